This design comes from an exercise in tuning for small area on the open sky130 flow, not from production work.
At most, simulation tests tie the RTL to the original design; equivalence was not proved.
The runs stand in the order in which they began. Some may have run side by side, so a run need not build on the results above it, and the first need not be the original design.
The series may have gaps, and a smaller design here may also do less where the tests do not look.
Only the layout flow was run in runs 1 and 3 to 5; the RTL was not checked for function there.
Power is estimated from default activity; no workload was simulated.

==> flow/config.mk <==
export PLATFORM = sky130hd
export DESIGN_NAME = vid_top
export DESIGN_NICKNAME = vid_top
export VERILOG_FILES = /design/flow/design.v
export SDC_FILE = /design/flow/constraint.sdc
export NUM_CORES = 4
export LEC_CHECK = 0
export CAP_MARGIN = 20
export CORE_MARGIN = 2
export CORE_UTILIZATION = 40
export SLEW_MARGIN = 20
==> flow/constraint.sdc <==
create_clock -name core_clock -period 5.0 [get_ports {clk}]
set_input_delay 1.0000 -clock core_clock [delete_from_list [all_inputs] [get_ports {clk}]]
set_output_delay 1.0000 -clock core_clock [all_outputs]
set_load 0.01 [all_outputs]
==> flow/design.v <==
package vid_pkg;
    typedef enum logic [1:0] {
        MODE_RGB24  = 2'd0,
        MODE_RGB565 = 2'd1,
        MODE_RSVD2  = 2'd2,
        MODE_RSVD3  = 2'd3
    } color_mode_e;
    typedef struct packed {
        logic [21:0]  spare;
        logic [5:0]   pclk;      
        logic         enable;
        logic         rsvd;
        color_mode_e  mode;
    } ctrl_word_t;
    typedef struct packed {
        logic [32-2*13-1:0] spare;
        logic [13-1:0]               first;
        logic [13-1:0]               second;
    } span_word_t;
    typedef union packed {
        ctrl_word_t ctrl;
        span_word_t span;
    } reg_word_u;
    typedef struct packed {
        logic [5:0]            pclk;
        logic                  enable;
        color_mode_e           mode;
        logic [13-1:0] h_size;
        logic [13-1:0] h_end;
        logic [13-1:0] hsync_start;
        logic [13-1:0] hsync_end;
        logic [13-1:0] v_size;
        logic [13-1:0] v_end;
        logic [13-1:0] vsync_start;
        logic [13-1:0] vsync_end;
    } vid_cfg_t;
    typedef struct packed {
        logic slot_start;    
        logic active;
        logic hsync;
        logic vsync;
    } vid_tick_t;
endpackage
`timescale 1ns/1ps
module vid_regs (
    input  logic                   clk,
    input  logic                   reset,
    input  logic                   reg_wr,
    input  logic [8-1:0] reg_addr,
    input  vid_pkg::reg_word_u     reg_data,
    output vid_pkg::vid_cfg_t      cfg
);
    always_ff @(posedge clk or posedge reset) begin
        if (reset) begin
            cfg <= '0;
        end else if (reg_wr) begin
            case (reg_addr)
                8'h00: begin
                    cfg.pclk   <= reg_data.ctrl.pclk;
                    cfg.enable <= reg_data.ctrl.enable;
                    cfg.mode   <= reg_data.ctrl.mode;
                end
                8'h28: begin
                    cfg.h_size <= reg_data.span.first;   
                    cfg.h_end  <= reg_data.span.second;  
                end
                8'h30: begin
                    cfg.hsync_start <= reg_data.span.first;
                    cfg.hsync_end   <= reg_data.span.second;
                end
                8'h38: begin
                    cfg.v_size <= reg_data.span.first;
                    cfg.v_end  <= reg_data.span.second;
                end
                8'h40: begin
                    cfg.vsync_start <= reg_data.span.first;
                    cfg.vsync_end   <= reg_data.span.second;
                end
                default: begin
                end
            endcase
        end
    end
endmodule
`timescale 1ns/1ps
module vid_timing (
    input  logic              clk,
    input  logic              reset,
    input  vid_pkg::vid_cfg_t cfg,
    output vid_pkg::vid_tick_t tick
);
    logic [5:0]            div_cnt;     
    logic [5:0]            slot_last;
    logic                  slot_end;
    logic [13-1:0] hcnt;
    logic [13-1:0] vcnt;
    assign slot_last = (cfg.pclk == 6'd0) ? 6'd0 : cfg.pclk - 6'd1;
    assign slot_end = (div_cnt >= slot_last);
    always_ff @(posedge clk or posedge reset) begin
        if (reset) begin
            div_cnt <= '0;
            hcnt    <= '0;
            vcnt    <= '0;
        end else if (!cfg.enable) begin
            div_cnt <= '0;        
            hcnt    <= '0;
            vcnt    <= '0;
        end else if (slot_end) begin
            div_cnt <= '0;
            if (hcnt >= cfg.h_end) begin
                hcnt <= '0;
                if (vcnt >= cfg.v_end) begin
                    vcnt <= '0;
                end else begin
                    vcnt <= vcnt + 1'b1;
                end
            end else begin
                hcnt <= hcnt + 1'b1;
            end
        end else begin
            div_cnt <= div_cnt + 6'd1;
        end
    end
    always_comb begin
        tick = '0;
        if (cfg.enable) begin
            tick.slot_start = (div_cnt == 6'd0);
            tick.active     = (hcnt < cfg.h_size) && (vcnt < cfg.v_size);
            tick.hsync      = (hcnt >= cfg.hsync_start) && (hcnt < cfg.hsync_end);
            tick.vsync      = (vcnt >= cfg.vsync_start) && (vcnt < cfg.vsync_end);
        end
    end
endmodule
`timescale 1ns/1ps
module pixel_fifo (
    input  logic                   clk,
    input  logic                   reset,
    input  logic                   push,
    input  logic [32-1:0] push_data,
    input  logic                   pop,
    output logic [32-1:0] head,
    output logic                   empty,
    output logic                   full
);
    logic [32-1:0] mem [32];
    logic [5-1:0] wr_ptr;
    logic [5-1:0] rd_ptr;
    logic [5:0]   count;    
    logic                    push_ok;
    logic                    pop_ok;
    assign push_ok = push && !full;  
    assign pop_ok  = pop && !empty;
    assign empty = (count == '0);
    assign full  = (count == (5+1)'(32));
    assign head = mem[rd_ptr];
    always_ff @(posedge clk) begin
        if (push_ok) begin
            mem[wr_ptr] <= push_data;
        end
    end
    always_ff @(posedge clk or posedge reset) begin
        if (reset) begin
            wr_ptr <= '0;
            rd_ptr <= '0;
            count  <= '0;
        end else begin
            if (push_ok) begin
                wr_ptr <= wr_ptr + 1'b1;  
            end
            if (pop_ok) begin
                rd_ptr <= rd_ptr + 1'b1;
            end
            case ({push_ok, pop_ok})
                2'b10:   count <= count + 1'b1;
                2'b01:   count <= count - 1'b1;
                default: count <= count;
            endcase
        end
    end
endmodule
`timescale 1ns/1ps
module pixel_out (
    input  logic                   clk,
    input  logic                   reset,
    input  vid_pkg::vid_tick_t     tick,
    input  vid_pkg::color_mode_e   mode,
    input  logic [32-1:0] head,
    input  logic                   empty,
    output logic                   pop,
    output logic                   hsync,
    output logic                   vsync,
    output logic                   blank,
    output logic [7:0]             r,
    output logic [7:0]             g,
    output logic [7:0]             b,
    output logic                   underrun
);
    logic [32-1:0] hold_word;    
    logic [32-1:0] next_word;
    logic [32-1:0] cur_word;
    logic                   starve;
    logic [7:0]             r_dec;
    logic [7:0]             g_dec;
    logic [7:0]             b_dec;
    assign starve = tick.slot_start && tick.active && empty;
    assign pop    = tick.slot_start && tick.active && !empty;
    assign next_word = pop ? head : '0;
    assign cur_word  = tick.slot_start ? next_word : hold_word;
    always_ff @(posedge clk) begin
        if (tick.slot_start) begin
            hold_word <= next_word;
        end
    end
    always_comb begin
        case (mode)
            vid_pkg::MODE_RGB565: begin
                r_dec = {cur_word[15:11], 3'b000};
                g_dec = {cur_word[10:5], 2'b00};
                b_dec = {cur_word[4:0], 3'b000};
            end
            default: begin   
                r_dec = cur_word[23:16];
                g_dec = cur_word[15:8];
                b_dec = cur_word[7:0];
            end
        endcase
    end
    always_ff @(posedge clk or posedge reset) begin
        if (reset) begin
            hsync    <= 1'b0;
            vsync    <= 1'b0;
            blank    <= 1'b1;
            r        <= '0;
            g        <= '0;
            b        <= '0;
            underrun <= 1'b0;
        end else begin
            hsync    <= tick.hsync;
            vsync    <= tick.vsync;
            blank    <= !tick.active;
            r        <= tick.active ? r_dec : 8'd0;
            g        <= tick.active ? g_dec : 8'd0;
            b        <= tick.active ? b_dec : 8'd0;
            underrun <= underrun || starve;    
        end
    end
endmodule
`timescale 1ns/1ps
module vid_top (
    input  logic                   clk,
    input  logic                   reset,
    input  logic                   reg_wr,
    input  logic [8-1:0] reg_addr,
    input  vid_pkg::reg_word_u     reg_data,
    input  logic                   pix_wr,
    input  logic [32-1:0] pix_data,
    output logic                   pix_full,
    output logic                   hsync,
    output logic                   vsync,
    output logic                   blank,
    output logic [7:0]             r,
    output logic [7:0]             g,
    output logic [7:0]             b,
    output logic                   underrun
);
    vid_pkg::vid_cfg_t               cfg;
    vid_pkg::vid_tick_t              tick;
    logic [32-1:0] fifo_head;
    logic                   fifo_empty;
    logic                   fifo_pop;
    vid_regs u_regs (
        .clk      (clk),
        .reset    (reset),
        .reg_wr   (reg_wr),
        .reg_addr (reg_addr),
        .reg_data (reg_data),
        .cfg      (cfg)
    );
    vid_timing u_timing (
        .clk   (clk),
        .reset (reset),
        .cfg   (cfg),
        .tick  (tick)
    );
    pixel_fifo u_fifo (
        .clk       (clk),
        .reset     (reset),
        .push      (pix_wr),
        .push_data (pix_data),
        .pop       (fifo_pop),
        .head      (fifo_head),
        .empty     (fifo_empty),
        .full      (pix_full)
    );
    pixel_out u_out (
        .clk      (clk),
        .reset    (reset),
        .tick     (tick),
        .mode     (cfg.mode),
        .head     (fifo_head),
        .empty    (fifo_empty),
        .pop      (fifo_pop),
        .hsync    (hsync),
        .vsync    (vsync),
        .blank    (blank),
        .r        (r),
        .g        (g),
        .b        (b),
        .underrun (underrun)
    );
endmodule
==> flow/run.sh <==
#!/bin/bash
# synth_recipe.tcl (not shown) runs the flow's synth.tcl, then flattens the netlist and writes it again
# the make line also repeats each setting of config.mk as NAME=value (left out here)
make -C /OpenROAD-flow-scripts/flow DESIGN_CONFIG=/design/flow/config.mk WORK_HOME=/design/flow/orfs CLKGATE_MAP_FILE= SYNTH_SCRIPT=/design/flow/synth_recipe.tcl finish
==> run_results.csv, run 1 <==
group,metric,value,unit
sta,timing_hold_violations_final,0,
sta,fin_crit_sh,75.43,%
drt,routed_wl,101.2,mm
drt,vias_per_cell,5.459,
final_layout,area_growth,15.58,%
setup_path,critPathMaxFanout,10,
synthesis,synth_cell_types,66,
floorplan,design.core.area,100300,µm²
drt,drt-wirelength-per-cell,24.80,µm
sta,rsz0062_at_grt,"no",
synthesis,synth.yosys.seq_area_share,69.81,%
synthesis,synthFlopType,"edfxtp_1",
power_and_ir_drop,switching_power,0.004197,W
clock_network,ctsHoldBuffers,0,
setup_path,end_kind,"register",
final_layout,final_common_cell,"edfxtp_1",
hold_path,min_from,"u_out.hold_word[16]",
clock_network,cts_tree,"built",
setup_path,rrSetupSlack,1.23,ns
sta,setup_tns,0,ns
setup_path,slowest_stage,"a2111oi_0",
setup_path,r2r_start,"u_timing.vcnt[10]",
setup_path,slowest_delay,0.66,ns
power_and_ir_drop,irDropWorstVdd,0.2992,mV
setup_path,critPathKind,"register to register",
synthesis,async_flop_share,19.27,%
final_layout,layout_common_cells,"edfxtp_1 (768), dfrtp_1 (186), mux2i_1 (156), inv_1 (150), ha_1 (121)",
final_layout,drive_above_1_share,19.29,%
clock_network,h-tree-depth,3,
floorplan,dieArea,103800,µm²
drt,drt_first_pass_iters,5,
final_layout,stdcell_count,4080,
grt,grt_pass1_wl,150.1,mm
synthesis,syn_area,40500,µm²
clock_network,cts_buffer_depth,3,
flow_run,maxCapViolCount,0,
clock_network,postCtsSetupBuffers,0,
grt,grt_pass1_vias,23000,
synthesis,synth-edff-count,768,
clock_network,cts_root_buffer,"clkbuf_16",
synthesis,synth_fp_nets,2662,
placed_design,place_hpwl,64.74,mm
sta,setup-violations-final,0,
grt,grt.overflow.total,0,
drt,route.detailed.drc,0,
power_and_ir_drop,clkPwrFrac,40.8,%
grt,antenna_found_initial,4,
clock_network,clock_latency,0.68,ns
clock_network,cts.repair.resized,0,
drt,drtIter0Drc,1921,
setup_path,worstPathCellList,"ha_1, nand4_1, a2111oi_0, nand2_1, nand4_1, nor2_1, ha_1, ha_1, a21o_1, a21oi_1, o21bai_1, a21oi_1, xnor2_1, nor2_1, xor2_1",
synthesis,syn_area_per_cell,16.44,µm²
sta,skew,0.03593,ns
power_and_ir_drop,p_int,0.01391,W
final_layout,nets,2838,
clock_network,cts-buffers-inserted,101,
floorplan,dieWidth,322.2,µm
floorplan,rows,116,
hold_path,hold_class,"register to register",
sta,worst_pin_slew,1.171,ns
setup_path,critPathMostFrequentCell,"ha_1",
clock_network,clk_pin_slew,0.06,ns
synthesis,ys_seq_elements,981,
setup_path,crit_path_start,"u_timing.vcnt[10]",
power_and_ir_drop,totalPowerFinal,0.01811,W
drt,vias,22270,
sta,fmax,265.2,MHz
sta,slew_headroom,21.83,%
floorplan,pin_count,105,
power_and_ir_drop,combPwrFrac,7.1,%
power_and_ir_drop,p_per_area,386.9,nW/µm²
setup_path,worstSetupStartpointType,"register",
setup_path,worstPathRequired,5.53,ns
sta,fin_ws,1.229,ns
power_and_ir_drop,total_leakage_power,16.21,nW
grt,grt_max_degree,106,
placed_design,place_ws,0.9693,ns
placed_design,dp.cells,3894,
run_status,status,"finished clean",
placed_design,portBuffers,90,
power_and_ir_drop,p_seq_share,52.1,%
drt,postRouteAntennaNets,0,
synthesis,synthCells,2464,
synthesis,ys_warn_count,4,
power_and_ir_drop,p_sw_share,23.18,%
clock_network,cts_sinks,981,
grt,grt_use_total,19.61,%
setup_path,cp_data_arrival_time,4.31,ns
sta,drv_slew,0,
floorplan,start_util,40.38,%
sta,whs,0.4768,ns
sta,finalCriticalPeriod,3.771,ns
placed_design,gp_congestion,0.8445,
floorplan,chipHeight,322.2,µm
==> power by group through the flow <==
stage          Sequential, W  Clock, W  Combinational [W]
2_1_floorplan        0.00954         0           0.000671
5_1_grt              0.00947   0.00787            0.00139
6_report             0.00944   0.00739            0.00128
4_1_cts              0.00944   0.00751            0.00130
3_3_place_gp         0.00958         0            0.00126
3_5_place_dp         0.00960         0            0.00130
==> registers in the layout, summed over array words and instances, names as in the netlist, 6 cells and up <==
name and flops:
u_fifo.count 6, u_fifo.mem 768, u_out.b 8, u_out.g 8, u_out.hold_word 24, u_out.r 8
u_regs.cfg 113, u_timing.div_cnt 6, u_timing.hcnt 13, u_timing.vcnt 13
==> stage by stage <==
| stage | util, % | cell area [µm²] |
|---|---|---|
| after global placement | 43.46 | 43590 |
| after detailed placement | 43.47 | 43590 |
| final | 46.68 | 46810 |
| after global routing | 46.67 | 46810 |
| after CTS | 46.75 | 46890 |
| after floorplan | - | 40510 |
==> worst paths after layout <==
path | end | cells past startpoint
hold reg to reg | u_out.hold_word[16] | 1
setup / recovery | u_fifo.count[5] | 15
min in group asynchronous | u_regs.cfg[18] | 2
max in group asynchronous | u_timing.div_cnt[3] | 3
hold / removal | u_out.hold_word[16] | 1
setup reg to reg | u_fifo.count[5] | 15
==> cells by family after synthesis <==
family                     synth area share (%)
DFF                                       69.81
buffers and inverters                     2.768
adders and majority gates                 3.787
and+or+nand+nor                           4.174
xor gates and xnor gates                 0.4974
AOI/OAI and AO/OA                         6.049
muxes                                     12.92
==> routing by layer <==
metal | global-route usage, % | vias to the layer above | share of wire, % | routed length (µm)
met5 | 0 | - | 0.039 | 39
met4 | 6.355 | 6 | 2.9 | 2939
met3 | 2.951 | 161 | 4.8 | 4891
met2 | 34.91 | 593 | 52 | 52380
met1 | 24.52 | 11580 | 40 | 40910
li1 | - | 9930 | - | -
==> critical path, delay by kind of cell (launching register included) <==
kind | cells | cell delay, ns
simple gates | 5 | 0.52
xor+xnor | 2 | 0.29
flops | 1 | 0.53
compound gates | 5 | 1.36
fa+ha+maj | 3 | 0.96
==> Yosys cell counts, drive strengths merged, types with 6 or more instances <==
cell type / instances / share of area, %
edfxtp: 768 / 57
dfrtp: 188 / 12
mux2i: 156 / 3.9
inv: 152 / 1.4
ha: 121 / 3.7
mux4: 111 / 6.2
mux2: 104 / 2.9
nand2: 96 / 0.90
a22oi: 86 / 1.6
nor2: 81 / 0.76
o21ai: 72 / 0.89
buf: 64 / 1.0
nand3: 61 / 0.75
o22ai: 58 / 0.90
a21oi: 56 / 0.69
clkbuf: 37 / 0.34
dfxtp: 24 / 1.2
nand2b: 21 / 0.32
a211oi: 18 / 0.33
nor2b: 18 / 0.28
nand4: 15 / 0.23
o221ai: 15 / 0.32
xnor2: 15 / 0.32
a21o: 13 / 0.24
o211ai: 9 / 0.17
nor3: 8 / 0.099
xor2: 8 / 0.17
and2: 7 / 0.11
and3: 6 / 0.093
o2111ai: 6 / 0.13
==> final cells by class <==
class | count | area, µm²
Tap cell | 1357 | 1698
Clock buffer | 126 | 2768
Multi-Input combinational cell | 1229 | 11370
Fill cell | 8515 | 53480
Antenna cell | 1 | 2.502
Inverter | 153 | 578.1
Clock inverter | 59 | 523.0
Timing Repair Buffer | 174 | 1592
Sequential cell | 981 | 28280
==> run 2: changes to the inputs <==
==> flow/design.v (replaced) <==
package vid_pkg;
    typedef struct packed {
        logic [5:0]            pclk;      
        logic                  enable;
        logic                  rgb565;    
        logic [13-1:0] h_size;
        logic [13-1:0] h_end;
        logic [13-1:0] hsync_start;
        logic [13-1:0] hsync_end;
        logic [13-1:0] v_size;
        logic [13-1:0] v_end;
        logic [13-1:0] vsync_start;
        logic [13-1:0] vsync_end;
    } vid_cfg_t;
    typedef struct packed {
        logic slot_start;    
        logic active;
        logic hsync;
        logic vsync;
    } vid_tick_t;
endpackage
`timescale 1ns/1ps
module vid_regs (
    input  logic                   clk,
    input  logic                   reset,
    input  logic                   reg_wr,
    input  logic [8-1:0] reg_addr,
    input  logic [32-1:0] reg_data,
    output vid_pkg::vid_cfg_t      cfg
);
    always_ff @(posedge clk or posedge reset) begin
        if (reset) begin
            cfg <= '0;
        end else if (reg_wr) begin
            case (reg_addr)
                8'h00: begin
                    cfg.pclk   <= reg_data[9:4];
                    cfg.enable <= reg_data[3];
                    cfg.rgb565 <= (reg_data[1:0] == 2'd1);
                end
                8'h28: begin
                    cfg.h_size <= reg_data[25:13];
                    cfg.h_end  <= reg_data[12:0];
                end
                8'h30: begin
                    cfg.hsync_start <= reg_data[25:13];
                    cfg.hsync_end   <= reg_data[12:0];
                end
                8'h38: begin
                    cfg.v_size <= reg_data[25:13];
                    cfg.v_end  <= reg_data[12:0];
                end
                8'h40: begin
                    cfg.vsync_start <= reg_data[25:13];
                    cfg.vsync_end   <= reg_data[12:0];
                end
                default: begin
                end
            endcase
        end
    end
endmodule
`timescale 1ns/1ps
module vid_timing (
    input  logic              clk,
    input  logic              reset,
    input  vid_pkg::vid_cfg_t cfg,
    output vid_pkg::vid_tick_t tick
);
    logic [5:0]            div_cnt;
    logic [6:0]            div_inc;
    logic                  slot_end;
    logic [13-1:0] hcnt;
    logic [13-1:0] vcnt;
    assign div_inc  = {1'b0, div_cnt} + 7'd1;
    assign slot_end = (div_inc >= {1'b0, cfg.pclk});
    always_ff @(posedge clk or posedge reset) begin
        if (reset) begin
            div_cnt <= '0;
            hcnt    <= '0;
            vcnt    <= '0;
        end else if (!cfg.enable) begin
            div_cnt <= '0;
            hcnt    <= '0;
            vcnt    <= '0;
        end else if (slot_end) begin
            div_cnt <= '0;
            if (hcnt >= cfg.h_end) begin
                hcnt <= '0;
                if (vcnt >= cfg.v_end) begin
                    vcnt <= '0;
                end else begin
                    vcnt <= vcnt + 1'b1;
                end
            end else begin
                hcnt <= hcnt + 1'b1;
            end
        end else begin
            div_cnt <= div_inc[5:0];
        end
    end
    always_comb begin
        tick = '0;
        if (cfg.enable) begin
            tick.slot_start = (div_cnt == 6'd0);
            tick.active     = (hcnt < cfg.h_size) && (vcnt < cfg.v_size);
            tick.hsync      = (hcnt >= cfg.hsync_start) && (hcnt < cfg.hsync_end);
            tick.vsync      = (vcnt >= cfg.vsync_start) && (vcnt < cfg.vsync_end);
        end
    end
endmodule
`timescale 1ns/1ps
module pixel_fifo (
    input  logic        clk,
    input  logic        reset,
    input  logic        push,
    input  logic [23:0] push_data,
    input  logic        pop,
    output logic [23:0] head,
    output logic        empty,
    output logic        full
);
    logic [23:0] mem [32];
    logic [5:0] last;
    logic                  push_ok;
    logic                  pop_ok;
    assign empty   = last[5];
    assign full    = (last == (5+1)'(32 - 1));
    assign push_ok = push && !full;
    assign pop_ok  = pop && !empty;
    assign head    = mem[last[5-1:0]];
    always_ff @(posedge clk) begin
        if (push_ok) begin
            mem[0] <= push_data;
            for (int i = 1; i < 32; i++) begin
                mem[i] <= mem[i-1];
            end
        end
    end
    always_ff @(posedge clk or posedge reset) begin
        if (reset) begin
            last <= '1;
        end else begin
            case ({push_ok, pop_ok})
                2'b10:   last <= last + 1'b1;
                2'b01:   last <= last - 1'b1;
                default: last <= last;
            endcase
        end
    end
endmodule
`timescale 1ns/1ps
module pixel_out (
    input  logic               clk,
    input  logic               reset,
    input  vid_pkg::vid_tick_t tick,
    input  logic               rgb565,
    input  logic [23:0]        head,
    input  logic               empty,
    output logic               pop,
    output logic               hsync,
    output logic               vsync,
    output logic               blank,
    output logic [7:0]         r,
    output logic [7:0]         g,
    output logic [7:0]         b,
    output logic               underrun
);
    logic [23:0] hold_word;
    logic        hold_nz;
    logic        rgb565_q;
    logic        show;
    logic        starve;
    assign starve = tick.slot_start && tick.active && empty;
    assign pop    = tick.slot_start && tick.active && !empty;
    always_ff @(posedge clk) begin
        if (pop) begin
            hold_word <= head;
        end
        if (tick.slot_start) begin
            hold_nz <= pop;
        end
        rgb565_q <= rgb565;
    end
    always_ff @(posedge clk or posedge reset) begin
        if (reset) begin
            hsync    <= 1'b0;
            vsync    <= 1'b0;
            blank    <= 1'b1;
            underrun <= 1'b0;
        end else begin
            hsync    <= tick.hsync;
            vsync    <= tick.vsync;
            blank    <= !tick.active;
            underrun <= underrun || starve;
        end
    end
    assign show = !blank && hold_nz;
    always_comb begin
        if (!show) begin
            r = 8'd0;
            g = 8'd0;
            b = 8'd0;
        end else if (rgb565_q) begin
            r = {hold_word[15:11], 3'b000};
            g = {hold_word[10:5], 2'b00};
            b = {hold_word[4:0], 3'b000};
        end else begin
            r = hold_word[23:16];
            g = hold_word[15:8];
            b = hold_word[7:0];
        end
    end
endmodule
`timescale 1ns/1ps
module vid_top (
    input  logic                   clk,
    input  logic                   reset,
    input  logic                   reg_wr,
    input  logic [8-1:0] reg_addr,
    input  logic [32-1:0] reg_data,
    input  logic                   pix_wr,
    input  logic [32-1:0] pix_data,
    output logic                   pix_full,
    output logic                   hsync,
    output logic                   vsync,
    output logic                   blank,
    output logic [7:0]             r,
    output logic [7:0]             g,
    output logic [7:0]             b,
    output logic                   underrun
);
    vid_pkg::vid_cfg_t  cfg;
    vid_pkg::vid_tick_t tick;
    logic [23:0]        fifo_head;
    logic               fifo_empty;
    logic               fifo_pop;
    vid_regs u_regs (
        .clk      (clk),
        .reset    (reset),
        .reg_wr   (reg_wr),
        .reg_addr (reg_addr),
        .reg_data (reg_data),
        .cfg      (cfg)
    );
    vid_timing u_timing (
        .clk   (clk),
        .reset (reset),
        .cfg   (cfg),
        .tick  (tick)
    );
    pixel_fifo u_fifo (
        .clk       (clk),
        .reset     (reset),
        .push      (pix_wr),
        .push_data (pix_data[23:0]),
        .pop       (fifo_pop),
        .head      (fifo_head),
        .empty     (fifo_empty),
        .full      (pix_full)
    );
    pixel_out u_out (
        .clk      (clk),
        .reset    (reset),
        .tick     (tick),
        .rgb565   (cfg.rgb565),
        .head     (fifo_head),
        .empty    (fifo_empty),
        .pop      (fifo_pop),
        .hsync    (hsync),
        .vsync    (vsync),
        .blank    (blank),
        .r        (r),
        .g        (g),
        .b        (b),
        .underrun (underrun)
    );
endmodule
==> run 2 against run 1 <==
  * Highest routed layer unchanged
  * Total power is 12% higher
  * Critical endpoint is now pix_full
  * Register-to-register slack got worse by 0.11 ns
  * Global-route usage rose by 2.0 points
  * Clock-buffer cell count increased by 9
  * Critical path type is now register to output pin
  * Sequential power is 3.6% higher
  * Via count grew 6.2%
  * Utilization increased by 0.48 points
  * First-iteration DRC count is 74% higher
  * Clock power shrank 2%
  * Synthesized cell count grew 0.93%
==> run_results.csv, run 2 <==
group,metric,value,unit
sta,drv_slew,0,
final_layout,stdcell_count,3996,
sta,skew,0.05649,ns
drt,drtIter0Drc,3342,
sta,fin_ws,0.8028,ns
final_layout,area_growth,16.32,%
sta,worst_pin_slew,1.171,ns
final_layout,largest_reg_flops,768,
final_layout,nets,2851,
setup_path,worstSetupStartpointType,"register",
synthesis,async_flop_share,16.24,%
placed_design,dp.cells,3812,
synthesis,ys_warn_count,5,
drt,route.detailed.drc,0,
power_and_ir_drop,total_leakage_power,16.22,nW
placed_design,place_hpwl,67.89,mm
synthesis,synth-edff-count,793,
sta,fmax,238.3,MHz
synthesis,synthCells,2487,
grt,grt_pass1_wl,157.0,mm
drt,routed_wl,107.6,mm
setup_path,slowest_stage,"dfstp_2",
synthesis,synthFlopType,"edfxtp_1",
run_status,status,"finished clean",
clock_network,cts-buffers-inserted,98,
final_layout,layout_common_cells,"edfxtp_1 (793), a22oi_1 (286), dfrtp_1 (147), nand2_1 (143), inv_1 (119)",
sta,slew_headroom,21.88,%
power_and_ir_drop,p_per_area,458.9,nW/µm²
drt,vias_per_cell,5.921,
floorplan,dieWidth,312.0,µm
synthesis,synth_top_cell_by_area,"edfxtp_1",
setup_path,crit_buf_inv,1,
setup_path,cp_data_arrival_time,3.20,ns
clock_network,cts.repair.resized,0,
sta,setup-violations-final,0,
setup_path,worstPathCellList,"and2_0, nand3_2, nor2_1, clkdlybuf4s50_1",
synthesis,syn_area,37950,µm²
grt,grt_use_total,21.65,%
drt,vias,23660,
synthesis,synth_top_cell_area_share,62.75,%
synthesis,ys_seq_elements,948,
synthesis,netlist_top_cells_count,"edfxtp_1 (793), a22oi_1 (286), dfrtp_1 (147)",
floorplan,chipHeight,312.0,µm
grt,grt_max_degree,209,
final_layout,antennaDiodeCount,0,
clock_network,cts_tree,"built",
setup_path,critPathMaxFanout,25,
synthesis,synth_fp_nets,2679,
floorplan,dieArea,97360,µm²
clock_network,cts_sinks,948,
setup_path,critPathKind,"register to output pin",
synthesis,synth.yosys.seq_area_share,72.98,%
sta,timing_hold_violations_final,0,
floorplan,start_util,40.54,%
clock_network,clock_latency,0.69,ns
clock_network,h-tree-depth,3,
final_layout,drive_above_1_share,13.60,%
drt,postRouteAntennaNets,0,
clock_network,cts_root_buffer,"clkbuf_16",
power_and_ir_drop,totalPowerFinal,0.02026,W
final_layout,regMostFlops,"u_fifo.mem",
final_layout,top_regs,"u_fifo.mem x768, u_regs.cfg x112, u_out.hold_word x24",
clock_network,clk_pin_slew,0.06,ns
synthesis,synthTopCellsByArea,"edfxtp_1 (63%), dfrtp_1 (9.7%), a22oi_1 (5.7%)",
setup_path,rrSetupSlack,1.12,ns
sta,rsz0062_at_grt,"no",
grt,antenna_found_initial,2,
setup_path,slowest_delay,0.95,ns
flow_run,maxCapViolCount,0,
placed_design,place_ws,1.091,ns
synthesis,syn_area_per_cell,15.26,µm²
sta,whs,0.3653,ns
final_layout,nFillCells,8076,
placed_design,gp_congestion,0.8709,
floorplan,design.core.area,93610,µm²
grt,grt_pass1_vias,23350,
setup_path,worstPathRequired,4.00,ns
placed_design,portBuffers,90,
final_layout,final_common_cell,"edfxtp_1",
grt,grt.overflow.total,0,
floorplan,pin_count,105,
setup_path,critPathTopFamily,"simple AND/OR/NAND/NOR gates",
drt,drt_first_pass_iters,6,
drt,drt-wirelength-per-cell,26.93,µm
synthesis,synth_cell_types,63,
sta,fin_crit_sh,83.94,%
power_and_ir_drop,irDropWorstVdd,0.2443,mV
clock_network,ctsHoldBuffers,0,
sta,finalCriticalPeriod,4.197,ns
clock_network,cts_buffer_depth,3,
setup_path,end_kind,"output pin",
synthesis,yosysMostFrequentCell,"edfxtp_1",
hold_path,hold_class,"register to register",
floorplan,rows,112,
final_layout,final_util,47.16,%
clock_network,postCtsSetupBuffers,0,
-- run 2: final timing paths --
path                                 start             end  depth (start not counted)
max                         u_fifo.last[3]        pix_full                          4
min reg2reg                u_regs.cfg[104]  u_out.rgb565_q                          0
max in group asynchronous            reset  u_regs.cfg[53]                          3
max reg2reg                 u_fifo.last[3]  u_fifo.last[5]                         10
min                        u_regs.cfg[104]  u_out.rgb565_q                          0
min in group asynchronous            reset  u_out.underrun                          2
-- run 2: power by group --
group | switching (W) | internal (W)
Sequential | 0.000461 | 0.00932
Clock | 0.00315 | 0.00410
Combinational | 0.00220 | 0.00104
-- run 2: layer usage --
layer  global-route usage [%]  wire [µm]  up-vias  part of all wire (%)
met3                    4.161      10460      177                   9.7
met4                    5.660       2566        4                   2.4
met2                    34.65      50160     1364                    47
li1                         -          -    10070                     -
met1                    30.45      44390    12050                    41
met5                        0         25        -                 0.023
-- run 2: cells by family (layout without fill, tap and decap cells) --
family	Yosys count	count (layout)	share of synthesized area, %
buffers and inverters	232	487	2.486
DFF	948	948	72.98
xor gates and xnor gates	20	20	0.4616
and+or+nand+nor	507	507	6.653
adders and majority gates	116	116	3.844
AOI/OAI and AO/OA	551	551	10.30
muxes	113	113	3.274
-- run 2: layout make-up --
| type | instances | area, µm² | area share [%] |
|---|---|---|---|
| multi-input cells | 1307 | 9490 | 21.50 |
| repair buffers | 183 | 1744 | 3.951 |
| inverters | 121 | 461.7 | 1.046 |
| flip-flops and latches | 948 | 27700 | 62.74 |
| clock inverters | 48 | 499.2 | 1.131 |
| clock buffers | 135 | 2683 | 6.077 |
| well taps | 1254 | 1569 | 3.554 |
-- run 2: stage by stage --
stage / instance area (µm²) / setup TNS, ns
2_1_floorplan: 38000 / -6292.82
3_3_place_gp: 40930 / 0
3_5_place_dp: 40930 / 0
4_1_cts: 44110 / 0
5_1_grt: 44140 / 0
6_report: 44140 / 0
==> run 3: changes to the inputs <==
--- a/flow/design.v
+++ b/flow/design.v
@@ -18,6 +18,21 @@
         logic hsync;
         logic vsync;
     } vid_tick_t;
+    function automatic logic lt13(input logic [13-1:0] a,
+                                  input logic [13-1:0] b);
+        lt13 = 1'b0;
+        for (int i = 0; i < 13; i++) begin
+            lt13 = a[i] ? (b[i] & lt13) : (b[i] | lt13);
+        end
+    endfunction
+    function automatic logic [13-1:0] inc13(input logic [13-1:0] a);
+        logic c;
+        c = 1'b1;
+        for (int i = 0; i < 13; i++) begin
+            inc13[i] = a[i] ^ c;
+            c        = c & a[i];
+        end
+    endfunction
 endpackage
 `timescale 1ns/1ps
 module vid_regs (
@@ -28,35 +43,49 @@
     input  logic [32-1:0] reg_data,
     output vid_pkg::vid_cfg_t      cfg
 );
+    logic       wr_ctrl;
+    logic [3:0] wr_span;     
+    logic [3:0] span_valid;  
+    logic [3:0] span_en;
+    logic [25:0] span_data;
+    assign wr_ctrl    = reg_wr && (reg_addr == 8'h00);
+    assign wr_span[0] = reg_wr && (reg_addr == 8'h28);
+    assign wr_span[1] = reg_wr && (reg_addr == 8'h30);
+    assign wr_span[2] = reg_wr && (reg_addr == 8'h38);
+    assign wr_span[3] = reg_wr && (reg_addr == 8'h40);
+    assign span_en    = wr_span | ({4{wr_ctrl}} & ~span_valid);
+    assign span_data  = wr_ctrl ? 26'd0 : reg_data[25:0];
     always_ff @(posedge clk or posedge reset) begin
         if (reset) begin
-            cfg <= '0;
-        end else if (reg_wr) begin
-            case (reg_addr)
-                8'h00: begin
-                    cfg.pclk   <= reg_data[9:4];
-                    cfg.enable <= reg_data[3];
-                    cfg.rgb565 <= (reg_data[1:0] == 2'd1);
-                end
-                8'h28: begin
-                    cfg.h_size <= reg_data[25:13];
-                    cfg.h_end  <= reg_data[12:0];
-                end
-                8'h30: begin
-                    cfg.hsync_start <= reg_data[25:13];
-                    cfg.hsync_end   <= reg_data[12:0];
-                end
-                8'h38: begin
-                    cfg.v_size <= reg_data[25:13];
-                    cfg.v_end  <= reg_data[12:0];
-                end
-                8'h40: begin
-                    cfg.vsync_start <= reg_data[25:13];
-                    cfg.vsync_end   <= reg_data[12:0];
-                end
-                default: begin
-                end
-            endcase
+            cfg.enable <= 1'b0;
+            span_valid <= '0;
+        end else begin
+            if (wr_ctrl) begin
+                cfg.enable <= reg_data[3];
+            end
+            span_valid <= span_valid | wr_span | {4{wr_ctrl}};
+        end
+    end
+    always_ff @(posedge clk) begin
+        if (wr_ctrl) begin
+            cfg.pclk   <= reg_data[9:4];
+            cfg.rgb565 <= (reg_data[1:0] == 2'd1);
+        end
+        if (span_en[0]) begin
+            cfg.h_size <= span_data[25:13];
+            cfg.h_end  <= span_data[12:0];
+        end
+        if (span_en[1]) begin
+            cfg.hsync_start <= span_data[25:13];
+            cfg.hsync_end   <= span_data[12:0];
+        end
+        if (span_en[2]) begin
+            cfg.v_size <= span_data[25:13];
+            cfg.v_end  <= span_data[12:0];
+        end
+        if (span_en[3]) begin
+            cfg.vsync_start <= span_data[25:13];
+            cfg.vsync_end   <= span_data[12:0];
         end
     end
 endmodule
@@ -72,28 +101,35 @@
     logic                  slot_end;
     logic [13-1:0] hcnt;
     logic [13-1:0] vcnt;
-    assign div_inc  = {1'b0, div_cnt} + 7'd1;
-    assign slot_end = (div_inc >= {1'b0, cfg.pclk});
-    always_ff @(posedge clk or posedge reset) begin
-        if (reset) begin
-            div_cnt <= '0;
-            hcnt    <= '0;
-            vcnt    <= '0;
-        end else if (!cfg.enable) begin
+    logic [6:0] div_c;
+    logic [6:0] div_l;
+    assign div_c[0] = 1'b1;
+    assign div_l[0] = ~div_inc[0] & cfg.pclk[0];
+    for (genvar i = 0; i < 6; i++) begin : g_div
+        assign div_inc[i] = div_cnt[i] ^ div_c[i];
+        assign div_c[i+1] = div_c[i] & div_cnt[i];
+        if (i > 0) begin : g_lt
+            assign div_l[i] = div_inc[i] ? (cfg.pclk[i] & div_l[i-1]) : (cfg.pclk[i] | div_l[i-1]);
+        end
+    end
+    assign div_inc[6] = div_c[6];
+    assign slot_end = div_inc[6] | ~div_l[5];
+    always_ff @(posedge clk) begin
+        if (!cfg.enable) begin
             div_cnt <= '0;
             hcnt    <= '0;
             vcnt    <= '0;
         end else if (slot_end) begin
             div_cnt <= '0;
-            if (hcnt >= cfg.h_end) begin
+            if (!vid_pkg::lt13(hcnt, cfg.h_end)) begin
                 hcnt <= '0;
-                if (vcnt >= cfg.v_end) begin
+                if (!vid_pkg::lt13(vcnt, cfg.v_end)) begin
                     vcnt <= '0;
                 end else begin
-                    vcnt <= vcnt + 1'b1;
+                    vcnt <= vid_pkg::inc13(vcnt);
                 end
             end else begin
-                hcnt <= hcnt + 1'b1;
+                hcnt <= vid_pkg::inc13(hcnt);
             end
         end else begin
             div_cnt <= div_inc[5:0];
@@ -103,9 +139,9 @@
         tick = '0;
         if (cfg.enable) begin
             tick.slot_start = (div_cnt == 6'd0);
-            tick.active     = (hcnt < cfg.h_size) && (vcnt < cfg.v_size);
-            tick.hsync      = (hcnt >= cfg.hsync_start) && (hcnt < cfg.hsync_end);
-            tick.vsync      = (vcnt >= cfg.vsync_start) && (vcnt < cfg.vsync_end);
+            tick.active     = vid_pkg::lt13(hcnt, cfg.h_size) && vid_pkg::lt13(vcnt, cfg.v_size);
+            tick.hsync      = !vid_pkg::lt13(hcnt, cfg.hsync_start) && vid_pkg::lt13(hcnt, cfg.hsync_end);
+            tick.vsync      = !vid_pkg::lt13(vcnt, cfg.vsync_start) && vid_pkg::lt13(vcnt, cfg.vsync_end);
         end
     end
 endmodule
==> run 3 against run 2 <==
  * Still clean on timing, DRC and antenna
  * Synthesized cell count is 17% lower
  * Worst hold slack worse by 0.00094 ns
  * Utilization is 0.24 points higher
  * Maximum frequency is 3.8% higher
  * Via count is 10% lower
  * Clock power hardly changed
  * Critical path type is now register to register
  * Largest cell class unchanged
==> run_results.csv, run 3 <==
group,metric,value,unit
clock_network,h-tree-depth,3,
drt,route.detailed.drc,0,
synthesis,synth.yosys.seq_area_share,78.64,%
setup_path,critPathMaxFanout,5,
setup_path,worstSetupStartpointType,"register",
setup_path,worstPathRequired,5.59,ns
grt,grt_pass1_wl,140.8,mm
final_layout,drive_above_1_share,12.50,%
final_layout,area_growth,17.19,%
drt,drtIter0Drc,2688,
synthesis,synthFlopType,"edfxtp_1",
final_layout,top_regs,"u_fifo.mem x768, u_regs.cfg x112, u_out.hold_word x24",
final_layout,layout_common_cells,"edfxtp_1 (904), a22o_1 (135), a221oi_1 (127), a22oi_1 (125), clkbuf_16 (98)",
placed_design,portBuffers,90,
sta,worst_pin_slew,1.206,ns
clock_network,cts_sinks,952,
synthesis,syn_area_per_cell,17.38,µm²
sta,fmax,247.3,MHz
final_layout,nets,2341,
floorplan,pin_count,105,
sta,slew_headroom,19.38,%
grt,grt_use_total,20.96,%
synthesis,synthTopCellsByArea,"edfxtp_1 (76%), a22o_1 (3.3%), a221oi_1 (3.1%)",
setup_path,cp_data_arrival_time,4.64,ns
floorplan,dieArea,92030,µm²
synthesis,ys_warn_count,5,
floorplan,chipHeight,303.4,µm
sta,skew,0.03517,ns
drt,vias_per_cell,6.107,
synthesis,synth_top_cell_by_area,"edfxtp_1",
synthesis,synth_fp_nets,2173,
sta,fin_crit_sh,80.88,%
drt,routed_wl,97.45,mm
setup_path,critPathKind,"register to register",
clock_network,cts_buffer_depth,3,
clock_network,cts.repair.resized,0,
final_layout,stdcell_count,3477,
clock_network,cts_tree,"built",
synthesis,netlist_top_cells_count,"edfxtp_1 (904), a22o_1 (135), a221oi_1 (127)",
placed_design,gp_congestion,0.8851,
clock_network,cts-buffers-inserted,96,
floorplan,start_util,40.44,%
final_layout,regMostFlops,"u_fifo.mem",
clock_network,cts_root_buffer,"clkbuf_16",
grt,grt_max_degree,81,
final_layout,final_common_cell,"edfxtp_1",
setup_path,crit_buf_inv,1,
synthesis,synth_top_cell_area_share,75.73,%
clock_network,clk_pin_slew,0.06,ns
drt,vias,21230,
final_layout,nFillCells,7456,
clock_network,postCtsSetupBuffers,0,
synthesis,ys_seq_elements,952,
floorplan,design.core.area,88650,µm²
final_layout,largest_reg_flops,768,
grt,grt_pass1_vias,21200,
grt,grt.overflow.total,0,
floorplan,dieWidth,303.4,µm
drt,drt-wirelength-per-cell,28.03,µm
power_and_ir_drop,total_leakage_power,14.11,nW
synthesis,async_flop_share,1.576,%
flow_run,maxCapViolCount,0,
sta,drv_slew,0,
drt,postRouteAntennaNets,0,
placed_design,dp.cells,3297,
synthesis,synth_cell_types,70,
setup_path,slowest_delay,0.39,ns
power_and_ir_drop,p_per_area,480.4,nW/µm²
synthesis,synthCells,2063,
clock_network,clock_latency,0.68,ns
floorplan,rows,109,
placed_design,place_hpwl,58.22,mm
setup_path,end_kind,"register",
sta,timing_hold_violations_final,0,
setup_path,critPathMostFrequentCell,"a21oi_1",
drt,drt_first_pass_iters,7,
sta,setup-violations-final,0,
hold_path,hold_class,"register to register",
grt,antenna_found_initial,0,
power_and_ir_drop,irDropWorstVdd,0.2823,mV
clock_network,ctsHoldBuffers,0,
sta,setup_tns,0,ns
setup_path,worstPathCellList,"inv_1, maj3_1, a21oi_1, a221oi_1, a311oi_1, o221ai_1, o21ai_0, a21oi_1, and4b_2, ha_1, ha_1, a21o_1, a21oi_1, o21bai_1, a21oi_1, xnor2_1, nor2_1, xor2_1",
run_status,status,"finished clean",
sta,rsz0062_at_grt,"no",
final_layout,antennaDiodeCount,0,
synthesis,yosysMostFrequentCell,"edfxtp_1",
synthesis,synth-edff-count,904,
sta,finalCriticalPeriod,4.044,ns
synthesis,syn_area,35850,µm²
setup_path,critPathTopFamily,"compound AO/OA/AOI/OAI gates",
setup_path,slowest_stage,"dfxtp_1",
## run 3: cells by family (layout without fill, tap and decap cells)
logic type | count (synthesis) | count (layout) | synth area share (%)
AOI/OAI and AO/OA | 544 | 544 | 12.13
xor gates and xnor gates | 8 | 8 | 0.1955
adders and majority gates | 61 | 61 | 1.993
buffers and inverters | 149 | 398 | 1.623
DFF | 952 | 952 | 78.64
muxes | 18 | 18 | 0.5061
and+or+nand+nor | 331 | 331 | 4.918
## run 3: path summary, 6_finish.rpt
kind,startpoint,endpoint,slack (ns),cells past startpoint
setup / recovery,u_timing.hcnt[3],u_fifo.last[5],0.96,18
hold / removal,u_regs.cfg[104],u_out.rgb565_q,0.36,0
setup reg to reg,u_timing.hcnt[3],u_fifo.last[5],0.96,18
hold reg to reg,u_regs.cfg[104],u_out.rgb565_q,0.36,0
max in group asynchronous,reset,u_out.hsync,3.69,2
min in group asynchronous,reset,u_regs.span_valid[3],0.79,2
## run 3: where the power goes
| part | total (W) | switching (W) | internal, W |
|---|---|---|---|
| combinational | 0.00302 | 0.00192 | 0.00110 |
| sequential | 0.00991 | 0.000393 | 0.00952 |
| clock | 0.00725 | 0.00312 | 0.00412 |
| total | 0.0202 | 0.00544 | 0.0147 |
## run 3: cell type report
cell class	instances	area (µm²)	area share (%)
Inverter	57	217.7	0.5182
Tap cell	1165	1458	3.470
Clock buffer	116	2540	6.046
Timing Repair Buffer	162	1592	3.788
Clock inverter	63	645.6	1.537
Multi-Input combinational cell	962	7368	17.54
Sequential cell	952	28190	67.10
## run 3: stage by stage
step	worst slack (ns)	hold slack (ns)	area [µm²]	utilization (%)	total power (W)
3_5_place_dp	1.021	0.3604	38810	43.78	0.01303
4_1_cts	1.010	0.3737	41990	47.37	0.02027
5_1_grt	0.5444	0.3707	42010	47.39	0.02086
3_3_place_gp	0.9808	0.3663	38800	43.77	0.01299
6_report	0.9559	0.3643	42010	47.39	0.02018
2_1_floorplan	-8.090	0.3233	35890	-	0.01176
## run 3: routing by layer
layer,vias up,part of all wire [%],track usage [%],wire length (µm)
met5,-,0,0,0
met4,0,2.5,6.151,2402
met3,173,10,4.819,10130
met2,1243,46,32.87,45080
met1,10930,41,29.32,39840
li1,8885,-,-,-
==> run 4: changes to the inputs <==
--- a/flow/config.mk
+++ b/flow/config.mk
@@ -7,5 +7,6 @@
 export LEC_CHECK = 0
 export CAP_MARGIN = 20
 export CORE_MARGIN = 2
-export CORE_UTILIZATION = 40
+export CORE_UTILIZATION = 60
+export CTS_BUF_LIST = sky130_fd_sc_hd__clkbuf_8
 export SLEW_MARGIN = 20
==> run 4 against run 3 <==
  * Still clean on timing, DRC and antenna
  * Utilization increased by 22 points
  * Synthesized cell count did not move
  * Register-to-register slack improved by 0.04 ns
  * Sequential power about the same
  * Die area is 33% lower
  * First-iteration DRC count grew 19%
  * Total power decreased by 5.3%
  * Sequential share of layout area rose by 1.9 points
  * Worst setup slack better by 0.013 ns
  * Clock-buffer cell count up 43
  * Non-clock buffer count down 14
  * Largest power group unchanged
==> run_results.csv, run 4 <==
group,metric,value,unit
grt,grt_use_total,31.04,%
sta,rsz0062_at_grt,"no",
setup_path,end_kind,"output pin",
final_layout,layout_common_cells,"edfxtp_1 (904), clkbuf_8 (159), a22o_1 (135), a221oi_1 (127), a22oi_1 (125)",
final_layout,multi_input_area,7366,µm²
floorplan,start_util,60.74,%
synthesis,synth-edff-count,904,
floorplan,pin_count,105,
grt,grt.overflow.total,0,
clock_network,cts_tree,"built",
drt,wl_met1,38.75,mm
floorplan,dieWidth,248.4,µm
floorplan,chipHeight,248.4,µm
setup_path,worstReg2RegEnd,"u_fifo.last[5]",
placed_design,place_hpwl,57.95,mm
synthesis,synth_top_cell_by_area,"edfxtp_1",
setup_path,cp_data_arrival_time,3.03,ns
drt,postRouteAntennaNets,0,
placed_design,gp_congestion,0.8648,
setup_path,critPathKind,"register to output pin",
sta,finalCriticalPeriod,4.031,ns
synthesis,async_flop_share,1.576,%
synthesis,yosysMostFrequentCell,"edfxtp_1",
final_layout,drive_above_1_share,13.34,%
clock_network,cts_root_buffer,"clkbuf_8",
final_layout,regArea,28190,µm²
final_layout,nets,2382,
clock_network,cts.repair.resized,0,
synthesis,synth_cell_types,70,
clock_network,cts_sinks,952,
grt,grt_max_degree,162,
floorplan,design.core.area,59020,µm²
drt,met2_length,43.47,mm
drt,routed_wl,96.21,mm
drt,maxUsedRoutingLayer,"met5",
run_status,status,"finished clean",
final_layout,regMostFlops,"u_fifo.mem",
power_and_ir_drop,p_per_area,467.6,nW/µm²
power_and_ir_drop,irDropWorstVdd,0.3190,mV
setup_path,worstPathCellList,"buf_4, mux2i_1, nor2_1, clkdlybuf4s50_1",
clock_network,cts-buffers-inserted,151,
final_layout,final_util,69.24,%
placed_design,portBuffers,90,
floorplan,dieArea,61720,µm²
drt,dr_wl_met3,10.74,mm
sta,timing_hold_violations_final,0,
synthesis,syn_area_per_cell,17.38,µm²
final_layout,largest_reg_flops,768,
sta,worst_pin_slew,1.202,ns
setup_path,rrSetupSlack,1.00,ns
sta,drv_slew,0,
setup_path,slowest_delay,0.84,ns
drt,vias_per_cell,6.835,
synthesis,synthCells,2063,
final_layout,area_growth,13.99,%
setup_path,slowest_stage,"dfxtp_1",
floorplan,rows,89,
clock_network,h-tree-depth,4,
sta,setup_tns,0,ns
setup_path,reg2reg_depth,18,
sta,setup-violations-final,0,
clock_network,ctsHoldBuffers,0,
setup_path,worstPathRequired,4.00,ns
sta,skew,0.02693,ns
synthesis,ys_seq_elements,952,
hold_path,hold_class,"register to register",
drt,drt_first_pass_iters,6,
clock_network,clock_latency,0.80,ns
grt,antenna_found_initial,2,
sta,whs,0.3416,ns
final_layout,top_regs,"u_fifo.mem x768, u_regs.cfg x112, u_out.hold_word x24",
synthesis,synth_fp_nets,2173,
setup_path,r2r_start,"u_timing.hcnt[3]",
final_layout,nFillCells,3918,
synthesis,syn_area,35850,µm²
synthesis,synth.yosys.seq_area_share,78.64,%
synthesis,synth_top_cell_area_share,75.73,%
power_and_ir_drop,total_leakage_power,14.01,nW
setup_path,crit_path_start,"u_out.rgb565_q",
clock_network,cts_buffer_depth,3,
drt,vias,21580,
synthesis,synthFlopType,"edfxtp_1",
setup_path,critPathMaxFanout,9,
synthesis,ys_warn_count,5,
final_layout,final_common_cell,"edfxtp_1",
drt,drt-wirelength-per-cell,30.46,µm
setup_path,worstSetupStartpointType,"register",
sta,fmax,248.1,MHz
grt,grt_pass1_vias,21300,
synthesis,netlist_top_cells_count,"edfxtp_1 (904), a22o_1 (135), a221oi_1 (127)",
grt,grt_pass1_wl,138.8,mm
flow_run,maxCapViolCount,0,
clock_network,postCtsSetupBuffers,0,
setup_path,cp-endpoint,"r[7]",
drt,drtIter0Drc,3199,
sta,fin_crit_sh,80.63,%
sta,slew_headroom,19.70,%
synthesis,synthTopCellsByArea,"edfxtp_1 (76%), a22o_1 (3.3%), a221oi_1 (3.1%)",
clock_network,clk_pin_slew,0.07,ns
drt,route.detailed.drc,0,
run 4: cell count changes in the layout (fill, tap and decap cells not counted), sizes merged:
cell      change
diode         +1
buf          -14
clkinvlp      +1
clkinv        +8
clkbuf       +43
inv          +41
bufinv        -7
run 4: report_power, final:
part	internal [W]	switching, W	total, W
sequential	0.00953	0.000385	0.00991
combinational	0.00110	0.00199	0.00309
clock	0.00304	0.00306	0.00611
total	0.0137	0.00544	0.0191
run 4: worst min-delay path by stage:
stage,end,startpoint,cells past startpoint,slack [ns]
after floorplan,u_out.rgb565_q,u_regs.cfg[104],0,0.32
after global placement,u_out.rgb565_q,u_regs.cfg[104],0,0.33
after detailed placement,u_out.rgb565_q,u_regs.cfg[104],0,0.33
after CTS,u_out.rgb565_q,u_regs.cfg[104],0,0.34
after global routing,u_out.rgb565_q,u_regs.cfg[104],0,0.35
final,u_out.rgb565_q,u_regs.cfg[104],0,0.34
run 4: final cells by class:
| cell class | instances | area share [%] |
|---|---|---|
| antenna | 1 | 0.006124 |
| clock buffer | 159 | 5.355 |
| clock inverter | 106 | 1.274 |
| inverter | 57 | 0.5328 |
| multi-input combinational | 962 | 18.03 |
| sequential | 952 | 68.99 |
| tap | 773 | 2.367 |
| timing repair buffer | 148 | 3.454 |
run 4: metal layers:
layer,vias to the layer above,track usage [%]
li1,8986,-
met1,10960,44.94
met2,1415,46.08
met3,220,7.799
met4,4,11.84
met5,-,0
run 4: kinds of logic (layout without fill, tap and decap cells):
kind of cell / Yosys count / count (layout) / share of synthesized area, %
buf+inv: 149 / 470 / 1.623
simple gates: 331 / 331 / 4.918
compound gates: 544 / 544 / 12.13
xor+xnor: 8 / 8 / 0.1955
other cells: 0 / 1 / 0
mux: 18 / 18 / 0.5061
fa+ha+maj: 61 / 61 / 1.993
flops: 952 / 952 / 78.64
run 4: worst max-delay path, delay by kind of cell (launching register included):
family	cells	cell delay (ns)
buffers and inverters	2	1.00
muxes	1	0.10
and+or+nand+nor	1	0.29
DFF	1	0.84
run 4: through the flow:
| stage | power [W] | setup slack (ns) | instances | area (µm²) |
|---|---|---|---|---|
| after CTS | 0.01911 | 0.9016 | 3157 | 40860 |
| final | 0.01911 | 0.9686 | 3158 | 40860 |
| after floorplan | 0.01176 | -8.090 | 2063 | 35890 |
| after global placement | 0.01302 | 0.9725 | 2892 | 38150 |
| after global routing | 0.01973 | 0.6189 | 3158 | 40860 |
| after detailed placement | 0.01307 | 0.9917 | 2892 | 38150 |
==> run 5: changes to the inputs <==
--- a/flow/config.mk
+++ b/flow/config.mk
@@ -7,6 +7,6 @@
 export LEC_CHECK = 0
 export CAP_MARGIN = 20
 export CORE_MARGIN = 2
-export CORE_UTILIZATION = 60
-export CTS_BUF_LIST = sky130_fd_sc_hd__clkbuf_8
+export CORE_UTILIZATION = 40
+export CTS_BUF_LIST = sky130_fd_sc_hd__clkbuf_4
 export SLEW_MARGIN = 20
==> run 5 against run 4 <==
  * Still clean on timing, DRC and antenna
  * Worst setup slack worse by 0.24 ns
  * Clock-buffer cell count is 171 higher
  * Worst hold slack worse by 0.0098 ns
  * Critical endpoint is now b[1]
==> run_results.csv, run 5 <==
group,metric,value,unit
sta,setup-violations-final,0,
setup_path,r2r_start,"u_timing.hcnt[3]",
synthesis,ys_seq_elements,952,
floorplan,pin_count,105,
synthesis,yosysMostFrequentCell,"edfxtp_1",
synthesis,synth_fp_nets,2173,
floorplan,dieWidth,303.4,µm
grt,grt_pass1_wl,143.9,mm
power_and_ir_drop,combPwrFrac,15.7,%
placed_design,place_hpwl,58.22,mm
sta,drv_slew,0,
clock_network,postCtsSetupBuffers,0,
synthesis,synth_cell_types,70,
floorplan,start_util,40.44,%
grt,grt.overflow.total,0,
grt,grt_use_total,21.43,%
drt,drtIter0Drc,2914,
grt,antenna_found_initial,2,
final_layout,fin_area,41800,µm²
setup_path,cp-endpoint,"b[1]",
setup_path,critPathMaxFanout,17,
grt,grt_max_degree,81,
clock_network,ctsHoldBuffers,0,
synthesis,ys_warn_count,5,
final_layout,top_regs,"u_fifo.mem x768, u_regs.cfg x112, u_out.hold_word x24",
floorplan,chipHeight,303.4,µm
sta,rsz0062_at_grt,"no",
power_and_ir_drop,irDropWorstVdd,0.2835,mV
setup_path,worstPathCellList,"nand2b_1, buf_4, nor2_2, and2_1, clkdlybuf4s50_1",
sta,slew_headroom,20.20,%
synthesis,synth_top_cell_area_share,75.73,%
flow_run,maxCapViolCount,0,
floorplan,design.core.area,88650,µm²
sta,finalCriticalPeriod,4.275,ns
final_layout,regMostFlops,"u_fifo.mem",
grt,grt_pass1_vias,22420,
setup_path,cp_data_arrival_time,3.27,ns
power_and_ir_drop,p_int,0.01379,W
synthesis,synthTopCellsByArea,"edfxtp_1 (76%), a22o_1 (3.3%), a221oi_1 (3.1%)",
synthesis,synth-edff-count,904,
clock_network,clock_latency,1.17,ns
clock_network,cts_root_buffer,"clkbuf_4",
synthesis,synth_top_cell_by_area,"edfxtp_1",
final_layout,drive_above_1_share,19.59,%
clock_network,h-tree-depth,4,
synthesis,synthFlopType,"edfxtp_1",
sta,skew,0.1314,ns
clock_network,cts_tree,"built",
setup_path,critPathTopFamily,"simple AND/OR/NAND/NOR gates",
power_and_ir_drop,clkPwrFrac,33.2,%
setup_path,slowest_delay,0.66,ns
setup_path,slowest_stage,"nor2_2",
setup_path,worstReg2RegEnd,"u_fifo.last[5]",
clock_network,cts_sinks,952,
drt,routed_wl,99.17,mm
power_and_ir_drop,switching_power,0.005586,W
drt,drt-wirelength-per-cell,26.70,µm
synthesis,syn_area_per_cell,17.38,µm²
final_layout,stdcell_count,3714,
floorplan,dieArea,92030,µm²
clock_network,cts_buffer_depth,3,
placed_design,gp_congestion,0.8851,
clock_network,clk_pin_slew,0.07,ns
sta,worst_pin_slew,1.194,ns
synthesis,synthCells,2063,
placed_design,portBuffers,90,
setup_path,cp.depth,5,
drt,vias,22200,
placed_design,place_area,38810,µm²
drt,vias_per_cell,5.978,
setup_path,crit_buf_inv,2,
synthesis,async_flop_share,1.576,%
final_layout,layout_common_cells,"edfxtp_1 (904), clkbuf_4 (330), a22o_1 (135), a221oi_1 (127), a22oi_1 (125)",
setup_path,reg2reg_depth,18,
power_and_ir_drop,p_sw_share,28.83,%
drt,drt_first_pass_iters,5,
clock_network,cts.repair.resized,0,
floorplan,rows,109,
power_and_ir_drop,p_per_area,463.5,nW/µm²
sta,timing_hold_violations_final,0,
synthesis,netlist_top_cells_count,"edfxtp_1 (904), a22o_1 (135), a221oi_1 (127)",
clock_network,cts-buffers-inserted,234,
setup_path,end_kind,"output pin",
setup_path,crit_path_start,"u_out.blank",
hold_path,hold_class,"register to register",
drt,postRouteAntennaNets,0,
setup_path,worstPathRequired,4.00,ns
synthesis,syn_area,35850,µm²
run_status,status,"finished clean",
final_layout,largest_reg_flops,768,
power_and_ir_drop,total_leakage_power,14.29,nW
final_layout,area_growth,16.59,%
final_layout,nets,2479,
drt,route.detailed.drc,0,
sta,fin_crit_sh,85.49,%
sta,fmax,233.9,MHz
placed_design,dp.cells,3297,
setup_path,critPathKind,"register to output pin",
final_layout,final_common_cell,"edfxtp_1",
synthesis,synth.yosys.seq_area_share,78.64,%
setup_path,rrSetupSlack,0.99,ns
setup_path,worstSetupStartpointType,"register",
power_and_ir_drop,p_seq_share,51.1,%
sta,whs,0.3319,ns
run 5: cell counts after synthesis:
No cell type changed its count.
run 5: cells by family after synthesis:
group           synth area share [%]
mux                           0.5061
fa+ha+maj                      1.993
flops                          78.64
compound gates                 12.13
simple gates                   4.918
xor+xnor                      0.1955
buf+inv                        1.623
run 5: worst min-delay path by stage:
| stage | startpoint | to | slack [ns] | cells after the start |
|---|---|---|---|---|
| global route | pix_data[11] | u_fifo.mem[0][11] | 0.33 | 1 |
| CTS | reset | u_out.underrun | 0.28 | 2 |
| finish | u_fifo.mem[13][6] | u_fifo.mem[14][6] | 0.33 | 0 |
| global placement | u_regs.cfg[104] | u_out.rgb565_q | 0.37 | 0 |
| floorplan | u_regs.cfg[104] | u_out.rgb565_q | 0.32 | 0 |
| detailed placement | u_regs.cfg[104] | u_out.rgb565_q | 0.36 | 0 |
run 5: power by group through the flow:
| stage | Clock, W | Combinational (W) | Sequential (W) |
|---|---|---|---|
| 2_1_floorplan | 0 | 0.00171 | 0.0100 |
| 3_3_place_gp | 0 | 0.00297 | 0.0100 |
| 3_5_place_dp | 0 | 0.00298 | 0.0101 |
| 4_1_cts | 0.00658 | 0.00300 | 0.00989 |
| 5_1_grt | 0.00698 | 0.00321 | 0.00995 |
| 6_report | 0.00643 | 0.00303 | 0.00991 |
run 5: cell type report:
class                   count  area (µm²)
repair buffers            162        1599
inverters                  57       217.7
clock buffers             330        2477
diodes                      7       17.52
clock inverters            79       467.9
multi-input cells         962        7368
flip-flops and latches    952       28190
well taps                1165        1458
fillers                  7609       46850
run 5: through the flow:
step	setup TNS, ns	setup WS, ns	power (W)	utilization [%]
2_1_floorplan	-6212.82	-8.090	0.01176	-
3_5_place_dp	0	1.021	0.01303	43.78
4_1_cts	0	0.6027	0.01947	47.10
6_report	0	0.7254	0.01937	47.15
5_1_grt	0	0.5267	0.02015	47.15
3_3_place_gp	0	0.9808	0.01299	43.77
run 5: metal layers:
metal,track usage (%),share of wire (%)
met1,29.55,40
met3,5.569,11
met4,8.123,2.7
met5,0,0
met2,32.76,46
==> run 6: changes to the inputs <==
--- a/flow/design.v
+++ b/flow/design.v
@@ -1,16 +1,16 @@
 package vid_pkg;
     typedef struct packed {
-        logic [5:0]            pclk;      
+        logic [5:0]            pclk_n;    
         logic                  enable;
         logic                  rgb565;    
-        logic [13-1:0] h_size;
-        logic [13-1:0] h_end;
-        logic [13-1:0] hsync_start;
-        logic [13-1:0] hsync_end;
-        logic [13-1:0] v_size;
-        logic [13-1:0] v_end;
-        logic [13-1:0] vsync_start;
-        logic [13-1:0] vsync_end;
+        logic [13-1:0] h_size_n;
+        logic [13-1:0] h_end_n;
+        logic [13-1:0] hsync_start_n;
+        logic [13-1:0] hsync_end_n;
+        logic [13-1:0] v_size_n;
+        logic [13-1:0] v_end_n;
+        logic [13-1:0] vsync_start_n;
+        logic [13-1:0] vsync_end_n;
     } vid_cfg_t;
     typedef struct packed {
         logic slot_start;    
@@ -18,11 +18,11 @@
         logic hsync;
         logic vsync;
     } vid_tick_t;
-    function automatic logic lt13(input logic [13-1:0] a,
-                                  input logic [13-1:0] b);
-        lt13 = 1'b0;
+    function automatic logic ge13(input logic [13-1:0] a,
+                                  input logic [13-1:0] b_n);
+        ge13 = 1'b1;
         for (int i = 0; i < 13; i++) begin
-            lt13 = a[i] ? (b[i] & lt13) : (b[i] | lt13);
+            ge13 = (a[i] & b_n[i]) | (a[i] & ge13) | (b_n[i] & ge13);
         end
     endfunction
     function automatic logic [13-1:0] inc13(input logic [13-1:0] a);
@@ -54,7 +54,7 @@
     assign wr_span[2] = reg_wr && (reg_addr == 8'h38);
     assign wr_span[3] = reg_wr && (reg_addr == 8'h40);
     assign span_en    = wr_span | ({4{wr_ctrl}} & ~span_valid);
-    assign span_data  = wr_ctrl ? 26'd0 : reg_data[25:0];
+    assign span_data  = wr_ctrl ? '1 : ~reg_data[25:0];
     always_ff @(posedge clk or posedge reset) begin
         if (reset) begin
             cfg.enable <= 1'b0;
@@ -68,24 +68,24 @@
     end
     always_ff @(posedge clk) begin
         if (wr_ctrl) begin
-            cfg.pclk   <= reg_data[9:4];
+            cfg.pclk_n <= ~reg_data[9:4];
             cfg.rgb565 <= (reg_data[1:0] == 2'd1);
         end
         if (span_en[0]) begin
-            cfg.h_size <= span_data[25:13];
-            cfg.h_end  <= span_data[12:0];
+            cfg.h_size_n <= span_data[25:13];
+            cfg.h_end_n  <= span_data[12:0];
         end
         if (span_en[1]) begin
-            cfg.hsync_start <= span_data[25:13];
-            cfg.hsync_end   <= span_data[12:0];
+            cfg.hsync_start_n <= span_data[25:13];
+            cfg.hsync_end_n <= span_data[12:0];
         end
         if (span_en[2]) begin
-            cfg.v_size <= span_data[25:13];
-            cfg.v_end  <= span_data[12:0];
+            cfg.v_size_n <= span_data[25:13];
+            cfg.v_end_n  <= span_data[12:0];
         end
         if (span_en[3]) begin
-            cfg.vsync_start <= span_data[25:13];
-            cfg.vsync_end   <= span_data[12:0];
+            cfg.vsync_start_n <= span_data[25:13];
+            cfg.vsync_end_n <= span_data[12:0];
         end
     end
 endmodule
@@ -102,18 +102,16 @@
     logic [13-1:0] hcnt;
     logic [13-1:0] vcnt;
     logic [6:0] div_c;
-    logic [6:0] div_l;
+    logic [6:0] div_g;
     assign div_c[0] = 1'b1;
-    assign div_l[0] = ~div_inc[0] & cfg.pclk[0];
+    assign div_g[0] = 1'b1;
     for (genvar i = 0; i < 6; i++) begin : g_div
-        assign div_inc[i] = div_cnt[i] ^ div_c[i];
-        assign div_c[i+1] = div_c[i] & div_cnt[i];
-        if (i > 0) begin : g_lt
-            assign div_l[i] = div_inc[i] ? (cfg.pclk[i] & div_l[i-1]) : (cfg.pclk[i] | div_l[i-1]);
-        end
+        assign div_inc[i]   = div_cnt[i] ^ div_c[i];
+        assign div_c[i+1]   = div_c[i] & div_cnt[i];
+        assign div_g[i+1]   = (div_inc[i] & cfg.pclk_n[i]) | (div_inc[i] & div_g[i]) | (cfg.pclk_n[i] & div_g[i]);
     end
     assign div_inc[6] = div_c[6];
-    assign slot_end = div_inc[6] | ~div_l[5];
+    assign slot_end = div_inc[6] | div_g[6];
     always_ff @(posedge clk) begin
         if (!cfg.enable) begin
             div_cnt <= '0;
@@ -121,9 +119,9 @@
             vcnt    <= '0;
         end else if (slot_end) begin
             div_cnt <= '0;
-            if (!vid_pkg::lt13(hcnt, cfg.h_end)) begin
+            if (vid_pkg::ge13(hcnt, cfg.h_end_n)) begin
                 hcnt <= '0;
-                if (!vid_pkg::lt13(vcnt, cfg.v_end)) begin
+                if (vid_pkg::ge13(vcnt, cfg.v_end_n)) begin
                     vcnt <= '0;
                 end else begin
                     vcnt <= vid_pkg::inc13(vcnt);
@@ -139,9 +137,9 @@
         tick = '0;
         if (cfg.enable) begin
             tick.slot_start = (div_cnt == 6'd0);
-            tick.active     = vid_pkg::lt13(hcnt, cfg.h_size) && vid_pkg::lt13(vcnt, cfg.v_size);
-            tick.hsync      = !vid_pkg::lt13(hcnt, cfg.hsync_start) && vid_pkg::lt13(hcnt, cfg.hsync_end);
-            tick.vsync      = !vid_pkg::lt13(vcnt, cfg.vsync_start) && vid_pkg::lt13(vcnt, cfg.vsync_end);
+            tick.active     = !vid_pkg::ge13(hcnt, cfg.h_size_n) && !vid_pkg::ge13(vcnt, cfg.v_size_n);
+            tick.hsync      = vid_pkg::ge13(hcnt, cfg.hsync_start_n) && !vid_pkg::ge13(hcnt, cfg.hsync_end_n);
+            tick.vsync      = vid_pkg::ge13(vcnt, cfg.vsync_start_n) && !vid_pkg::ge13(vcnt, cfg.vsync_end_n);
         end
     end
 endmodule
@@ -164,7 +162,17 @@
     assign full    = (last == (5+1)'(32 - 1));
     assign push_ok = push && !full;
     assign pop_ok  = pop && !empty;
-    assign head    = mem[last[5-1:0]];
+    logic [32-1:0] rd_sel;
+    for (genvar i = 0; i < 32; i++) begin : g_sel
+        assign rd_sel[i] = (last[5-1:0] == i);
+    end
+    for (genvar b = 0; b < 24; b++) begin : g_rd
+        logic [32-1:0] col;
+        for (genvar i = 0; i < 32; i++) begin : g_col
+            assign col[i] = mem[i][b];
+        end
+        fifo_rd_bit u_bit (.d(col), .sel(rd_sel), .y(head[b]));
+    end
     always_ff @(posedge clk) begin
         if (push_ok) begin
             mem[0] <= push_data;
@@ -185,6 +193,47 @@
         end
     end
 endmodule
+module fifo_rd_bit (
+    input  logic [31:0] d,
+    input  logic [31:0] sel,
+    output logic        y
+);
+    logic [10:0] t;    
+    for (genvar j = 0; j < 10; j++) begin : g_aoi
+        fifo_aoi3 u_aoi (.a(d[3*j +: 3]), .s(sel[3*j +: 3]), .y(t[j]));
+    end
+    fifo_aoi3 u_aoi_last (.a(d[31:29]), .s(sel[31:29]), .y(t[10]));
+    logic [2:0] o;
+    fifo_nand4 u_n0 (.a(t[3:0]), .y(o[0]));
+    fifo_nand4 u_n1 (.a(t[7:4]), .y(o[1]));
+    fifo_nand3 u_n2 (.a(t[10:8]), .y(o[2]));
+    fifo_or3   u_o  (.a(o), .y(y));
+endmodule
+module fifo_aoi3 (
+    input  logic [2:0] a,
+    input  logic [2:0] s,
+    output logic       y
+);
+    assign y = ~|(a & s);
+endmodule
+module fifo_nand3 (
+    input  logic [2:0] a,
+    output logic       y
+);
+    assign y = ~&a;
+endmodule
+module fifo_or3 (
+    input  logic [2:0] a,
+    output logic       y
+);
+    assign y = |a;
+endmodule
+module fifo_nand4 (
+    input  logic [3:0] a,
+    output logic       y
+);
+    assign y = ~&a;
+endmodule
 `timescale 1ns/1ps
 module pixel_out (
     input  logic               clk,
--- a/flow/config.mk
+++ b/flow/config.mk
@@ -7,6 +7,8 @@
 export LEC_CHECK = 0
 export CAP_MARGIN = 20
 export CORE_MARGIN = 2
-export CORE_UTILIZATION = 40
-export CTS_BUF_LIST = sky130_fd_sc_hd__clkbuf_4
+export CORE_UTILIZATION = 70
+export CTS_CLUSTER_DIAMETER = 50
+export CTS_CLUSTER_SIZE = 25
 export SLEW_MARGIN = 20
+export SYNTH_HIERARCHICAL = 1
==> run 6 against run 5 <==
  * Global-route usage grew 7.3 points
  * Synthesized cell count decreased by 7.8%
  * Non-clock buffer count down 9
  * Design area down 5.0%
  * Sequential share of layout area is 3.5 points higher
  * Sequential cell count unchanged
  * Maximum frequency shrank 3.7%
  * Die area is 44% lower
  * Area after synthesis is 2.1% lower
  * Via count down 9.3%
  * Clock power shrank 6.8%
  * Register-to-register slack got worse by 0.43 ns
==> run_results.csv, run 6 <==
group,metric,value,unit
floorplan,dieWidth,227.9,µm
synthesis,ys_seq_elements,952,
drt,route.detailed.drc,0,
power_and_ir_drop,total_leakage_power,13.53,nW
setup_path,cp-endpoint,"u_fifo.last[5]",
drt,vias,20150,
clock_network,cts_buffer_depth,3,
hold_path,hold_class,"register to register",
setup_path,critPathKind,"register to register",
synthesis,async_flop_share,1.576,%
setup_path,critPathMaxFanout,10,
synthesis,synth-edff-count,904,
sta,timing_hold_violations_final,0,
floorplan,chipHeight,227.9,µm
placed_design,portBuffers,90,
floorplan,rows,82,
final_layout,top_regs,"u_fifo.mem x768, u_regs.cfg x112, u_out.hold_word x24",
final_layout,area_growth,13.15,%
setup_path,worstPathRequired,5.51,ns
clock_network,clock_latency,0.62,ns
final_layout,layout_common_cells,"edfxtp_1 (904), a222oi_1 (266), clkdlybuf4s50_1 (90), nor2_1 (84), nand2_1 (81)",
clock_network,cts.repair.resized,0,
clock_network,h-tree-depth,3,
floorplan,start_util,70.40,%
clock_network,cts-buffers-inserted,69,
final_layout,regArea,28190,µm²
floorplan,pin_count,105,
sta,worst_pin_slew,1.119,ns
setup_path,slowest_stage,"dfxtp_1",
drt,drtIter0Drc,3950,
final_layout,final_util,79.65,%
setup_path,worstReg2RegEnd,"u_fifo.last[5]",
floorplan,design.core.area,49860,µm²
final_layout,nets,2187,
run_status,status,"finished clean",
setup_path,worstSetupStartpointType,"register",
grt,antenna_found_initial,8,
clock_network,clk_pin_slew,0.08,ns
synthesis,synth.yosys.seq_area_share,80.31,%
synthesis,synth_cell_types,79,
grt,grt_pass1_vias,19290,
final_layout,fin_area,39720,µm²
sta,setup_tns,0,ns
sta,rsz0062_at_grt,"no",
sta,setup-violations-final,0,
final_layout,nFillCells,2740,
grt,grt.overflow.total,0,
grt,grt_pass1_wl,114.0,mm
sta,fin_crit_sh,88.80,%
sta,drv_slew,0,
sta,finalCriticalPeriod,4.440,ns
flow_run,maxCapViolCount,0,
synthesis,synth_top_cell_area_share,77.33,%
sta,fmax,225.2,MHz
synthesis,synthFlopType,"edfxtp_1",
synthesis,synth_top_cell_by_area,"edfxtp_1",
synthesis,ys_warn_count,11,
clock_network,postCtsSetupBuffers,0,
final_layout,drive_above_1_share,10.75,%
clock_network,ctsHoldBuffers,0,
synthesis,synth_fp_nets,2012,
clock_network,cts_root_buffer,"clkbuf_16",
final_layout,multi_input_area,6630,µm²
synthesis,netlist_top_cells_count,"edfxtp_1 (904), a222oi_1 (266), nor2_1 (88)",
setup_path,rrSetupSlack,0.56,ns
final_layout,largest_reg_flops,768,
setup_path,r2r_start,"u_timing.vcnt[1]",
placed_design,place_area,37220,µm²
drt,routed_wl,74.67,mm
setup_path,crit_path_start,"u_timing.vcnt[1]",
placed_design,place_hpwl,47.13,mm
sta,skew,0.02641,ns
setup_path,end_kind,"register",
synthesis,synthCells,1902,
final_layout,final_common_cell,"edfxtp_1",
synthesis,synthTopCellsByArea,"edfxtp_1 (77%), a222oi_1 (7.6%), dfxtp_1 (1.9%)",
clock_network,cts_tree,"built",
synthesis,syn_area_per_cell,18.46,µm²
setup_path,reg2reg_depth,18,
setup_path,slowest_delay,0.40,ns
setup_path,worstPathCellList,"a211oi_1, nor2_1, maj3_2, maj3_1, maj3_1, a221oi_1, nor4_1, a211oi_1, buf_4, nand2_1, nor2_2, nor2b_1, ha_1, ha_1, o211ai_1, or3b_1, nand4_1, a221oi_2",
drt,vias_per_cell,7.188,
grt,grt_max_degree,113,
sta,slew_headroom,25.11,%
clock_network,cts_sinks,952,
floorplan,dieArea,51950,µm²
final_layout,regMostFlops,"u_fifo.mem",
power_and_ir_drop,p_per_area,451.8,nW/µm²
synthesis,syn_area,35100,µm²
synthesis,yosysMostFrequentCell,"edfxtp_1",
power_and_ir_drop,irDropWorstVdd,0.3928,mV
setup_path,cp_data_arrival_time,4.95,ns
grt,grt_use_total,28.71,%
drt,postRouteAntennaNets,0,
placed_design,gp_congestion,0.8365,
drt,drt_first_pass_iters,13,
drt,drt-wirelength-per-cell,26.64,µm
## run 6: changes by cell type after synthesis, sizes merged, moves of 34 or more
cell,delta
nand2,+44
a22o,-122
inv,-34
nor2b,-50
clkbuf,-55
a22oi,-114
a222oi,+266
a221oi,-121
## run 6: worst min-delay path by stage
stage	cells after the start	endpoint	start
floorplan	0	u_out.rgb565_q	u_regs.cfg[104]
global placement	0	u_out.rgb565_q	u_regs.cfg[104]
detailed placement	0	u_out.rgb565_q	u_regs.cfg[104]
CTS	0	u_out.rgb565_q	u_regs.cfg[104]
global route	0	u_out.rgb565_q	u_regs.cfg[104]
finish	0	u_out.rgb565_q	u_regs.cfg[104]
## run 6: Yosys stat by module, one instance, submodules excluded, excerpt
module,area (µm²),flip-flops and latches,copies in the design
vid_regs,3825,116,1
vid_timing,3017,32,1
pixel_out,1240,30,1
fifo_nand4,6.256,0,48
fifo_aoi3,10.01,0,264
fifo_nand3,5.005,0,24
pixel_fifo,23810,774,1
fifo_or3,6.256,0,24
## run 6: where the power goes
| group | leakage [nW] | switching, W | internal (W) |
|---|---|---|---|
| clock | 1.19 | 0.00289 | 0.00309 |
| sequential | 9.18 | 0.000327 | 0.00939 |
| combinational | 3.16 | 0.00150 | 0.000742 |
## run 6: through the flow
step / setup slack [ns] / hold slack, ns / cells / power [W]
3_3_place_gp: 0.6853 / 0.3248 / 2677 / 0.01193
5_1_grt: 0.2098 / 0.3475 / 2802 / 0.01852
6_report: 0.5602 / 0.3439 / 2803 / 0.01795
2_1_floorplan: -8.116 / 0.3233 / 1902 / 0.01114
4_1_cts: 0.5272 / 0.3439 / 2801 / 0.01797
3_5_place_dp: 0.5459 / 0.3303 / 2677 / 0.01204
## run 6: layout make-up
type	count	area share [%]
antenna	1	0.006300
clock buffer	77	4.662
clock inverter	47	1.544
inverter	23	0.2268
multi-input combinational	878	16.69
sequential	952	70.98
tap	672	2.117
timing repair buffer	153	3.774
## run 6: routing by layer
layer | GRT usage, % | wire [µm] | share of wire [%]
met1 | 43.39 | 30000 | 40
met2 | 43.50 | 34710 | 46
met3 | 6.275 | 8326 | 11
met4 | 7.782 | 1626 | 2.2
met5 | 0 | 18 | 0.024
## run 6: worst max-delay path, delay by kind of cell, from the launching register on
family	cells	cell delay (ns)
AO/OA/AOI/OAI	5	1.18
flip-flops	1	0.40
AND/OR/NAND/NOR	7	0.78
buffers and inverters	1	0.19
adder cells (fa/ha/maj)	5	1.79
## run 6: cell families after synthesis
family | Yosys count | synth area share, %
buffers and inverters | 72 | 0.9802
XOR/XNOR | 6 | 0.1497
AO/OA/AOI/OAI | 435 | 10.94
AND/OR/NAND/NOR | 373 | 5.503
flip-flops | 952 | 80.31
adder cells (fa/ha/maj) | 45 | 1.561
multiplexers | 19 | 0.5631
==> run 7: changes to the inputs <==
--- a/flow/config.mk
+++ b/flow/config.mk
@@ -7,8 +7,8 @@
 export LEC_CHECK = 0
 export CAP_MARGIN = 20
 export CORE_MARGIN = 2
-export CORE_UTILIZATION = 70
-export CTS_CLUSTER_DIAMETER = 50
-export CTS_CLUSTER_SIZE = 25
+export CORE_UTILIZATION = 60
+export CTS_CLUSTER_DIAMETER = 60
+export CTS_CLUSTER_SIZE = 30
 export SLEW_MARGIN = 20
 export SYNTH_HIERARCHICAL = 1
==> run 7 against run 6 <==
  * Sequential share of layout area up 0.93 points
  * First-iteration DRC count down 16%
  * Register-to-register slack about the same
  * Sequential power hardly changed
  * Utilization is 12 points lower
  * Non-clock buffer count up 1
  * Via count decreased by 3.0%
  * Maximum frequency fell by 0.19%
  * Global-route usage decreased by 4.4 points
  * Final cell count up 2.1%
  * Clock skew down 0.0033 ns
  * Sequential cell count unchanged
  * Largest power group unchanged
==> run_results.csv, run 7 <==
group,metric,value,unit
run_status,status,"finished clean",
floorplan,chipHeight,245.9,µm
sta,skew,0.02314,ns
synthesis,synth-edff-count,904,
synthesis,yosysMostFrequentCell,"edfxtp_1",
power_and_ir_drop,irDropWorstVdd,0.3999,mV
setup_path,critPathKind,"register to register",
setup_path,critPathTopFamily,"adder cells",
drt,drt-wirelength-per-cell,25.64,µm
setup_path,cp_data_arrival_time,4.99,ns
hold_path,min_from,"u_regs.cfg[104]",
final_layout,drive_above_1_share,10.30,%
drt,vias,19550,
synthesis,syn_area_per_cell,18.46,µm²
clock_network,h-tree-depth,2,
floorplan,design.core.area,57810,µm²
grt,grt_use_total,24.27,%
power_and_ir_drop,total_leakage_power,13.19,nW
synthesis,synth_cell_types,79,
sta,drv_slew,0,
drt,drtIter0Drc,3310,
sta,fin_ws,0.5516,ns
floorplan,dieWidth,245.9,µm
synthesis,synthCells,1902,
sta,worst_pin_slew,0.9420,ns
setup_path,r2r_start,"u_timing.vcnt[1]",
final_layout,stdcell_count,2863,
synthesis,netlist_top_cells_count,"edfxtp_1 (904), a222oi_1 (266), nor2_1 (88)",
synthesis,ys_seq_elements,952,
synthesis,synth_top_cell_area_share,77.33,%
floorplan,rows,88,
final_layout,final_util,67.82,%
synthesis,synth_top_cell_by_area,"edfxtp_1",
hold_path,whs_endpoint,"u_out.rgb565_q",
drt,routed_wl,73.41,mm
setup_path,crit_buf_inv,1,
setup_path,slowest_stage,"dfxtp_1",
placed_design,gp_congestion,0.8178,
setup_path,worstReg2RegEnd,"u_fifo.last[5]",
synthesis,ys_warn_count,11,
synthesis,syn_area,35100,µm²
drt,route.detailed.drc,0,
clock_network,clock_latency,0.64,ns
clock_network,ctsHoldBuffers,0,
drt,drt_first_pass_iters,9,
power_and_ir_drop,p_per_area,430.5,nW/µm²
sta,fmax,224.8,MHz
floorplan,start_util,60.73,%
final_layout,fin_area,39210,µm²
grt,grt_pass1_vias,18400,
clock_network,cts_tree,"built",
setup_path,critPathMaxFanout,10,
placed_design,place_area,37380,µm²
placed_design,place_hpwl,47.39,mm
sta,finalCriticalPeriod,4.448,ns
setup_path,rrSetupSlack,0.55,ns
synthesis,synthTopCellsByArea,"edfxtp_1 (77%), a222oi_1 (7.6%), dfxtp_1 (1.9%)",
grt,grt_pass1_wl,111.5,mm
setup_path,worstPathCellList,"a211oi_1, nor2_1, maj3_2, maj3_1, maj3_1, a221oi_1, nor4_1, a211oi_1, buf_4, nand2_1, nor2_2, nor2b_1, ha_1, ha_1, o211ai_1, or3b_1, nand4_1, a221oi_2",
final_layout,final_common_cell,"edfxtp_1",
final_layout,antennaDiodeCount,0,
synthesis,synthFlopType,"edfxtp_1",
hold_path,holdPathStages,0,
placed_design,dp.cells,2772,
synthesis,synth_fp_nets,2012,
floorplan,pin_count,105,
final_layout,top_regs,"u_fifo.mem x768, u_regs.cfg x112, u_out.hold_word x24",
final_layout,area_growth,11.68,%
drt,postRouteAntennaNets,0,
power_and_ir_drop,totalPowerFinal,0.01688,W
placed_design,place_ws,0.5783,ns
setup_path,slowest_delay,0.41,ns
sta,setup-violations-final,0,
clock_network,cts_buffer_depth,3,
synthesis,async_flop_share,1.576,%
grt,grt.overflow.total,0,
clock_network,cts_sinks,952,
sta,slew_headroom,37.07,%
synthesis,synth.yosys.seq_area_share,80.31,%
grt,grt_max_degree,109,
setup_path,worstPathRequired,5.54,ns
sta,timing_hold_violations_final,0,
hold_path,hold_class,"register to register",
setup_path,end_kind,"register",
floorplan,dieArea,60460,µm²
placed_design,portBuffers,90,
final_layout,nets,2169,
sta,fin_crit_sh,88.97,%
clock_network,clk_pin_slew,0.10,ns
clock_network,postCtsSetupBuffers,0,
final_layout,largest_reg_flops,768,
drt,vias_per_cell,6.827,
clock_network,cts-buffers-inserted,50,
grt,antenna_found_initial,5,
setup_path,reg2reg_depth,18,
sta,rsz0062_at_grt,"no",
final_layout,regMostFlops,"u_fifo.mem",
clock_network,cts.repair.resized,0,
setup_path,worstSetupStartpointType,"register",
flow_run,maxCapViolCount,0,
clock_network,cts_root_buffer,"clkbuf_16",
final_layout,nFillCells,3843,
final_layout,layout_common_cells,"edfxtp_1 (904), a222oi_1 (266), clkdlybuf4s50_1 (90), nand2_1 (81), nor2_1 (66)",
## run 7: cell counts after synthesis
Identical to the previous run, type by type.
## run 7: how the worst max path moves through the flow
stage | depth (start not counted) | endpoint | slack [ns] | from
2_1_floorplan | 5 | u_fifo.mem[0][0] | -8.12 | u_fifo.last[4]
3_3_place_gp | 18 | u_fifo.last[5] | 0.65 | u_regs.cfg[40]
3_5_place_dp | 18 | u_fifo.last[5] | 0.58 | u_regs.cfg[40]
4_1_cts | 18 | u_fifo.last[5] | 0.53 | u_regs.cfg[40]
5_1_grt | 18 | u_fifo.last[5] | 0.16 | u_timing.vcnt[1]
6_report | 18 | u_fifo.last[5] | 0.55 | u_timing.vcnt[1]
## run 7: cell families after synthesis
| group | Yosys count | share of synthesized area [%] |
|---|---|---|
| AO/OA/AOI/OAI | 435 | 10.94 |
| XOR/XNOR | 6 | 0.1497 |
| adder cells (fa/ha/maj) | 45 | 1.561 |
| buffers and inverters | 72 | 0.9802 |
| flip-flops | 952 | 80.31 |
| multiplexers | 19 | 0.5631 |
| AND/OR/NAND/NOR | 373 | 5.503 |
## run 7: metal layers
layer / share of wire, % / GRT usage [%]
met3: 8.6 / 3.645
met1: 44 / 37.94
met2: 45 / 36.13
met5: 0 / 0
met4: 2.4 / 6.524
## run 7: cell type report
class / instances / area, µm² / area share (%)
repair buffers: 154 / 1469 / 3.747
flip-flops and latches: 952 / 28190 / 71.91
inverters: 23 / 90.09 / 0.2298
clock buffers: 52 / 1280 / 3.265
clock inverters: 39 / 538.0 / 1.372
well taps: 765 / 957.2 / 2.441
multi-input cells: 878 / 6680 / 17.04
## run 7: report_power, final
part,total (W),internal (W),switching [W],leakage [nW]
Combinational,0.00225,0.000748,0.00151,3.15
Clock,0.00493,0.00216,0.00277,0.866
Sequential,0.00970,0.00939,0.000306,9.18
Total,0.0169,0.0123,0.00458,13.2
## run 7: per-stage QoR
stage | hold WS, ns | setup TNS (ns)
6_report | 0.3609 | 0
3_3_place_gp | 0.3268 | 0
2_1_floorplan | 0.3233 | -6233.10
5_1_grt | 0.3744 | 0
3_5_place_dp | 0.3389 | 0
4_1_cts | 0.3615 | 0
## run 7: per-module statistics from Yosys (local to each module, per instance), a selection
module      times used  area, µm²
pixel_fifo           1      23810
vid_regs             1       3825
vid_timing           1       3017
pixel_out            1       1240
fifo_aoi3          264      10.01
fifo_nand4          48      6.256
fifo_or3            24      6.256
fifo_nand3          24      5.005
==> run 8: changes to the inputs <==
==> flow/flow/run.sh (new file) <==
#!/bin/bash
# The standard layout (standard.sh, unchanged synthesis, floorplan,
# power grid and routing) with two changes to how cells are added:
# - the port buffers are the platform's smallest buffer (buf_1) instead of
#   the resizer's default choice;
# - clock tree synthesis adds no dummy loads to balance the leaf nets.
# Each tool's full output is in the ORFS logs under orfs/logs; make's own
# output is in standard_flow.log.
set -euo pipefail
export BUFFER_PORTS_ARGS="-buffer_cell sky130_fd_sc_hd__buf_1"
export CTS_ARGS="-sink_clustering_enable -repair_clock_nets -dont_use_dummy_load -sink_clustering_size 30 -sink_clustering_max_diameter 60"
bash standard.sh finish > standard_flow.log 2>&1
==> flow/standard.sh (new file) <==
#!/bin/bash
# synth_recipe.tcl (not shown) runs the flow's synth.tcl, then flattens the netlist and writes it again
# the make line also repeats each setting of config.mk as NAME=value (left out here)
make -C /OpenROAD-flow-scripts/flow DESIGN_CONFIG=/design/flow/config.mk WORK_HOME=/design/flow/orfs CLKGATE_MAP_FILE= SYNTH_SCRIPT=/design/flow/synth_recipe.tcl "${@:-finish}"
removed: flow/run.sh
==> run 8 against run 7 <==
  * Sequential power barely moved
  * Worst hold slack got worse by 0.015 ns
  * Worst setup slack got worse by 0.074 ns
  * Clock-buffer cell count fell by 1
  * Sequential cell count did not move
  * Synthesized cell count did not move
  * Critical endpoint unchanged
  * Highest routed layer is now met5
==> run_results.csv, run 8 <==
group,metric,value,unit
power_and_ir_drop,irDropWorstVdd,0.3487,mV
clock_network,cts_buffer_depth,3,
synthesis,synthTopCellsByArea,"edfxtp_1 (77%), a222oi_1 (7.6%), dfxtp_1 (1.9%)",
sta,worst_pin_slew,0.9965,ns
sta,skew,0.06905,ns
setup_path,cp_data_arrival_time,5.05,ns
final_layout,drive_above_1_share,8.541,%
drt,drt_first_pass_iters,13,
drt,postRouteAntennaNets,0,
synthesis,synthCells,1902,
clock_network,h-tree-depth,2,
clock_network,cts.repair.resized,0,
placed_design,portBuffers,90,
setup_path,critPathKind,"register to register",
sta,fin_crit_sh,90.46,%
sta,fmax,221.1,MHz
power_and_ir_drop,totalPowerFinal,0.01602,W
synthesis,synthFlopType,"edfxtp_1",
setup_path,r2r_start,"u_regs.cfg[40]",
drt,vias_per_cell,6.907,
clock_network,cts-buffers-inserted,51,
sta,setup-violations-final,0,
power_and_ir_drop,p_per_area,421.6,nW/µm²
setup_path,slowest_delay,0.40,ns
grt,antenna_found_initial,7,
placed_design,gp_congestion,0.8163,
final_layout,top_regs,"u_fifo.mem x768, u_regs.cfg x112, u_out.hold_word x24",
setup_path,worstPathRequired,5.52,ns
setup_path,worstSetupStartpointType,"register",
synthesis,async_flop_share,1.576,%
synthesis,synth_fp_nets,2012,
sta,slew_headroom,33.56,%
clock_network,clk_pin_slew,0.09,ns
sta,timing_hold_violations_final,0,
clock_network,cts_tree,"built",
floorplan,rows,88,
sta,whs,0.3460,ns
setup_path,critPathMaxFanout,9,
hold_path,hold_class,"primary input to async pin",
clock_network,postCtsSetupBuffers,0,
synthesis,synth_cell_types,79,
setup_path,crit_path_start,"u_regs.cfg[40]",
clock_network,cts_root_buffer,"clkbuf_16",
synthesis,synth.yosys.seq_area_share,80.31,%
run_status,status,"finished clean",
grt,grt.overflow.total,0,
setup_path,end_kind,"register",
synthesis,yosysMostFrequentCell,"edfxtp_1",
grt,grt_pass1_wl,111.9,mm
setup_path,worstPathCellList,"a211oi_1, nor2_1, maj3_2, maj3_1, maj3_1, a221oi_1, nor4_1, a211oi_1, buf_4, nand2_1, nor2_2, nor2b_1, ha_1, ha_1, o211ai_1, or3b_1, nand4_1, a221oi_2",
final_layout,area_growth,8.280,%
synthesis,synth-edff-count,904,
sta,rsz0062_at_grt,"no",
synthesis,netlist_top_cells_count,"edfxtp_1 (904), a222oi_1 (266), nor2_1 (88)",
clock_network,ctsHoldBuffers,0,
floorplan,chipHeight,245.9,µm
floorplan,start_util,60.73,%
floorplan,dieArea,60460,µm²
sta,finalCriticalPeriod,4.523,ns
drt,drtIter0Drc,3327,
grt,grt_use_total,24.29,%
floorplan,pin_count,105,
flow_run,maxCapViolCount,0,
final_layout,nets,2161,
clock_network,clock_latency,0.65,ns
final_layout,layout_common_cells,"edfxtp_1 (904), a222oi_1 (266), buf_1 (90), nand2_1 (81), nor2_1 (60)",
synthesis,synth_top_cell_by_area,"edfxtp_1",
setup_path,slowest_stage,"edfxtp_1",
synthesis,synth_top_cell_area_share,77.33,%
floorplan,design.core.area,57810,µm²
grt,grt_pass1_vias,18620,
synthesis,ys_warn_count,11,
grt,grt_max_degree,195,
synthesis,syn_area_per_cell,18.46,µm²
sta,drv_slew,0,
clock_network,cts_sinks,952,
drt,route.detailed.drc,0,
drt,vias,19450,
drt,drt-wirelength-per-cell,26.12,µm
synthesis,syn_area,35100,µm²
placed_design,place_hpwl,47.73,mm
final_layout,final_common_cell,"edfxtp_1",
synthesis,ys_seq_elements,952,
drt,routed_wl,73.55,mm
power_and_ir_drop,total_leakage_power,12.66,nW
final_layout,regMostFlops,"u_fifo.mem",
final_layout,largest_reg_flops,768,
floorplan,dieWidth,245.9,µm
[run 8: cell count changes in the layout (fill, tap and decap cells not counted), sizes merged]
cell | previous run | this run
clkdlybuf4s50 | 90 | 0
inv | 42 | 22
clkinvlp | 5 | 1
clkbuf | 52 | 51
buf | 64 | 145
bufinv | 2 | 0
diode | 0 | 2
clkinv | 13 | 0
[run 8: kinds of logic (layout without fill, tap and decap cells)]
family / after synthesis / count (layout) / synth area share, %
mux: 19 / 19 / 0.5631
buf+inv: 72 / 219 / 0.9802
xor+xnor: 6 / 6 / 0.1497
simple gates: 373 / 373 / 5.503
flops: 952 / 952 / 80.31
other cells: 0 / 2 / 0
compound gates: 435 / 435 / 10.94
fa+ha+maj: 45 / 45 / 1.561
[run 8: per-stage QoR]
stage	instances	worst slack (ns)	TNS [ns]	area (µm²)	util [%]
5_1_grt	2814	0.2036	0	38010	65.75
2_1_floorplan	1902	-8.116	-6233.10	35160	-
6_report	2816	0.4772	0	38010	65.76
4_1_cts	2814	0.5139	0	38000	65.74
3_3_place_gp	2762	0.6824	0	36700	63.49
3_5_place_dp	2763	0.5443	0	36720	63.53
[run 8: per-module statistics from Yosys (local to each module, per instance), excerpt]
| module | flops+latches | cell area, µm² | cells inside | copies in the design |
|---|---|---|---|---|
| pixel_out | 30 | 1240 | 81 | 1 |
| vid_regs | 116 | 3825 | 185 | 1 |
| vid_timing | 32 | 3017 | 408 | 1 |
| fifo_aoi3 | 0 | 10.01 | 1 | 264 |
| fifo_nand3 | 0 | 5.005 | 1 | 24 |
| fifo_nand4 | 0 | 6.256 | 1 | 48 |
| fifo_or3 | 0 | 6.256 | 1 | 24 |
| pixel_fifo | 774 | 23810 | 868 | 1 |
[run 8: worst paths after layout]
check                                        to  cells after the start  slack (ns)
hold / removal                   u_out.underrun                      2        0.35
max in group asynchronous  u_regs.span_valid[1]                      2        4.34
min in group core_clock          u_out.rgb565_q                      0        0.35
setup reg to reg                 u_fifo.last[5]                     18        0.48
hold reg to reg                  u_out.rgb565_q                      0        0.35
setup / recovery                 u_fifo.last[5]                     18        0.48
[run 8: cell type report]
| type | instances | area [µm²] |
|---|---|---|
| flip-flops and latches | 952 | 28190 |
| fillers | 4000 | 19800 |
| multi-input cells | 878 | 6690 |
| clock buffers | 51 | 1276 |
| well taps | 765 | 957.2 |
| repair buffers | 145 | 800.8 |
| inverters | 23 | 90.09 |
| diodes | 2 | 5.005 |
[run 8: per-layer routing]
layer  global-route usage [%]  up-vias  share of wire [%]  wire [µm]
li1                         -     8547                  -          -
met1                    37.24     9885                 43      31620
met2                    36.72      925                 46      33600
met3                    4.049       90                9.2       6738
met4                    6.399        2                2.1       1578
met5                        0        -              0.011          8
[run 8: critical path: cells and delay by family, from the launching register on]
kind            cells  cell delay, ns
simple gates        7            0.81
compound gates      5            1.27
flops               1            0.40
fa+ha+maj           5            1.78
buf+inv             1            0.19
[run 8: power by group]
group / internal, W / switching, W / total, W
sequential: 0.00940 / 0.000305 / 0.00970
clock: 0.00181 / 0.00229 / 0.00410
combinational: 0.000704 / 0.00152 / 0.00222
==> run 9: changes to the inputs <==
--- a/flow/design.v
+++ b/flow/design.v
@@ -133,16 +133,41 @@
             div_cnt <= div_inc[5:0];
         end
     end
+    logic hs_ge_start, hs_ge_end, vs_ge_start, vs_ge_end;
+    cmp_ge13 u_c0 (.a(hcnt), .b_n(cfg.hsync_start_n), .ge(hs_ge_start));
+    cmp_ge13 u_c1 (.a(hcnt), .b_n(cfg.hsync_end_n),   .ge(hs_ge_end));
+    cmp_ge13 u_c2 (.a(vcnt), .b_n(cfg.vsync_start_n), .ge(vs_ge_start));
+    cmp_ge13 u_c3 (.a(vcnt), .b_n(cfg.vsync_end_n),   .ge(vs_ge_end));
     always_comb begin
         tick = '0;
         if (cfg.enable) begin
             tick.slot_start = (div_cnt == 6'd0);
             tick.active     = !vid_pkg::ge13(hcnt, cfg.h_size_n) && !vid_pkg::ge13(vcnt, cfg.v_size_n);
-            tick.hsync      = vid_pkg::ge13(hcnt, cfg.hsync_start_n) && !vid_pkg::ge13(hcnt, cfg.hsync_end_n);
-            tick.vsync      = vid_pkg::ge13(vcnt, cfg.vsync_start_n) && !vid_pkg::ge13(vcnt, cfg.vsync_end_n);
+            tick.hsync      = hs_ge_start && !hs_ge_end;
+            tick.vsync      = vs_ge_start && !vs_ge_end;
         end
     end
 endmodule
+module cmp_ge13 (
+    input  logic [12:0] a,
+    input  logic [12:0] b_n,
+    output logic        ge
+);
+    logic [13:1] g;
+    assign g[1] = a[0] | b_n[0];
+    for (genvar i = 1; i < 13; i++) begin : g_m
+        maj3 u_m (.a(a[i]), .b(b_n[i]), .c(g[i]), .y(g[i+1]));
+    end
+    assign ge = g[13];
+endmodule
+module maj3 (
+    input  logic a,
+    input  logic b,
+    input  logic c,
+    output logic y
+);
+    assign y = (a & b) | (a & c) | (b & c);
+endmodule
 `timescale 1ns/1ps
 module pixel_fifo (
     input  logic        clk,
--- a/flow/flow/run.sh
+++ b/flow/flow/run.sh
@@ -8,5 +8,5 @@
 # output is in standard_flow.log.
 set -euo pipefail
 export BUFFER_PORTS_ARGS="-buffer_cell sky130_fd_sc_hd__buf_1"
-export CTS_ARGS="-sink_clustering_enable -repair_clock_nets -dont_use_dummy_load -sink_clustering_size 30 -sink_clustering_max_diameter 60"
+export CTS_ARGS="-sink_clustering_enable -repair_clock_nets -dont_use_dummy_load -sink_clustering_size 35 -sink_clustering_max_diameter 50"
 bash standard.sh finish > standard_flow.log 2>&1
--- a/flow/config.mk
+++ b/flow/config.mk
@@ -8,7 +8,7 @@
 export CAP_MARGIN = 20
 export CORE_MARGIN = 2
 export CORE_UTILIZATION = 60
-export CTS_CLUSTER_DIAMETER = 60
-export CTS_CLUSTER_SIZE = 30
+export CTS_CLUSTER_DIAMETER = 50
+export CTS_CLUSTER_SIZE = 35
 export SLEW_MARGIN = 20
 export SYNTH_HIERARCHICAL = 1
==> run 9 against run 8 <==
  * Still clean on timing, DRC and antenna
  * Maximum frequency decreased by 4.1%
  * Final cell count decreased by 2.1%
  * Combinational power shrank 2%
==> run_results.csv, run 9 <==
group,metric,value,unit
synthesis,synthFlopType,"edfxtp_1",
sta,finalCriticalPeriod,4.717,ns
clock_network,h-tree-depth,3,
sta,timing_hold_violations_final,0,
sta,slew_headroom,32.74,%
floorplan,start_util,60.65,%
run_status,status,"finished clean",
synthesis,ys_warn_count,11,
final_layout,regArea,28190,µm²
final_layout,final_common_cell,"edfxtp_1",
synthesis,synthTopCellsByArea,"edfxtp_1 (78%), a222oi_1 (7.6%), dfxtp_1 (1.9%)",
setup_path,r2r_start,"u_timing.hcnt[0]",
synthesis,synth_fp_nets,1911,
clock_network,cts_sinks,952,
final_layout,layout_common_cells,"edfxtp_1 (904), a222oi_1 (265), buf_1 (90), clkbuf_16 (76), nand2_1 (63)",
sta,skew,0.04358,ns
grt,antenna_found_initial,5,
grt,grt_max_degree,201,
sta,fmax,212.0,MHz
synthesis,ys_seq_elements,952,
synthesis,yosysMostFrequentCell,"edfxtp_1",
grt,grt_pass1_vias,18080,
drt,drt_first_pass_iters,14,
clock_network,postCtsSetupBuffers,0,
final_layout,regMostFlops,"u_fifo.mem",
synthesis,synth-edff-count,904,
drt,route.detailed.drc,0,
floorplan,design.core.area,57590,µm²
power_and_ir_drop,p_per_area,442.7,nW/µm²
clock_network,cts.repair.resized,0,
grt,grt_use_total,23.72,%
synthesis,synth_cell_types,86,
clock_network,cts-buffers-inserted,76,
synthesis,netlist_top_cells_count,"edfxtp_1 (904), a222oi_1 (265), nor2_1 (68)",
clock_network,cts_tree,"built",
flow_run,maxCapViolCount,0,
floorplan,pin_count,105,
drt,drtIter0Drc,3206,
grt,grt_pass1_wl,108.4,mm
hold_path,hold_class,"primary input to async pin",
power_and_ir_drop,irDropWorstVdd,0.3038,mV
placed_design,gp_congestion,0.7945,
final_layout,drive_above_1_share,11.35,%
sta,drv_slew,0,
floorplan,rows,88,
sta,whs,0.3280,ns
synthesis,synth_top_cell_by_area,"edfxtp_1",
setup_path,critPathKind,"register to register",
sta,setup_tns,0,ns
setup_path,critPathMaxFanout,8,
final_layout,nFillCells,3855,
grt,grt.overflow.total,0,
drt,vias_per_cell,6.817,
placed_design,place_hpwl,44.12,mm
setup_path,cp_data_arrival_time,5.22,ns
final_layout,area_growth,10.19,%
synthesis,synth_top_cell_area_share,77.73,%
setup_path,worstSetupStartpointType,"register",
clock_network,ctsHoldBuffers,0,
final_layout,nets,2104,
setup_path,end_kind,"register",
sta,fin_crit_sh,94.34,%
drt,routed_wl,71.09,mm
power_and_ir_drop,total_leakage_power,13.03,nW
placed_design,portBuffers,90,
setup_path,worstPathRequired,5.50,ns
final_layout,final_util,66.83,%
clock_network,clk_pin_slew,0.06,ns
clock_network,cts_root_buffer,"clkbuf_16",
floorplan,dieArea,60150,µm²
clock_network,clock_latency,0.63,ns
floorplan,dieWidth,245.3,µm
setup_path,crit_path_start,"u_timing.hcnt[0]",
sta,worst_pin_slew,1.005,ns
sta,setup-violations-final,0,
final_layout,largest_reg_flops,768,
synthesis,synthCells,1801,
placed_design,place_area,36550,µm²
floorplan,chipHeight,245.3,µm
clock_network,cts_buffer_depth,3,
synthesis,async_flop_share,1.576,%
final_layout,fin_area,38480,µm²
synthesis,synth.yosys.seq_area_share,80.72,%
drt,vias,18800,
final_layout,multi_input_area,6576,µm²
synthesis,syn_area,34920,µm²
synthesis,syn_area_per_cell,19.39,µm²
drt,postRouteAntennaNets,0,
drt,drt-wirelength-per-cell,25.78,µm
sta,rsz0062_at_grt,"no",
final_layout,top_regs,"u_fifo.mem x768, u_regs.cfg x112, u_out.hold_word x24",
## run 9: per-module statistics from Yosys, one instance, submodules excluded, excerpt
module      area, µm²  flops+latches
fifo_aoi3       10.01              0
fifo_nand3      5.005              0
fifo_nand4      6.256              0
fifo_or3        6.256              0
maj3            11.26              0
pixel_fifo      23810            774
pixel_out        1240             30
## run 9: area by class of cell
type	instances	share of cell area, %
clock buffers	76	4.942
diodes	1	0.006502
inverters	23	0.2341
flip-flops and latches	952	73.25
well taps	765	2.487
repair buffers	136	1.990
multi-input cells	805	17.09
## run 9: logic make-up after synthesis
logic type | Yosys count | synth area share [%]
buffers and inverters | 44 | 0.6699
adders and majority gates | 92 | 3.074
AOI/OAI and AO/OA | 380 | 10.15
xor gates and xnor gates | 6 | 0.1505
DFF | 952 | 80.72
and+or+nand+nor | 307 | 4.639
muxes | 20 | 0.5983
## run 9: critical path, stage by stage (launching register included)
cell and delay [ns]:
dfxtp_1 0.37, or2_1 0.25, maj3_2 0.33, maj3_2 0.31, maj3_2 0.31, maj3_2 0.31, maj3_2 0.32, maj3_2 0.31
maj3_2 0.33, maj3_2 0.31, maj3_2 0.32, maj3_2 0.31, maj3_2 0.31, maj3_2 0.30, nor3b_1 0.22
## run 9: path summary, 6_finish.rpt
check | endpoint | slack (ns) | cells after the start
setup / recovery | u_out.hsync | 0.28 | 14
max in group asynchronous | u_regs.span_valid[3] | 4.23 | 2
min in group core_clock | u_out.rgb565_q | 0.35 | 0
setup reg to reg | u_out.hsync | 0.28 | 14
hold / removal | u_out.underrun | 0.33 | 2
hold reg to reg | u_out.rgb565_q | 0.35 | 0
## run 9: routing by layer
metal / routed length (µm) / global-route usage (%) / part of all wire, % / vias to the layer above
met1: 32080 / 38.08 / 45 / 9625
met4: 1120 / 5.219 / 1.6 / 0
met5: 0 / 0 / 0 / -
li1: - / - / - / 8279
met2: 31210 / 33.62 / 44 / 813
met3: 6682 / 5.117 / 9.4 / 85
## run 9: through the flow
stage / instances / setup slack [ns] / total power (W)
floorplan: 1801 / -8.116 / 0.01114
global route: 2757 / 0.05119 / 0.01765
global placement: 2679 / 0.4027 / 0.01193
finish: 2758 / 0.2830 / 0.01704
detailed placement: 2680 / 0.3147 / 0.01200
CTS: 2756 / 0.2899 / 0.01713
## run 9: power breakdown
part	internal [W]	total, W	switching, W
Clock	0.00268	0.00515	0.00247
Combinational	0.000693	0.00217	0.00148
Sequential	0.00941	0.00972	0.000311
Total	0.0128	0.0170	0.00426
==> run 10: changes to the inputs <==
--- a/flow/flow/run.sh
+++ b/flow/flow/run.sh
@@ -8,5 +8,5 @@
 # output is in standard_flow.log.
 set -euo pipefail
 export BUFFER_PORTS_ARGS="-buffer_cell sky130_fd_sc_hd__buf_1"
-export CTS_ARGS="-sink_clustering_enable -repair_clock_nets -dont_use_dummy_load -sink_clustering_size 35 -sink_clustering_max_diameter 50"
+export CTS_ARGS="-sink_clustering_enable -repair_clock_nets -dont_use_dummy_load -sink_clustering_size 34 -sink_clustering_max_diameter 70"
 bash standard.sh finish > standard_flow.log 2>&1
--- a/flow/config.mk
+++ b/flow/config.mk
@@ -8,7 +8,7 @@
 export CAP_MARGIN = 20
 export CORE_MARGIN = 2
 export CORE_UTILIZATION = 60
-export CTS_CLUSTER_DIAMETER = 50
-export CTS_CLUSTER_SIZE = 35
+export CTS_CLUSTER_DIAMETER = 70
+export CTS_CLUSTER_SIZE = 34
 export SLEW_MARGIN = 20
 export SYNTH_HIERARCHICAL = 1
==> run 10 against run 9 <==
  * Still clean on timing, DRC and antenna
  * Critical path depth stayed put
  * First-iteration DRC count is 1.5% higher
  * Utilization is 1.4 points lower
  * Worst setup slack worse by 0.032 ns
  * Area after synthesis stayed put
  * Final cell count is 1.2% lower
  * Maximum frequency is 0.67% lower
  * Clock-buffer cell count is 32 lower
  * Critical path type unchanged
==> run_results.csv, run 10 <==
group,metric,value,unit
setup_path,cp_data_arrival_time,5.22,ns
synthesis,syn_area_per_cell,19.39,µm²
drt,route.detailed.drc,0,
sta,fin_crit_sh,94.98,%
setup_path,worstPathCellList,"or2_1, maj3_2, maj3_2, maj3_2, maj3_2, maj3_2, maj3_2, maj3_2, maj3_2, maj3_2, maj3_2, maj3_2, maj3_2, nor3b_1",
clock_network,ctsHoldBuffers,0,
clock_network,cts.repair.resized,0,
setup_path,slowest_delay,0.38,ns
floorplan,start_util,60.65,%
synthesis,synth.yosys.seq_area_share,80.72,%
sta,fmax,210.6,MHz
power_and_ir_drop,total_leakage_power,12.64,nW
final_layout,nFillCells,3932,
setup_path,critPathTopFamily,"adder cells",
sta,setup-violations-final,0,
setup_path,end_kind,"register",
grt,use_met3,4.384,%
floorplan,rows,88,
sta,slew_headroom,30.71,%
setup_path,crit_path_start,"u_timing.hcnt[0]",
sta,drv_slew,0,
setup_path,critPathMostFrequentCell,"maj3_2",
setup_path,slowest_stage,"dfxtp_1",
power_and_ir_drop,totalPowerFinal,0.01568,W
sta,worst_pin_slew,1.035,ns
final_layout,largest_reg_flops,768,
synthesis,synth-edff-count,904,
synthesis,synth_top_cell_area_share,77.73,%
setup_path,crit_buf_inv,0,
floorplan,dieWidth,245.3,µm
grt,grt_use_total,23.34,%
synthesis,synth_fp_nets,1911,
synthesis,yosysMostFrequentCell,"edfxtp_1",
final_layout,nets,2072,
grt,grt.overflow.total,0,
sta,finalCriticalPeriod,4.749,ns
final_layout,antennaDiodeCount,0,
grt,grt_pass1_wl,107.2,mm
final_layout,regArea,28190,µm²
final_layout,top_regs,"u_fifo.mem x768, u_regs.cfg x112, u_out.hold_word x24",
synthesis,synthFlopType,"edfxtp_1",
synthesis,synth_cell_types,86,
drt,drtIter0Drc,3255,
synthesis,netlist_top_cells_count,"edfxtp_1 (904), a222oi_1 (265), nor2_1 (68)",
drt,drt-wirelength-per-cell,25.80,µm
clock_network,cts_sinks,952,
placed_design,portBuffers,90,
placed_design,place_ws,0.3147,ns
final_layout,area_growth,7.892,%
grt,grt_max_degree,201,
final_layout,final_common_cell,"edfxtp_1",
clock_network,h-tree-depth,2,
synthesis,synth_top_cell_by_area,"edfxtp_1",
setup_path,critPathKind,"register to register",
hold_path,hold_class,"primary input to async pin",
final_layout,drive_above_1_share,9.898,%
placed_design,gp_congestion,0.7945,
grt,antenna_found_initial,4,
drt,drt_first_pass_iters,11,
sta,skew,0.08491,ns
sta,rsz0062_at_grt,"no",
synthesis,ys_warn_count,11,
synthesis,syn_area,34920,µm²
power_and_ir_drop,irDropWorstVdd,0.3529,mV
drt,routed_wl,70.30,mm
clock_network,cts-buffers-inserted,44,
setup_path,r2r_start,"u_timing.hcnt[0]",
clock_network,cts_root_buffer,"clkbuf_16",
grt,use_met2,33.33,%
floorplan,design.core.area,57590,µm²
sta,timing_hold_violations_final,0,
setup_path,worstSetupStartpointType,"register",
synthesis,synthTopCellsByArea,"edfxtp_1 (78%), a222oi_1 (7.6%), dfxtp_1 (1.9%)",
sta,fin_ws,0.2510,ns
clock_network,cts_tree,"built",
grt,grtUsageMet1,37.85,%
clock_network,clk_pin_slew,0.09,ns
power_and_ir_drop,p_per_area,416.1,nW/µm²
final_layout,layout_common_cells,"edfxtp_1 (904), a222oi_1 (265), buf_1 (90), nand2_1 (63), nor2_1 (57)",
floorplan,pin_count,105,
run_status,status,"finished clean",
drt,vias,18750,
floorplan,dieArea,60150,µm²
final_layout,regMostFlops,"u_fifo.mem",
setup_path,worstPathRequired,5.47,ns
setup_path,critPathMaxFanout,8,
final_layout,multi_input_area,6576,µm²
flow_run,maxCapViolCount,0,
clock_network,clock_latency,0.63,ns
clock_network,cts_buffer_depth,3,
drt,postRouteAntennaNets,0,
clock_network,postCtsSetupBuffers,0,
grt,grt_pass1_vias,17740,
placed_design,place_hpwl,44.12,mm
floorplan,chipHeight,245.3,µm
synthesis,async_flop_share,1.576,%
grt,grt-busiest-layer,"met1",
drt,vias_per_cell,6.880,
synthesis,synthCells,1801,
synthesis,ys_seq_elements,952,
## run 10: path summary, 6_finish.rpt
kind / endpoint / cells after the start / slack, ns
setup / recovery: u_out.hsync / 14 / 0.25
hold / removal: u_out.vsync / 2 / 0.36
setup reg to reg: u_out.hsync / 14 / 0.25
hold reg to reg: u_out.rgb565_q / 0 / 0.36
max in group asynchronous: u_regs.cfg[105] / 2 / 4.24
min in group core_clock: u_out.rgb565_q / 0 / 0.36
## run 10: layout make-up
| class | instances | area share, % |
|---|---|---|
| tap | 765 | 2.540 |
| multi-input combinational | 805 | 17.45 |
| inverter | 23 | 0.2391 |
| timing repair buffer | 136 | 2.032 |
| clock buffer | 44 | 2.922 |
| sequential | 952 | 74.81 |
## run 10: Yosys stat by module (local to each module, per instance), excerpt
module,cells inside,flops+latches,copies in the design
fifo_or3,1,0,24
vid_regs,185,116,1
pixel_out,81,30,1
vid_timing,255,32,1
maj3,1,0,48
cmp_ge13,1,0,4
fifo_nand4,1,0,48
## run 10: metrics by stage
stage	cell area (µm²)	instances	util [%]	hold WS, ns	setup TNS [ns]
after floorplan	34980	1801	-	0.3233	-6233.11
after global placement	36530	2679	63.43	0.3320	0
after detailed placement	36550	2680	63.48	0.3357	0
after CTS	37650	2724	65.39	0.3369	0
after global routing	37680	2725	65.44	0.3560	0
final	37680	2725	65.44	0.3553	0
## run 10: logic make-up (layout without fill, tap and decap cells)
logic type      count (synthesis)  after routing  share of synthesized area [%]
xor+xnor                        6              6                         0.1505
mux                            20             20                         0.5983
fa+ha+maj                      92             92                          3.074
simple gates                  307            307                          4.639
flops                         952            952                          80.72
buf+inv                        44            203                         0.6699
compound gates                380            380                          10.15
## run 10: layer usage
metal  part of all wire (%)  up-vias
met4                    1.4        0
met3                    8.9       69
li1                       -     8212
met1                     46     9713
met2                     44      753
met5                      0        -
## run 10: power breakdown
group          switching, W  total, W  internal, W
combinational       0.00147   0.00216     0.000693
sequential         0.000311   0.00971      0.00940
clock               0.00223   0.00381      0.00158
## run 10: worst reg2reg max path: cells and delay by family (launching register included)
| family | cells | cell delay, ns |
|---|---|---|
| DFF | 1 | 0.38 |
| and+or+nand+nor | 2 | 0.46 |
| adders and majority gates | 12 | 3.77 |
==> run 11: changes to the inputs <==
==> flow/flow/run.sh (replaced) <==
#!/bin/bash
# The standard layout (standard.sh, unchanged synthesis, floorplan,
# power grid and routing) with two changes to how cells are added:
# - the port buffers are the platform's smallest buffer (buf_1) instead of
#   the resizer's default choice;
# - clock tree synthesis adds no dummy loads to balance the leaf nets;
# - after global routing, gates off the critical paths are downsized
#   (repair_timing -recover_power).
# Each tool's full output is in the ORFS logs under orfs/logs; make's own
# output is in standard_flow.log.
set -euo pipefail
export BUFFER_PORTS_ARGS="-buffer_cell sky130_fd_sc_hd__buf_1"
export RECOVER_POWER=100
export CTS_ARGS="-sink_clustering_enable -repair_clock_nets -dont_use_dummy_load -sink_clustering_size 34 -sink_clustering_max_diameter 70"
bash standard.sh finish > standard_flow.log 2>&1
==> run 11 against run 10 <==
  * The layout now fails its checks (max-capacitance violations, max-slew violations)
  * Total power about the same
  * Critical path type unchanged
  * Utilization decreased by 0.31 points
  * Combinational power about the same
  * Synthesized cell count unchanged
  * Via count decreased by 0.38%
  * Global-route usage unchanged
  * Routed wire length decreased by 0.13%
  * First-iteration DRC count decreased by 4.6%
  * Clock skew decreased by 0.0035 ns
==> run_results.csv, run 11 <==
group,metric,value,unit
clock_network,cts_root_buffer,"clkbuf_16",
grt,grt_use_total,23.34,%
final_layout,top_regs,"u_fifo.mem x768, u_regs.cfg x112, u_out.hold_word x24",
setup_path,worstPathCellList,"or2_1, maj3_1, maj3_2, maj3_2, maj3_2, maj3_2, maj3_2, maj3_2, maj3_2, maj3_2, maj3_2, maj3_2, maj3_2, nor3b_1",
synthesis,synthTopCellsByArea,"edfxtp_1 (78%), a222oi_1 (7.6%), dfxtp_1 (1.9%)",
placed_design,gp_congestion,0.7945,
synthesis,syn_area_per_cell,19.39,µm²
synthesis,async_flop_share,1.576,%
setup_path,worstPathRequired,5.49,ns
synthesis,synth.yosys.seq_area_share,80.72,%
setup_path,cp_data_arrival_time,5.24,ns
synthesis,synthCells,1801,
clock_network,postCtsSetupBuffers,0,
clock_network,cts.repair.resized,0,
placed_design,place_hpwl,44.12,mm
drt,postRouteAntennaNets,0,
synthesis,synth_fp_nets,1911,
power_and_ir_drop,p_per_area,417.7,nW/µm²
run_status,so_faults,"max-capacitance violations, max-slew violations",
final_layout,nets,2072,
hold_path,hold_class,"primary input to async pin",
grt,antenna_found_initial,4,
drt,vias,18680,
synthesis,ys_seq_elements,952,
setup_path,end_kind,"register",
sta,timing_hold_violations_final,0,
synthesis,syn_area,34920,µm²
floorplan,pin_count,105,
flow_run,maxCapViolCount,6,
setup_path,slowest_stage,"maj3_1",
drt,drt-wirelength-per-cell,25.76,µm
power_and_ir_drop,totalPowerFinal,0.01567,W
grt,grt_pass1_vias,17740,
setup_path,worstSetupStartpointType,"register",
final_layout,regMostFlops,"u_fifo.mem",
drt,drt_first_pass_iters,13,
sta,slew_headroom,-37.73,%
grt,grt.overflow.total,0,
setup_path,critPathKind,"register to register",
final_layout,largest_reg_flops,768,
sta,drv_slew,289,
drt,drtIter0Drc,3104,
floorplan,design.core.area,57590,µm²
grt,grt_pass1_wl,107.2,mm
final_layout,drive_above_1_share,8.724,%
final_layout,final_common_cell,"edfxtp_1",
sta,skew,0.08143,ns
final_layout,final_util,65.13,%
final_layout,layout_common_cells,"edfxtp_1 (904), a222oi_1 (265), buf_1 (89), nand2_1 (63), nor2_1 (58)",
placed_design,portBuffers,90,
synthesis,synth_top_cell_by_area,"edfxtp_1",
setup_path,critPathMostFrequentCell,"maj3_2",
grt,grt_max_degree,201,
clock_network,cts_buffer_depth,3,
power_and_ir_drop,irDropWorstVdd,0.3528,mV
clock_network,cts_sinks,952,
clock_network,ctsHoldBuffers,0,
final_layout,antennaDiodeCount,0,
final_layout,regArea,28190,µm²
power_and_ir_drop,total_leakage_power,12.56,nW
sta,fmax,210.6,MHz
sta,rsz0062_at_grt,"no",
final_layout,stdcell_count,2725,
synthesis,yosysMostFrequentCell,"edfxtp_1",
sta,worst_pin_slew,2.066,ns
clock_network,h-tree-depth,2,
synthesis,ys_warn_count,11,
setup_path,critPathMaxFanout,6,
synthesis,synth-edff-count,904,
run_status,status,"complete, but fails checks",
drt,route.detailed.drc,0,
clock_network,clk_pin_slew,0.09,ns
clock_network,cts-buffers-inserted,44,
floorplan,rows,88,
clock_network,clock_latency,0.63,ns
floorplan,dieArea,60150,µm²
synthesis,netlist_top_cells_count,"edfxtp_1 (904), a222oi_1 (265), nor2_1 (68)",
final_layout,nFillCells,3961,
floorplan,dieWidth,245.3,µm
synthesis,synth_cell_types,86,
synthesis,synth_top_cell_area_share,77.73,%
sta,setup-violations-final,0,
placed_design,dp.cells,2680,
floorplan,start_util,60.65,%
sta,fin_crit_sh,94.98,%
setup_path,slowest_delay,0.39,ns
drt,vias_per_cell,6.853,
final_layout,multi_input_area,6462,µm²
floorplan,chipHeight,245.3,µm
synthesis,synthFlopType,"edfxtp_1",
clock_network,cts_tree,"built",
drt,routed_wl,70.21,mm
sta,finalCriticalPeriod,4.749,ns
final_layout,area_growth,7.387,%
-- run 11: per-stage QoR --
step	setup slack [ns]	instance area (µm²)	hold WS [ns]	TNS, ns
4_1_cts	0.2407	37650	0.3369	0
3_3_place_gp	0.4027	36530	0.3320	0
3_5_place_dp	0.3147	36550	0.3357	0
5_1_grt	0.006751	37500	0.3561	0
6_report	0.2511	37500	0.3518	0
2_1_floorplan	-8.116	34980	0.3233	-6233.11
-- run 11: logic make-up (layout without fill, tap and decap cells) --
kind of cell               count (synthesis)  after routing  share of synthesized area [%]
AOI/OAI and AO/OA                        380            380                          10.15
adders and majority gates                 92             92                          3.074
xor gates and xnor gates                   6              6                         0.1505
and+or+nand+nor                          307            307                          4.639
muxes                                     20             20                         0.5983
buffers and inverters                     44            203                         0.6699
DFF                                      952            952                          80.72
-- run 11: area by class of cell --
| cell class | instances | share of cell area (%) |
|---|---|---|
| well taps | 765 | 2.552 |
| multi-input cells | 805 | 17.23 |
| inverters | 23 | 0.2402 |
| flip-flops and latches | 952 | 75.17 |
| clock buffers | 44 | 2.936 |
| repair buffers | 136 | 1.875 |
-- run 11: per-module statistics from Yosys, one instance, submodules excluded, a selection --
module / cells / cell area [µm²] / flops+latches
cmp_ge13: 1 / 6.256 / 0
fifo_nand3: 1 / 5.005 / 0
fifo_nand4: 1 / 6.256 / 0
pixel_fifo: 868 / 23810 / 774
pixel_out: 81 / 1240 / 30
vid_regs: 185 / 3825 / 116
vid_timing: 255 / 2272 / 32
-- run 11: worst max-delay path, delay by kind of cell, from the launching register on --
family / cells / cell delay, ns
adder cells (fa/ha/maj): 12 / 3.85
flip-flops: 1 / 0.37
AND/OR/NAND/NOR: 2 / 0.43
-- run 11: power breakdown --
part / internal, W / switching, W
logic: 0.000682 / 0.00147
registers: 0.00940 / 0.000304
clock network: 0.00158 / 0.00224
-- run 11: worst paths after layout --
kind                       depth (start not counted)  slack (ns)        startpoint               to
max                                               14        0.25  u_timing.vcnt[0]      u_out.vsync
min                                                2        0.35             reset      u_out.vsync
max reg2reg                                       14        0.25  u_timing.vcnt[0]      u_out.vsync
min reg2reg                                        0        0.36   u_regs.cfg[104]   u_out.rgb565_q
max in group asynchronous                          2        4.23             reset  u_regs.cfg[105]
min in group core_clock                            0        0.36   u_regs.cfg[104]   u_out.rgb565_q
-- run 11: routing by layer --
layer  vias up  global-route usage (%)  wire (µm)
met5         -                       0          0
met4         0                   4.878       1085
li1       8212                       -          -
met3        76                   4.384       6217
met2       771                   33.33      30820
met1      9616                   37.85      32080
==> run 12: changes to the inputs <==
==> flow/flow/run.sh (replaced) <==
#!/bin/bash
# The standard layout (standard.sh, unchanged synthesis, floorplan,
# power grid and routing) with two changes to how cells are added:
# - the port buffers are the platform's smallest buffer (buf_1) instead of
#   the resizer's default choice;
# - clock tree synthesis adds no dummy loads to balance the leaf nets.
# Each tool's full output is in the ORFS logs under orfs/logs; make's own
# output is in standard_flow.log.
set -euo pipefail
export BUFFER_PORTS_ARGS="-buffer_cell sky130_fd_sc_hd__buf_1"
export CTS_ARGS="-sink_clustering_enable -repair_clock_nets -dont_use_dummy_load -sink_clustering_size 34 -sink_clustering_max_diameter 70"
bash standard.sh finish > standard_flow.log 2>&1
--- a/flow/config.mk
+++ b/flow/config.mk
@@ -10,5 +10,6 @@
 export CORE_UTILIZATION = 60
 export CTS_CLUSTER_DIAMETER = 70
 export CTS_CLUSTER_SIZE = 34
+export GPL_TIMING_DRIVEN = 0
 export SLEW_MARGIN = 20
 export SYNTH_HIERARCHICAL = 1
==> run 12 against run 11 <==
  * Now clean on timing, DRC and antenna
  * Design area increased by 2.2%
  * Area after synthesis unchanged
  * Routed wire length increased by 0.87%
  * Non-clock buffer count increased by 13
  * Die area unchanged
  * First-iteration DRC count increased by 9.3%
  * Register-to-register slack about the same
  * Worst setup slack got worse by 0.012 ns
  * Total power increased by 1.1%
  * Critical path depth unchanged
==> run_results.csv, run 12 <==
group,metric,value,unit
run_status,status,"finished clean",
synthesis,syn_area,34920,µm²
synthesis,synthCells,1801,
final_layout,final_common_cell,"edfxtp_1",
placed_design,dp.cells,2694,
synthesis,synth.yosys.seq_area_share,80.72,%
synthesis,synthFlopType,"edfxtp_1",
drt,drtIter0Drc,3394,
floorplan,start_util,60.65,%
floorplan,design.core.area,57590,µm²
placed_design,place_ws,0.2062,ns
setup_path,critPathKind,"register to register",
grt,grt_pass1_wl,107.7,mm
clock_network,cts_root_buffer,"clkbuf_16",
synthesis,synth_top_cell_by_area,"edfxtp_1",
synthesis,synth_fp_nets,1911,
final_layout,regMostFlops,"u_fifo.mem",
placed_design,place_hpwl,46.91,mm
clock_network,cts-buffers-inserted,44,
final_layout,largest_reg_flops,768,
sta,timing_hold_violations_final,0,
setup_path,worstReg2RegEnd,"u_out.vsync",
synthesis,synth_cell_types,86,
grt,antenna_found_initial,10,
synthesis,synthTopCellsByArea,"edfxtp_1 (78%), a222oi_1 (7.6%), dfxtp_1 (1.9%)",
sta,worst_pin_slew,1.092,ns
power_and_ir_drop,p_int,0.01172,W
power_and_ir_drop,switching_power,0.004113,W
final_layout,nets,2085,
setup_path,critPathMaxFanout,6,
sta,fin_crit_sh,95.21,%
floorplan,rows,88,
setup_path,reg2reg_depth,14,
sta,drv_slew,0,
sta,slew_headroom,27.23,%
synthesis,netlist_top_cells_count,"edfxtp_1 (904), a222oi_1 (265), nor2_1 (68)",
drt,drt_first_pass_iters,12,
grt,grt.overflow.total,0,
hold_path,hold_class,"primary input to async pin",
synthesis,async_flop_share,1.576,%
power_and_ir_drop,p_per_area,413.2,nW/µm²
sta,fin_ws,0.2396,ns
placed_design,place_area,37210,µm²
setup_path,r2r_start,"u_timing.vcnt[0]",
power_and_ir_drop,combPwrFrac,14.9,%
sta,whs,0.3618,ns
synthesis,ys_warn_count,11,
setup_path,worstPathRequired,5.49,ns
final_layout,layout_common_cells,"edfxtp_1 (904), a222oi_1 (265), buf_1 (87), nand2_1 (63), nand4_1 (50)",
drt,postRouteAntennaNets,0,
floorplan,pin_count,105,
floorplan,dieArea,60150,µm²
floorplan,chipHeight,245.3,µm
sta,skew,0.07732,ns
grt,grt_pass1_vias,17840,
synthesis,syn_area_per_cell,19.39,µm²
power_and_ir_drop,total_leakage_power,12.81,nW
clock_network,clock_latency,0.64,ns
final_layout,drive_above_1_share,11.56,%
floorplan,dieWidth,245.3,µm
clock_network,cts_sinks,952,
placed_design,gp_congestion,0.8761,
setup_path,end_kind,"register",
synthesis,synth_top_cell_area_share,77.73,%
grt,grt_max_degree,40,
synthesis,ys_seq_elements,952,
drt,vias,18750,
final_layout,stdcell_count,2738,
clock_network,cts_buffer_depth,3,
synthesis,synth-edff-count,904,
sta,setup-violations-final,0,
final_layout,fin_area,38320,µm²
power_and_ir_drop,irDropWorstVdd,0.3058,mV
setup_path,worstSetupStartpointType,"register",
drt,vias_per_cell,6.849,
clock_network,ctsHoldBuffers,0,
sta,rsz0062_at_grt,"no",
clock_network,cts_tree,"built",
sta,fmax,210.1,MHz
power_and_ir_drop,clkPwrFrac,24.2,%
synthesis,yosysMostFrequentCell,"edfxtp_1",
drt,route.detailed.drc,0,
drt,routed_wl,70.82,mm
drt,drt-wirelength-per-cell,25.87,µm
power_and_ir_drop,p_seq_share,60.9,%
sta,finalCriticalPeriod,4.760,ns
setup_path,cp_data_arrival_time,5.25,ns
final_layout,top_regs,"u_fifo.mem x768, u_regs.cfg x112, u_out.hold_word x24",
clock_network,h-tree-depth,2,
clock_network,clk_pin_slew,0.11,ns
final_layout,final_util,66.55,%
final_layout,area_growth,9.734,%
power_and_ir_drop,p_sw_share,25.98,%
grt,grt_use_total,23.44,%
placed_design,portBuffers,87,
final_layout,antennaDiodeCount,0,
setup_path,rrSetupSlack,0.24,ns
flow_run,maxCapViolCount,0,
run 12: cell count changes in the layout (fill, tap and decap cells not counted), sizes merged:
cell,before,now
buf,126,142
clkbuf,54,51
run 12: power by group through the flow:
stage | sequential, W | combinational, W | clock (W)
CTS | 0.00964 | 0.00235 | 0.00394
detailed placement | 0.00981 | 0.00234 | 0
global route | 0.00969 | 0.00255 | 0.00419
floorplan | 0.00989 | 0.00125 | 0
global placement | 0.0100 | 0.00212 | 0
finish | 0.00964 | 0.00236 | 0.00383
run 12: cell type report:
cell class | count | area [µm²]
Sequential cell | 952 | 28190
Inverter | 23 | 90.09
Buffer | 21 | 168.9
Timing Repair Buffer | 128 | 1055
Tap cell | 765 | 957.2
Clock buffer | 44 | 1101
Fill cell | 3804 | 19260
Multi-Input combinational cell | 805 | 6761
run 12: cell families after synthesis:
logic type	share of synthesized area [%]
AOI/OAI and AO/OA	10.15
adders and majority gates	3.074
DFF	80.72
and+or+nand+nor	4.639
xor gates and xnor gates	0.1505
muxes	0.5983
buffers and inverters	0.6699
run 12: through the flow:
stage          total power [W]  setup TNS [ns]
2_1_floorplan          0.01114        -6233.11
3_3_place_gp           0.01213        -9218.23
3_5_place_dp           0.01215               0
4_1_cts                0.01592               0
5_1_grt                0.01643               0
6_report               0.01584               0
run 12: metal layers:
metal  up-vias  share of wire [%]  GRT usage [%]
li1       8257                  -              -
met1      9556                 46          38.45
met2       868                 44          33.76
met3        70                8.6          3.696
met4         2                1.5          4.394
met5         -              0.018              0
run 12: worst max-delay path by stage:
stage | start | endpoint | depth (start not counted)
3_3_place_gp | u_fifo.last[0] | u_fifo.mem[0][16] | 5
2_1_floorplan | u_fifo.last[4] | u_fifo.mem[0][0] | 5
5_1_grt | u_timing.vcnt[1] | u_fifo.last[5] | 17
4_1_cts | u_timing.vcnt[0] | u_out.vsync | 14
3_5_place_dp | u_timing.vcnt[0] | u_out.vsync | 14
6_report | u_timing.vcnt[0] | u_out.vsync | 14
run 12: critical path: stages (launching register included):
cell and delay (ns):
dfxtp_1 0.39, or2_1 0.23, maj3_2 0.31, maj3_2 0.31, maj3_2 0.33, maj3_2 0.32, maj3_2 0.31, maj3_2 0.31
maj3_2 0.32, maj3_2 0.32, maj3_2 0.32, maj3_2 0.32, maj3_2 0.32, maj3_2 0.31, nor3b_2 0.19
run 12: per-module statistics from Yosys (local to each module, per instance), excerpt:
module      cell area (µm²)  times used
fifo_or3              6.256          24
fifo_nand4            6.256          48
vid_regs               3825           1
maj3                  11.26          48
pixel_fifo            23810           1
fifo_aoi3             10.01         264
vid_timing             2272           1
cmp_ge13              6.256           4
fifo_nand3            5.005          24
pixel_out              1240           1
run 12: what timing repair did:
item | CTS | global route
setup endpoints to repair | 0 | 2
resized for setup | 0 | 2
setup buffers | 0 | 0
==> run 13: changes to the inputs <==
==> flow/config.mk (replaced) <==
export PLATFORM = sky130hd
export DESIGN_NAME = vid_top
export DESIGN_NICKNAME = vid_top
export VERILOG_FILES = /design/flow/design.v
export SDC_FILE = /design/flow/constraint.sdc
export NUM_CORES = 4
export LEC_CHECK = 0
export CAP_MARGIN = 5
export CORE_MARGIN = 2
export CORE_UTILIZATION = 60
export CTS_CLUSTER_DIAMETER = 70
export CTS_CLUSTER_SIZE = 34
export SLEW_MARGIN = 5
export SYNTH_HIERARCHICAL = 1
==> run 13 against run 12 <==
  * Still clean on timing, DRC and antenna
  * Clock skew down 0.0075 ns
  * Register-to-register slack better by 0.06 ns
  * Sequential cell count stayed put
  * Design area fell by 1.8%
  * Sequential power rose by 0.7%
  * Critical path type unchanged
  * Largest cell class unchanged
==> run_results.csv, run 13 <==
group,metric,value,unit
hold_path,hold_class,"primary input to async pin",
floorplan,design.core.area,57590,µm²
drt,postRouteAntennaNets,0,
flow_run,maxCapViolCount,0,
grt,grt_max_degree,201,
power_and_ir_drop,p_per_area,417.1,nW/µm²
sta,whs,0.3411,ns
sta,fin_ws,0.2949,ns
clock_network,cts_tree,"built",
clock_network,postCtsSetupBuffers,0,
clock_network,cts_sinks,952,
clock_network,cts_buffer_depth,3,
grt,grt_pass1_wl,106.9,mm
final_layout,nFillCells,3968,
floorplan,start_util,60.65,%
clock_network,cts_root_buffer,"clkbuf_16",
synthesis,ys_seq_elements,952,
setup_path,end_kind,"register",
final_layout,stdcell_count,2723,
floorplan,dieArea,60150,µm²
synthesis,synth_top_cell_by_area,"edfxtp_1",
setup_path,critPathMaxFanout,8,
synthesis,synth_comb_area_leader,"compound AO/OA/AOI/OAI gates",
drt,route.detailed.drc,0,
grt,grt.overflow.total,0,
sta,skew,0.06984,ns
synthesis,synth-compound-area-share,10.15,%
drt,vias,18570,
placed_design,place_hpwl,44.04,mm
synthesis,synthAdderAreaFrac,3.074,%
final_layout,area_growth,7.745,%
drt,drtIter0Drc,3175,
clock_network,clock_latency,0.63,ns
synthesis,synth_cell_types,86,
sta,finalCriticalPeriod,4.705,ns
clock_network,clk_pin_slew,0.09,ns
power_and_ir_drop,total_leakage_power,12.62,nW
drt,vias_per_cell,6.818,
floorplan,dieWidth,245.3,µm
clock_network,cts.repair.resized,0,
synthesis,synthFlopType,"edfxtp_1",
final_layout,nets,2070,
sta,fin_crit_sh,94.10,%
sta,timing_hold_violations_final,0,
setup_path,critPathMostFrequentCell,"maj3_2",
sta,rsz0062_at_grt,"no",
synthesis,synthCells,1801,
setup_path,slowest_stage,"dfxtp_1",
synthesis,ys_warn_count,11,
floorplan,rows,88,
clock_network,h-tree-depth,2,
grt,grt_pass1_vias,17690,
synthesis,synth-simple-area-share,4.639,%
sta,fmax,212.5,MHz
setup_path,critPathKind,"register to register",
power_and_ir_drop,totalPowerFinal,0.01570,W
setup_path,cp_data_arrival_time,5.20,ns
synthesis,synthMuxAreaShare,0.5983,%
synthesis,synth_top_cell_area_share,77.73,%
sta,worst_pin_slew,1.352,ns
final_layout,largest_reg_flops,768,
run_status,status,"finished clean",
synthesis,synth_fp_nets,1911,
synthesis,async_flop_share,1.576,%
placed_design,dp.cells,2679,
clock_network,cts-buffers-inserted,44,
synthesis,synthTopCellsByArea,"edfxtp_1 (78%), a222oi_1 (7.6%), dfxtp_1 (1.9%)",
placed_design,portBuffers,90,
synthesis,synth-edff-count,904,
drt,routed_wl,70.18,mm
placed_design,place_ws,0.3210,ns
grt,antenna_found_initial,4,
synthesis,syn_area_per_cell,19.39,µm²
setup_path,worstSetupStartpointType,"register",
synthesis,netlist_top_cells_count,"edfxtp_1 (904), a222oi_1 (265), nor2_1 (68)",
synthesis,syn_area,34920,µm²
placed_design,gp_congestion,0.7945,
grt,grt_use_total,23.30,%
final_layout,top_regs,"u_fifo.mem x768, u_regs.cfg x112, u_out.hold_word x24",
synthesis,yosysMostFrequentCell,"edfxtp_1",
sta,setup-violations-final,0,
floorplan,pin_count,105,
final_layout,final_common_cell,"edfxtp_1",
setup_path,worstPathRequired,5.49,ns
synthesis,synth.yosys.seq_area_share,80.72,%
drt,drt-wirelength-per-cell,25.77,µm
drt,drt_first_pass_iters,9,
floorplan,chipHeight,245.3,µm
sta,slew_headroom,9.890,%
final_layout,final_util,65.35,%
sta,drv_slew,0,
setup_path,worstPathCellList,"or2_1, maj3_2, maj3_2, maj3_2, maj3_2, maj3_2, maj3_2, maj3_2, maj3_2, maj3_2, maj3_2, maj3_2, maj3_2, nor3b_1",
final_layout,antennaDiodeCount,0,
final_layout,layout_common_cells,"edfxtp_1 (904), a222oi_1 (265), buf_1 (90), nand2_1 (63), nor2_1 (57)",
final_layout,drive_above_1_share,9.755,%
synthesis,synth_xor_area_share,0.1505,%
setup_path,slowest_delay,0.38,ns
final_layout,regMostFlops,"u_fifo.mem",
power_and_ir_drop,irDropWorstVdd,0.3235,mV
clock_network,ctsHoldBuffers,0,
==> run 13: worst paths after layout <==
path                       slack (ns)  depth (start not counted)              end        startpoint
setup reg to reg                 0.29                         14      u_out.hsync  u_timing.hcnt[0]
hold / removal                   0.34                          2      u_out.vsync             reset
max in group asynchronous        4.21                          2  u_regs.cfg[105]             reset
setup / recovery                 0.29                         14      u_out.hsync  u_timing.hcnt[0]
min in group core_clock          0.36                          0   u_out.rgb565_q   u_regs.cfg[104]
hold reg to reg                  0.36                          0   u_out.rgb565_q   u_regs.cfg[104]
==> run 13: metal layers <==
metal  up-vias  share of wire, %  GRT usage [%]  wire [µm]
met5         -                 0              0          0
li1       8206                 -              -          -
met1      9525                46          37.93      32060
met4         0               1.4          4.268       1011
met2       771                44          33.47      30870
met3        64               8.9          4.253       6234
==> run 13: logic make-up after synthesis <==
| family | after synthesis |
|---|---|
| simple gates | 307 |
| fa+ha+maj | 92 |
| mux | 20 |
| flops | 952 |
| compound gates | 380 |
| buf+inv | 44 |
| xor+xnor | 6 |
==> run 13: critical path: cells and delay by family (launching register included) <==
family / cells / cell delay, ns
flops: 1 / 0.38
simple gates: 2 / 0.44
fa+ha+maj: 12 / 3.78
==> run 13: through the flow <==
step	area, µm²	setup TNS (ns)
after global placement	36530	0
after floorplan	34980	-6233.11
final	37630	0
after CTS	37630	0
after detailed placement	36530	0
after global routing	37630	0
==> run 13: final cells by class <==
class,count,area [µm²],area share (%)
Sequential cell,952,28190,74.92
Multi-Input combinational cell,805,6573,17.47
Clock buffer,44,1101,2.926
Tap cell,765,957.2,2.544
Timing Repair Buffer,134,718.2,1.909
Inverter,23,90.09,0.2394
==> run 13: where the power goes <==
part	internal [W]	switching, W
sequential	0.00940	0.000311
clock	0.00158	0.00225
combinational	0.000689	0.00147
==> run 13: Yosys stat by module (local to each module, per instance), a selection <==
module      cell area [µm²]  copies in the design
fifo_or3              6.256                    24
maj3                  11.26                    48
fifo_nand3            5.005                    24
cmp_ge13              6.256                     4
pixel_fifo            23810                     1
vid_timing             2272                     1
pixel_out              1240                     1
==> run 14: changes to the inputs <==
==> flow/config.mk (replaced) <==
export PLATFORM = sky130hd
export DESIGN_NAME = vid_top
export DESIGN_NICKNAME = vid_top
export VERILOG_FILES = /design/flow/design.v
export SDC_FILE = /design/flow/constraint.sdc
export NUM_CORES = 4
export LEC_CHECK = 0
export CAP_MARGIN = 10
export CORE_MARGIN = 2
export CORE_UTILIZATION = 55
export CTS_CLUSTER_DIAMETER = 70
export CTS_CLUSTER_SIZE = 34
export SLEW_MARGIN = 10
export SYNTH_HIERARCHICAL = 1
==> run 14 against run 13 <==
  * Largest cell class unchanged
  * Still clean
  * Critical path depth is the same
  * Register-to-register slack about the same
  * Largest power group unchanged
  * Worst setup slack worse by 0.0014 ns
  * Sequential cell count unchanged
  * Die area grew 8.9%
  * Area after synthesis unchanged
  * Maximum frequency barely moved
  * Worst hold slack lost 0.0066 ns
  * First-iteration DRC count down 0.38%
  * Sequential power about the same
  * Utilization fell by 5.2 points
==> run_results.csv, run 14 <==
group,metric,value,unit
synthesis,synth_fp_nets,1911,
grt,grt_max_degree,164,
clock_network,cts.repair.resized,0,
drt,drt_first_pass_iters,13,
flow_run,maxCapViolCount,0,
synthesis,synth_top_cell_by_area,"edfxtp_1",
clock_network,clock_latency,0.63,ns
final_layout,regArea,28190,µm²
synthesis,synthCells,1801,
floorplan,dieArea,65530,µm²
setup_path,worstPathRequired,5.49,ns
setup_path,slowest_stage,"dfxtp_1",
floorplan,rows,92,
drt,drt-wirelength-per-cell,25.12,µm
power_and_ir_drop,irDropWorstVdd,0.2527,mV
clock_network,h-tree-depth,2,
clock_network,cts_tree,"built",
sta,finalCriticalPeriod,4.707,ns
final_layout,drive_above_1_share,10.37,%
clock_network,cts_sinks,952,
clock_network,cts_buffer_depth,3,
final_layout,fin_area,37870,µm²
placed_design,place_hpwl,45.32,mm
sta,slew_headroom,17.65,%
clock_network,cts_root_buffer,"clkbuf_16",
drt,vias_per_cell,6.603,
synthesis,synthFlopType,"edfxtp_1",
synthesis,syn_area_per_cell,19.39,µm²
power_and_ir_drop,p_per_area,417.6,nW/µm²
grt,grt.overflow.total,0,
setup_path,slowest_delay,0.38,ns
placed_design,portBuffers,90,
setup_path,critPathMaxFanout,8,
synthesis,synth-edff-count,904,
setup_path,critPathTopFamily,"adder cells",
clock_network,ctsHoldBuffers,0,
floorplan,start_util,55.47,%
drt,routed_wl,70.70,mm
synthesis,ys_warn_count,11,
final_layout,nFillCells,4648,
sta,fmax,212.5,MHz
sta,skew,0.06490,ns
setup_path,end_kind,"register",
placed_design,gp_congestion,0.7974,
power_and_ir_drop,total_leakage_power,12.68,nW
sta,fin_ws,0.2935,ns
placed_design,place_ws,0.3271,ns
sta,rsz0062_at_grt,"no",
floorplan,design.core.area,62970,µm²
sta,worst_pin_slew,1.234,ns
synthesis,syn_area,34920,µm²
floorplan,pin_count,105,
final_layout,multi_input_area,6584,µm²
setup_path,worstSetupStartpointType,"register",
synthesis,ys_seq_elements,952,
drt,route.detailed.drc,0,
synthesis,synth.yosys.seq_area_share,80.72,%
final_layout,largest_reg_flops,768,
setup_path,critPathKind,"register to register",
clock_network,postCtsSetupBuffers,0,
final_layout,layout_common_cells,"edfxtp_1 (904), a222oi_1 (265), buf_1 (90), nand2_1 (63), nor2_1 (56)",
hold_path,hold_class,"primary input to async pin",
final_layout,nets,2080,
clock_network,clk_pin_slew,0.08,ns
drt,drtIter0Drc,3163,
final_layout,regMostFlops,"u_fifo.mem",
grt,antenna_found_initial,2,
synthesis,synth_top_cell_area_share,77.73,%
setup_path,worstPathCellList,"or2_1, maj3_2, maj3_2, maj3_2, maj3_2, maj3_2, maj3_2, maj3_2, maj3_2, maj3_2, maj3_2, maj3_2, maj3_2, nor3b_1",
grt,grt_pass1_wl,107.1,mm
floorplan,dieWidth,256.0,µm
sta,fin_crit_sh,94.13,%
final_layout,final_common_cell,"edfxtp_1",
sta,timing_hold_violations_final,0,
sta,drv_slew,0,
grt,grt_pass1_vias,17430,
drt,vias,18580,
synthesis,synth_cell_types,86,
placed_design,place_area,36710,µm²
drt,postRouteAntennaNets,0,
synthesis,yosysMostFrequentCell,"edfxtp_1",
floorplan,chipHeight,256.0,µm
synthesis,async_flop_share,1.576,%
sta,setup_tns,0,ns
setup_path,critPathMostFrequentCell,"maj3_2",
final_layout,area_growth,8.419,%
sta,setup-violations-final,0,
setup_path,crit_buf_inv,0,
grt,grt_use_total,21.03,%
synthesis,netlist_top_cells_count,"edfxtp_1 (904), a222oi_1 (265), nor2_1 (68)",
run_status,status,"finished clean",
final_layout,antennaDiodeCount,0,
clock_network,cts-buffers-inserted,46,
setup_path,cp_data_arrival_time,5.20,ns
final_layout,top_regs,"u_fifo.mem x768, u_regs.cfg x112, u_out.hold_word x24",
synthesis,synthTopCellsByArea,"edfxtp_1 (78%), a222oi_1 (7.6%), dfxtp_1 (1.9%)",
-- run 14: cell counts after synthesis --
No cell type changed its count.
-- run 14: layout make-up --
type / count / area share (%)
clock buffer: 46 / 3.040
tap: 846 / 2.796
sequential: 952 / 74.45
multi-input combinational: 805 / 17.39
inverter: 23 / 0.2379
timing repair buffer: 142 / 2.088
-- run 14: worst register-to-register path: cells and delay by family, from the launching register on --
kind | cells | cell delay [ns]
adders and majority gates | 12 | 3.79
and+or+nand+nor | 2 | 0.43
DFF | 1 | 0.38
-- run 14: kinds of logic after synthesis --
family	Yosys count	synth area share, %
flops	952	80.72
compound gates	380	10.15
buf+inv	44	0.6699
simple gates	307	4.639
fa+ha+maj	92	3.074
xor+xnor	6	0.1505
mux	20	0.5983
-- run 14: final timing paths --
| path | slack [ns] | endpoint | cells past startpoint | startpoint |
|---|---|---|---|---|
| max | 0.29 | u_out.hsync | 14 | u_timing.hcnt[0] |
| min | 0.33 | u_out.hsync | 2 | reset |
| max reg2reg | 0.29 | u_out.hsync | 14 | u_timing.hcnt[0] |
| min reg2reg | 0.38 | u_out.rgb565_q | 0 | u_regs.cfg[104] |
| max in group asynchronous | 4.22 | u_regs.cfg[105] | 2 | reset |
| min in group core_clock | 0.38 | u_out.rgb565_q | 0 | u_regs.cfg[104] |
-- run 14: per-module statistics from Yosys, one instance, submodules excluded, a selection --
module | cell area (µm²) | flops+latches | copies in the design | cells
pixel_fifo | 23810 | 774 | 1 | 868
pixel_out | 1240 | 30 | 1 | 81
maj3 | 11.26 | 0 | 48 | 1
cmp_ge13 | 6.256 | 0 | 4 | 1
fifo_nand4 | 6.256 | 0 | 48 | 1
fifo_or3 | 6.256 | 0 | 24 | 1
-- run 14: routing by layer --
metal	vias up	wire (µm)	share of wire (%)	GRT usage [%]
met5	-	0	0	0
met4	0	806	1.1	3.346
met3	55	6076	8.6	4.080
met2	809	30800	44	30.26
met1	9495	33020	47	34.08
li1	8221	-	-	-
-- run 14: where the power goes --
group / switching [W] / internal (W) / leakage, nW
Combinational: 0.00151 / 0.000700 / 2.94
Sequential: 0.000308 / 0.00939 / 9.18
Clock: 0.00226 / 0.00165 / 0.567
Total: 0.00407 / 0.0117 / 12.7
-- run 14: stage by stage --
step / utilization [%] / power [W] / std cells / hold WS, ns
final: 60.14 / 0.01581 / 2814 / 0.3345
after detailed placement: 58.30 / 0.01203 / 2768 / 0.3478
after CTS: 60.13 / 0.01590 / 2814 / 0.3007
after floorplan: - / 0.01114 / 1801 / 0.3233
after global routing: 60.14 / 0.01642 / 2814 / 0.3035
after global placement: 58.30 / 0.01196 / 2768 / 0.3506
==> run 15: changes to the inputs <==
--- a/flow/config.mk
+++ b/flow/config.mk
@@ -7,7 +7,7 @@
 export LEC_CHECK = 0
 export CAP_MARGIN = 10
 export CORE_MARGIN = 2
-export CORE_UTILIZATION = 55
+export CORE_UTILIZATION = 60
 export CTS_CLUSTER_DIAMETER = 70
 export CTS_CLUSTER_SIZE = 34
 export SLEW_MARGIN = 10
==> run 15 against run 14 <==
  * Design area is 0.61% lower
  * Maximum frequency about the same
  * Utilization up 5.2 points
  * Largest cell class unchanged
  * Still clean on timing, DRC and antenna
  * Critical path depth unchanged
  * Clock power is 2% lower
  * Routed wire length fell by 0.81%
  * Via count hardly changed
  * Combinational power fell by 2%
  * Final cell count shrank 3.2%
  * Sequential share of layout area rose by 0.46 points
  * Synthesized cell count unchanged
  * Worst setup slack better by 0.0025 ns
==> run_results.csv, run 15 <==
group,metric,value,unit
final_layout,largest_reg_flops,768,
setup_path,worstPathRequired,5.49,ns
clock_network,h-tree-depth,2,
drt,routed_wl,70.12,mm
drt,route.detailed.drc,0,
sta,finalCriticalPeriod,4.704,ns
floorplan,pin_count,105,
clock_network,cts_buffer_depth,3,
synthesis,synthCells,1801,
synthesis,ys_warn_count,11,
grt,antenna_found_initial,4,
synthesis,syn_area,34920,µm²
setup_path,rrSetupSlack,0.30,ns
synthesis,synth-edff-count,904,
power_and_ir_drop,totalPowerFinal,0.01569,W
clock_network,clock_latency,0.63,ns
run_status,status,"finished clean",
sta,whs,0.3474,ns
floorplan,chipHeight,245.3,µm
clock_network,cts_tree,"built",
drt,drt_first_pass_iters,11,
grt,grt_pass1_wl,106.9,mm
placed_design,place_ws,0.3210,ns
synthesis,synthTopCellsByArea,"edfxtp_1 (78%), a222oi_1 (7.6%), dfxtp_1 (1.9%)",
final_layout,final_common_cell,"edfxtp_1",
clock_network,postCtsSetupBuffers,0,
drt,drt-wirelength-per-cell,25.75,µm
synthesis,async_flop_share,1.576,%
final_layout,layout_common_cells,"edfxtp_1 (904), a222oi_1 (265), buf_1 (90), nand2_1 (63), nor2_1 (57)",
grt,grt_max_degree,201,
setup_path,cp_data_arrival_time,5.20,ns
clock_network,ctsHoldBuffers,0,
floorplan,dieArea,60150,µm²
drt,vias_per_cell,6.829,
flow_run,maxCapViolCount,0,
drt,drtIter0Drc,3179,
sta,slew_headroom,19.11,%
clock_network,cts-buffers-inserted,44,
setup_path,critPathMaxFanout,8,
grt,grt.overflow.total,0,
power_and_ir_drop,total_leakage_power,12.62,nW
synthesis,synth_top_cell_area_share,77.73,%
synthesis,yosysMostFrequentCell,"edfxtp_1",
synthesis,netlist_top_cells_count,"edfxtp_1 (904), a222oi_1 (265), nor2_1 (68)",
floorplan,start_util,60.65,%
placed_design,place_hpwl,44.04,mm
final_layout,antennaDiodeCount,0,
placed_design,gp_congestion,0.7945,
setup_path,end_kind,"register",
clock_network,cts.repair.resized,0,
final_layout,drive_above_1_share,9.806,%
synthesis,synth_top_cell_by_area,"edfxtp_1",
synthesis,synth_cell_types,86,
sta,skew,0.06966,ns
synthesis,ys_seq_elements,952,
sta,drv_slew,0,
synthesis,synthFlopType,"edfxtp_1",
clock_network,clk_pin_slew,0.09,ns
floorplan,dieWidth,245.3,µm
clock_network,cts_sinks,952,
final_layout,regMostFlops,"u_fifo.mem",
final_layout,top_regs,"u_fifo.mem x768, u_regs.cfg x112, u_out.hold_word x24",
power_and_ir_drop,p_per_area,417.0,nW/µm²
sta,fmax,212.6,MHz
placed_design,portBuffers,90,
setup_path,worstSetupStartpointType,"register",
grt,grt_pass1_vias,17690,
drt,postRouteAntennaNets,0,
sta,worst_pin_slew,1.211,ns
clock_network,cts_root_buffer,"clkbuf_16",
sta,timing_hold_violations_final,0,
synthesis,synth.yosys.seq_area_share,80.72,%
floorplan,design.core.area,57590,µm²
sta,rsz0062_at_grt,"no",
synthesis,syn_area_per_cell,19.39,µm²
sta,setup-violations-final,0,
final_layout,area_growth,7.756,%
sta,fin_crit_sh,94.08,%
setup_path,critPathKind,"register to register",
floorplan,rows,88,
sta,fin_ws,0.2960,ns
grt,grt_use_total,23.30,%
synthesis,synth_fp_nets,1911,
power_and_ir_drop,irDropWorstVdd,0.3238,mV
hold_path,hold_class,"primary input to async pin",
drt,vias,18600,
final_layout,nets,2070,
==> run 15: cell counts after synthesis <==
Identical to the previous run, type by type.
==> run 15: worst max-delay path, cell delays in order (launching register included) <==
cell and delay (ns):
dfxtp_1 0.38, or2_1 0.24, maj3_2 0.33, maj3_2 0.31, maj3_2 0.32, maj3_2 0.31, maj3_2 0.32, maj3_2 0.31
maj3_2 0.33, maj3_2 0.31, maj3_2 0.32, maj3_2 0.31, maj3_2 0.31, maj3_2 0.30, nor3b_1 0.20
==> run 15: modules after synthesis, one instance, submodules excluded, a selection <==
module      cells  flip-flops and latches  copies in the design
pixel_fifo    868                     774                     1
vid_regs      185                     116                     1
vid_timing    255                      32                     1
pixel_out      81                      30                     1
maj3            1                       0                    48
fifo_aoi3       1                       0                   264
cmp_ge13        1                       0                     4
fifo_nand4      1                       0                    48
fifo_or3        1                       0                    24
fifo_nand3      1                       0                    24
==> run 15: path summary, 6_finish.rpt <==
| path | cells after the start | startpoint | endpoint |
|---|---|---|---|
| max | 14 | u_timing.hcnt[0] | u_out.hsync |
| min | 2 | reset | u_out.vsync |
| max reg2reg | 14 | u_timing.hcnt[0] | u_out.hsync |
| min reg2reg | 0 | u_regs.cfg[104] | u_out.rgb565_q |
| max in group asynchronous | 2 | reset | u_regs.cfg[105] |
| min in group core_clock | 0 | u_regs.cfg[104] | u_out.rgb565_q |
==> run 15: through the flow <==
stage | setup TNS, ns | utilization [%] | area [µm²] | std cells
global placement | 0 | 63.43 | 36530 | 2679
finish | 0 | 65.35 | 37630 | 2723
floorplan | -6233.11 | - | 34980 | 1801
detailed placement | 0 | 63.43 | 36530 | 2679
global route | 0 | 65.35 | 37630 | 2723
CTS | 0 | 65.35 | 37630 | 2723
==> run 15: final cells by class <==
cell class / count / area [µm²]
Sequential cell: 952 / 28190
Inverter: 23 / 90.09
Multi-Input combinational cell: 805 / 6576
Timing Repair Buffer: 134 / 718.2
Clock buffer: 44 / 1101
Tap cell: 765 / 957.2
Fill cell: 3966 / 19950
==> run 15: kinds of logic (layout without fill, tap and decap cells) <==
family	Yosys count	count (layout)	synth area share, %
flops	952	952	80.72
compound gates	380	380	10.15
simple gates	307	307	4.639
fa+ha+maj	92	92	3.074
buf+inv	44	201	0.6699
mux	20	20	0.5983
xor+xnor	6	6	0.1505
==> run 15: layer usage <==
layer | wire (µm) | global-route usage, % | part of all wire [%]
met4 | 1018 | 4.268 | 1.5
met5 | 0 | 0 | 0
met3 | 6033 | 4.253 | 8.6
met1 | 32210 | 37.93 | 46
met2 | 30860 | 33.47 | 44
==> run 15: power breakdown <==
part | switching, W | internal (W)
Combinational | 0.00147 | 0.000689
Sequential | 0.000309 | 0.00940
Clock | 0.00225 | 0.00158
==> run 16: changes to the inputs <==
--- a/flow/flow/run.sh
+++ b/flow/flow/run.sh
@@ -8,5 +8,5 @@
 # output is in standard_flow.log.
 set -euo pipefail
 export BUFFER_PORTS_ARGS="-buffer_cell sky130_fd_sc_hd__buf_1"
-export CTS_ARGS="-sink_clustering_enable -repair_clock_nets -dont_use_dummy_load -sink_clustering_size 34 -sink_clustering_max_diameter 70"
+export CTS_ARGS="-sink_clustering_enable -repair_clock_nets -dont_use_dummy_load -sink_clustering_size 36 -sink_clustering_max_diameter 70"
 bash standard.sh finish > standard_flow.log 2>&1
--- a/flow/config.mk
+++ b/flow/config.mk
@@ -9,6 +9,6 @@
 export CORE_MARGIN = 2
 export CORE_UTILIZATION = 60
 export CTS_CLUSTER_DIAMETER = 70
-export CTS_CLUSTER_SIZE = 34
+export CTS_CLUSTER_SIZE = 36
 export SLEW_MARGIN = 10
 export SYNTH_HIERARCHICAL = 1
==> run 16 against run 15 <==
  * Sequential share of layout area stayed put
  * Die area stayed put
  * Total power is 0.18% lower
  * Combinational power hardly changed
  * Clock power hardly changed
  * Via count is 0.34% lower
  * Clock skew is 0.019 ns higher
  * Sequential cell count stayed put
  * Maximum frequency is 0.30% lower
  * Synthesized cell count stayed put
  * Critical path type unchanged
  * Critical endpoint unchanged
  * Largest power group unchanged
==> run_results.csv, run 16 <==
group,metric,value,unit
final_layout,top_regs,"u_fifo.mem x768, u_regs.cfg x112, u_out.hold_word x24",
floorplan,chipHeight,245.3,µm
sta,slew_headroom,17.14,%
synthesis,synth_fp_nets,1911,
clock_network,cts_tree,"built",
synthesis,ys_warn_count,11,
synthesis,syn_area,34920,µm²
grt,grt_pass1_vias,17670,
drt,route.detailed.drc,0,
power_and_ir_drop,totalPowerFinal,0.01567,W
sta,drv_slew,0,
sta,setup-violations-final,0,
setup_path,critPathKind,"register to register",
setup_path,worstPathRequired,5.48,ns
drt,drt_first_pass_iters,12,
sta,worst_pin_slew,1.240,ns
floorplan,design.core.area,57590,µm²
drt,postRouteAntennaNets,0,
placed_design,place_hpwl,44.04,mm
synthesis,synthCells,1801,
setup_path,end_kind,"register",
placed_design,gp_congestion,0.7945,
setup_path,r2r_start,"u_timing.hcnt[0]",
setup_path,worstSetupStartpointType,"register",
synthesis,synthFlopType,"edfxtp_1",
drt,vias_per_cell,6.806,
sta,timing_hold_violations_final,0,
final_layout,regMostFlops,"u_fifo.mem",
run_status,status,"finished clean",
clock_network,cts.repair.resized,0,
drt,vias,18530,
setup_path,worstReg2RegEnd,"u_out.hsync",
sta,rsz0062_at_grt,"no",
final_layout,largest_reg_flops,768,
flow_run,maxCapViolCount,0,
floorplan,start_util,60.65,%
setup_path,crit_path_start,"u_timing.hcnt[0]",
grt,antenna_found_initial,3,
setup_path,cp-endpoint,"u_out.hsync",
power_and_ir_drop,total_leakage_power,12.62,nW
grt,grt_pass1_wl,106.9,mm
setup_path,reg2reg_depth,14,
synthesis,syn_area_per_cell,19.39,µm²
synthesis,synth_top_cell_by_area,"edfxtp_1",
sta,setup_tns,0,ns
final_layout,layout_common_cells,"edfxtp_1 (904), a222oi_1 (265), buf_1 (90), nand2_1 (63), nor2_1 (57)",
grt,grt.overflow.total,0,
synthesis,synth_top_cell_area_share,77.73,%
drt,routed_wl,69.96,mm
synthesis,yosysMostFrequentCell,"edfxtp_1",
grt,grt_max_degree,201,
final_layout,drive_above_1_share,9.806,%
clock_network,cts_root_buffer,"clkbuf_16",
clock_network,clk_pin_slew,0.09,ns
grt,grt_use_total,23.30,%
synthesis,synth_cell_types,86,
sta,fmax,212.0,MHz
clock_network,postCtsSetupBuffers,0,
drt,drtIter0Drc,3062,
final_layout,nets,2070,
sta,skew,0.08897,ns
synthesis,synth.yosys.seq_area_share,80.72,%
sta,finalCriticalPeriod,4.718,ns
power_and_ir_drop,p_per_area,416.3,nW/µm²
setup_path,critPathMaxFanout,8,
setup_path,cp_data_arrival_time,5.19,ns
clock_network,cts_buffer_depth,3,
placed_design,portBuffers,90,
clock_network,cts-buffers-inserted,44,
power_and_ir_drop,irDropWorstVdd,0.3795,mV
clock_network,clock_latency,0.63,ns
hold_path,hold_class,"primary input to async pin",
sta,fin_crit_sh,94.36,%
floorplan,rows,88,
clock_network,ctsHoldBuffers,0,
final_layout,final_common_cell,"edfxtp_1",
setup_path,rrSetupSlack,0.28,ns
drt,drt-wirelength-per-cell,25.69,µm
synthesis,ys_seq_elements,952,
final_layout,nFillCells,3966,
synthesis,synthTopCellsByArea,"edfxtp_1 (78%), a222oi_1 (7.6%), dfxtp_1 (1.9%)",
floorplan,dieWidth,245.3,µm
synthesis,synth-edff-count,904,
clock_network,cts_sinks,952,
clock_network,h-tree-depth,2,
final_layout,antennaDiodeCount,0,
final_layout,area_growth,7.756,%
synthesis,netlist_top_cells_count,"edfxtp_1 (904), a222oi_1 (265), nor2_1 (68)",
floorplan,dieArea,60150,µm²
synthesis,async_flop_share,1.576,%
floorplan,pin_count,105,
run 16: cell counts in the layout (fill, tap and decap cells not counted):
Identical to the previous run, type by type.
run 16: cells by family (layout without fill, tap and decap cells):
logic type               Yosys count  after routing  share of synthesized area (%)
buffers and inverters             44            201                         0.6699
adder cells (fa/ha/maj)           92             92                          3.074
flip-flops                       952            952                          80.72
XOR/XNOR                           6              6                         0.1505
AO/OA/AOI/OAI                    380            380                          10.15
AND/OR/NAND/NOR                  307            307                          4.639
multiplexers                      20             20                         0.5983
run 16: metal layers:
layer	vias to the layer above	wire length, µm	part of all wire [%]	global-route usage [%]
li1	8201	-	-	-
met1	9559	32060	46	37.74
met2	712	30810	44	33.52
met3	61	6082	8.7	4.275
met4	0	1007	1.4	4.555
met5	-	0	0	0
run 16: area by class of cell:
type | count | area (µm²) | share of cell area, %
multi-input cells | 805 | 6576 | 17.47
clock buffers | 44 | 1101 | 2.926
well taps | 765 | 957.2 | 2.543
repair buffers | 134 | 718.2 | 1.908
inverters | 23 | 90.09 | 0.2394
flip-flops and latches | 952 | 28190 | 74.91
run 16: power breakdown:
group | switching (W) | internal, W
Combinational | 0.00146 | 0.000689
Clock | 0.00223 | 0.00158
Sequential | 0.000309 | 0.00940
Total | 0.00400 | 0.0117
run 16: worst max-delay path, cell delays in order, from the launching register on:
cell,delay (ns)
dfxtp_1,0.38
or2_1,0.24
maj3_2,0.33
maj3_2,0.31
maj3_2,0.32
maj3_2,0.31
maj3_2,0.32
maj3_2,0.31
maj3_2,0.33
maj3_2,0.32
maj3_2,0.32
maj3_2,0.31
maj3_2,0.31
maj3_2,0.30
nor3b_1,0.20
run 16: modules after synthesis, one instance, submodules excluded, excerpt:
module | area (µm²) | flip-flops and latches | cells | copies in the design
fifo_aoi3 | 10.01 | 0 | 1 | 264
fifo_or3 | 6.256 | 0 | 1 | 24
fifo_nand4 | 6.256 | 0 | 1 | 48
pixel_out | 1240 | 30 | 81 | 1
pixel_fifo | 23810 | 774 | 868 | 1
fifo_nand3 | 5.005 | 0 | 1 | 24
run 16: through the flow:
| step | hold slack, ns | worst slack (ns) | area [µm²] | utilization, % | std cells |
|---|---|---|---|---|---|
| after floorplan | 0.3233 | -8.116 | 34980 | - | 1801 |
| after global placement | 0.3320 | 0.4027 | 36530 | 63.43 | 2679 |
| after detailed placement | 0.3450 | 0.3210 | 36530 | 63.43 | 2679 |
| after CTS | 0.3207 | 0.2596 | 37630 | 65.35 | 2723 |
| after global routing | 0.3671 | 0.06867 | 37630 | 65.35 | 2723 |
| final | 0.3618 | 0.2819 | 37630 | 65.35 | 2723 |
run 16: worst min-delay path by stage:
stage                                from  slack [ns]             end  depth (start not counted)
after detailed placement  u_regs.cfg[104]        0.34  u_out.rgb565_q                          0
after global routing                reset        0.37     u_out.vsync                          2
final                               reset        0.36     u_out.vsync                          2
after global placement    u_regs.cfg[104]        0.33  u_out.rgb565_q                          0
after CTS                           reset        0.32     u_out.vsync                          2
after floorplan           u_regs.cfg[104]        0.32  u_out.rgb565_q                          0
==> run 17: changes to the inputs <==
--- a/flow/design.v
+++ b/flow/design.v
@@ -187,16 +187,15 @@
     assign full    = (last == (5+1)'(32 - 1));
     assign push_ok = push && !full;
     assign pop_ok  = pop && !empty;
-    logic [32-1:0] rd_sel;
-    for (genvar i = 0; i < 32; i++) begin : g_sel
-        assign rd_sel[i] = (last[5-1:0] == i);
-    end
+    logic [32-1:0] rd_sel [2];
+    fifo_rd_dec u_dec0 (.idx(last[5-1:0]), .sel(rd_sel[0]));
+    fifo_rd_dec u_dec1 (.idx(last[5-1:0]), .sel(rd_sel[1]));
     for (genvar b = 0; b < 24; b++) begin : g_rd
         logic [32-1:0] col;
         for (genvar i = 0; i < 32; i++) begin : g_col
             assign col[i] = mem[i][b];
         end
-        fifo_rd_bit u_bit (.d(col), .sel(rd_sel), .y(head[b]));
+        fifo_rd_bit u_bit (.d(col), .sel(rd_sel[b / 12]), .y(head[b]));
     end
     always_ff @(posedge clk) begin
         if (push_ok) begin
@@ -218,6 +217,14 @@
         end
     end
 endmodule
+module fifo_rd_dec (
+    input  logic [4:0]  idx,
+    output logic [31:0] sel
+);
+    for (genvar i = 0; i < 32; i++) begin : g_sel
+        assign sel[i] = (idx == i);
+    end
+endmodule
 module fifo_rd_bit (
     input  logic [31:0] d,
     input  logic [31:0] sel,
--- a/flow/flow/run.sh
+++ b/flow/flow/run.sh
@@ -8,5 +8,5 @@
 # output is in standard_flow.log.
 set -euo pipefail
 export BUFFER_PORTS_ARGS="-buffer_cell sky130_fd_sc_hd__buf_1"
-export CTS_ARGS="-sink_clustering_enable -repair_clock_nets -dont_use_dummy_load -sink_clustering_size 36 -sink_clustering_max_diameter 70"
+export CTS_ARGS="-sink_clustering_enable -repair_clock_nets -dont_use_dummy_load -sink_clustering_size 34 -sink_clustering_max_diameter 70"
 bash standard.sh finish > standard_flow.log 2>&1
--- a/flow/config.mk
+++ b/flow/config.mk
@@ -9,6 +9,6 @@
 export CORE_MARGIN = 2
 export CORE_UTILIZATION = 60
 export CTS_CLUSTER_DIAMETER = 70
-export CTS_CLUSTER_SIZE = 36
+export CTS_CLUSTER_SIZE = 34
 export SLEW_MARGIN = 10
 export SYNTH_HIERARCHICAL = 1
==> run 17 against run 16 <==
  * Clock skew shrank 0.025 ns
  * Sequential cell count unchanged
  * Area after synthesis is 0.58% higher
  * Combinational power grew 2%
  * Routed wire length fell by 4.0%
  * Utilization down 0.34 points
  * Critical path type unchanged
==> run_results.csv, run 17 <==
group,metric,value,unit
run_status,status,"finished clean",
drt,vias_per_cell,6.804,
floorplan,rows,88,
sta,fin_crit_sh,93.56,%
floorplan,pin_count,105,
setup_path,critPathMostFrequentCell,"maj3_2",
sta,whs,0.3498,ns
drt,routed_wl,67.19,mm
final_layout,drive_above_1_share,8.182,%
sta,setup_tns,0,ns
setup_path,critPathMaxFanout,6,
placed_design,dp.cells,2703,
clock_network,clk_pin_slew,0.11,ns
sta,setup-violations-final,0,
placed_design,portBuffers,90,
clock_network,h-tree-depth,2,
synthesis,synth_top_cell_by_area,"edfxtp_1",
hold_path,whs_endpoint,"u_out.rgb565_q",
setup_path,end_kind,"register",
sta,timing_hold_violations_final,0,
clock_network,clock_latency,0.62,ns
drt,drtIter0Drc,3130,
synthesis,yosysMostFrequentCell,"edfxtp_1",
synthesis,synth_fp_nets,1958,
final_layout,regMostFlops,"u_fifo.mem",
sta,skew,0.06410,ns
grt,antenna_found_initial,5,
final_layout,top_regs,"u_fifo.mem x768, u_regs.cfg x112, u_out.hold_word x24",
setup_path,r2r_start,"u_timing.vcnt[0]",
final_layout,multi_input_area,6741,µm²
clock_network,cts_tree,"built",
grt,grt_pass1_vias,17980,
setup_path,cp_data_arrival_time,5.18,ns
synthesis,synth.yosys.seq_area_share,80.25,%
setup_path,critPathTopFamily,"adder cells",
synthesis,synth-edff-count,904,
grt,grt_use_total,22.14,%
synthesis,ys_warn_count,13,
clock_network,ctsHoldBuffers,0,
synthesis,ys_seq_elements,952,
sta,fmax,213.8,MHz
setup_path,worstPathCellList,"or2_1, maj3_2, maj3_2, maj3_2, maj3_2, maj3_2, maj3_2, maj3_2, maj3_2, maj3_2, maj3_2, maj3_2, maj3_2, nor3b_1",
flow_run,maxCapViolCount,0,
final_layout,layout_common_cells,"edfxtp_1 (904), a222oi_1 (265), nor2_1 (96), buf_1 (90), nand2_1 (64)",
synthesis,synth_top_cell_area_share,77.28,%
final_layout,nFillCells,4022,
final_layout,nets,2092,
final_layout,stdcell_count,2745,
placed_design,place_hpwl,45.19,mm
setup_path,reg2reg_depth,14,
synthesis,synth_cell_types,83,
drt,drt_first_pass_iters,12,
synthesis,syn_area_per_cell,19.01,µm²
synthesis,syn_area,35130,µm²
drt,vias,18680,
synthesis,synthCells,1848,
placed_design,gp_congestion,0.8206,
final_layout,largest_reg_flops,768,
floorplan,dieWidth,246.0,µm
sta,slew_headroom,21.82,%
clock_network,cts_sinks,952,
setup_path,slowest_delay,0.38,ns
setup_path,rrSetupSlack,0.32,ns
grt,grt.overflow.total,0,
power_and_ir_drop,totalPowerFinal,0.01566,W
power_and_ir_drop,total_leakage_power,12.53,nW
final_layout,final_common_cell,"edfxtp_1",
final_layout,regArea,28190,µm²
drt,route.detailed.drc,0,
sta,worst_pin_slew,1.173,ns
clock_network,cts_root_buffer,"clkbuf_16",
drt,drt-wirelength-per-cell,24.48,µm
synthesis,netlist_top_cells_count,"edfxtp_1 (904), a222oi_1 (265), nor2_1 (98)",
sta,rsz0062_at_grt,"no",
final_layout,area_growth,6.988,%
power_and_ir_drop,p_per_area,416.6,nW/µm²
setup_path,worstSetupStartpointType,"register",
clock_network,postCtsSetupBuffers,0,
setup_path,slowest_stage,"dfxtp_1",
final_layout,antennaDiodeCount,0,
drt,postRouteAntennaNets,0,
hold_path,min_from,"u_regs.cfg[104]",
floorplan,start_util,60.77,%
hold_path,holdPathStages,0,
grt,grt_max_degree,193,
grt,grt_pass1_wl,103.4,mm
clock_network,cts.repair.resized,0,
synthesis,async_flop_share,1.576,%
setup_path,critPathKind,"register to register",
clock_network,cts_buffer_depth,3,
hold_path,hold_class,"register to register",
synthesis,synthFlopType,"edfxtp_1",
clock_network,cts-buffers-inserted,42,
sta,finalCriticalPeriod,4.678,ns
power_and_ir_drop,irDropWorstVdd,0.3892,mV
setup_path,worstReg2RegEnd,"u_out.vsync",
setup_path,crit_buf_inv,0,
floorplan,chipHeight,246.0,µm
sta,drv_slew,0,
synthesis,synthTopCellsByArea,"edfxtp_1 (77%), a222oi_1 (7.6%), dfxtp_1 (1.9%)",
setup_path,worstPathRequired,5.50,ns
floorplan,design.core.area,57810,µm²
floorplan,dieArea,60500,µm²
-- run 17: changes by cell type after synthesis, moves of 3 or more --
cell,delta
clkbuf_1,+3
inv_1,+4
nand3b_1,+3
nor2_1,+30
or3b_1,-3
or3b_4,+6
-- run 17: metal layers --
metal	vias to the layer above	track usage [%]	share of wire, %	wire length [µm]
li1	8320	-	-	-
met1	9475	34.73	45	30380
met2	806	33.07	45	30260
met3	71	4.005	8.3	5583
met4	6	4.242	1.4	924
met5	-	0	0.060	40
-- run 17: cells by family (layout without fill, tap and decap cells) --
kind of cell / Yosys count / count (layout) / share of synthesized area (%)
AO/OA/AOI/OAI: 380 / 380 / 10.06
flip-flops: 952 / 952 / 80.25
multiplexers: 20 / 20 / 0.5912
XOR/XNOR: 5 / 5 / 0.1247
adder cells (fa/ha/maj): 92 / 92 / 3.056
AND/OR/NAND/NOR: 352 / 352 / 5.250
buffers and inverters: 47 / 179 / 0.6660
-- run 17: Yosys stat by module, one instance, submodules excluded, excerpt --
| module | times used | flip-flops and latches | cells | area [µm²] |
|---|---|---|---|---|
| pixel_fifo | 1 | 774 | 821 | 23570 |
| vid_regs | 1 | 116 | 185 | 3825 |
| vid_timing | 1 | 32 | 255 | 2272 |
| pixel_out | 1 | 30 | 81 | 1240 |
| fifo_rd_dec | 2 | 0 | 47 | 221.5 |
| maj3 | 48 | 0 | 1 | 11.26 |
| fifo_aoi3 | 264 | 0 | 1 | 10.01 |
| cmp_ge13 | 4 | 0 | 1 | 6.256 |
| fifo_nand4 | 48 | 0 | 1 | 6.256 |
| fifo_or3 | 24 | 0 | 1 | 6.256 |
| fifo_nand3 | 24 | 0 | 1 | 5.005 |
-- run 17: how the worst max path moves through the flow --
stage	cells past startpoint	end	startpoint
2_1_floorplan	4	u_fifo.mem[0][0]	u_fifo.last[3]
3_3_place_gp	14	u_out.hsync	u_timing.hcnt[0]
3_5_place_dp	14	u_out.vsync	u_regs.cfg[0]
4_1_cts	14	u_out.vsync	u_regs.cfg[0]
5_1_grt	14	u_out.vsync	u_timing.vcnt[0]
6_report	14	u_out.vsync	u_timing.vcnt[0]
-- run 17: report_power, final --
group          internal (W)  switching (W)  leakage, nW
Sequential          0.00943       0.000341         9.17
Clock               0.00151        0.00219        0.518
Combinational      0.000724        0.00146         2.84
Total                0.0117        0.00399         12.5
-- run 17: area by class of cell --
type | count | area share, %
clock buffer | 42 | 2.796
inverter | 27 | 0.2796
multi-input combinational | 849 | 17.94
sequential | 952 | 75.01
tap | 765 | 2.547
timing repair buffer | 110 | 1.432
-- run 17: worst reg2reg max path, cell delays in order (launching register included) --
cell     delay, ns
dfxtp_1       0.38
or2_1         0.23
maj3_2        0.31
maj3_2        0.32
maj3_2        0.31
maj3_2        0.31
maj3_2        0.31
maj3_2        0.31
maj3_2        0.31
maj3_2        0.31
maj3_2        0.31
maj3_2        0.32
maj3_2        0.31
maj3_2        0.30
nor3b_1       0.21
-- run 17: through the flow --
stage	utilization, %	worst slack [ns]	cell area [µm²]
2_1_floorplan	-	-8.150	35150
3_3_place_gp	63.20	0.3853	36530
3_5_place_dp	63.20	0.3522	36530
4_1_cts	65.02	0.2807	37580
5_1_grt	65.02	0.1161	37580
6_report	65.02	0.3218	37580

## afterwards: timing with drivers on the ports
Ports are ideal in the flow. The routed layouts listed here were re-timed in OpenROAD. Step 1: set_driving_cell puts a clkbuf_16 on clk and a buf_2 on each other input, an assumption about the parent block. Step 2 times the ports against the registers' clock, not the clock port: input delays grow and output delays shrink by t, the midpoint of the rising clock arrivals with the driver on. Slacks: ideal ports / drivers / drivers and shift; pairs: ideal ports / drivers.
run | shift t [ns] | setup slack, ns | latest minus earliest clock arrival (ns) | worst register clock-pin slew, ns | cell pins on the clock port's net
run 1 | 0.730 | 1.229 / 1.229 / 1.037 | 0.037 / 0.037 | 0.07 / 0.07 | 1
run 2 | 0.724 | 0.803 / 0.734 / 1.121 | 0.062 / 0.062 | 0.07 / 0.07 | 1
run 3 | 0.722 | 0.956 / 0.956 / 0.956 | 0.043 / 0.043 | 0.07 / 0.07 | 1
run 4 | 0.853 | 0.969 / 0.906 / 1.001 | 0.027 / 0.027 | 0.07 / 0.07 | 1
run 5 | 1.157 | 0.725 / 0.661 / 0.995 | 0.149 / 0.148 | 0.08 / 0.08 | 1
run 6 | 0.666 | 0.560 / 0.560 / 0.560 | 0.028 / 0.028 | 0.09 / 0.09 | 1
run 7 | 0.694 | 0.552 / 0.552 / 0.552 | 0.026 / 0.026 | 0.11 / 0.11 | 1
run 8 | 0.676 | 0.477 / 0.477 / 0.477 | 0.070 / 0.070 | 0.11 / 0.11 | 1
run 9 | 0.664 | 0.283 / 0.283 / 0.283 | 0.046 / 0.046 | 0.08 / 0.08 | 1
run 10 | 0.654 | 0.251 / 0.251 / 0.251 | 0.085 / 0.085 | 0.12 / 0.12 | 1
run 11 | 0.654 | 0.251 / 0.251 / 0.251 | 0.082 / 0.082 | 0.12 / 0.12 | 1
run 12 | 0.657 | 0.240 / 0.240 / 0.240 | 0.078 / 0.077 | 0.12 / 0.12 | 1
run 13 | 0.662 | 0.295 / 0.295 / 0.295 | 0.070 / 0.070 | 0.12 / 0.12 | 1
run 14 | 0.660 | 0.293 / 0.293 / 0.293 | 0.069 / 0.068 | 0.12 / 0.12 | 1
run 15 | 0.662 | 0.296 / 0.296 / 0.296 | 0.070 / 0.070 | 0.12 / 0.12 | 1
run 16 | 0.653 | 0.282 / 0.282 / 0.282 | 0.090 / 0.089 | 0.13 / 0.13 | 1
run 17 | 0.647 | 0.322 / 0.322 / 0.322 | 0.067 / 0.067 | 0.12 / 0.12 | 1
For run 1, which loses most, drivers alone change the setup slack by 0.000 ns; drivers and shift together by -0.192 ns.
